This is an optimization exercise on Yosys and OpenROAD, whose aim is small area and a short achievable clock period, not a production implementation. Where RTL was checked, it was by simulation tests only, not by an equivalence proof against the original. Order is by start time. A run may have started before the one above it ended, and the first run may already hold edits. Some runs may be left out. An edit can pass the tests and still lose a function that they never use. The RTL of runs 9 and 11 was laid out without a check of its function. The clock port is modelled as an ideal driver; clocking choices that lean on that would not hold on a real chip. Power is estimated from default activity; no workload was simulated.

$ cat design/flow/run.sh
#!/bin/bash
# synth_recipe.tcl (not shown) runs the flow's synth.tcl, then flattens the netlist and writes it again
# the make line also repeats each setting of config.mk as NAME=value (left out here)
make -C /OpenROAD-flow-scripts/flow DESIGN_CONFIG=/design/flow/config.mk WORK_HOME=/design/flow/orfs CLKGATE_MAP_FILE= SYNTH_SCRIPT=/design/flow/synth_recipe.tcl finish
$ cat design/flow/config.mk
export PLATFORM = sky130hd
export DESIGN_NAME = tomasulo_core
export DESIGN_NICKNAME = tomasulo_core
export VERILOG_FILES = /design/flow/design.v
export SDC_FILE = /design/flow/constraint.sdc
export NUM_CORES = 8
export LEC_CHECK = 0
export CAP_MARGIN = 20
export CELL_PAD_IN_SITES_DETAIL_PLACEMENT = 1
export CELL_PAD_IN_SITES_GLOBAL_PLACEMENT = 2
export CORE_MARGIN = 2
export CORE_UTILIZATION = 35
export PLACE_DENSITY = 0.5
export SLEW_MARGIN = 20
$ cat design/flow/constraint.sdc
create_clock -name core_clock -period 11.0 [get_ports {clk}]
set_input_delay 2.2000 -clock core_clock [delete_from_list [all_inputs] [get_ports {clk}]]
set_output_delay 2.2000 -clock core_clock [all_outputs]
set_load 0.01 [all_outputs]
$ cat design/flow/design.v
`timescale 1ns/1ps
module inst_decode (
	input  logic [32-1:0]       inst,
	output logic [1:0]             unit,      
	output logic [2:0]             alu_op,    
	output logic [5-1:0] rd,
	output logic [5-1:0] rs1,
	output logic [5-1:0] rs2,
	output logic [32-1:0]       imm,       
	output logic                   use_imm    
);
	localparam logic [6:0] OPC_OP     = 7'b0110011;   
	localparam logic [6:0] OPC_OP_IMM = 7'b0010011;   
	localparam logic [6:0] F7_BASE    = 7'b0000000;
	localparam logic [6:0] F7_ALT     = 7'b0100000;   
	localparam logic [6:0] F7_MULDIV  = 7'b0000001;   
	logic [6:0] opcode;
	logic [2:0] funct3;
	logic [6:0] funct7;
	assign opcode = inst[6:0];
	assign funct3 = inst[14:12];
	assign funct7 = inst[31:25];
	assign rd  = inst[11:7];
	assign rs1 = inst[19:15];
	assign rs2 = inst[24:20];
	assign imm = {{20{inst[31]}}, inst[31:20]};   
	always_comb begin
		unit    = 2'd0;                             
		alu_op  = 3'd0;
		use_imm = 1'b0;
		case (opcode)
			OPC_OP: begin
				if (funct7 == F7_MULDIV && funct3 == 3'b000) begin
					unit = 2'd2;                       
				end else if (funct7 == F7_ALT && funct3 == 3'b000) begin
					unit   = 2'd1;                     
					alu_op = 3'd1;
				end else if (funct7 == F7_BASE) begin
					case (funct3)
						3'b000:  begin unit = 2'd1; alu_op = 3'd0; end
						3'b111:  begin unit = 2'd1; alu_op = 3'd2; end
						3'b110:  begin unit = 2'd1; alu_op = 3'd3; end
						3'b100:  begin unit = 2'd1; alu_op = 3'd4; end
						default: unit = 2'd0;           
					endcase
				end
			end
			OPC_OP_IMM: begin
				if (funct3 == 3'b000) begin          
					unit    = 2'd1;
					alu_op  = 3'd0;
					use_imm = 1'b1;
				end
			end
			default: unit = 2'd0;
		endcase
	end
endmodule
`timescale 1ns/1ps
module tag_regfile (
	input  logic                   clk,
	input  logic                   rst_n,
	input  logic [5-1:0] rs1,
	input  logic [5-1:0] rs2,
	output logic [3-1:0]      op_a_tag,
	output logic [32-1:0]       op_a_val,
	output logic [3-1:0]      op_b_tag,
	output logic [32-1:0]       op_b_val,
	input  logic                   rename,       
	input  logic [5-1:0] rd,
	input  logic [3-1:0]      rename_tag,
	input  logic                   cdb_valid,
	input  logic [3-1:0]      cdb_tag,
	input  logic [32-1:0]       cdb_value,
	input  logic [5-1:0] rd_addr,      
	output logic [32-1:0]       rd_data,
	output logic                   pending       
);
	localparam int NREG = 1 << 5;
	logic [3-1:0] reg_tag [0:NREG-1];   
	logic [32-1:0]  reg_val [0:NREG-1];
	always_comb begin
		op_a_tag = reg_tag[rs1];
		op_a_val = reg_val[rs1];
		if (cdb_valid && op_a_tag != '0 && op_a_tag == cdb_tag) begin
			op_a_tag = '0;                       
			op_a_val = cdb_value;
		end
		op_b_tag = reg_tag[rs2];
		op_b_val = reg_val[rs2];
		if (cdb_valid && op_b_tag != '0 && op_b_tag == cdb_tag) begin
			op_b_tag = '0;
			op_b_val = cdb_value;
		end
	end
	assign rd_data = reg_val[rd_addr];
	always_comb begin
		pending = 1'b0;
		for (int i = 0; i < NREG; i++) begin
			pending = pending | (|reg_tag[i]);
		end
	end
	always_ff @(posedge clk) begin
		if (!rst_n) begin
			for (int i = 0; i < NREG; i++) begin
				reg_tag[i] <= '0;
				reg_val[i] <= '0;
			end
		end else begin
			for (int i = 1; i < NREG; i++) begin        
				if (cdb_valid && reg_tag[i] != '0 && reg_tag[i] == cdb_tag) begin
					reg_val[i] <= cdb_value;
					reg_tag[i] <= '0;
				end
				if (rename && rd == i[5-1:0]) begin
					reg_tag[i] <= rename_tag;                
				end
			end
		end
	end
endmodule
`timescale 1ns/1ps
module rs_bank #(
	parameter int TAG_BASE = 1
) (
	input  logic              clk,
	input  logic              rst_n,
	input  logic              issue,
	input  logic [2:0]        op,
	input  logic [3-1:0] a_tag,
	input  logic [32-1:0]  a_val,
	input  logic [3-1:0] b_tag,
	input  logic [32-1:0]  b_val,
	output logic [3-1:0] issue_tag,
	output logic              all_busy,
	output logic              empty,
	input  logic              cdb_valid,
	input  logic [3-1:0] cdb_tag,
	input  logic [32-1:0]  cdb_value,
	input  logic              accept,      
	output logic              req_valid,
	output logic [3-1:0] req_tag,     
	output logic [2:0]        req_op,
	output logic [32-1:0]  req_a,
	output logic [32-1:0]  req_b
);
	localparam int N     = 2;
	localparam int IDX_W = (N > 1) ? $clog2(N) : 1;
	logic [N-1:0]      busy;         
	logic [N-1:0]      dispatched;   
	logic [N-1:0]      ready;
	logic [2:0]        ent_op    [0:N-1];
	logic [3-1:0] ent_a_tag [0:N-1];
	logic [32-1:0]  ent_a_val [0:N-1];
	logic [3-1:0] ent_b_tag [0:N-1];
	logic [32-1:0]  ent_b_val [0:N-1];
	logic [IDX_W-1:0]  free_idx;
	logic [IDX_W-1:0]  disp_idx;
	logic              has_free;
	logic              has_ready;
	always_comb begin
		has_free  = 1'b0;
		has_ready = 1'b0;
		free_idx  = '0;
		disp_idx  = '0;
		for (int i = N - 1; i >= 0; i--) begin        
			ready[i] = busy[i] & ~dispatched[i] & (ent_a_tag[i] == '0) & (ent_b_tag[i] == '0);
			if (!busy[i]) begin
				has_free = 1'b1;
				free_idx = i[IDX_W-1:0];
			end
			if (ready[i]) begin
				has_ready = 1'b1;
				disp_idx  = i[IDX_W-1:0];
			end
		end
	end
	assign req_valid = has_ready & accept;
	assign req_tag   = 3'(TAG_BASE) + 3'(disp_idx);
	assign req_op    = ent_op[disp_idx];
	assign req_a     = ent_a_val[disp_idx];
	assign req_b     = ent_b_val[disp_idx];
	assign issue_tag = 3'(TAG_BASE) + 3'(free_idx);
	assign all_busy  = ~has_free;
	assign empty     = ~|busy;
	always_ff @(posedge clk) begin
		if (!rst_n) begin
			busy       <= '0;
			dispatched <= '0;
		end else begin
			for (int i = 0; i < N; i++) begin
				if (cdb_valid && cdb_tag == 3'(TAG_BASE + i)) begin
					busy[i]       <= 1'b0;              
					dispatched[i] <= 1'b0;
				end else if (req_valid && disp_idx == i[IDX_W-1:0]) begin
					dispatched[i] <= 1'b1;
				end
			end
			if (issue && has_free) begin
				busy[free_idx]       <= 1'b1;
				dispatched[free_idx] <= 1'b0;
			end
		end
	end
	always_ff @(posedge clk) begin
		for (int i = 0; i < N; i++) begin
			if (issue && has_free && free_idx == i[IDX_W-1:0]) begin
				ent_op[i]    <= op;
				ent_a_tag[i] <= a_tag;
				ent_a_val[i] <= a_val;
				ent_b_tag[i] <= b_tag;
				ent_b_val[i] <= b_val;
			end else begin
				if (cdb_valid && ent_a_tag[i] != '0 && ent_a_tag[i] == cdb_tag) begin
					ent_a_tag[i] <= '0;
					ent_a_val[i] <= cdb_value;
				end
				if (cdb_valid && ent_b_tag[i] != '0 && ent_b_tag[i] == cdb_tag) begin
					ent_b_tag[i] <= '0;
					ent_b_val[i] <= cdb_value;
				end
			end
		end
	end
endmodule
`timescale 1ns/1ps
module alu_unit (
	input  logic              clk,
	input  logic              rst_n,
	input  logic              issue,
	input  logic [2:0]        op,
	input  logic [3-1:0] a_tag,
	input  logic [32-1:0]  a_val,
	input  logic [3-1:0] b_tag,
	input  logic [32-1:0]  b_val,
	output logic [3-1:0] issue_tag,
	output logic              all_busy,
	input  logic              cdb_valid,
	input  logic [3-1:0] cdb_tag,
	input  logic [32-1:0]  cdb_value,
	input  logic              alu_grant,    
	output logic              res_valid,
	output logic [3-1:0] res_tag,
	output logic [32-1:0]  res_value,
	output logic              empty
);
	logic              req_valid;
	logic [3-1:0] req_tag;
	logic [2:0]        req_op;
	logic [32-1:0]  req_a;
	logic [32-1:0]  req_b;
	logic [32-1:0]  alu_val;
	logic              accept;
	assign accept = ~res_valid | alu_grant;   
	rs_bank #(.TAG_BASE(1)) u_rs_bank (
		.clk(clk), .rst_n(rst_n), .issue(issue), .op(op),
		.a_tag(a_tag), .a_val(a_val), .b_tag(b_tag), .b_val(b_val),
		.issue_tag(issue_tag), .all_busy(all_busy), .empty(empty),
		.cdb_valid(cdb_valid), .cdb_tag(cdb_tag), .cdb_value(cdb_value),
		.accept(accept), .req_valid(req_valid), .req_tag(req_tag),
		.req_op(req_op), .req_a(req_a), .req_b(req_b)
	);
	always_comb begin
		case (req_op)
			3'd1:    alu_val = req_a - req_b;   
			3'd2:    alu_val = req_a & req_b;   
			3'd3:    alu_val = req_a | req_b;   
			3'd4:    alu_val = req_a ^ req_b;   
			default: alu_val = req_a + req_b;   
		endcase
	end
	always_ff @(posedge clk) begin
		if (!rst_n) begin
			res_valid <= 1'b0;
		end else if (req_valid) begin
			res_valid <= 1'b1;
		end else if (alu_grant) begin
			res_valid <= 1'b0;
		end
	end
	always_ff @(posedge clk) begin
		if (rst_n && req_valid) begin
			res_tag   <= req_tag;
			res_value <= alu_val;
		end
	end
endmodule
`timescale 1ns/1ps
module mul_unit (
	input  logic              clk,
	input  logic              rst_n,
	input  logic              issue,
	input  logic [2:0]        op,
	input  logic [3-1:0] a_tag,
	input  logic [32-1:0]  a_val,
	input  logic [3-1:0] b_tag,
	input  logic [32-1:0]  b_val,
	output logic [3-1:0] issue_tag,
	output logic              all_busy,
	input  logic              cdb_valid,
	input  logic [3-1:0] cdb_tag,
	input  logic [32-1:0]  cdb_value,
	output logic              res_valid,    
	output logic [3-1:0] res_tag,
	output logic [32-1:0]  res_value,
	output logic              empty
);
	localparam int S = 3;
	logic              req_valid;
	logic [3-1:0] req_tag;
	logic [2:0]        req_op;
	logic [32-1:0]  req_a;
	logic [32-1:0]  req_b;
	logic [S-1:0]      pipe_valid;
	logic [3-1:0] pipe_tag [0:S-1];
	logic [32-1:0]  pipe_val [0:S-1];
	rs_bank #(.TAG_BASE(3)) u_rs_bank (
		.clk(clk), .rst_n(rst_n), .issue(issue), .op(op),
		.a_tag(a_tag), .a_val(a_val), .b_tag(b_tag), .b_val(b_val),
		.issue_tag(issue_tag), .all_busy(all_busy), .empty(empty),
		.cdb_valid(cdb_valid), .cdb_tag(cdb_tag), .cdb_value(cdb_value),
		.accept(1'b1), .req_valid(req_valid), .req_tag(req_tag),
		.req_op(req_op), .req_a(req_a), .req_b(req_b)
	);
	always_ff @(posedge clk) begin
		if (!rst_n) begin
			pipe_valid <= '0;
		end else begin
			pipe_valid[0] <= req_valid;
			for (int k = 1; k < S; k++) begin
				pipe_valid[k] <= pipe_valid[k-1];
			end
		end
	end
	always_ff @(posedge clk) begin
		pipe_tag[0] <= req_tag;
		pipe_val[0] <= req_a * req_b;   
		for (int k = 1; k < S; k++) begin
			pipe_tag[k] <= pipe_tag[k-1];
			pipe_val[k] <= pipe_val[k-1];
		end
	end
	assign res_valid = pipe_valid[S-1];
	assign res_tag   = pipe_tag[S-1];
	assign res_value = pipe_val[S-1];
endmodule
`timescale 1ns/1ps
module cdb_arbiter (
	input  logic              clk,
	input  logic              rst_n,
	input  logic              mul_valid,    
	input  logic [3-1:0] mul_tag,
	input  logic [32-1:0]  mul_value,
	input  logic              alu_valid,    
	input  logic [3-1:0] alu_tag,
	input  logic [32-1:0]  alu_value,
	output logic              alu_grant,
	output logic              cdb_valid,
	output logic [3-1:0] cdb_tag,
	output logic [32-1:0]  cdb_value
);
	assign alu_grant = alu_valid & ~mul_valid;
	always_ff @(posedge clk) begin
		if (!rst_n) begin
			cdb_valid <= 1'b0;
		end else if (mul_valid) begin
			cdb_valid <= 1'b1;
		end else if (alu_grant) begin
			cdb_valid <= 1'b1;
		end else begin
			cdb_valid <= 1'b0;      
		end
	end
	always_ff @(posedge clk) begin
		if (rst_n && mul_valid) begin
			cdb_tag   <= mul_tag;
			cdb_value <= mul_value;
		end else if (rst_n && alu_grant) begin
			cdb_tag   <= alu_tag;
			cdb_value <= alu_value;
		end
	end
endmodule
`timescale 1ns/1ps
module tomasulo_core (
	input  logic                   clk,
	input  logic                   rst_n,
	input  logic                   inst_valid,    
	input  logic [32-1:0]       inst,
	output logic                   issue_full,    
	output logic                   busy,
	output logic                   cdb_valid,
	output logic [3-1:0]      cdb_tag,
	output logic [32-1:0]       cdb_value,
	input  logic [5-1:0] reg_rd_addr,
	output logic [32-1:0]       reg_rd_data
);
	logic [1:0]             dec_unit;
	logic [2:0]             dec_alu_op;
	logic [5-1:0] dec_rd, dec_rs1, dec_rs2;
	logic [32-1:0]       dec_imm;
	logic                   dec_use_imm;
	logic [3-1:0]      op_a_tag, op_b_tag, op_b_sel_tag;
	logic [32-1:0]       op_a_val, op_b_val, op_b_sel_val;
	logic                   issue_go, alu_issue, mul_issue;
	logic [3-1:0]      alu_tag, mul_tag, rename_tag;
	logic                   alu_all_busy, mul_all_busy;
	logic                   alu_empty, mul_empty;
	logic                   alu_grant, pending;
	logic                   alu_res_valid, mul_res_valid;
	logic [3-1:0]      alu_res_tag, mul_res_tag;
	logic [32-1:0]       alu_res_value, mul_res_value;
	assign issue_full   = (dec_unit == 2'd1 && alu_all_busy) || (dec_unit == 2'd2 && mul_all_busy);
	assign issue_go     = inst_valid & ~issue_full & (dec_unit != 2'd0);
	assign alu_issue    = issue_go & (dec_unit == 2'd1);
	assign mul_issue    = issue_go & (dec_unit == 2'd2);
	assign rename_tag   = (dec_unit == 2'd2) ? mul_tag : alu_tag;
	assign op_b_sel_tag = dec_use_imm ? '0 : op_b_tag;         
	assign op_b_sel_val = dec_use_imm ? dec_imm : op_b_val;
	assign busy         = ~alu_empty | ~mul_empty | pending;
	inst_decode u_inst_decode (
		.inst(inst), .unit(dec_unit), .alu_op(dec_alu_op), .rd(dec_rd),
		.rs1(dec_rs1), .rs2(dec_rs2), .imm(dec_imm), .use_imm(dec_use_imm)
	);
	tag_regfile u_tag_regfile (
		.clk(clk), .rst_n(rst_n), .rs1(dec_rs1), .rs2(dec_rs2),
		.op_a_tag(op_a_tag), .op_a_val(op_a_val),
		.op_b_tag(op_b_tag), .op_b_val(op_b_val),
		.rename(issue_go), .rd(dec_rd), .rename_tag(rename_tag),
		.cdb_valid(cdb_valid), .cdb_tag(cdb_tag), .cdb_value(cdb_value),
		.rd_addr(reg_rd_addr), .rd_data(reg_rd_data), .pending(pending)
	);
	alu_unit u_alu_unit (
		.clk(clk), .rst_n(rst_n), .issue(alu_issue), .op(dec_alu_op),
		.a_tag(op_a_tag), .a_val(op_a_val), .b_tag(op_b_sel_tag), .b_val(op_b_sel_val),
		.issue_tag(alu_tag), .all_busy(alu_all_busy),
		.cdb_valid(cdb_valid), .cdb_tag(cdb_tag), .cdb_value(cdb_value),
		.alu_grant(alu_grant), .res_valid(alu_res_valid), .res_tag(alu_res_tag),
		.res_value(alu_res_value), .empty(alu_empty)
	);
	mul_unit u_mul_unit (
		.clk(clk), .rst_n(rst_n), .issue(mul_issue), .op(dec_alu_op),
		.a_tag(op_a_tag), .a_val(op_a_val), .b_tag(op_b_tag), .b_val(op_b_val),
		.issue_tag(mul_tag), .all_busy(mul_all_busy),
		.cdb_valid(cdb_valid), .cdb_tag(cdb_tag), .cdb_value(cdb_value),
		.res_valid(mul_res_valid), .res_tag(mul_res_tag), .res_value(mul_res_value),
		.empty(mul_empty)
	);
	cdb_arbiter u_cdb_arbiter (
		.clk(clk), .rst_n(rst_n),
		.mul_valid(mul_res_valid), .mul_tag(mul_res_tag), .mul_value(mul_res_value),
		.alu_valid(alu_res_valid), .alu_tag(alu_res_tag), .alu_value(alu_res_value),
		.alu_grant(alu_grant),
		.cdb_valid(cdb_valid), .cdb_tag(cdb_tag), .cdb_value(cdb_value)
	);
endmodule
==> reports/results.ini, run 1 <==
[status]
status=timing/DRC/antenna clean

[floorplanning]
die_h_um=535
coreArea_sq_mm=0.280
design.die.area_sq_mm=0.286
start_util=0.352
io_pins=110
die_w_um=535
rows=194

[clocking]
numCtsBuffers=194
ctsHtreeMaxLevel=4
cts_tree=done
cts_resized=0
postCtsSetupBuffers=0
path_clk_slew_ps=70
clkSinkCount=1555
clock_latency_ps=950
cts_root_buf=clkbuf_16
postCtsHoldBufs=0
cts.path.max_buffers=4

[worst_setup_path]
worstSetupPathType=register to register
critical_path_required_ps=11800
rr_endpoint=u_mul_unit.pipe_val[0][31]
worst-r2r-setup-slack_ps=1370
cp-endpoint=u_mul_unit.pipe_val[0][31]
crit_fanout=16
path_buf_inv=4
arrival_ps=10440
path_delay_family=adder cells
critPathSlowestCell=nor2_4
end_kind=register
cp-start-kind=register
worstSetupStartpoint=u_mul_unit.u_rs_bank.ent_b_tag[1][0]
crit_cells=28
crit_path_frequent_cell=fa_1
cp_slowest_stage_delay_ps=760
ff2ff_path_depth=28
worstReg2RegStart=u_mul_unit.u_rs_bank.ent_b_tag[1][0]

[drt]
wl_per_cell_um=46.1
vias_per_cell=7.06
routed_wirelength_um=699000
num_vias=107000
final_antenna_net_count=0
first_pass_iters=12
drt_iter0_markers=19000
drc=0

[grt]
grt_usage=0.471
grt_antenna_before_repair=91
first_global_vias=101000
grt_first_pass_wirelength_um=920000
grt_max_degree=250
grt_remaining_overflow=0

[power_and_ir_drop]
ir_worst_vdd_mv=0.140
clkPwrFrac=0.528
swShare=0.247
switchingPower_uw=3280
seqPwrFrac=0.437
leakagePower_uw=0.0384
power_density_mw_per_mm2=119
combinationalPowerShare=0.035
p_int_uw=10000

[logic_synthesis]
async_flop_share=0
ys_types=91
ys_seq_elements=1555
yosysWarnings=21
netlist_area_sq_mm=0.0986
post_synth.cell_area_avg_sq_um=8.62
syn_inst=11400
yosysSeqAreaShare=0.352
ys.flop_type=dfxtp_1
synth_edf_count=355

[timing]
period_minus_slack_ps=9630
setup_tns_ps=0
final-setup-viol-count=0
finalCritPeriodShare=0.876
finClkSkew_ps=85.1
hold_viol_final=0
final_max_slew_viol_count=0
worst_pin_slew_ps=1360
slew_headroom=0.0935
rsz0062_at_grt=no
max_freq_mhz=104

[finish]
design_area_sq_mm=0.112
fin_nets=11900
syn2layout_area_growth_pct=13.8
ff_latch_area_sq_mm=0.0347
multi_input_area_sq_mm=0.0600
fillers=31900
drive_gt1_frac=0.104

[place]
portBuffers=109
gp_congestion=1.00
dpl_cell_area_sq_mm=0.105
dpl.hpwl_um=436000

[job]
maxCapViolCount=0

[min_path]
hp-class=register to register

-- final cells by class --
cell class | instances | area share
Timing Repair Buffer | 500 | 0.0398
Clock inverter | 76 | 0.00979
Inverter | 371 | 0.0124
Antenna cell | 88 | 0.00196
Multi-Input combinational cell | 8563 | 0.535
Clock buffer | 278 | 0.0503
Sequential cell | 1555 | 0.309
Tap cell | 3724 | 0.0415
-- how the worst min path moves through the flow --
stage / startpoint / endpoint / slack, ps / depth (start not counted)
after floorplan: u_mul_unit.pipe_tag[0][1] / u_mul_unit.pipe_tag[1][1] / 310 / 0
after CTS: u_mul_unit.pipe_val[0][31] / u_mul_unit.pipe_val[1][31] / 320 / 0
after global placement: u_mul_unit.pipe_tag[1][1] / u_mul_unit.pipe_tag[2][1] / 310 / 0
after global routing: u_mul_unit.pipe_val[0][31] / u_mul_unit.pipe_val[1][31] / 330 / 0
final: u_mul_unit.pipe_val[0][31] / u_mul_unit.pipe_val[1][31] / 320 / 0
after detailed placement: u_mul_unit.pipe_val[1][26] / u_mul_unit.pipe_val[2][26] / 310 / 0
-- synthesized netlist by cell type, types with 149 or more instances --
| cell type | instances | share of area |
|---|---|---|
| fa_1 | 409 | 0.083 |
| o21ai_0 | 149 | 0.0076 |
| nand2_1 | 2583 | 0.098 |
| dfxtp_1 | 1200 | 0.24 |
| a21boi_0 | 934 | 0.071 |
| mux2_2 | 238 | 0.027 |
| nand4_1 | 169 | 0.011 |
| xnor2_1 | 171 | 0.015 |
| inv_1 | 371 | 0.014 |
| nand3_1 | 250 | 0.013 |
| ha_1 | 219 | 0.028 |
| a22oi_1 | 1203 | 0.092 |
| clkbuf_1 | 824 | 0.031 |
| nor2_1 | 606 | 0.023 |
| edfxtp_1 | 355 | 0.11 |
| mux2i_1 | 204 | 0.021 |
-- logic make-up (layout without fill, tap and decap cells) --
group                      Yosys count  in the layout  synth area share
other                                0             88                 0
and+or+nand+nor                   4271           4271             0.189
muxes                              471            471            0.0520
AOI/OAI and AO/OA                 2951           2951             0.223
adders and majority gates          628            628             0.111
buffers and inverters             1319           1225            0.0522
xor gates and xnor gates           242            242            0.0215
DFF                               1555           1555             0.352
-- routing by layer --
| layer | global-route usage | wire length, um | part of all wire |
|---|---|---|---|
| met4 | 0.340 | 61700 | 0.088 |
| met3 | 0.190 | 92100 | 0.13 |
| met5 | 0.0138 | 874 | 0.0013 |
| met1 | 0.576 | 261000 | 0.37 |
| met2 | 0.665 | 283000 | 0.41 |
-- placed cells by master, fill, tap and decap left out, drive strengths merged, types with 250 or more instances in the layout --
cell type  count
fa           409
clkbuf       278
dfxtp       1200
a22oi       1203
edfxtp       355
nand3        250
nor2         611
buf          393
a21boi       934
inv          379
mux2         265
nand2       2583
-- worst register-to-register path: cells and delay by family, from the launching register on --
kind                       cells  cell delay [ps]
adders and majority gates      9             3790
AOI/OAI and AO/OA              7             1980
muxes                          1              560
buffers and inverters          4              510
xor gates and xnor gates       1              150
DFF                            1              400
and+or+nand+nor                6             2170
-- flip-flops by register name, indices dropped and copies added, names as in the netlist, 3 cells and up --
name	flops
u_mul_unit.u_rs_bank.ent_b_tag	6
u_cdb_arbiter.cdb_tag	3
u_mul_unit.pipe_tag	6
u_cdb_arbiter.cdb_value	32
u_mul_unit.u_rs_bank.ent_a_val	64
u_alu_unit.u_rs_bank.ent_a_val	64
u_tag_regfile.reg_val	992
u_tag_regfile.reg_tag	93
u_alu_unit.u_rs_bank.ent_op	6
u_mul_unit.pipe_val	96
u_alu_unit.u_rs_bank.ent_b_val	64
u_alu_unit.u_rs_bank.ent_b_tag	6
u_mul_unit.pipe_valid	3
u_mul_unit.u_rs_bank.ent_b_val	64
u_alu_unit.res_value	32
u_alu_unit.u_rs_bank.ent_a_tag	6
u_mul_unit.u_rs_bank.ent_a_tag	6
-- power by group through the flow --
stage / registers [uW] / logic [uW] / clock network [uW]
finish: 5810 / 471 / 7030
global placement: 5940 / 420 / 0
detailed placement: 5940 / 422 / 0
global route: 5810 / 440 / 7230
floorplan: 5940 / 169 / 0
CTS: 5810 / 422 / 7030
-- through the flow --
step	utilization	std cells	setup WS [ps]	hold WS (ps)	total power (uW)
finish	0.401	15200	1370	318	13300
global route	0.400	15100	838	329	13500
CTS	0.399	15100	1290	323	13300
detailed placement	0.375	14700	1430	313	6360
global placement	0.375	14700	1320	311	6360
floorplan	-	11400	2340	310	6100
## Run 2: large edit since run 1, in outline
design/flow/design.v: 456 -> 3404 lines; modules unchanged: 0
  inst_decode: edited, 57 -> 23 lines
  rd_bit31: new, 20 lines
  c_ao8: new, 7 lines
  c_ao7: new, 7 lines
  rd_bit31f: new, 15 lines
  rd_dec: new, 8 lines
  rd_bit32: new, 23 lines
  rd_bit33: new, 24 lines
  tag_regfile: edited, 62 -> 79 lines
  st_bit: new, 14 lines
  st_word: new, 16 lines
  alu_unit: edited, 61 -> 554 lines, not shown
  mul_benc: new, 6 lines
  mul_benc0: new, 6 lines
  mul_core: new, 2357 lines, shown in part
  c_inv: new, 3 lines
  c_nand2: new, 3 lines
  c_nand3: new, 3 lines
  c_nand4: new, 3 lines
  c_nor2: new, 3 lines
  c_or3: new, 3 lines
  c_xor2: new, 3 lines
  c_xnor2: new, 3 lines
  c_o22ai: new, 3 lines
  c_aoi222: new, 3 lines
  c_mux2i: new, 3 lines
  c_fa: new, 4 lines
  c_ha: new, 4 lines
  c_aoi21: new, 3 lines
  c_oai21: new, 3 lines
  and 1 more new or edited module, 1 of them shown
  removed: rs_bank, mul_unit, cdb_arbiter
==> module inst_decode as of run 2 <==
module inst_decode (
	input  logic [31:0] inst,
	output logic        is_alu,
	output logic        is_mul,
	output logic        use_imm,
	output logic [2:0]  op
);
	logic [6:0] opc;
	logic [2:0] f3;
	logic [6:0] f7;
	logic       is_op, is_opi;
	assign opc = inst[6:0];
	assign f3  = inst[14:12];
	assign f7  = inst[31:25];
	assign is_op   = (opc == 7'b0110011);
	assign is_opi  = (opc == 7'b0010011);
	assign is_mul  = is_op & (f7 == 7'b0000001) & (f3 == 3'b000);
	assign use_imm = is_opi & (f3 == 3'b000);
	assign is_alu  = use_imm
	               | (is_op & (f7 == 7'b0100000) & (f3 == 3'b000))
	               | (is_op & (f7 == 7'b0000000) & ((f3 == 3'b000) | (f3 == 3'b111) | (f3 == 3'b110) | (f3 == 3'b100)));
	assign op      = {f3[2], f3[1], f3[0] | (is_op & f7[5])};
endmodule
==> module rd_bit31 as of run 2 <==
module rd_bit31 (
	input  logic [31:1] sel,
	input  logic [31:1] d,
	output logic        y
);
	logic [10:0] n;
	logic [2:0]  p;
	genvar k;
	generate
		for (k = 0; k < 10; k++) begin : g
			c_aoi222 u (.a1(sel[3*k+1]), .a2(d[3*k+1]), .b1(sel[3*k+2]), .b2(d[3*k+2]),
			            .c1(sel[3*k+3]), .c2(d[3*k+3]), .y(n[k]));
		end
	endgenerate
	c_nand2 u_last (.a(sel[31]), .b(d[31]), .y(n[10]));
	c_nand4 u_p0 (.a(n[0]), .b(n[1]), .c(n[2]), .d(n[3]), .y(p[0]));
	c_nand4 u_p1 (.a(n[4]), .b(n[5]), .c(n[6]), .d(n[7]), .y(p[1]));
	c_nand3 u_p2 (.a(n[8]), .b(n[9]), .c(n[10]), .y(p[2]));
	c_or3   u_y  (.a(p[0]), .b(p[1]), .c(p[2]), .y(y));
endmodule
==> module c_ao8 as of run 2 <==
module c_ao8 (
	input  logic [7:0] s,
	input  logic [7:0] d,
	output logic       y
);
	assign y = |(s & d);
endmodule
==> module c_ao7 as of run 2 <==
module c_ao7 (
	input  logic [6:0] s,
	input  logic [6:0] d,
	output logic       y
);
	assign y = |(s & d);
endmodule
==> module rd_bit31f as of run 2 <==
module rd_bit31f (
	input  logic [31:1] sel,
	input  logic [31:1] d,
	output logic        y
);
	logic [3:0] p;
	logic [1:0] q;
	c_ao7 u_p0 (.s(sel[7:1]),   .d(d[7:1]),   .y(p[0]));
	c_ao8 u_p1 (.s(sel[15:8]),  .d(d[15:8]),  .y(p[1]));
	c_ao8 u_p2 (.s(sel[23:16]), .d(d[23:16]), .y(p[2]));
	c_ao8 u_p3 (.s(sel[31:24]), .d(d[31:24]), .y(p[3]));
	c_nor2  u_q0 (.a(p[0]), .b(p[1]), .y(q[0]));
	c_nor2  u_q1 (.a(p[2]), .b(p[3]), .y(q[1]));
	c_nand2 u_y  (.a(q[0]), .b(q[1]), .y(y));
endmodule
==> module rd_dec as of run 2 <==
module rd_dec (
	input  logic [4:0]  a,
	output logic [31:1] y
);
	always_comb
		for (int i = 1; i < 32; i++)
			y[i] = (a == i[4:0]);
endmodule
==> module rd_bit32 as of run 2 <==
module rd_bit32 (
	input  logic [31:1] sel,
	input  logic [31:1] d,
	input  logic        xs,
	input  logic        xd,
	output logic        y
);
	logic [11:0] n;
	logic [2:0]  p;
	genvar k;
	generate
		for (k = 0; k < 10; k++) begin : g
			c_aoi222 u (.a1(sel[3*k+1]), .a2(d[3*k+1]), .b1(sel[3*k+2]), .b2(d[3*k+2]),
			            .c1(sel[3*k+3]), .c2(d[3*k+3]), .y(n[k]));
		end
	endgenerate
	c_nand2 u_l0 (.a(sel[31]), .b(d[31]), .y(n[10]));
	c_nand2 u_l1 (.a(xs), .b(xd), .y(n[11]));
	c_nand4 u_p0 (.a(n[0]), .b(n[1]), .c(n[2]), .d(n[3]), .y(p[0]));
	c_nand4 u_p1 (.a(n[4]), .b(n[5]), .c(n[6]), .d(n[7]), .y(p[1]));
	c_nand4 u_p2 (.a(n[8]), .b(n[9]), .c(n[10]), .d(n[11]), .y(p[2]));
	c_or3   u_y  (.a(p[0]), .b(p[1]), .c(p[2]), .y(y));
endmodule
==> module rd_bit33 as of run 2 <==
module rd_bit33 (
	input  logic [31:1] sel,
	input  logic [31:1] d,
	input  logic        xs,
	input  logic        xd,
	input  logic        ys,
	input  logic        yd,
	output logic        y
);
	logic [10:0] n;
	logic [2:0]  p;
	genvar k;
	generate
		for (k = 0; k < 10; k++) begin : g
			c_aoi222 u (.a1(sel[3*k+1]), .a2(d[3*k+1]), .b1(sel[3*k+2]), .b2(d[3*k+2]),
			            .c1(sel[3*k+3]), .c2(d[3*k+3]), .y(n[k]));
		end
	endgenerate
	c_aoi222 u_last (.a1(sel[31]), .a2(d[31]), .b1(xs), .b2(xd), .c1(ys), .c2(yd), .y(n[10]));
	c_nand4 u_p0 (.a(n[0]), .b(n[1]), .c(n[2]), .d(n[3]), .y(p[0]));
	c_nand4 u_p1 (.a(n[4]), .b(n[5]), .c(n[6]), .d(n[7]), .y(p[1]));
	c_nand3 u_p2 (.a(n[8]), .b(n[9]), .c(n[10]), .y(p[2]));
	c_or3   u_y  (.a(p[0]), .b(p[1]), .c(p[2]), .y(y));
endmodule
==> module tag_regfile as of run 2 <==
module tag_regfile (
	input  logic        clk,
	input  logic        rst_n,
	input  logic [4:0]  rs1,
	input  logic [4:0]  rs2,
	input  logic        imm_sel,
	input  logic [31:0] imm,
	output logic [2:0]  a_tag,
	output logic [31:0] a_val,
	output logic [2:0]  b_tag,
	output logic [31:0] b_val,
	input  logic        rename,
	input  logic [4:0]  rd,
	input  logic [2:0]  rename_tag,
	input  logic        cdb_valid,
	input  logic [2:0]  cdb_tag,
	input  logic [31:0] cdb_value,
	input  logic [4:0]  rd_addr,
	output logic [31:0] rd_data,
	output logic        pending
);
	logic [2:0]  tag [1:31];
	logic [31:0] val [1:31];
	logic [31:1] match, dec1, dec2, decd, sel1, sel2, sel2m, bsel1, bsel2;
	logic [31:0] wdata;
	logic        byp1, byp2, byp2v;
	assign wdata = cdb_value & {32{rst_n}};
	always_comb begin
		pending = 1'b0;
		for (int i = 1; i < 32; i++) begin
			match[i] = cdb_valid & (tag[i] == cdb_tag);
			dec1[i]  = (rs1 == i[4:0]);
			dec2[i]  = (rs2 == i[4:0]);
			sel1[i]  = dec1[i] & ~match[i];
			sel2[i]  = dec2[i] & ~match[i];
			bsel1[i] = dec1[i] & match[i];
			bsel2[i] = dec2[i] & match[i];
			pending  = pending | (|tag[i]);
		end
	end
	rd_dec u_decd (.a(rd_addr), .y(decd));
	assign byp1 = |bsel1;
	assign byp2 = |bsel2;
	assign byp2v = byp2 & ~imm_sel;
	assign sel2m = sel2 & {31{~imm_sel}};
	genvar b, i;
	generate
		for (b = 0; b < 3; b++) begin : g_tag
			logic [31:1] col;
			for (i = 1; i < 32; i++) begin : g_i
				assign col[i] = tag[i][b];
			end
			rd_bit31 u_ta (.sel(sel1), .d(col), .y(a_tag[b]));
			rd_bit31 u_tb (.sel(sel2m), .d(col), .y(b_tag[b]));
		end
		for (b = 0; b < 32; b++) begin : g_val
			logic [31:1] col;
			for (i = 1; i < 32; i++) begin : g_i
				assign col[i] = val[i][b];
			end
			rd_bit32 u_va (.sel(sel1), .d(col), .xs(byp1), .xd(cdb_value[b]), .y(a_val[b]));
			rd_bit33 u_vb (.sel(sel2m), .d(col), .xs(byp2v), .xd(cdb_value[b]),
			               .ys(imm_sel), .yd(imm[b]), .y(b_val[b]));
			rd_bit31f u_vd (.sel(decd), .d(col), .y(rd_data[b]));
		end
	endgenerate
	always_ff @(posedge clk) begin
		for (int i = 1; i < 32; i++) begin
			if (match[i] | ~rst_n)
				val[i] <= wdata;
			if (!rst_n)
				tag[i] <= '0;
			else if (rename && rd == i[4:0])
				tag[i] <= rename_tag;
			else if (match[i])
				tag[i] <= '0;
		end
	end
endmodule
==> module st_bit as of run 2 <==
module st_bit (
	input  logic clk,
	input  logic issue,
	input  logic x,
	input  logic cap,
	input  logic c,
	input  logic hold,
	output logic q
);
	logic n, d;
	c_aoi222 u_sel (.a1(issue), .a2(x), .b1(cap), .b2(c), .c1(hold), .c2(q), .y(n));
	c_inv    u_inv (.a(n), .y(d));
	always_ff @(posedge clk) q <= d;
endmodule
==> module st_word as of run 2 <==
module st_word (
	input  logic        clk,
	input  logic        issue,
	input  logic [31:0] x,
	input  logic        cap,
	input  logic [31:0] c,
	input  logic        hold,
	output logic [31:0] q
);
	genvar i;
	generate
		for (i = 0; i < 32; i++) begin : g
			st_bit u (.clk(clk), .issue(issue), .x(x[i]), .cap(cap), .c(c[i]), .hold(hold), .q(q[i]));
		end
	endgenerate
endmodule
==> module mul_benc as of run 2 <==
module mul_benc (input logic nb2, input logic nb1, input logic nb0,
                 output logic none, output logic ntwo, output logic nneg);
	assign none = ~(nb1 ^ nb0);
	assign ntwo = ~((~nb2 & nb1 & nb0) | (nb2 & ~nb1 & ~nb0));
	assign nneg = nb2;
endmodule
==> module mul_benc0 as of run 2 <==
module mul_benc0 (input logic nb1, input logic nb0,
                  output logic none, output logic ntwo, output logic nneg);
	assign none = nb0;
	assign ntwo = ~(~nb1 & nb0);
	assign nneg = nb1;
endmodule
==> module mul_core as of run 2, first 51 of 2357 lines <==
module mul_core (
	input  logic        clk,
	input  logic [31:0] na,
	input  logic [31:0] nb,
	output logic [31:0] p
);
	logic [15:0] none, ntwo, nneg, neg;
	mul_benc0 u_enc0 (.nb1(nb[1]), .nb0(nb[0]), .none(none[0]), .ntwo(ntwo[0]), .nneg(nneg[0]));
	c_inv u_neg0 (.a(nneg[0]), .y(neg[0]));
	logic m1;
	logic p2;
	c_nor2 u_m2 (.a(none[0]), .b(na[0]), .y(m1));
	c_xnor2 u_p2 (.a(m1), .b(nneg[0]), .y(p2));
	logic m3;
	logic p4;
	c_o22ai u_m4 (.a1(none[0]), .a2(na[1]), .b1(ntwo[0]), .b2(na[0]), .y(m3));
	c_xnor2 u_p4 (.a(m3), .b(nneg[0]), .y(p4));
	logic m5;
	logic p6;
	c_o22ai u_m6 (.a1(none[0]), .a2(na[2]), .b1(ntwo[0]), .b2(na[1]), .y(m5));
	c_xnor2 u_p6 (.a(m5), .b(nneg[0]), .y(p6));
	logic m7;
	logic p8;
	c_o22ai u_m8 (.a1(none[0]), .a2(na[3]), .b1(ntwo[0]), .b2(na[2]), .y(m7));
	c_xnor2 u_p8 (.a(m7), .b(nneg[0]), .y(p8));
	logic m9;
	logic p10;
	c_o22ai u_m10 (.a1(none[0]), .a2(na[4]), .b1(ntwo[0]), .b2(na[3]), .y(m9));
	c_xnor2 u_p10 (.a(m9), .b(nneg[0]), .y(p10));
	logic m11;
	logic p12;
	c_o22ai u_m12 (.a1(none[0]), .a2(na[5]), .b1(ntwo[0]), .b2(na[4]), .y(m11));
	c_xnor2 u_p12 (.a(m11), .b(nneg[0]), .y(p12));
	logic m13;
	logic p14;
	c_o22ai u_m14 (.a1(none[0]), .a2(na[6]), .b1(ntwo[0]), .b2(na[5]), .y(m13));
	c_xnor2 u_p14 (.a(m13), .b(nneg[0]), .y(p14));
	logic m15;
	logic p16;
	c_o22ai u_m16 (.a1(none[0]), .a2(na[7]), .b1(ntwo[0]), .b2(na[6]), .y(m15));
	c_xnor2 u_p16 (.a(m15), .b(nneg[0]), .y(p16));
	logic m17;
	logic p18;
	c_o22ai u_m18 (.a1(none[0]), .a2(na[8]), .b1(ntwo[0]), .b2(na[7]), .y(m17));
	c_xnor2 u_p18 (.a(m17), .b(nneg[0]), .y(p18));
	logic m19;
	logic p20;
	c_o22ai u_m20 (.a1(none[0]), .a2(na[9]), .b1(ntwo[0]), .b2(na[8]), .y(m19));
	c_xnor2 u_p20 (.a(m19), .b(nneg[0]), .y(p20));
	logic m21;
	logic p22;
==> module c_inv as of run 2 <==
module c_inv (input logic a, output logic y);
	assign y = ~a;
endmodule
==> module c_nand2 as of run 2 <==
module c_nand2 (input logic a, input logic b, output logic y);
	assign y = ~(a & b);
endmodule
==> module c_nand3 as of run 2 <==
module c_nand3 (input logic a, input logic b, input logic c, output logic y);
	assign y = ~(a & b & c);
endmodule
==> module c_nand4 as of run 2 <==
module c_nand4 (input logic a, input logic b, input logic c, input logic d, output logic y);
	assign y = ~(a & b & c & d);
endmodule
==> module c_nor2 as of run 2 <==
module c_nor2 (input logic a, input logic b, output logic y);
	assign y = ~(a | b);
endmodule
==> module c_or3 as of run 2 <==
module c_or3 (input logic a, input logic b, input logic c, output logic y);
	assign y = a | b | c;
endmodule
==> module c_xor2 as of run 2 <==
module c_xor2 (input logic a, input logic b, output logic y);
	assign y = a ^ b;
endmodule
==> module c_xnor2 as of run 2 <==
module c_xnor2 (input logic a, input logic b, output logic y);
	assign y = ~(a ^ b);
endmodule
==> module c_o22ai as of run 2 <==
module c_o22ai (input logic a1, input logic a2, input logic b1, input logic b2, output logic y);
	assign y = ~((a1 | a2) & (b1 | b2));
endmodule
==> module c_aoi222 as of run 2 <==
module c_aoi222 (input logic a1, input logic a2, input logic b1, input logic b2, input logic c1, input logic c2, output logic y);
	assign y = ~((a1 & a2) | (b1 & b2) | (c1 & c2));
endmodule
==> module c_mux2i as of run 2 <==
module c_mux2i (input logic a, input logic b, input logic s, output logic y);
	assign y = ~(s ? b : a);
endmodule
==> module c_fa as of run 2 <==
module c_fa (input logic a, input logic b, input logic ci, output logic s, output logic co);
	assign s  = a ^ b ^ ci;
	assign co = (a & b) | (a & ci) | (b & ci);
endmodule
==> module c_ha as of run 2 <==
module c_ha (input logic a, input logic b, output logic s, output logic co);
	assign s  = a ^ b;
	assign co = a & b;
endmodule
==> module c_aoi21 as of run 2 <==
module c_aoi21 (input logic a1, input logic a2, input logic b1, output logic y);
	assign y = ~((a1 & a2) | b1);
endmodule
==> module c_oai21 as of run 2 <==
module c_oai21 (input logic a1, input logic a2, input logic b1, output logic y);
	assign y = ~((a1 | a2) & b1);
endmodule
==> module tomasulo_core as of run 2 <==
module tomasulo_core (
	input  logic                   clk,
	input  logic                   rst_n,
	input  logic                   inst_valid,    
	input  logic [32-1:0]       inst,
	output logic                   issue_full,    
	output logic                   busy,
	output logic                   cdb_valid,
	output logic [3-1:0]      cdb_tag,
	output logic [32-1:0]       cdb_value,
	input  logic [5-1:0] reg_rd_addr,
	output logic [32-1:0]       reg_rd_data
);
	logic        d_alu, d_mul, d_imm;
	logic [2:0]  d_op;
	logic [2:0]  a_tag, b_tag;
	logic [31:0] a_val, b_val;
	logic        pending;
	logic        issue, alu_issue, mul_issue;
	logic [2:0]  rename_tag;
	inst_decode u_dec (
		.inst(inst), .is_alu(d_alu), .is_mul(d_mul), .use_imm(d_imm), .op(d_op)
	);
	logic [1:0]  a_busy, a_disp, m_busy, m_disp;
	logic [2:0]  a_op  [0:1];
	logic [2:0]  a_at  [0:1];
	logic [2:0]  a_bt  [0:1];
	logic [31:0] a_av  [0:1];
	logic [31:0] a_bv  [0:1];
	logic [2:0]  m_at  [0:1];
	logic [2:0]  m_bt  [0:1];
	logic [31:0] m_av  [0:1];
	logic [31:0] m_bv  [0:1];
	logic a_free, m_free;           
	assign a_free = a_busy[0];
	assign m_free = m_busy[0];
	assign issue_full = (d_alu & (&a_busy)) | (d_mul & (&m_busy));
	assign issue      = inst_valid & ~issue_full & (d_alu | d_mul);
	assign alu_issue  = issue & d_alu;
	assign mul_issue  = issue & d_mul;
	assign rename_tag = d_mul ? {m_free, ~m_free, ~m_free} : {1'b0, a_free, ~a_free};
	tag_regfile u_rf (
		.clk(clk), .rst_n(rst_n), .rs1(inst[19:15]), .rs2(inst[24:20]),
		.imm_sel(d_imm), .imm({{20{inst[31]}}, inst[31:20]}),
		.a_tag(a_tag), .a_val(a_val), .b_tag(b_tag), .b_val(b_val),
		.rename(issue), .rd(inst[11:7]), .rename_tag(rename_tag),
		.cdb_valid(cdb_valid), .cdb_tag(cdb_tag), .cdb_value(cdb_value),
		.rd_addr(reg_rd_addr), .rd_data(reg_rd_data), .pending(pending)
	);
	assign busy = (|a_busy) | (|m_busy) | pending;
	logic [1:0] a_rdy, m_rdy;
	logic       a_req, m_req, a_didx, m_didx;
	logic       res_valid, res_idx, alu_grant;
	logic [2:0] mv;
	logic       mi [1:3];
	always_comb begin
		for (int s = 0; s < 2; s++) begin
			a_rdy[s] = a_busy[s] & ~a_disp[s] & (a_at[s] == 3'd0) & (a_bt[s] == 3'd0);
			m_rdy[s] = m_busy[s] & ~m_disp[s] & (m_at[s] == 3'd0) & (m_bt[s] == 3'd0);
		end
	end
	assign alu_grant = res_valid & ~mv[2];
	assign a_didx    = ~a_rdy[0];
	assign m_didx    = ~m_rdy[0];
	assign a_req     = (|a_rdy) & (~res_valid | alu_grant);
	assign m_req     = |m_rdy;
	always_ff @(posedge clk) begin
		if (!rst_n) begin
			a_busy <= '0; a_disp <= '0;
			m_busy <= '0; m_disp <= '0;
		end else begin
			for (int s = 0; s < 2; s++) begin
				if (cdb_valid && cdb_tag == 3'(1 + s)) begin
					a_busy[s] <= 1'b0; a_disp[s] <= 1'b0;
				end else if (a_req && a_didx == s[0]) begin
					a_disp[s] <= 1'b1;
				end
				if (cdb_valid && cdb_tag == 3'(3 + s)) begin
					m_busy[s] <= 1'b0; m_disp[s] <= 1'b0;
				end else if (m_req && m_didx == s[0]) begin
					m_disp[s] <= 1'b1;
				end
			end
			if (alu_issue) begin
				a_busy[a_free] <= 1'b1; a_disp[a_free] <= 1'b0;
			end
			if (mul_issue) begin
				m_busy[m_free] <= 1'b1; m_disp[m_free] <= 1'b0;
			end
		end
	end
	logic [1:0] a_iss, m_iss, a_capa, a_capb, m_capa, m_capb;
	always_comb begin
		for (int s = 0; s < 2; s++) begin
			a_iss[s]  = alu_issue & (a_free == s[0]);
			m_iss[s]  = mul_issue & (m_free == s[0]);
			a_capa[s] = ~a_iss[s] & cdb_valid & (a_at[s] == cdb_tag);
			a_capb[s] = ~a_iss[s] & cdb_valid & (a_bt[s] == cdb_tag);
			m_capa[s] = ~m_iss[s] & cdb_valid & (m_at[s] == cdb_tag);
			m_capb[s] = ~m_iss[s] & cdb_valid & (m_bt[s] == cdb_tag);
		end
	end
	always_ff @(posedge clk) begin
		for (int s = 0; s < 2; s++) begin
			if (a_iss[s]) begin
				a_op[s] <= d_op; a_at[s] <= a_tag; a_bt[s] <= b_tag;
			end else begin
				if (a_capa[s]) a_at[s] <= '0;
				if (a_capb[s]) a_bt[s] <= '0;
			end
			if (m_iss[s]) begin
				m_at[s] <= a_tag; m_bt[s] <= b_tag;
			end else begin
				if (m_capa[s]) m_at[s] <= '0;
				if (m_capb[s]) m_bt[s] <= '0;
			end
		end
	end
	genvar gs;
	generate
		for (gs = 0; gs < 2; gs++) begin : g_st
			st_word u_aav (.clk(clk), .issue(a_iss[gs]), .x(a_val), .cap(a_capa[gs]), .c(cdb_value),
			               .hold(~a_iss[gs] & ~a_capa[gs]), .q(a_av[gs]));
			st_word u_abv (.clk(clk), .issue(a_iss[gs]), .x(b_val), .cap(a_capb[gs]), .c(cdb_value),
			               .hold(~a_iss[gs] & ~a_capb[gs]), .q(a_bv[gs]));
			st_word u_mav (.clk(clk), .issue(m_iss[gs]), .x(a_val), .cap(m_capa[gs]), .c(cdb_value),
			               .hold(~m_iss[gs] & ~m_capa[gs]), .q(m_av[gs]));
			st_word u_mbv (.clk(clk), .issue(m_iss[gs]), .x(b_val), .cap(m_capb[gs]), .c(cdb_value),
			               .hold(~m_iss[gs] & ~m_capb[gs]), .q(m_bv[gs]));
		end
	endgenerate
	always_ff @(posedge clk) begin
		if (!rst_n)
			res_valid <= 1'b0;
		else if (a_req)
			res_valid <= 1'b1;
		else if (alu_grant)
			res_valid <= 1'b0;
	end
	always_ff @(posedge clk) begin
		if (a_req)
			res_idx <= a_didx;
	end
	logic [31:0] alu_na, alu_nb, alu_y;
	logic [2:0]  alu_nop;
	genvar gi;
	generate
		for (gi = 0; gi < 32; gi++) begin : g_amux
			c_mux2i u_a (.a(a_av[0][gi]), .b(a_av[1][gi]), .s(res_idx), .y(alu_na[gi]));
			c_mux2i u_b (.a(a_bv[0][gi]), .b(a_bv[1][gi]), .s(res_idx), .y(alu_nb[gi]));
		end
		for (gi = 0; gi < 3; gi++) begin : g_omux
			c_mux2i u_o (.a(a_op[0][gi]), .b(a_op[1][gi]), .s(res_idx), .y(alu_nop[gi]));
		end
	endgenerate
	alu_unit u_alu (.nop(alu_nop), .na(alu_na), .nb(alu_nb), .y(alu_y));
	logic [31:0] mul_na, mul_nb, mul_y;
	always_ff @(posedge clk) begin
		if (!rst_n)
			mv <= '0;
		else
			mv <= {mv[1:0], m_req};
	end
	always_ff @(posedge clk) begin
		mi[1] <= m_didx;
		mi[2] <= mi[1];
		mi[3] <= mi[2];
	end
	generate
		for (gi = 0; gi < 32; gi++) begin : g_mmux
			c_mux2i u_a (.a(m_av[0][gi]), .b(m_av[1][gi]), .s(mi[2]), .y(mul_na[gi]));
			c_mux2i u_b (.a(m_bv[0][gi]), .b(m_bv[1][gi]), .s(mi[2]), .y(mul_nb[gi]));
		end
	endgenerate
	mul_core u_mul (.clk(clk), .na(mul_na), .nb(mul_nb), .p(mul_y));
	always_ff @(posedge clk) begin
		if (!rst_n)
			cdb_valid <= 1'b0;
		else
			cdb_valid <= mv[2] | res_valid;
	end
	always_ff @(posedge clk) begin
		if (mv[2]) begin
			cdb_tag   <= {mi[3], ~mi[3], ~mi[3]};
			cdb_value <= mul_y;
		end else begin
			cdb_tag   <= {1'b0, res_idx, ~res_idx};
			cdb_value <= alu_y;
		end
	end
endmodule
--- a/design/flow/config.mk
+++ b/design/flow/config.mk
@@ -10,5 +10,8 @@
 export CELL_PAD_IN_SITES_GLOBAL_PLACEMENT = 2
 export CORE_MARGIN = 2
 export CORE_UTILIZATION = 35
+export CTS_CLUSTER_DIAMETER = 60
 export PLACE_DENSITY = 0.5
+export SETUP_SLACK_MARGIN = 5
 export SLEW_MARGIN = 20
+export SYNTH_HIERARCHICAL = 1
==> reports/results.ini, run 2 <==
[logic_synthesis]
post_synth.cell_area_avg_sq_um=12.2  ; was 8.62 sq um
ys.flop_type=edfxtp_1  ; was dfxtp_1
synth_top_cell_by_area=edfxtp_1  ; was dfxtp_1
ys_seq_elements=1486  ; was 1555
yosys-top-cells-area=edfxtp_1 39%, a222oi_1 13%, dfxtp_1 12%  ; was dfxtp_1 24%, edfxtp_1 11%, nand2_1 9.8%
syn_inst=6480  ; was 11400
async_flop_share=0  ; unchanged
yosysWarnings=29  ; was 21
yosysMostFrequentCell=a222oi_1  ; was nand2_1
synth_common_cells=1052 x a222oi_1, 1023 x edfxtp_1, 463 x dfxtp_1, 448 x a22oi_1, 432 x xnor2_1  ; was 2583 x nand2_1, 1203 x a22oi_1, 1200 x dfxtp_1, 934 x a21boi_0, 824 x clkbuf_1
yosysSeqAreaShare=0.505  ; was 0.352
synth_edf_count=1023  ; was 355
yosysTopAreaCellShare=0.388  ; was 0.244
netlist_area_sq_mm=0.0791  ; was 0.0986 sq mm
ys_types=68  ; was 91

[clocking]
ctsHtreeMaxLevel=4  ; unchanged
cts.path.max_buffers=3  ; was 4
clock_latency_ps=880  ; was 950 ps
clkSinkCount=1486  ; was 1555
path_clk_slew_ps=60  ; was 70 ps
cts_root_buf=clkbuf_16  ; unchanged
numCtsBuffers=189  ; was 194
cts_tree=done  ; unchanged

[place]
place_ws_ps=3200  ; was 1430 ps
portBuffers=109  ; unchanged
gp_congestion=0.919  ; was 1.00
dpl_cell_area_sq_mm=0.0866  ; was 0.105 sq mm
dpl.hpwl_um=256000  ; was 436000 um
dp.cells=9743  ; was 14700

[drt]
vias_per_cell=7.07  ; was 7.06
wl_per_cell_um=42.1  ; was 46.1 um
final_antenna_net_count=0  ; unchanged
routed_wirelength_um=430000  ; was 699000 um
num_vias=72300  ; was 107000
drt_iter0_markers=14700  ; was 19000
drc=0  ; unchanged
first_pass_iters=13  ; was 12

[floorplanning]
die_h_um=479  ; was 535 um
design.die.area_sq_mm=0.230  ; was 0.286 sq mm
coreArea_sq_mm=0.225  ; was 0.280 sq mm
io_pins=110  ; unchanged
start_util=0.352  ; about the same
die_w_um=479  ; was 535 um
rows=174  ; was 194

[grt]
grt_util_met1=0.466  ; was 0.576
grt_first_pass_wirelength_um=586000  ; was 920000 um
grt_remaining_overflow=0  ; unchanged
grt_usage=0.360  ; was 0.471
use_met2=0.554  ; was 0.665
gr-usage-met3=0.114  ; was 0.190
first_global_vias=71800  ; was 101000
gr-max-usage-layer=met2  ; unchanged
grt_max_degree=68  ; was 250
grt_antenna_before_repair=23  ; was 91

[power_and_ir_drop]
leakagePower_uw=0.0349  ; was 0.0384 uW
power_density_mw_per_mm2=144  ; was 119 mW/mm^2
ir_worst_vdd_mv=0.156  ; was 0.140 mV

[finish]
syn2layout_area_growth_pct=21.4  ; was 13.8%
fillers=23400  ; was 31900
multi_input_area_sq_mm=0.0392  ; was 0.0600 sq mm
layout_commonest_cell=a222oi_1  ; was nand2_1
layout.cells.non_filler=10200  ; was 15200
largest_reg_flops=992  ; unchanged
ff_latch_area_sq_mm=0.0400  ; was 0.0347 sq mm
fin_nets=7320  ; was 11900
top_register=u_rf.val  ; was u_tag_regfile.reg_val
drive_gt1_frac=0.178  ; was 0.104
mostFrequentLayoutCells=1052 x a222oi_1, 1023 x edfxtp_1, 457 x dfxtp_1  ; was 2582 x nand2_1, 1203 x a22oi_1, 1199 x dfxtp_1
design_area_sq_mm=0.0960  ; was 0.112 sq mm
reg.largest.list=u_rf.val (992), u_rf.tag (93)  ; was u_tag_regfile.reg_val (992), u_mul_unit.pipe_val (96), u_tag_regfile.reg_tag (93)

[timing]
finClkSkew_ps=50.1  ; was 85.1 ps
rsz0062_at_grt=yes  ; was no
setup_tns_ps=0  ; unchanged
worst_pin_slew_ps=1320  ; was 1360 ps
slew_headroom=0.120  ; was 0.0935
hold_viol_final=0  ; unchanged
period_minus_slack_ps=6380  ; was 9630 ps
final_max_slew_viol_count=0  ; unchanged
max_freq_mhz=157  ; was 104 MHz
final-setup-viol-count=0  ; unchanged
finalCritPeriodShare=0.580  ; was 0.876
setup_ws_ps=4620  ; was 1370 ps

[worst_setup_path]
path_delay_family=simple AND/OR/NAND/NOR gates  ; was adder cells
path_buf_inv=6  ; was 4
cp_slowest_stage_delay_ps=320  ; was 760 ps
crit_fanout=8  ; was 16
crit_chain=buf_12, or3b_4, buf_12, nor2_4, buf_12, buf_12, buf_16, a22oi_1, nand4_1, nor2_2, nand2_1, buf_2
critical_path_required_ps=8800  ; was 11800 ps
arrival_ps=4180  ; was 10440 ps
worstSetupPathType=primary input to primary output  ; was register to register
end_kind=primary output  ; was register
cp-start-kind=primary input  ; was register
critPathSlowestCell=nand4_1  ; was nor2_4
crit_path_frequent_cell=buf_12  ; was fa_1

[min_path]
hp-class=register to register  ; unchanged

[job]
maxCapViolCount=0  ; unchanged

[status]
status=timing/DRC/antenna clean  ; unchanged

run 2: cell count changes in the layout (fill, tap and decap cells not counted), moves of 213 or more:
cell / previous run / this run
a22oi_1: 1203 / 400
nor2_1: 514 / 163
fa_1: 409 / 196
o22ai_1: 58 / 271
nand2_1: 2582 / 343
edfxtp_1: 355 / 1023
a21boi_0: 934 / 71
dfxtp_1: 1199 / 457
xnor2_1: 171 / 423
a222oi_1: 94 / 1052
run 2: cell type report:
type,instances,area share
flip-flops and latches,1486,0.417
multi-input cells,4542,0.408
repair buffers,481,0.0544
clock buffers,246,0.0543
well taps,2992,0.0390
inverters,355,0.0139
clock inverters,104,0.0132
diodes,10,0.000261
run 2: where the power goes:
| part | internal, uW | total (uW) | switching (uW) |
|---|---|---|---|
| Sequential | 6180 | 6360 | 181 |
| Combinational | 242 | 973 | 731 |
| Clock | 3820 | 6510 | 2690 |
| Total | 10200 | 13800 | 3610 |
run 2: final timing paths:
| path | from | to | slack (ps) | cells past startpoint |
|---|---|---|---|---|
| setup / recovery | reg_rd_addr[0] | reg_rd_data[7] | 4620 | 12 |
| hold / removal | mi[1] | mi[2] | 330 | 0 |
| setup reg to reg | mi[2] | u_mul.s_q[28] | 5190 | 14 |
| hold reg to reg | mi[1] | mi[2] | 330 | 0 |
run 2: worst reg2reg max path: cells and delay by family, from the launching register on:
kind,cells,cell delay [ps]
xor gates and xnor gates,1,280
and+or+nand+nor,1,230
adders and majority gates,6,3100
muxes,1,370
buffers and inverters,3,830
DFF,1,530
AOI/OAI and AO/OA,2,290
run 2: per-stage QoR:
stage          total power [uW]  utilization  hold WS (ps)
3_5_place_dp               7320        0.386           341
6_report                  13800        0.427           335
2_1_floorplan              6750            -           309
3_3_place_gp               7320        0.385           340
4_1_cts                   13900        0.425           346
5_1_grt                   14200        0.427           344
run 2: per-module statistics from Yosys, one instance, submodules excluded, a selection:
module,cell area (sq um),copies in the design
c_aoi222,10.0,1020
c_mux2i,10.0,131
c_aoi21,8.76,81
c_nor2,3.75,145
c_xnor2,8.76,355
c_nand4,6.26,172
c_ao7,30.0,32
run 2: cells by family after synthesis:
family / Yosys count / synth area share
AOI/OAI and AO/OA: 2063 / 0.224
adders and majority gates: 225 / 0.0542
DFF: 1486 / 0.505
buffers and inverters: 452 / 0.0246
other: 1 / 0.0000474
xor gates and xnor gates: 591 / 0.0706
muxes: 163 / 0.0211
and+or+nand+nor: 1499 / 0.100
run 2: layer usage:
layer | up-vias | wire length [um] | share of wire
li1 | 28800 | - | -
met1 | 37200 | 169000 | 0.39
met2 | 5123 | 189000 | 0.44
met3 | 1140 | 51700 | 0.12
met4 | 16 | 20000 | 0.047
met5 | - | 102 | 0.00024
run 2: timing repair:
action,4_1_cts,5_1_grt
hold buffers,0,0
setup buffers,71,15
setup endpoints to repair,169,105
pin swaps,172,105
gates cloned,17,5
resized for setup,482,66
==> inputs of run 3 (changes only) <==
--- a/design/flow/design.v
+++ b/design/flow/design.v
@@ -150,7 +150,7 @@
 );
 	logic [2:0]  tag [1:31];
 	logic [31:0] val [1:31];
-	logic [31:1] match, dec1, dec2, decd, sel1, sel2, sel2m, bsel1, bsel2;
+	logic [31:1] match, dec1, dec2, decd, decd2, sel1, sel2, sel2m, bsel1, bsel2;
 	logic [31:0] wdata;
 	logic        byp1, byp2, byp2v;
 	assign wdata = cdb_value & {32{rst_n}};
@@ -168,6 +168,7 @@
 		end
 	end
 	rd_dec u_decd (.a(rd_addr), .y(decd));
+	rd_dec u_decd2 (.a(rd_addr), .y(decd2));
 	assign byp1 = |bsel1;
 	assign byp2 = |bsel2;
 	assign byp2v = byp2 & ~imm_sel;
@@ -190,7 +191,7 @@
 			rd_bit32 u_va (.sel(sel1), .d(col), .xs(byp1), .xd(cdb_value[b]), .y(a_val[b]));
 			rd_bit33 u_vb (.sel(sel2m), .d(col), .xs(byp2v), .xd(cdb_value[b]),
 			               .ys(imm_sel), .yd(imm[b]), .y(b_val[b]));
-			rd_bit31f u_vd (.sel(decd), .d(col), .y(rd_data[b]));
+			rd_bit31f u_vd (.sel(b < 16 ? decd : decd2), .d(col), .y(rd_data[b]));
 		end
 	endgenerate
 	always_ff @(posedge clk) begin
--- a/design/flow/config.mk
+++ b/design/flow/config.mk
@@ -10,7 +10,8 @@
 export CELL_PAD_IN_SITES_GLOBAL_PLACEMENT = 2
 export CORE_MARGIN = 2
 export CORE_UTILIZATION = 35
-export CTS_CLUSTER_DIAMETER = 60
+export CTS_CLUSTER_DIAMETER = 120
+export CTS_CLUSTER_SIZE = 20
 export PLACE_DENSITY = 0.5
 export SETUP_SLACK_MARGIN = 5
 export SLEW_MARGIN = 20
==> reports/results.ini, run 3 <==
[worst_setup_path]
end_kind=primary output  ; unchanged
worstSetupPathType=primary input to primary output  ; unchanged
crit_chain=buf_12, or3b_4, nor2_2, buf_6, buf_12, buf_4, a22oi_2, nand4_1, nor2_4, nand2_2, buf_6  ; was buf_12, or3b_4, buf_12, nor2_4, buf_12, buf_12, buf_16, a22oi_1, nand4_1, nor2_2, nand2_1, buf_2
path_buf_inv=5  ; was 6
cp_slowest_stage_delay_ps=320  ; about the same
ff2ff_path_depth=14  ; unchanged
arrival_ps=4090  ; was 4180 ps
rr_endpoint=u_mul.s_q[29]  ; was u_mul.s_q[28]
worst-r2r-setup-slack_ps=5200  ; was 5190 ps
cp-start-kind=primary input  ; unchanged
path_delay_family=simple AND/OR/NAND/NOR gates  ; unchanged
critPathSlowestCell=nand4_1  ; unchanged
worstReg2RegStart=mi[2]  ; unchanged
crit_fanout=8  ; unchanged
critical_path_required_ps=8800  ; about the same

[clocking]
cts_root_buf=clkbuf_16  ; unchanged
path_clk_slew_ps=80  ; was 60 ps
cts.path.max_buffers=3  ; unchanged
clkSinkCount=1486  ; unchanged
postCtsHoldBufs=0  ; unchanged
clock_latency_ps=810  ; was 880 ps
cts_tree=done  ; unchanged
ctsHtreeMaxLevel=3  ; was 4
numCtsBuffers=86  ; was 189

[logic_synthesis]
ys_seq_elements=1486  ; unchanged
synth_top_cell_by_area=edfxtp_1  ; unchanged
ys.flop_type=edfxtp_1  ; unchanged
yosysWarnings=29  ; unchanged
yosys-mux-area-fraction=0.0211  ; about the same
yosysTopAreaCellShare=0.387  ; was 0.388
syn_inst=6526  ; was 6480
yosys-top-cells-area=edfxtp_1 39%, a222oi_1 13%, dfxtp_1 12%  ; unchanged
yosysSeqAreaShare=0.504  ; was 0.505
yosysMostFrequentCell=a222oi_1  ; unchanged
synth_xor_area_frac=0.0704  ; was 0.0706
synth-simple-area-share=0.103  ; was 0.100
ys_types=68  ; unchanged
synth_comb_area_leader=compound AO/OA/AOI/OAI gates  ; unchanged
async_flop_share=0  ; unchanged
netlist_area_sq_mm=0.0793  ; was 0.0791 sq mm
synth-compound-area-share=0.223  ; was 0.224
post_synth.cell_area_avg_sq_um=12.2  ; about the same
synth_common_cells=1052 x a222oi_1, 1023 x edfxtp_1, 463 x dfxtp_1, 448 x a22oi_1, 432 x xnor2_1  ; unchanged
synthAdderAreaFrac=0.0540  ; was 0.0542
synth_edf_count=1023  ; unchanged

[power_and_ir_drop]
power_density_mw_per_mm2=118  ; was 144 mW/mm^2
power_uw=10900  ; was 13800 uW
leakagePower_uw=0.0332  ; was 0.0349 uW
ir_worst_vdd_mv=0.146  ; was 0.156 mV

[floorplanning]
start_util=0.352  ; about the same
design.die.area_sq_mm=0.231  ; was 0.230 sq mm
rows=174  ; unchanged
die_w_um=480  ; was 479 um
die_h_um=480  ; was 479 um
io_pins=110  ; unchanged
coreArea_sq_mm=0.225  ; about the same

[timing]
final-setup-viol-count=0  ; unchanged
setup_ws_ps=4710  ; was 4620 ps
final_max_slew_viol_count=0  ; unchanged
slew_headroom=0.304  ; was 0.120
worst_pin_slew_ps=1040  ; was 1320 ps
hold_viol_final=0  ; unchanged
finClkSkew_ps=76.7  ; was 50.1 ps
max_freq_mhz=159  ; was 157 MHz
period_minus_slack_ps=6290  ; was 6380 ps
setup_tns_ps=0  ; unchanged
finalCritPeriodShare=0.572  ; was 0.580
rsz0062_at_grt=yes  ; unchanged

[finish]
drive_gt1_frac=0.170  ; was 0.178
fin_nets=7319  ; was 7320
layout.cells.non_filler=10100  ; was 10200
mostFrequentLayoutCells=1052 x a222oi_1, 1023 x edfxtp_1, 457 x dfxtp_1  ; unchanged
finish.utilization=0.413  ; was 0.427
syn2layout_area_growth_pct=17.1  ; was 21.4%
layout_commonest_cell=a222oi_1  ; unchanged
reg.largest.list=u_rf.val (992), u_rf.tag (93)  ; unchanged
top_register=u_rf.val  ; unchanged
largest_reg_flops=992  ; unchanged

[min_path]
hp-start=mi[1]  ; unchanged
hp-class=register to register  ; unchanged
holdPathStages=0  ; unchanged
holdPathEnd=mi[2]  ; unchanged

[grt]
grt_usage=0.342  ; was 0.360
first_global_vias=70200  ; was 71800
grt_remaining_overflow=0  ; unchanged
grt_max_degree=64  ; was 68
grt_first_pass_wirelength_um=566000  ; was 586000 um
grt_antenna_before_repair=33  ; was 23

[place]
dpl.hpwl_um=262000  ; was 256000 um
gp_congestion=0.913  ; was 0.919
place_ws_ps=3200  ; about the same
dp.cells=9785  ; was 9743
portBuffers=109  ; unchanged

[job]
maxCapViolCount=0  ; unchanged

[drt]
vias_per_cell=7.05  ; was 7.07
drc=0  ; unchanged
drt_iter0_markers=13600  ; was 14700
num_vias=71400  ; was 72300
routed_wirelength_um=411000  ; was 430000 um
wl_per_cell_um=40.6  ; was 42.1 um
final_antenna_net_count=0  ; unchanged
first_pass_iters=11  ; was 13

[status]
status=timing/DRC/antenna clean  ; unchanged

## run 3: cell count changes in the layout (fill, tap and decap cells not counted), sizes merged, moves of 2 or more
cell / before / now
nor2: 253 / 284
clkinv: 64 / 5
nand3b: 7 / 10
clkbuf: 254 / 124
buf: 405 / 470
bufinv: 19 / 2
clkinvlp: 7 / 2
inv: 369 / 361
or3b: 3 / 6
diode: 10 / 21
nand2b: 14 / 16
## run 3: metal layers
| layer | track usage | wire [um] | vias to the layer above |
|---|---|---|---|
| met4 | 0.110 | 13500 | 6 |
| met1 | 0.468 | 171000 | 37200 |
| li1 | - | - | 28700 |
| met2 | 0.522 | 181000 | 4568 |
| met5 | 0 | 44 | - |
| met3 | 0.0952 | 45100 | 818 |
## run 3: metrics by stage
step	hold slack (ps)	instance area (sq um)
3_5_place_dp	320	86600
3_3_place_gp	312	86600
2_1_floorplan	309	79400
4_1_cts	339	92100
6_report	334	92900
5_1_grt	347	92900
## run 3: logic make-up (layout without fill, tap and decap cells)
kind of cell             Yosys count  count (layout)
other                              1              22
AND/OR/NAND/NOR                 1542            1542
buffers and inverters            455            1031
adder cells (fa/ha/maj)          225             225
XOR/XNOR                         591             591
flip-flops                      1486            1486
multiplexers                     163             163
AO/OA/AOI/OAI                   2063            2063
## run 3: Yosys stat by module, one instance, submodules excluded, excerpt
module | cells | times used | flip-flops and latches | cell area [sq um]
tag_regfile | 1935 | 1 | 1085 | 37300
mul_core | 64 | 1 | 63 | 1260
inst_decode | 17 | 1 | 0 | 120
mul_benc | 5 | 15 | 0 | 37.5
c_ao8 | 5 | 96 | 0 | 36.3
c_ao7 | 4 | 32 | 0 | 30.0
mul_benc0 | 3 | 1 | 0 | 21.3
c_mux2i | 1 | 131 | 0 | 10.0
c_xor2 | 1 | 104 | 0 | 8.76
c_o22ai | 1 | 256 | 0 | 6.26
c_nand4 | 1 | 172 | 0 | 6.26
c_oai21 | 1 | 70 | 0 | 5.00
c_nand3 | 1 | 38 | 0 | 5.00
c_nand2 | 1 | 189 | 0 | 3.75
c_inv | 1 | 342 | 0 | 3.75
## run 3: timing repair
item                       CTS  global route
setup endpoints to repair  175           177
resized for setup          530           117
setup buffers              125            31
gates cloned                14             3
pin swaps                  175           127
## run 3: area by class of cell
cell class,count,area (sq um)
Multi-Input combinational cell,4585,39700
Sequential cell,1486,40000
Timing Repair Buffer,540,5580
Inverter,355,1330
Clock buffer,121,2280
Fill cell,23500,132000
Antenna cell,21,52.6
Clock inverter,15,211
Tap cell,2992,3740
## run 3: worst max path at each step
stage	from	end	cells after the start	slack, ps
2_1_floorplan	res_idx	cdb_value[24]	15	3380
3_3_place_gp	reg_rd_addr[2]	reg_rd_data[26]	8	3080
3_5_place_dp	reg_rd_addr[0]	reg_rd_data[5]	8	3200
4_1_cts	reg_rd_addr[1]	reg_rd_data[11]	11	4830
5_1_grt	reg_rd_addr[1]	reg_rd_data[1]	11	4720
6_report	reg_rd_addr[1]	reg_rd_data[0]	11	4710
## run 3: power breakdown
part	total, uW	switching [uW]	internal [uW]	leakage [uW]
clock	3590	2070	1520	0.00119
sequential	6370	200	6170	0.0142
combinational	980	720	260	0.0178
total	10900	2990	7950	0.0332
==> inputs of run 4 (changes only) <==
--- a/design/flow/design.v
+++ b/design/flow/design.v
@@ -76,9 +76,24 @@
 	input  logic [4:0]  a,
 	output logic [31:1] y
 );
-	always_comb
-		for (int i = 1; i < 32; i++)
-			y[i] = (a == i[4:0]);
+	logic [4:0] an;
+	logic [3:0] lo_n;    
+	logic [7:0] hi_n;    
+	genvar k, j;
+	generate
+		for (k = 0; k < 5; k++) begin : g_inv
+			c_inv u (.a(a[k]), .y(an[k]));
+		end
+		for (k = 0; k < 4; k++) begin : g_lo
+			c_nand2 u (.a(k[1] ? a[1] : an[1]), .b(k[0] ? a[0] : an[0]), .y(lo_n[k]));
+		end
+		for (j = 0; j < 8; j++) begin : g_hi
+			c_nand3 u (.a(j[2] ? a[4] : an[4]), .b(j[1] ? a[3] : an[3]), .c(j[0] ? a[2] : an[2]), .y(hi_n[j]));
+		end
+		for (k = 1; k < 32; k++) begin : g_y
+			c_nor2 u (.a(lo_n[k % 4]), .b(hi_n[k / 4]), .y(y[k]));
+		end
+	endgenerate
 endmodule
 module rd_bit32 (
 	input  logic [31:1] sel,
==> reports/results.ini, run 4 <==
[status]
status=timing/DRC/antenna clean  ; unchanged

[power_and_ir_drop]
leakagePower_uw=0.0330  ; was 0.0332 uW
ir_worst_vdd_mv=0.133  ; was 0.146 mV
power_density_mw_per_mm2=119  ; was 118 mW/mm^2

[logic_synthesis]
yosysSeqAreaShare=0.504  ; about the same
synth_top_cell_by_area=edfxtp_1  ; unchanged
yosysMostFrequentCell=a222oi_1  ; unchanged
ys.flop_type=edfxtp_1  ; unchanged
async_flop_share=0  ; unchanged
ys_seq_elements=1486  ; unchanged
ys_types=67  ; was 68
syn_inst=6530  ; was 6526
post_synth.cell_area_avg_sq_um=12.1  ; was 12.2 sq um
yosysWarnings=28  ; was 29
synth_edf_count=1023  ; unchanged
yosys-top-cells-area=edfxtp_1 39%, a222oi_1 13%, dfxtp_1 12%  ; unchanged
yosysTopAreaCellShare=0.387  ; about the same
netlist_area_sq_mm=0.0793  ; about the same
synth_common_cells=1052 x a222oi_1, 1023 x edfxtp_1, 463 x dfxtp_1, 448 x a22oi_1, 432 x xnor2_1  ; unchanged

[timing]
slew_headroom=0.198  ; was 0.304
worst_pin_slew_ps=1190  ; was 1040 ps
whs_ps=331  ; was 334 ps
setup_tns_ps=0  ; unchanged
hold_viol_final=0  ; unchanged
rsz0062_at_grt=yes  ; unchanged
finClkSkew_ps=72.5  ; was 76.7 ps
final_max_slew_viol_count=0  ; unchanged
period_minus_slack_ps=6310  ; was 6290 ps
final-setup-viol-count=0  ; unchanged
finalCritPeriodShare=0.573  ; was 0.572
max_freq_mhz=159  ; about the same

[floorplanning]
rows=174  ; unchanged
coreArea_sq_mm=0.225  ; unchanged
die_w_um=480  ; about the same
start_util=0.352  ; about the same
die_h_um=480  ; about the same
io_pins=110  ; unchanged
design.die.area_sq_mm=0.230  ; was 0.231 sq mm

[grt]
first_global_vias=69200  ; was 70200
grt_usage=0.333  ; was 0.342
grt_remaining_overflow=0  ; unchanged
grt_antenna_before_repair=24  ; was 33
grt_first_pass_wirelength_um=553000  ; was 566000 um
grt_max_degree=91  ; was 64

[drt]
num_vias=71000  ; was 71400
routed_wirelength_um=402000  ; was 411000 um
vias_per_cell=7.05  ; about the same
drc=0  ; unchanged
drt_iter0_markers=14500  ; was 13600
first_pass_iters=11  ; unchanged
wl_per_cell_um=39.9  ; was 40.6 um
final_antenna_net_count=0  ; unchanged

[finish]
mostFrequentLayoutCells=1052 x a222oi_1, 1023 x edfxtp_1, 457 x dfxtp_1  ; unchanged
largest_reg_flops=992  ; unchanged
syn2layout_area_growth_pct=16.4  ; was 17.1%
drive_gt1_frac=0.163  ; was 0.170
top_register=u_rf.val  ; unchanged
layout.cells.non_filler=10100  ; about the same
multi_input_area_sq_mm=0.0397  ; about the same
ff_latch_area_sq_mm=0.0400  ; unchanged
design_area_sq_mm=0.0923  ; was 0.0929 sq mm
fin_nets=7286  ; was 7319
reg.largest.list=u_rf.val (992), u_rf.tag (93)  ; unchanged
fillers=23600  ; was 23500
layout_commonest_cell=a222oi_1  ; unchanged

[job]
maxCapViolCount=0  ; unchanged

[place]
dpl.hpwl_um=257000  ; was 262000 um
dp.cells=9788  ; was 9785
gp_congestion=0.932  ; was 0.913
portBuffers=109  ; unchanged
dpl_cell_area_sq_mm=0.0866  ; about the same

[worst_setup_path]
ff2ff_path_depth=14  ; unchanged
worstReg2RegStart=mi[2]  ; unchanged
worstSetupPathType=primary input to primary output  ; unchanged
path_delay_family=simple AND/OR/NAND/NOR gates  ; unchanged
crit_cells=10  ; was 11
crit_chain=buf_16, inv_1, nand2_4, nor2_1, buf_6, a22oi_2, nand4_1, nor2_4, nand2_2, dlygate4sd2_1  ; was buf_12, or3b_4, nor2_2, buf_6, buf_12, buf_4, a22oi_2, nand4_1, nor2_4, nand2_2, buf_6
end_kind=primary output  ; unchanged
rr_endpoint=u_mul.s_q[30]  ; was u_mul.s_q[29]
worst-r2r-setup-slack_ps=5170  ; was 5200 ps
cp-start-kind=primary input  ; unchanged
path_buf_inv=4  ; was 5
critPathSlowestCell=nand4_1  ; unchanged
cp_slowest_stage_delay_ps=350  ; was 320 ps
arrival_ps=4110  ; was 4090 ps
crit_fanout=16  ; was 8
critical_path_required_ps=8800  ; about the same

[min_path]
hp-start=mi[1]  ; unchanged
holdPathStages=0  ; unchanged
holdPathEnd=mi[2]  ; unchanged
hp-class=register to register  ; unchanged

[clocking]
numCtsBuffers=88  ; was 86
clock_latency_ps=820  ; was 810 ps
postCtsHoldBufs=0  ; unchanged
ctsHtreeMaxLevel=3  ; unchanged
cts_root_buf=clkbuf_16  ; unchanged
cts_tree=done  ; unchanged
path_clk_slew_ps=90  ; was 80 ps
clkSinkCount=1486  ; unchanged
cts.path.max_buffers=3  ; unchanged

==> run 4: cell count changes after synthesis <==
cell,delta
clkbuf_1,-6
or3b_4,-6
nand2b_1,-4
nand2_1,+6
nand3_1,+14
nand3b_1,-6
or3_1,-2
inv_1,+10
or2_2,-2
==> run 4: kinds of logic after synthesis <==
group,after synthesis,synth area share
and+or+nand+nor,1542,0.102
other,1,0.0000473
xor gates and xnor gates,591,0.0705
AOI/OAI and AO/OA,2063,0.223
muxes,163,0.0211
DFF,1486,0.504
buffers and inverters,459,0.0248
adders and majority gates,225,0.0541
==> run 4: worst max path at each step <==
| stage | startpoint | end |
|---|---|---|
| after floorplan | res_idx | cdb_value[24] |
| after global placement | reg_rd_addr[0] | reg_rd_data[25] |
| after detailed placement | reg_rd_addr[1] | reg_rd_data[23] |
| after CTS | reg_rd_addr[0] | reg_rd_data[9] |
| after global routing | reg_rd_addr[0] | reg_rd_data[0] |
| final | reg_rd_addr[0] | reg_rd_data[8] |
==> run 4: per-module statistics from Yosys (local to each module, per instance), excerpt <==
module,cells,cell area (sq um),times used,flops+latches
c_ao7,4,30.0,32,0
c_ao8,5,36.3,96,0
c_aoi21,1,8.76,81,0
c_fa,1,20.0,196,0
c_inv,1,3.75,352,0
c_nand3,1,5.00,54,0
c_nand4,1,6.26,172,0
c_nor2,1,3.75,207,0
c_oai21,1,5.00,70,0
c_xnor2,1,8.76,355,0
c_xor2,1,8.76,104,0
inst_decode,17,120,1,0
mul_benc0,3,21.3,1,0
mul_core,64,1260,1,63
tomasulo_core,275,3360,1,82
==> run 4: final cells by class <==
cell class | instances | share of cell area
multi-input cells | 4585 | 0.430
repair buffers | 495 | 0.0532
clock buffers | 114 | 0.0251
diodes | 7 | 0.000190
flip-flops and latches | 1486 | 0.433
clock inverters | 16 | 0.00279
inverters | 365 | 0.0150
well taps | 2992 | 0.0406
==> run 4: through the flow <==
stage                     total power, uW  setup WS, ps   util
after floorplan                      6750          3380      -
after global placement               7310          3390  0.384
after detailed placement             7310          3310  0.385
after CTS                           11000          4820  0.407
after global routing                11200          4660  0.410
final                               11000          4690  0.410
==> run 4: power breakdown <==
| group | leakage (uW) | switching [uW] | internal (uW) |
|---|---|---|---|
| Clock | 0.00124 | 2090 | 1540 |
| Sequential | 0.0142 | 195 | 6170 |
| Combinational | 0.0176 | 710 | 244 |
| Total | 0.0330 | 3000 | 7960 |
==> run 4: repair_timing <==
item                       CTS  global route
hold endpoints to repair     0             0
setup buffers               96            24
cloned                       8             5
gates resized for setup    470            92
pin swaps                  178            88
setup endpoints to repair  136           138
==> run 4: layer usage <==
| layer | track usage | wire length, um |
|---|---|---|
| met5 | 0 | 28 |
| met4 | 0.111 | 14000 |
| met3 | 0.0856 | 43900 |
| met2 | 0.510 | 178000 |
| met1 | 0.458 | 166000 |
==> inputs of run 5 (changes only) <==
==> design/flow/flow/run.sh (new file) <==
#!/bin/bash
# Own layout flow: the standard layout (standard.sh) with three changes:
#  - the port buffers are buf_2 cells instead of the default delay-buffer cells,
#  - clock tree synthesis inserts no dummy loads,
#  - after clock tree synthesis, cells whose paths keep at least DS_MARGIN ns of slack
#    are swapped for smaller cells of the same function (flow/downsize.tcl).
# Each step's output goes to a log file of its own in the work folder.
set -euo pipefail
X=(
	"BUFFER_PORTS_ARGS=-buffer_cell sky130_fd_sc_hd__buf_2"
	"CTS_ARGS=-sink_clustering_enable -repair_clock_nets -sink_clustering_size 20 -sink_clustering_max_diameter 120 -dont_use_dummy_load"
)
bash standard.sh "${X[@]}" cts > make_to_cts.log 2>&1
RESULTS=orfs/results/${FLOW_PLATFORM}/tomasulo_core/base DS_MARGIN=5.0 \
	openroad -no_init -exit flow/downsize.tcl > downsize.log 2>&1
bash standard.sh "${X[@]}" finish > make_finish.log 2>&1
==> design/flow/flow/downsize.tcl (new file) <==
# Swap cells for smaller ones of the same function where the path through the cell keeps
# at least DS_MARGIN ns of setup slack and the worst slack does not get worse.
# Reads and rewrites RESULTS/4_cts.odb (the clock tree synthesis result).
set results $::env(RESULTS)
read_liberty $::env(FLOW_HOME)/platforms/sky130hd/lib/sky130_fd_sc_hd__tt_025C_1v80.lib
read_db $results/4_cts.odb
read_sdc $results/4_cts.sdc
source $::env(FLOW_HOME)/platforms/sky130hd/setRC.tcl
set_propagated_clock [all_clocks]
estimate_parasitics -placement
sta::make_equiv_cells [get_libs *]
set margin $::env(DS_MARGIN)
set wns0 [sta::worst_slack_cmd max]
puts "worst slack [expr {$wns0 * 1e9}] ns, design area [expr {[rsz::design_area] * 1e12}] um2"
set n 0
set tried 0
foreach inst [get_cells *] {
	set lc [get_lib_cells -quiet -of_objects $inst]
	if {$lc eq "" || $lc eq "NULL"} continue
	set name [get_name $lc]
	if {[regexp {df|clkbuf|clkinv|tap|fill|decap|conb|dly|bufinv} $name]} continue
	if {[regexp {^clk} [get_name $inst]]} continue
	set outs [get_pins -of_objects $inst -filter "direction==output"]
	if {[llength $outs] != 1} continue
	set sl [get_property $outs slack_max]
	if {$sl eq "" || $sl < $margin + 0.05} continue
	set a0 [get_property $lc area]
	set eqs [sta::find_equiv_cells $lc]
	if {$eqs eq "NULL" || $eqs eq ""} continue
	set cands {}
	foreach e $eqs {
		if {$e eq "NULL"} continue
		set en [get_name $e]
		set ea [get_property $e area]
		if {$ea < $a0 - 0.01 && ![regexp {lp|dly|clk} $en]} { lappend cands [list $ea $e] }
	}
	foreach c [lsort -real -index 0 $cands] {
		incr tried
		replace_cell $inst [lindex $c 1]
		set op [get_pins -of_objects $inst -filter "direction==output"]
		set sl2 [get_property $op slack_max]
		set slew [get_property $op slew_max]
		if {$sl2 >= $margin && [sta::worst_slack_cmd max] >= $wns0 - 1e-12 && $slew < 1.0} {
			incr n
			break
		}
		replace_cell $inst $lc
	}
}
puts "downsized $n cells ($tried tries)"
puts "worst slack [expr {[sta::worst_slack_cmd max] * 1e9}] ns, design area [expr {[rsz::design_area] * 1e12}] um2"
write_db $results/4_cts.odb
==> design/flow/standard.sh (new file) <==
#!/bin/bash
# synth_recipe.tcl (not shown) runs the flow's synth.tcl, then flattens the netlist and writes it again
# the make line also repeats each setting of config.mk as NAME=value (left out here)
make -C /OpenROAD-flow-scripts/flow DESIGN_CONFIG=/design/flow/config.mk WORK_HOME=/design/flow/orfs CLKGATE_MAP_FILE= SYNTH_SCRIPT=/design/flow/synth_recipe.tcl "${@:-finish}"
removed: design/flow/run.sh
==> reports/results.ini, run 5 <==
[status]
status=timing/DRC/antenna clean  ; unchanged

[drt]
drc=0  ; unchanged
final_antenna_net_count=0  ; unchanged
wl_per_cell_um=41.1  ; was 39.9 um
first_pass_iters=14  ; was 11
vias_per_cell=7.08  ; was 7.05
num_vias=71100  ; was 71000
drt_iter0_markers=14500  ; about the same
routed_wirelength_um=412000  ; was 402000 um

[worst_setup_path]
rr_endpoint=u_mul.s_q[23]  ; was u_mul.s_q[30]
arrival_ps=4000  ; was 4110 ps
worstSetupPathType=primary input to primary output  ; unchanged
path_delay_family=simple AND/OR/NAND/NOR gates  ; unchanged
cp_slowest_stage_delay_ps=290  ; was 350 ps
worst-r2r-setup-slack_ps=5190  ; was 5170 ps
crit_fanout=16  ; unchanged
critical_path_required_ps=8800  ; about the same
critPathSlowestCell=nand4_1  ; unchanged
worstReg2RegStart=mi[2]  ; unchanged
end_kind=primary output  ; unchanged
path_buf_inv=5  ; was 4
ff2ff_path_depth=14  ; unchanged
cp-start-kind=primary input  ; unchanged
crit_chain=buf_8, inv_2, nand2_4, nor2_1, buf_6, buf_4, a22oi_1, nand4_1, nor2_4, nand2_2, buf_2  ; was buf_16, inv_1, nand2_4, nor2_1, buf_6, a22oi_2, nand4_1, nor2_4, nand2_2, dlygate4sd2_1

[power_and_ir_drop]
power_density_mw_per_mm2=120  ; was 119 mW/mm^2
ir_worst_vdd_mv=0.129  ; was 0.133 mV
leakagePower_uw=0.0320  ; was 0.0330 uW

[place]
dp.cells=9803  ; was 9788
dpl.hpwl_um=262000  ; was 257000 um
gp_congestion=0.898  ; was 0.932
portBuffers=109  ; unchanged

[timing]
worst_pin_slew_ps=1240  ; was 1190 ps
period_minus_slack_ps=6200  ; was 6310 ps
final_max_slew_viol_count=0  ; unchanged
slew_headroom=0.163  ; was 0.198
hold_viol_final=0  ; unchanged
final-setup-viol-count=0  ; unchanged
rsz0062_at_grt=yes  ; unchanged
setup_tns_ps=0  ; unchanged
finalCritPeriodShare=0.564  ; was 0.573
max_freq_mhz=161  ; was 159 MHz
finClkSkew_ps=110  ; was 72.5 ps

[grt]
grt_remaining_overflow=0  ; unchanged
first_global_vias=69400  ; was 69200
grt_usage=0.343  ; was 0.333
grt_max_degree=129  ; was 91
grt_first_pass_wirelength_um=566000  ; was 553000 um
grt_antenna_before_repair=34  ; was 24

[clocking]
clkSinkCount=1486  ; unchanged
cts_root_buf=clkbuf_16  ; unchanged
numCtsBuffers=87  ; was 88
ctsHtreeMaxLevel=3  ; unchanged
cts_tree=done  ; unchanged
cts.path.max_buffers=3  ; unchanged
postCtsHoldBufs=0  ; unchanged
clock_latency_ps=800  ; was 820 ps
path_clk_slew_ps=90  ; about the same

[logic_synthesis]
ys_types=67  ; unchanged
ys.flop_type=edfxtp_1  ; unchanged
yosysWarnings=28  ; unchanged
async_flop_share=0  ; unchanged
synth_top_cell_by_area=edfxtp_1  ; unchanged
post_synth.cell_area_avg_sq_um=12.1  ; unchanged
ys_seq_elements=1486  ; unchanged
yosysMostFrequentCell=a222oi_1  ; unchanged
synth_edf_count=1023  ; unchanged
netlist_area_sq_mm=0.0793  ; unchanged
synth_common_cells=1052 x a222oi_1, 1023 x edfxtp_1, 463 x dfxtp_1, 448 x a22oi_1, 432 x xnor2_1  ; unchanged
yosysTopAreaCellShare=0.387  ; unchanged
syn_inst=6530  ; unchanged
yosys-top-cells-area=edfxtp_1 39%, a222oi_1 13%, dfxtp_1 12%  ; unchanged
yosysSeqAreaShare=0.504  ; unchanged

[finish]
mostFrequentLayoutCells=1052 x a222oi_1, 1023 x edfxtp_1, 477 x xnor2_1  ; was 1052 x a222oi_1, 1023 x edfxtp_1, 457 x dfxtp_1
drive_gt1_frac=0.114  ; was 0.163
finish.utilization=0.396  ; was 0.410
fin_nets=7299  ; was 7286
layout.cells.non_filler=10000  ; was 10100
layout_commonest_cell=a222oi_1  ; unchanged
reg.largest.list=u_rf.val (992), u_rf.tag (93)  ; unchanged
largest_reg_flops=992  ; unchanged
syn2layout_area_growth_pct=12.4  ; was 16.4%
top_register=u_rf.val  ; unchanged

[min_path]
holdPathStages=0  ; unchanged
holdPathEnd=mi[2]  ; unchanged
hp-class=register to register  ; unchanged
hp-start=mi[1]  ; unchanged

[job]
maxCapViolCount=0  ; unchanged

[floorplanning]
design.die.area_sq_mm=0.230  ; unchanged
rows=174  ; unchanged
coreArea_sq_mm=0.225  ; unchanged
die_w_um=480  ; unchanged
die_h_um=480  ; unchanged
start_util=0.352  ; unchanged
io_pins=110  ; unchanged

run 5: cell counts after synthesis:
No cell type changed its count.
run 5: cell families after synthesis:
group                      after synthesis  share of synthesized area
adders and majority gates              225                     0.0541
other                                    1                  0.0000473
AOI/OAI and AO/OA                     2063                      0.223
xor gates and xnor gates               591                     0.0705
and+or+nand+nor                       1542                      0.102
buffers and inverters                  459                     0.0248
DFF                                   1486                      0.504
muxes                                  163                     0.0211
run 5: layout make-up:
type	count	area (sq um)
tap	2992	3740
timing repair buffer	507	4070
clock buffer	87	2180
fill	23900	136000
inverter	365	1390
antenna	18	45.0
multi-input combinational	4587	37700
sequential	1486	40000
run 5: what timing repair did:
| item | CTS | global route |
|---|---|---|
| gates resized for setup | 255 | 203 |
| pin swaps | 120 | 107 |
| endpoints found under the setup margin | 65 | 290 |
| setup buffers | 71 | 41 |
| gates cloned | 8 | 6 |
run 5: worst max path at each step:
stage | from | endpoint | depth (start not counted)
6_report | reg_rd_addr[1] | reg_rd_data[1] | 11
5_1_grt | reg_rd_addr[2] | reg_rd_data[21] | 10
4_1_cts | reg_rd_addr[2] | reg_rd_data[29] | 10
3_5_place_dp | mi[2] | u_mul.s_q[30] | 14
3_3_place_gp | mi[2] | u_mul.s_q[26] | 11
2_1_floorplan | res_idx | cdb_value[24] | 15
run 5: power by group:
part           switching [uW]  internal, uW  total, uW  leakage [uW]
sequential                190          6170       6360        0.0142
clock                    1980          1410       3390       0.00107
combinational             707           213        920        0.0167
total                    2880          7790      10700        0.0320
run 5: per-module statistics from Yosys, one instance, submodules excluded, a selection:
module | area [sq um] | flops+latches
c_oai21 | 5.00 | 0
mul_benc0 | 21.3 | 0
c_nand3 | 5.00 | 0
mul_benc | 37.5 | 0
c_nand2 | 3.75 | 0
c_aoi222 | 10.0 | 0
run 5: stage by stage:
step | hold slack, ps | setup slack (ps) | area, sq um | total power [uW]
after detailed placement | 349 | 4050 | 86200 | 7290
after floorplan | 309 | 3380 | 79400 | 6750
after global routing | 369 | 4770 | 89100 | 10900
after CTS | 363 | 4920 | 90300 | 10700
after global placement | 348 | 3950 | 86000 | 7280
final | 357 | 4800 | 89200 | 10700
run 5: worst register-to-register path, stage by stage (launching register included):
cell and delay, ps:
dfxtp_4 380, buf_12 120, buf_6 280, mux2i_1 280, buf_6 410, and3b_1 250, a21oi_2 390, clkbuf_4 460
o22ai_1 150, xnor2_1 180, fa_1 670, fa_1 520, fa_1 550, fa_1 520, fa_1 530
run 5: routing by layer:
layer,up-vias,GRT usage,part of all wire
met5,-,0,0.00033
met4,22,0.101,0.034
met3,802,0.0836,0.11
met2,4668,0.534,0.44
met1,37000,0.473,0.41
li1,28600,-,-
==> inputs of run 6 (changes only) <==
--- a/design/flow/flow/run.sh
+++ b/design/flow/flow/run.sh
@@ -11,6 +11,6 @@
 	"CTS_ARGS=-sink_clustering_enable -repair_clock_nets -sink_clustering_size 20 -sink_clustering_max_diameter 120 -dont_use_dummy_load"
 )
 bash standard.sh "${X[@]}" cts > make_to_cts.log 2>&1
-RESULTS=orfs/results/${FLOW_PLATFORM}/tomasulo_core/base DS_MARGIN=5.0 \
+RESULTS=orfs/results/${FLOW_PLATFORM}/tomasulo_core/base DS_MARGIN=4.95 \
 	openroad -no_init -exit flow/downsize.tcl > downsize.log 2>&1
 bash standard.sh "${X[@]}" finish > make_finish.log 2>&1
==> design/flow/config.mk (replaced) <==
export PLATFORM = sky130hd
export DESIGN_NAME = tomasulo_core
export DESIGN_NICKNAME = tomasulo_core
export VERILOG_FILES = /design/flow/design.v
export SDC_FILE = /design/flow/constraint.sdc
export NUM_CORES = 8
export LEC_CHECK = 0
export CAP_MARGIN = 20
export CELL_PAD_IN_SITES_DETAIL_PLACEMENT = 0
export CELL_PAD_IN_SITES_GLOBAL_PLACEMENT = 0
export CORE_MARGIN = 2
export CORE_UTILIZATION = 35
export CTS_CLUSTER_DIAMETER = 120
export CTS_CLUSTER_SIZE = 20
export PLACE_DENSITY = 0.5
export SETUP_SLACK_MARGIN = 4.85
export SLEW_MARGIN = 20
export SYNTH_HIERARCHICAL = 1
==> reports/results.ini, run 6 <==
[clocking]
cts_root_buf=clkbuf_16  ; unchanged
clock_latency_ps=800  ; about the same
ctsHtreeMaxLevel=3  ; unchanged
clkSinkCount=1486  ; unchanged
postCtsHoldBufs=0  ; unchanged
cts.path.max_buffers=3  ; unchanged
numCtsBuffers=86  ; was 87
path_clk_slew_ps=90  ; about the same
cts_tree=done  ; unchanged

[logic_synthesis]
yosys-top-cells-area=edfxtp_1 39%, a222oi_1 13%, dfxtp_1 12%  ; unchanged
synth_xor_area_frac=0.0705  ; unchanged
yosysMostFrequentCell=a222oi_1  ; unchanged
syn_inst=6530  ; unchanged
netlist_area_sq_mm=0.0793  ; unchanged
post_synth.cell_area_avg_sq_um=12.1  ; unchanged
synth-simple-area-share=0.102  ; unchanged
ys_types=67  ; unchanged
async_flop_share=0  ; unchanged
ys_seq_elements=1486  ; unchanged
synth_common_cells=1052 x a222oi_1, 1023 x edfxtp_1, 463 x dfxtp_1, 448 x a22oi_1, 432 x xnor2_1  ; unchanged
synth-compound-area-share=0.223  ; unchanged
yosysWarnings=28  ; unchanged
yosys-mux-area-fraction=0.0211  ; unchanged
synthAdderAreaFrac=0.0541  ; unchanged
ys.flop_type=edfxtp_1  ; unchanged
synth_top_cell_by_area=edfxtp_1  ; unchanged
yosysTopAreaCellShare=0.387  ; unchanged
synth_comb_area_leader=compound AO/OA/AOI/OAI gates  ; unchanged
synth_edf_count=1023  ; unchanged
yosysSeqAreaShare=0.504  ; unchanged

[timing]
finalCritPeriodShare=0.570  ; was 0.564
final-setup-viol-count=0  ; unchanged
worst_pin_slew_ps=1160  ; was 1240 ps
slew_headroom=0.218  ; was 0.163
hold_viol_final=0  ; unchanged
max_freq_mhz=160  ; was 161 MHz
setup_tns_ps=0  ; unchanged
period_minus_slack_ps=6270  ; was 6200 ps
rsz0062_at_grt=yes  ; unchanged
finClkSkew_ps=107  ; was 110 ps
final_max_slew_viol_count=0  ; unchanged

[worst_setup_path]
worstSetupPathType=primary input to primary output  ; unchanged
ff2ff_path_depth=12  ; was 14
critical_path_required_ps=8800  ; about the same
worstReg2RegStart=mi[2]  ; unchanged
end_kind=primary output  ; unchanged
arrival_ps=4070  ; was 4000 ps
cp-endpoint=reg_rd_data[8]  ; was reg_rd_data[1]
cp-start-kind=primary input  ; unchanged
crit_fanout=8  ; was 16
rr_endpoint=u_mul.s_q[30]  ; was u_mul.s_q[23]
worst-r2r-setup-slack_ps=4970  ; was 5190 ps
worstSetupStartpoint=reg_rd_addr[1]  ; unchanged

[place]
dpl.hpwl_um=223000  ; was 262000 um
portBuffers=109  ; unchanged
gp_congestion=0.932  ; was 0.898
dp.cells=9757  ; was 9803

[drt]
vias_per_cell=7.10  ; was 7.08
num_vias=70900  ; was 71100
wl_per_cell_um=36.0  ; was 41.1 um
routed_wirelength_um=360000  ; was 412000 um
drt_iter0_markers=17300  ; was 14500
final_antenna_net_count=0  ; unchanged
first_pass_iters=15  ; was 14
drc=0  ; unchanged

[grt]
first_global_vias=66400  ; was 69400
grt_usage=0.294  ; was 0.343
grt_antenna_before_repair=26  ; was 34
grt_first_pass_wirelength_um=496000  ; was 566000 um
grt_max_degree=79  ; was 129
grt_remaining_overflow=0  ; unchanged

[floorplanning]
coreArea_sq_mm=0.225  ; unchanged
die_h_um=480  ; unchanged
start_util=0.352  ; unchanged
design.die.area_sq_mm=0.230  ; unchanged
die_w_um=480  ; unchanged
rows=174  ; unchanged
io_pins=110  ; unchanged

[finish]
syn2layout_area_growth_pct=11.4  ; was 12.4%
layout_commonest_cell=a222oi_1  ; unchanged
layout.cells.non_filler=9981  ; was 10000
top_register=u_rf.val  ; unchanged
mostFrequentLayoutCells=1052 x a222oi_1, 1023 x edfxtp_1, 479 x xnor2_1  ; was 1052 x a222oi_1, 1023 x edfxtp_1, 477 x xnor2_1
reg.largest.list=u_rf.val (992), u_rf.tag (93)  ; unchanged
drive_gt1_frac=0.103  ; was 0.114
fillers=21600  ; was 23900
fin_nets=7247  ; was 7299
largest_reg_flops=992  ; unchanged

[job]
maxCapViolCount=0  ; unchanged

[power_and_ir_drop]
ir_worst_vdd_mv=0.138  ; was 0.129 mV
power_density_mw_per_mm2=119  ; was 120 mW/mm^2
leakagePower_uw=0.0317  ; was 0.0320 uW

[min_path]
hp-class=register to register  ; unchanged

[status]
status=timing/DRC/antenna clean  ; unchanged

[run 6: changes by cell type in the layout (fill, tap and decap cells not counted), moves of 11 or more]
cell     delta
a22oi_1    +50
a22oi_2    -50
buf_1      -23
buf_6      -26
nor2_1     -11
[run 6: repair_timing]
action,4_1_cts,5_1_grt
gates resized for setup,128,163
pin swaps,59,64
setup buffers,69,41
setup endpoints to repair,43,80
cloned,2,9
hold endpoints to repair,0,0
[run 6: final cells by class]
class / instances / area, sq um / share of cell area
Antenna cell: 9 / 22.5 / 0.000255
Clock buffer: 86 / 2150 / 0.0244
Inverter: 365 / 1390 / 0.0157
Multi-Input combinational cell: 4586 / 37300 / 0.422
Sequential cell: 1486 / 40000 / 0.453
Tap cell: 2992 / 3740 / 0.0424
Timing Repair Buffer: 457 / 3720 / 0.0421
[run 6: through the flow]
| stage | util | total power [uW] | setup WS (ps) | instance area [sq um] | hold WS, ps |
|---|---|---|---|---|---|
| 2_1_floorplan | - | 6750 | 3380 | 79300 | 309 |
| 4_1_cts | 0.397 | 10500 | 4830 | 89300 | 328 |
| 3_3_place_gp | 0.380 | 7210 | 4180 | 85600 | 313 |
| 3_5_place_dp | 0.381 | 7220 | 4210 | 85700 | 312 |
| 6_report | 0.392 | 10500 | 4730 | 88400 | 328 |
| 5_1_grt | 0.392 | 10800 | 4730 | 88300 | 336 |
[run 6: logic make-up (layout without fill, tap and decap cells)]
group           after synthesis  after routing
fa+ha+maj                   225            225
compound gates             2063           2063
simple gates               1542           1542
flops                      1486           1486
other cells                   1             10
xor+xnor                    591            591
buf+inv                     459            908
mux                         163            164
[run 6: worst min-delay path by stage]
stage               depth (start not counted)  start  slack, ps  endpoint
detailed placement                          0  mi[1]        310     mi[2]
floorplan                                   0  mi[1]        310     mi[2]
CTS                                         0  mi[1]        330     mi[2]
global placement                            0  mi[1]        310     mi[2]
global route                                0  mi[1]        340     mi[2]
finish                                      0  mi[1]        330     mi[2]
[run 6: per-module statistics from Yosys (local to each module, per instance), excerpt]
module	cells	times used	area, sq um
c_oai21	1	70	5.00
c_aoi21	1	81	8.76
c_xor2	1	104	8.76
tomasulo_core	275	1	3360
st_bit	1	256	20.0
c_aoi222	1	1020	10.0
mul_core	64	1	1260
c_ha	1	29	12.5
[run 6: layer usage]
layer	track usage	vias up	share of wire
met2	0.451	5998	0.44
met1	0.388	35200	0.38
li1	-	28500	-
met5	0	-	0.00015
met4	0.113	8	0.044
met3	0.0896	1160	0.14
[run 6: power breakdown]
group          switching, uW  internal, uW
Clock                   1900          1390
Combinational            656           203
Sequential               184          6170
[run 6: critical path, stage by stage]
cell and delay, ps:
buf_12 110, clkinvlp_4 180, nand2_4 160, buf_12 150
nor2_4 70, clkbuf_16 180, a22oi_1 200, nand4_1 270
nor2_2 260, nand2_1 110, buf_2 160
==> inputs of run 7 (changes only) <==
--- a/design/flow/config.mk
+++ b/design/flow/config.mk
@@ -6,8 +6,8 @@
 export NUM_CORES = 8
 export LEC_CHECK = 0
 export CAP_MARGIN = 20
-export CELL_PAD_IN_SITES_DETAIL_PLACEMENT = 0
-export CELL_PAD_IN_SITES_GLOBAL_PLACEMENT = 0
+export CELL_PAD_IN_SITES_DETAIL_PLACEMENT = 1
+export CELL_PAD_IN_SITES_GLOBAL_PLACEMENT = 2
 export CORE_MARGIN = 2
 export CORE_UTILIZATION = 35
 export CTS_CLUSTER_DIAMETER = 120
==> reports/results.ini, run 7 <==
[status]
status=timing/DRC/antenna clean  ; unchanged

[timing]
finalCritPeriodShare=0.567  ; was 0.570
max_freq_mhz=160  ; about the same
finClkSkew_ps=117  ; was 107 ps
hold_viol_final=0  ; unchanged
period_minus_slack_ps=6230  ; was 6270 ps
worst_pin_slew_ps=1220  ; was 1160 ps
whs_ps=347  ; was 328 ps
setup_tns_ps=0  ; unchanged
final_max_slew_viol_count=0  ; unchanged
rsz0062_at_grt=yes  ; unchanged
final-setup-viol-count=0  ; unchanged
slew_headroom=0.188  ; was 0.218

[clocking]
cts_tree=done  ; unchanged
clkSinkCount=1486  ; unchanged
cts_root_buf=clkbuf_16  ; unchanged
postCtsHoldBufs=0  ; unchanged
path_clk_slew_ps=90  ; about the same
clock_latency_ps=820  ; was 800 ps
ctsHtreeMaxLevel=3  ; unchanged
numCtsBuffers=86  ; unchanged
cts.path.max_buffers=3  ; unchanged

[floorplanning]
io_pins=110  ; unchanged
design.die.area_sq_mm=0.230  ; unchanged
coreArea_sq_mm=0.225  ; unchanged
die_h_um=480  ; unchanged
start_util=0.352  ; unchanged
rows=174  ; unchanged
die_w_um=480  ; unchanged

[finish]
design_area_sq_mm=0.0880  ; was 0.0884 sq mm
drive_gt1_frac=0.100  ; was 0.103
top_register=u_rf.val  ; unchanged
largest_reg_flops=992  ; unchanged
finish.utilization=0.391  ; was 0.392
syn2layout_area_growth_pct=11.0  ; was 11.4%
layout_commonest_cell=a222oi_1  ; unchanged
mostFrequentLayoutCells=1052 x a222oi_1, 1023 x edfxtp_1, 479 x xnor2_1  ; unchanged
reg.largest.list=u_rf.val (992), u_rf.tag (93)  ; unchanged
fin_nets=7234  ; was 7247

[logic_synthesis]
synth_common_cells=1052 x a222oi_1, 1023 x edfxtp_1, 463 x dfxtp_1, 448 x a22oi_1, 432 x xnor2_1  ; unchanged
ys_seq_elements=1486  ; unchanged
yosysSeqAreaShare=0.504  ; unchanged
netlist_area_sq_mm=0.0793  ; unchanged
yosys-top-cells-area=edfxtp_1 39%, a222oi_1 13%, dfxtp_1 12%  ; unchanged
ys.flop_type=edfxtp_1  ; unchanged
post_synth.cell_area_avg_sq_um=12.1  ; unchanged
syn_inst=6530  ; unchanged
yosysWarnings=28  ; unchanged
async_flop_share=0  ; unchanged
yosysTopAreaCellShare=0.387  ; unchanged
synth_top_cell_by_area=edfxtp_1  ; unchanged
ys_types=67  ; unchanged
yosysMostFrequentCell=a222oi_1  ; unchanged
synth_edf_count=1023  ; unchanged

[grt]
gr-usage-met3=0.0793  ; was 0.0896
grt_antenna_before_repair=33  ; was 26
gr-max-usage-layer=met2  ; unchanged
grt_max_degree=75  ; was 79
grt_remaining_overflow=0  ; unchanged
grt_first_pass_wirelength_um=555000  ; was 496000 um
use_met2=0.518  ; was 0.451
first_global_vias=68600  ; was 66400
grt_util_met1=0.464  ; was 0.388
grt_usage=0.335  ; was 0.294

[drt]
drt_iter0_markers=14200  ; was 17300
vias_per_cell=7.07  ; was 7.10
drc=0  ; unchanged
num_vias=70500  ; was 70900
final_antenna_net_count=0  ; unchanged
wl_per_cell_um=40.4  ; was 36.0 um
routed_wirelength_um=403000  ; was 360000 um
first_pass_iters=14  ; was 15

[worst_setup_path]
critical_path_required_ps=8800  ; about the same
cp-start-kind=primary input  ; unchanged
worstSetupPathType=primary input to primary output  ; unchanged
worstSetupStartpoint=reg_rd_addr[2]  ; was reg_rd_addr[1]
worstReg2RegStart=mi[2]  ; unchanged
end_kind=primary output  ; unchanged
crit_fanout=10  ; was 8
arrival_ps=4030  ; was 4070 ps

[place]
portBuffers=109  ; unchanged
gp_congestion=0.897  ; was 0.932
dpl.hpwl_um=260000  ; was 223000 um
dpl_cell_area_sq_mm=0.0860  ; was 0.0857 sq mm

[min_path]
hp-start=mi[1]  ; unchanged
hp-class=register to register  ; unchanged

[power_and_ir_drop]
ir_worst_vdd_mv=0.117  ; was 0.138 mV
leakagePower_uw=0.0315  ; was 0.0317 uW
power_density_mw_per_mm2=121  ; was 119 mW/mm^2
power_uw=10600  ; was 10500 uW

[job]
maxCapViolCount=0  ; unchanged

## run 7: cell type report
cell class / instances / area, sq um
Fill cell: 24000 / 137000
Sequential cell: 1486 / 40000
Multi-Input combinational cell: 4586 / 37400
Tap cell: 2992 / 3740
Timing Repair Buffer: 444 / 3320
Clock buffer: 86 / 2150
Inverter: 365 / 1400
Antenna cell: 14 / 35.0
## run 7: worst paths after layout
| path | cells past startpoint | slack (ps) | to |
|---|---|---|---|
| max reg2reg | 14 | 4980 | u_mul.s_q[30] |
| min reg2reg | 0 | 350 | mi[2] |
| min | 0 | 350 | mi[2] |
| max | 10 | 4770 | reg_rd_data[15] |
## run 7: cell families after synthesis
kind of cell | Yosys count | synth area share
other cells | 1 | 0.0000473
buf+inv | 459 | 0.0248
xor+xnor | 591 | 0.0705
mux | 163 | 0.0211
simple gates | 1542 | 0.102
compound gates | 2063 | 0.223
fa+ha+maj | 225 | 0.0541
flops | 1486 | 0.504
## run 7: where the power goes
group	leakage (uW)	internal, uW	switching, uW	total [uW]
Sequential	0.0142	6170	189	6360
Clock	0.00106	1390	1960	3350
Combinational	0.0163	199	700	899
## run 7: per-stage QoR
stage                     setup WS (ps)  instances
after global routing               4720       9967
after detailed placement           4160       9794
final                              4770       9973
after floorplan                    3380       6530
after global placement             4180       9791
after CTS                          4780       9930
## run 7: what timing repair did
action / in CTS / in global routing
endpoints found under the hold margin: 0 / 0
cloned: 2 / 5
endpoints found under the setup margin: 56 / 157
setup buffers: 48 / 18
pin swaps: 64 / 84
gates resized for setup: 145 / 177
## run 7: critical path: stages
cell and delay (ps):
buf_12 130, clkinvlp_4 130, nand3_4 120, nor2_2 110, buf_6 190, a22oi_1 240
nand4_1 280, nor2_4 290, nand2_1 160, buf_2 180
## run 7: modules after synthesis, one instance, submodules excluded, excerpt
module / flip-flops and latches / cell area (sq um) / times used
tag_regfile: 1085 / 37300 / 1
mul_core: 63 / 1260 / 1
inst_decode: 0 / 120 / 1
mul_benc: 0 / 37.5 / 15
c_ao8: 0 / 36.3 / 96
st_bit: 1 / 20.0 / 256
c_fa: 0 / 20.0 / 196
c_aoi21: 0 / 8.76 / 81
c_xnor2: 0 / 8.76 / 355
c_or3: 0 / 6.26 / 70
c_o22ai: 0 / 6.26 / 256
c_oai21: 0 / 5.00 / 70
## run 7: layer usage
layer	share of wire	wire length (um)
met4	0.034	13800
met1	0.42	167000
met3	0.11	43000
met2	0.44	178000
met5	0.000097	39
==> inputs of run 8 (changes only) <==
--- a/design/flow/flow/run.sh
+++ b/design/flow/flow/run.sh
@@ -8,7 +8,7 @@
 set -euo pipefail
 X=(
 	"BUFFER_PORTS_ARGS=-buffer_cell sky130_fd_sc_hd__buf_2"
-	"CTS_ARGS=-sink_clustering_enable -repair_clock_nets -sink_clustering_size 20 -sink_clustering_max_diameter 120 -dont_use_dummy_load"
+	"CTS_ARGS=-sink_clustering_enable -repair_clock_nets -sink_clustering_size 24 -sink_clustering_max_diameter 140 -dont_use_dummy_load"
 )
 bash standard.sh "${X[@]}" cts > make_to_cts.log 2>&1
 RESULTS=orfs/results/${FLOW_PLATFORM}/tomasulo_core/base DS_MARGIN=4.95 \
--- a/design/flow/flow/downsize.tcl
+++ b/design/flow/flow/downsize.tcl
@@ -18,7 +18,7 @@
 	set lc [get_lib_cells -quiet -of_objects $inst]
 	if {$lc eq "" || $lc eq "NULL"} continue
 	set name [get_name $lc]
-	if {[regexp {df|clkbuf|clkinv|tap|fill|decap|conb|dly|bufinv} $name]} continue
+	if {[regexp {edf|clkbuf|clkinv|tap|fill|decap|conb|dly|bufinv} $name]} continue
 	if {[regexp {^clk} [get_name $inst]]} continue
 	set outs [get_pins -of_objects $inst -filter "direction==output"]
 	if {[llength $outs] != 1} continue
--- a/design/flow/config.mk
+++ b/design/flow/config.mk
@@ -10,8 +10,8 @@
 export CELL_PAD_IN_SITES_GLOBAL_PLACEMENT = 2
 export CORE_MARGIN = 2
 export CORE_UTILIZATION = 35
-export CTS_CLUSTER_DIAMETER = 120
-export CTS_CLUSTER_SIZE = 20
+export CTS_CLUSTER_DIAMETER = 140
+export CTS_CLUSTER_SIZE = 24
 export PLACE_DENSITY = 0.5
 export SETUP_SLACK_MARGIN = 4.85
 export SLEW_MARGIN = 20
==> reports/results.ini, run 8 <==
[status]
status=timing/DRC/antenna clean  ; unchanged

[logic_synthesis]
synth_common_cells=1052 x a222oi_1, 1023 x edfxtp_1, 463 x dfxtp_1, 448 x a22oi_1, 432 x xnor2_1  ; unchanged
synth_top_cell_by_area=edfxtp_1  ; unchanged
netlist_area_sq_mm=0.0793  ; unchanged
syn_inst=6530  ; unchanged
ys_seq_elements=1486  ; unchanged
async_flop_share=0  ; unchanged
post_synth.cell_area_avg_sq_um=12.1  ; unchanged
ys.flop_type=edfxtp_1  ; unchanged
yosys-top-cells-area=edfxtp_1 39%, a222oi_1 13%, dfxtp_1 12%  ; unchanged
synth_xor_area_frac=0.0705  ; unchanged
synthAdderAreaFrac=0.0541  ; unchanged
synth_edf_count=1023  ; unchanged
synth-compound-area-share=0.223  ; unchanged
ys_types=67  ; unchanged
yosysMostFrequentCell=a222oi_1  ; unchanged
synth_comb_area_leader=compound AO/OA/AOI/OAI gates  ; unchanged
yosysSeqAreaShare=0.504  ; unchanged
yosysTopAreaCellShare=0.387  ; unchanged
yosys-mux-area-fraction=0.0211  ; unchanged
yosysWarnings=28  ; unchanged
synth-simple-area-share=0.102  ; unchanged

[floorplanning]
start_util=0.352  ; unchanged
die_w_um=480  ; unchanged
io_pins=110  ; unchanged
die_h_um=480  ; unchanged
design.die.area_sq_mm=0.230  ; unchanged
rows=174  ; unchanged
coreArea_sq_mm=0.225  ; unchanged

[grt]
grt_antenna_before_repair=36  ; was 33
grt_usage=0.335  ; about the same
grt_first_pass_wirelength_um=555000  ; about the same
grt_remaining_overflow=0  ; unchanged
first_global_vias=68400  ; was 68600
grt_max_degree=75  ; unchanged

[timing]
max_freq_mhz=161  ; was 160 MHz
setup_ws_ps=4770  ; about the same
period_minus_slack_ps=6230  ; about the same
hold_viol_final=0  ; unchanged
whs_ps=355  ; was 347 ps
final_max_slew_viol_count=0  ; unchanged
finalCritPeriodShare=0.566  ; was 0.567
worst_pin_slew_ps=1250  ; was 1220 ps
slew_headroom=0.167  ; was 0.188
final-setup-viol-count=0  ; unchanged
finClkSkew_ps=130  ; was 117 ps
setup_tns_ps=0  ; unchanged
rsz0062_at_grt=yes  ; unchanged

[drt]
routed_wirelength_um=403000  ; about the same
final_antenna_net_count=0  ; unchanged
drc=0  ; unchanged
drt_iter0_markers=14000  ; was 14200
first_pass_iters=13  ; was 14
wl_per_cell_um=40.5  ; was 40.4 um
num_vias=70600  ; was 70500
vias_per_cell=7.07  ; about the same

[worst_setup_path]
crit_fanout=16  ; was 10
worstReg2RegStart=mi[2]  ; unchanged
end_kind=primary output  ; unchanged
critPathSlowestCell=nor2_4  ; unchanged
arrival_ps=4030  ; about the same
crit_chain=buf_8, clkinvlp_4, nand3_2, nor2_1, buf_4, a22oi_1, nand4_1, nor2_4, nand2_1, buf_2  ; was buf_12, clkinvlp_4, nand3_4, nor2_2, buf_6, a22oi_1, nand4_1, nor2_4, nand2_1, buf_2
cp-start-kind=primary input  ; unchanged
path_delay_family=simple AND/OR/NAND/NOR gates  ; unchanged
path_buf_inv=4  ; unchanged
worstSetupStartpoint=reg_rd_addr[3]  ; was reg_rd_addr[2]
cp_slowest_stage_delay_ps=250  ; was 290 ps
worstSetupPathType=primary input to primary output  ; unchanged
critical_path_required_ps=8800  ; about the same

[finish]
syn2layout_area_growth_pct=10.7  ; was 11.0%
mostFrequentLayoutCells=1052 x a222oi_1, 1023 x edfxtp_1, 479 x xnor2_1  ; unchanged
layout.cells.non_filler=9973  ; unchanged
reg.largest.list=u_rf.val (992), u_rf.tag (93)  ; unchanged
drive_gt1_frac=0.0985  ; was 0.100
largest_reg_flops=992  ; unchanged
top_register=u_rf.val  ; unchanged
layout_commonest_cell=a222oi_1  ; unchanged
fin_nets=7232  ; was 7234

[power_and_ir_drop]
seqPwrFrac=0.612  ; was 0.599
power_density_mw_per_mm2=118  ; was 121 mW/mm^2
p_int_uw=7580  ; was 7760 uW
switchingPower_uw=2810  ; was 2850 uW
clkPwrFrac=0.301  ; was 0.316
ir_worst_vdd_mv=0.124  ; was 0.117 mV
swShare=0.271  ; was 0.269
power_uw=10400  ; was 10600 uW
leakagePower_uw=0.0314  ; was 0.0315 uW
combinationalPowerShare=0.086  ; was 0.085

[min_path]
hp-class=register to register  ; unchanged
hp-start=mi[1]  ; unchanged

[clocking]
cts.path.max_buffers=3  ; unchanged
clock_latency_ps=810  ; was 820 ps
clkSinkCount=1486  ; unchanged
cts_tree=done  ; unchanged
postCtsHoldBufs=0  ; unchanged
numCtsBuffers=74  ; was 86
ctsHtreeMaxLevel=3  ; unchanged
path_clk_slew_ps=100  ; was 90 ps
cts_root_buf=clkbuf_16  ; unchanged

[job]
maxCapViolCount=0  ; unchanged

[place]
portBuffers=109  ; unchanged
place_ws_ps=4160  ; unchanged
gp_congestion=0.897  ; unchanged
dp.cells=9794  ; unchanged
dpl.hpwl_um=260000  ; unchanged

-- run 8: final timing paths --
| kind | to | slack [ps] | cells past startpoint |
|---|---|---|---|
| worst max-delay path | reg_rd_data[7] | 4770 | 10 |
| worst min-delay path | mi[2] | 350 | 0 |
| worst min register to register | mi[2] | 350 | 0 |
| worst max register to register | u_mul.s_q[30] | 5070 | 12 |
-- run 8: Yosys stat by module (local to each module, per instance), excerpt --
module | copies in the design | flip-flops and latches | cells inside | area [sq um]
c_aoi21 | 81 | 0 | 1 | 8.76
c_nor2 | 207 | 0 | 1 | 3.75
c_nand2 | 197 | 0 | 1 | 3.75
mul_benc0 | 1 | 0 | 3 | 21.3
c_aoi222 | 1020 | 0 | 1 | 10.0
c_or3 | 70 | 0 | 1 | 6.26
c_oai21 | 70 | 0 | 1 | 5.00
c_ha | 29 | 0 | 1 | 12.5
c_fa | 196 | 0 | 1 | 20.0
inst_decode | 1 | 0 | 17 | 120
c_xnor2 | 355 | 0 | 1 | 8.76
c_o22ai | 256 | 0 | 1 | 6.26
c_mux2i | 131 | 0 | 1 | 10.0
-- run 8: final cells by class --
| class | instances | area [sq um] |
|---|---|---|
| multi-input cells | 4587 | 37400 |
| well taps | 2992 | 3740 |
| diodes | 16 | 40.0 |
| clock buffers | 74 | 1850 |
| inverters | 365 | 1390 |
| repair buffers | 453 | 3390 |
| fillers | 24000 | 137000 |
| flip-flops and latches | 1486 | 40000 |
-- run 8: layer usage --
metal  up-vias  global-route usage  wire, um
li1      28500                   -         -
met1     36700               0.468    170000
met2      4552               0.519    179000
met3       809              0.0757     41500
met4        10              0.0964     13700
met5         -             0.00601        53
-- run 8: worst register-to-register path: cells and delay by family (launching register included) --
family                   cells  cell delay, ps
XOR/XNOR                     1             370
buffers and inverters        1             310
flip-flops                   1             450
AO/OA/AOI/OAI                2             730
AND/OR/NAND/NOR              1             280
multiplexers                 1             850
adder cells (fa/ha/maj)      6            2920
-- run 8: kinds of logic after synthesis --
logic type               after synthesis
AO/OA/AOI/OAI                       2063
XOR/XNOR                             591
adder cells (fa/ha/maj)              225
buffers and inverters                459
flip-flops                          1486
multiplexers                         163
other                                  1
AND/OR/NAND/NOR                     1542
-- run 8: timing repair --
action                     in CTS  in global routing
resized for setup             149                173
pin swaps                      61                 72
setup endpoints to repair      56                149
setup buffers                  50                 19
cloned                          3                  9
-- run 8: power by group through the flow --
stage,logic [uW],registers [uW],clock network (uW)
floorplan,341,6400,0
global placement,814,6470,0
detailed placement,819,6470,0
CTS,854,6350,3220
global route,912,6380,3380
finish,898,6360,3130
-- run 8: metrics by stage --
step	util	area, sq um
6_report	0.390	87800
5_1_grt	0.390	87800
3_5_place_dp	0.382	86000
4_1_cts	0.396	89200
2_1_floorplan	-	79300
3_3_place_gp	0.382	85900
==> inputs of run 9 (changes only) <==
--- a/design/flow/design.v
+++ b/design/flow/design.v
@@ -142,6 +142,88 @@
 	c_nand3 u_p2 (.a(n[8]), .b(n[9]), .c(n[10]), .y(p[2]));
 	c_or3   u_y  (.a(p[0]), .b(p[1]), .c(p[2]), .y(y));
 endmodule
+module rf_ctl (
+	input  logic [2:0] t,
+	input  logic [1:0] c,
+	input  logic       b4,
+	input  logic       b123,
+	input  logic       rst_n,
+	input  logic       nrst,
+	input  logic       ren,
+	output logic       m,
+	output logic       nm,
+	output logic       we,
+	output logic       hd
+);
+	logic e1, e0;
+	c_xnor2 u_e1 (.a(t[1]), .b(c[1]), .y(e1));
+	c_xnor2 u_e0 (.a(t[0]), .b(c[0]), .y(e0));
+	c_a32oi u_nm (.a1(b123), .a2(e1), .a3(e0), .b1(b4), .b2(t[2]), .y(nm));
+	c_inv   u_m  (.a(nm), .y(m));
+	c_nand2 u_we (.a(nm), .b(rst_n), .y(we));      
+	c_nor3  u_hd (.a(nrst), .b(ren), .c(m), .y(hd));  
+endmodule
+module rf_tagnext (
+	input  logic       ld,
+	input  logic       hd,
+	input  logic [2:0] nt,
+	input  logic [2:0] t,
+	output logic [2:0] d
+);
+	assign d = ({3{ld}} & nt) | ({3{hd}} & t);
+endmodule
+module rd_dec_m (
+	input  logic [4:0]  a,
+	input  logic        en,
+	input  logic [31:1] m,
+	input  logic [31:1] nm,
+	output logic [31:1] sel,
+	output logic [31:1] bsel
+);
+	logic [4:0] an;
+	logic [3:0] lo_n;
+	logic [7:0] hi_n;
+	genvar k, j;
+	generate
+		for (k = 0; k < 5; k++) begin : g_inv
+			c_inv u (.a(a[k]), .y(an[k]));
+		end
+		for (k = 0; k < 4; k++) begin : g_lo
+			c_nand2 u (.a(k[1] ? a[1] : an[1]), .b(k[0] ? a[0] : an[0]), .y(lo_n[k]));
+		end
+		for (j = 0; j < 8; j++) begin : g_hi
+			c_nand4 u (.a(en), .b(j[2] ? a[4] : an[4]), .c(j[1] ? a[3] : an[3]), .d(j[0] ? a[2] : an[2]), .y(hi_n[j]));
+		end
+		for (k = 1; k < 32; k++) begin : g_y
+			c_nor3 u_s (.a(lo_n[k % 4]), .b(hi_n[k / 4]), .c(m[k]), .y(sel[k]));
+			c_nor3 u_b (.a(lo_n[k % 4]), .b(hi_n[k / 4]), .c(nm[k]), .y(bsel[k]));
+		end
+	endgenerate
+endmodule
+module rd_dec_e (
+	input  logic [4:0]  a,
+	input  logic        en,
+	output logic [31:1] y
+);
+	logic [4:0] an;
+	logic [3:0] lo_n;
+	logic [7:0] hi_n;
+	genvar k, j;
+	generate
+		for (k = 0; k < 5; k++) begin : g_inv
+			c_inv u (.a(a[k]), .y(an[k]));
+		end
+		for (k = 0; k < 4; k++) begin : g_lo
+			c_nand2 u (.a(k[1] ? a[1] : an[1]), .b(k[0] ? a[0] : an[0]), .y(lo_n[k]));
+		end
+		for (j = 0; j < 8; j++) begin : g_hi
+			c_nand4 u (.a(en), .b(j[2] ? a[4] : an[4]), .c(j[1] ? a[3] : an[3]), .d(j[0] ? a[2] : an[2]), .y(hi_n[j]));
+		end
+		for (k = 1; k < 32; k++) begin : g_y
+			c_nor2 u (.a(lo_n[k % 4]), .b(hi_n[k / 4]), .y(y[k]));
+		end
+	endgenerate
+endmodule
 module tag_regfile (
 	input  logic        clk,
 	input  logic        rst_n,
@@ -160,34 +242,34 @@
 	input  logic [2:0]  cdb_tag,
 	input  logic [31:0] cdb_value,
 	input  logic [4:0]  rd_addr,
-	output logic [31:0] rd_data,
-	output logic        pending
+	output logic [31:0] rd_data
 );
 	logic [2:0]  tag [1:31];
 	logic [31:0] val [1:31];
-	logic [31:1] match, dec1, dec2, decd, decd2, sel1, sel2, sel2m, bsel1, bsel2;
+	logic [2:0]  tag_d [1:31];
+	logic [31:1] match, nmatch, we, ld, hd, decd, decd2, sel1, sel2m, bsel1, bsel2;
 	logic [31:0] wdata;
-	logic        byp1, byp2, byp2v;
-	assign wdata = cdb_value & {32{rst_n}};
-	always_comb begin
-		pending = 1'b0;
-		for (int i = 1; i < 32; i++) begin
-			match[i] = cdb_valid & (tag[i] == cdb_tag);
-			dec1[i]  = (rs1 == i[4:0]);
-			dec2[i]  = (rs2 == i[4:0]);
-			sel1[i]  = dec1[i] & ~match[i];
-			sel2[i]  = dec2[i] & ~match[i];
-			bsel1[i] = dec1[i] & match[i];
-			bsel2[i] = dec2[i] & match[i];
-			pending  = pending | (|tag[i]);
+	logic        byp1, byp2v, bus4, bus123;
+	assign wdata  = cdb_value & {32{rst_n}};
+	assign bus4   = cdb_valid & cdb_tag[2];
+	assign bus123 = cdb_valid & ~cdb_tag[2];
+	logic nrst;
+	assign nrst = ~rst_n;
+	rd_dec_e u_ren (.a(rd), .en(rename & rst_n), .y(ld));
+	genvar r;
+	generate
+		for (r = 1; r < 32; r++) begin : g_r
+			rf_ctl u_ctl (.t(tag[r]), .c(cdb_tag[1:0]), .b4(bus4), .b123(bus123), .rst_n(rst_n),
+			              .nrst(nrst), .ren(ld[r]), .m(match[r]), .nm(nmatch[r]), .we(we[r]), .hd(hd[r]));
+			rf_tagnext u_tn (.ld(ld[r]), .hd(hd[r]), .nt(rename_tag), .t(tag[r]), .d(tag_d[r]));
 		end
-	end
+	endgenerate
+	rd_dec_m u_dec1 (.a(rs1), .en(1'b1), .m(match), .nm(nmatch), .sel(sel1), .bsel(bsel1));
+	rd_dec_m u_dec2 (.a(rs2), .en(~imm_sel), .m(match), .nm(nmatch), .sel(sel2m), .bsel(bsel2));
+	assign byp1  = |bsel1;
+	assign byp2v = |bsel2;
 	rd_dec u_decd (.a(rd_addr), .y(decd));
 	rd_dec u_decd2 (.a(rd_addr), .y(decd2));
-	assign byp1 = |bsel1;
-	assign byp2 = |bsel2;
-	assign byp2v = byp2 & ~imm_sel;
-	assign sel2m = sel2 & {31{~imm_sel}};
 	genvar b, i;
 	generate
 		for (b = 0; b < 3; b++) begin : g_tag
@@ -211,14 +293,9 @@
 	endgenerate
 	always_ff @(posedge clk) begin
 		for (int i = 1; i < 32; i++) begin
-			if (match[i] | ~rst_n)
+			if (we[i])
 				val[i] <= wdata;
-			if (!rst_n)
-				tag[i] <= '0;
-			else if (rename && rd == i[4:0])
-				tag[i] <= rename_tag;
-			else if (match[i])
-				tag[i] <= '0;
+			tag[i] <= tag_d[i];
 		end
 	end
 endmodule
@@ -253,6 +330,24 @@
 		end
 	endgenerate
 endmodule
+module st_field #(
+	parameter int W = 3
+) (
+	input  logic         clk,
+	input  logic         issue,
+	input  logic [W-1:0] x,
+	input  logic         hold,
+	output logic [W-1:0] q
+);
+	logic [W-1:0] d;
+	genvar i;
+	generate
+		for (i = 0; i < W; i++) begin : g
+			c_a22o u (.a1(issue), .a2(x[i]), .b1(hold), .b2(q[i]), .y(d[i]));
+		end
+	endgenerate
+	always_ff @(posedge clk) q <= d;
+endmodule
 `timescale 1ns/1ps
 module alu_unit (
 	input  logic [2:0]  nop,
@@ -3226,6 +3321,15 @@
 module c_oai21 (input logic a1, input logic a2, input logic b1, output logic y);
 	assign y = ~((a1 | a2) & b1);
 endmodule
+module c_nor3 (input logic a, input logic b, input logic c, output logic y);
+	assign y = ~(a | b | c);
+endmodule
+module c_a32oi (input logic a1, input logic a2, input logic a3, input logic b1, input logic b2, output logic y);
+	assign y = ~((a1 & a2 & a3) | (b1 & b2));
+endmodule
+module c_a22o (input logic a1, input logic a2, input logic b1, input logic b2, output logic y);
+	assign y = (a1 & a2) | (b1 & b2);
+endmodule
 `timescale 1ns/1ps
 module tomasulo_core (
 	input  logic                   clk,
@@ -3244,7 +3348,6 @@
 	logic [2:0]  d_op;
 	logic [2:0]  a_tag, b_tag;
 	logic [31:0] a_val, b_val;
-	logic        pending;
 	logic        issue, alu_issue, mul_issue;
 	logic [2:0]  rename_tag;
 	inst_decode u_dec (
@@ -3274,9 +3377,9 @@
 		.a_tag(a_tag), .a_val(a_val), .b_tag(b_tag), .b_val(b_val),
 		.rename(issue), .rd(inst[11:7]), .rename_tag(rename_tag),
 		.cdb_valid(cdb_valid), .cdb_tag(cdb_tag), .cdb_value(cdb_value),
-		.rd_addr(reg_rd_addr), .rd_data(reg_rd_data), .pending(pending)
+		.rd_addr(reg_rd_addr), .rd_data(reg_rd_data)
 	);
-	assign busy = (|a_busy) | (|m_busy) | pending;
+	assign busy = (|a_busy) | (|m_busy);
 	logic [1:0] a_rdy, m_rdy;
 	logic       a_req, m_req, a_didx, m_didx;
 	logic       res_valid, res_idx, alu_grant;
@@ -3329,25 +3432,14 @@
 			m_capb[s] = ~m_iss[s] & cdb_valid & (m_bt[s] == cdb_tag);
 		end
 	end
-	always_ff @(posedge clk) begin
-		for (int s = 0; s < 2; s++) begin
-			if (a_iss[s]) begin
-				a_op[s] <= d_op; a_at[s] <= a_tag; a_bt[s] <= b_tag;
-			end else begin
-				if (a_capa[s]) a_at[s] <= '0;
-				if (a_capb[s]) a_bt[s] <= '0;
-			end
-			if (m_iss[s]) begin
-				m_at[s] <= a_tag; m_bt[s] <= b_tag;
-			end else begin
-				if (m_capa[s]) m_at[s] <= '0;
-				if (m_capb[s]) m_bt[s] <= '0;
-			end
-		end
-	end
 	genvar gs;
 	generate
 		for (gs = 0; gs < 2; gs++) begin : g_st
+			st_field #(.W(3)) u_aop (.clk(clk), .issue(a_iss[gs]), .x(d_op), .hold(~a_iss[gs]), .q(a_op[gs]));
+			st_field #(.W(3)) u_aat (.clk(clk), .issue(a_iss[gs]), .x(a_tag), .hold(~a_iss[gs] & ~a_capa[gs]), .q(a_at[gs]));
+			st_field #(.W(3)) u_abt (.clk(clk), .issue(a_iss[gs]), .x(b_tag), .hold(~a_iss[gs] & ~a_capb[gs]), .q(a_bt[gs]));
+			st_field #(.W(3)) u_mat (.clk(clk), .issue(m_iss[gs]), .x(a_tag), .hold(~m_iss[gs] & ~m_capa[gs]), .q(m_at[gs]));
+			st_field #(.W(3)) u_mbt (.clk(clk), .issue(m_iss[gs]), .x(b_tag), .hold(~m_iss[gs] & ~m_capb[gs]), .q(m_bt[gs]));
 			st_word u_aav (.clk(clk), .issue(a_iss[gs]), .x(a_val), .cap(a_capa[gs]), .c(cdb_value),
 			               .hold(~a_iss[gs] & ~a_capa[gs]), .q(a_av[gs]));
 			st_word u_abv (.clk(clk), .issue(a_iss[gs]), .x(b_val), .cap(a_capb[gs]), .c(cdb_value),
==> reports/results.ini, run 9 <==
[logic_synthesis]
yosysTopAreaCellShare=0.384  ; was 0.387
yosysMostFrequentCell=a222oi_1  ; unchanged
syn_inst=6218  ; was 6530
netlist_area_sq_mm=0.0776  ; was 0.0793 sq mm
ys_seq_elements=1486  ; unchanged
async_flop_share=0  ; unchanged
ys_types=57  ; was 67
post_synth.cell_area_avg_sq_um=12.5  ; was 12.1 sq um
synth_edf_count=993  ; was 1023
ys.flop_type=edfxtp_1  ; unchanged
synth_top_cell_by_area=edfxtp_1  ; unchanged
synth_common_cells=1052 x a222oi_1, 993 x edfxtp_1, 493 x dfxtp_1, 450 x xnor2_1, 448 x a22oi_1  ; was 1052 x a222oi_1, 1023 x edfxtp_1, 463 x dfxtp_1, 448 x a22oi_1, 432 x xnor2_1
yosysWarnings=27  ; was 28
yosys-top-cells-area=edfxtp_1 38%, a222oi_1 14%, dfxtp_1 13%  ; was edfxtp_1 39%, a222oi_1 13%, dfxtp_1 12%
yosysSeqAreaShare=0.511  ; was 0.504

[timing]
setup_tns_ps=0  ; unchanged
final-setup-viol-count=0  ; unchanged
final_max_slew_viol_count=0  ; unchanged
hold_viol_final=0  ; unchanged
finClkSkew_ps=88.2  ; was 130 ps
period_minus_slack_ps=6280  ; was 6230 ps
rsz0062_at_grt=yes  ; unchanged
max_freq_mhz=159  ; was 161 MHz
worst_pin_slew_ps=1210  ; was 1250 ps
finalCritPeriodShare=0.570  ; was 0.566
slew_headroom=0.190  ; was 0.167

[grt]
first_global_vias=67000  ; was 68400
grt_first_pass_wirelength_um=543000  ; was 555000 um
grt_usage=0.336  ; was 0.335
grt_antenna_before_repair=20  ; was 36
grt_remaining_overflow=0  ; unchanged
grt_max_degree=53  ; was 75

[power_and_ir_drop]
p_int_uw=7520  ; was 7580 uW
seqPwrFrac=0.615  ; was 0.612
switchingPower_uw=2710  ; was 2810 uW
power_density_mw_per_mm2=117  ; was 118 mW/mm^2
clkPwrFrac=0.304  ; was 0.301
ir_worst_vdd_mv=0.110  ; was 0.124 mV
leakagePower_uw=0.0321  ; was 0.0314 uW
swShare=0.265  ; was 0.271
combinationalPowerShare=0.081  ; was 0.086

[finish]
largest_reg_flops=992  ; unchanged
mostFrequentLayoutCells=1052 x a222oi_1, 993 x edfxtp_1, 490 x dfxtp_1  ; was 1052 x a222oi_1, 1023 x edfxtp_1, 479 x xnor2_1
multi_input_area_sq_mm=0.0366  ; was 0.0374 sq mm
layout.cells.non_filler=9762  ; was 9973
fillers=23400  ; was 24000
layout_commonest_cell=a222oi_1  ; unchanged
drive_gt1_frac=0.121  ; was 0.0985
top_register=u_rf.val  ; unchanged
ff_latch_area_sq_mm=0.0397  ; was 0.0400 sq mm
reg.largest.list=u_rf.val (992), u_rf.tag (93)  ; unchanged
syn2layout_area_growth_pct=12.8  ; was 10.7%
fin_nets=7065  ; was 7232

[min_path]
hp-class=register to register  ; unchanged
hp-start=mi[1]  ; unchanged

[worst_setup_path]
crit_cells=12  ; was 10
cp-endpoint=reg_rd_data[11]  ; was reg_rd_data[7]
crit_fanout=8  ; was 16
worstReg2RegStart=cdb_valid  ; was mi[2]
cp-start-kind=primary input  ; unchanged
path_buf_inv=6  ; was 4
end_kind=primary output  ; unchanged
crit_path_frequent_cell=buf_12
worstSetupStartpoint=reg_rd_addr[2]  ; was reg_rd_addr[3]
critical_path_required_ps=8800  ; about the same
worst-r2r-setup-slack_ps=4940  ; was 5070 ps
ff2ff_path_depth=12  ; unchanged
crit_chain=buf_12, buf_12, inv_8, nand3_4, buf_12, nor2_4, buf_12, a22oi_2, nand4_1, nor2_4, nand2_4, buf_6  ; was buf_8, clkinvlp_4, nand3_2, nor2_1, buf_4, a22oi_1, nand4_1, nor2_4, nand2_1, buf_2
cp_slowest_stage_delay_ps=320  ; was 250 ps
rr_endpoint=g_st[1].u_mav.g[27].u.q  ; was u_mul.s_q[30]
worstSetupPathType=primary input to primary output  ; unchanged
arrival_ps=4080  ; was 4030 ps
path_delay_family=simple AND/OR/NAND/NOR gates  ; unchanged
critPathSlowestCell=nand4_1  ; was nor2_4

[status]
status=timing/DRC/antenna clean  ; unchanged

[clocking]
clkSinkCount=1486  ; unchanged
cts_tree=done  ; unchanged
path_clk_slew_ps=110  ; was 100 ps
postCtsHoldBufs=0  ; unchanged
cts_root_buf=clkbuf_16  ; unchanged
cts.path.max_buffers=3  ; unchanged
clock_latency_ps=770  ; was 810 ps
numCtsBuffers=73  ; was 74
ctsHtreeMaxLevel=3  ; unchanged

[floorplanning]
rows=172  ; was 174
design.die.area_sq_mm=0.225  ; was 0.230 sq mm
die_w_um=475  ; was 480 um
io_pins=110  ; unchanged
coreArea_sq_mm=0.220  ; was 0.225 sq mm
die_h_um=475  ; was 480 um
start_util=0.353  ; was 0.352

[place]
dpl.hpwl_um=265000  ; was 260000 um
dp.cells=9548  ; was 9794
portBuffers=109  ; unchanged
gp_congestion=0.909  ; was 0.897

[drt]
drc=0  ; unchanged
wl_per_cell_um=40.6  ; was 40.5 um
routed_wirelength_um=396000  ; was 403000 um
vias_per_cell=7.03  ; was 7.07
num_vias=68600  ; was 70600
drt_iter0_markers=13600  ; was 14000
first_pass_iters=14  ; was 13
final_antenna_net_count=0  ; unchanged

[job]
maxCapViolCount=0  ; unchanged

==> run 9: layout make-up <==
| cell class | instances | share of cell area |
|---|---|---|
| timing repair buffer | 527 | 0.0473 |
| multi-input combinational | 4302 | 0.418 |
| clock buffer | 73 | 0.0209 |
| inverter | 410 | 0.0179 |
| antenna | 6 | 0.000172 |
| sequential | 1486 | 0.454 |
| tap | 2958 | 0.0423 |
==> run 9: worst reg2reg max path: cells and delay by family (launching register included) <==
family | cells | cell delay, ps
and+or+nand+nor | 4 | 1680
buffers and inverters | 5 | 2040
DFF | 1 | 330
AOI/OAI and AO/OA | 3 | 1800
==> run 9: repair_timing <==
item / CTS / global route
gates resized for setup: 211 / 337
setup buffers: 55 / 52
pin swaps: 66 / 168
endpoints found under the setup margin: 189 / 226
cloned: 6 / 15
==> run 9: modules after synthesis, one instance, submodules excluded, a selection <==
module,copies in the design,cell area (sq um)
alu_unit,1,22.5
c_a22o,30,8.76
c_ao7,32,30.0
c_ao8,96,36.3
c_aoi21,81,8.76
c_nand4,196,6.26
c_xor2,104,8.76
tomasulo_core,1,2240
==> run 9: stage by stage <==
step | hold WS (ps) | setup slack, ps | util | cell area, sq um | power (uW)
after detailed placement | 333 | 3850 | 0.387 | 85100 | 7160
after floorplan | 309 | 3380 | - | 77900 | 6670
after global placement | 330 | 3870 | 0.387 | 85000 | 7150
after CTS | 344 | 4770 | 0.402 | 88300 | 10300
final | 333 | 4720 | 0.398 | 87500 | 10200
after global routing | 346 | 4730 | 0.398 | 87500 | 10500
==> run 9: power groups by stage <==
stage | Clock, uW | Sequential (uW) | Combinational, uW
final | 3110 | 6300 | 830
after global routing | 3340 | 6310 | 846
after CTS | 3180 | 6280 | 796
after detailed placement | 0 | 6410 | 752
after global placement | 0 | 6400 | 744
after floorplan | 0 | 6350 | 315
==> run 9: logic make-up after synthesis <==
group / Yosys count / synth area share
AO/OA/AOI/OAI: 2102 / 0.235
XOR/XNOR: 560 / 0.0632
adder cells (fa/ha/maj): 225 / 0.0552
buffers and inverters: 442 / 0.0226
flip-flops: 1486 / 0.511
multiplexers: 163 / 0.0215
other: 2 / 0.0000968
AND/OR/NAND/NOR: 1238 / 0.0911
==> run 9: worst min path at each step <==
stage,endpoint,depth (start not counted)
finish,mi[2],0
global placement,mi[2],0
global route,mi[2],0
CTS,mi[2],0
detailed placement,mi[2],0
floorplan,mi[2],0
==> run 9: metal layers <==
metal	wire length (um)	part of all wire	vias to the layer above	GRT usage
li1	-	-	27900	-
met1	165000	0.42	35900	0.462
met2	176000	0.44	4184	0.520
met3	40400	0.10	642	0.0783
met4	14500	0.037	6	0.114
met5	51	0.00013	-	0
==> inputs of run 10 (changes only) <==
--- a/design/flow/design.v
+++ b/design/flow/design.v
@@ -330,24 +330,6 @@
 		end
 	endgenerate
 endmodule
-module st_field #(
-	parameter int W = 3
-) (
-	input  logic         clk,
-	input  logic         issue,
-	input  logic [W-1:0] x,
-	input  logic         hold,
-	output logic [W-1:0] q
-);
-	logic [W-1:0] d;
-	genvar i;
-	generate
-		for (i = 0; i < W; i++) begin : g
-			c_a22o u (.a1(issue), .a2(x[i]), .b1(hold), .b2(q[i]), .y(d[i]));
-		end
-	endgenerate
-	always_ff @(posedge clk) q <= d;
-endmodule
 `timescale 1ns/1ps
 module alu_unit (
 	input  logic [2:0]  nop,
@@ -3327,9 +3309,6 @@
 module c_a32oi (input logic a1, input logic a2, input logic a3, input logic b1, input logic b2, output logic y);
 	assign y = ~((a1 & a2 & a3) | (b1 & b2));
 endmodule
-module c_a22o (input logic a1, input logic a2, input logic b1, input logic b2, output logic y);
-	assign y = (a1 & a2) | (b1 & b2);
-endmodule
 `timescale 1ns/1ps
 module tomasulo_core (
 	input  logic                   clk,
@@ -3432,14 +3411,25 @@
 			m_capb[s] = ~m_iss[s] & cdb_valid & (m_bt[s] == cdb_tag);
 		end
 	end
+	always_ff @(posedge clk) begin
+		for (int s = 0; s < 2; s++) begin
+			if (a_iss[s]) begin
+				a_op[s] <= d_op; a_at[s] <= a_tag; a_bt[s] <= b_tag;
+			end else begin
+				if (a_capa[s]) a_at[s] <= '0;
+				if (a_capb[s]) a_bt[s] <= '0;
+			end
+			if (m_iss[s]) begin
+				m_at[s] <= a_tag; m_bt[s] <= b_tag;
+			end else begin
+				if (m_capa[s]) m_at[s] <= '0;
+				if (m_capb[s]) m_bt[s] <= '0;
+			end
+		end
+	end
 	genvar gs;
 	generate
 		for (gs = 0; gs < 2; gs++) begin : g_st
-			st_field #(.W(3)) u_aop (.clk(clk), .issue(a_iss[gs]), .x(d_op), .hold(~a_iss[gs]), .q(a_op[gs]));
-			st_field #(.W(3)) u_aat (.clk(clk), .issue(a_iss[gs]), .x(a_tag), .hold(~a_iss[gs] & ~a_capa[gs]), .q(a_at[gs]));
-			st_field #(.W(3)) u_abt (.clk(clk), .issue(a_iss[gs]), .x(b_tag), .hold(~a_iss[gs] & ~a_capb[gs]), .q(a_bt[gs]));
-			st_field #(.W(3)) u_mat (.clk(clk), .issue(m_iss[gs]), .x(a_tag), .hold(~m_iss[gs] & ~m_capa[gs]), .q(m_at[gs]));
-			st_field #(.W(3)) u_mbt (.clk(clk), .issue(m_iss[gs]), .x(b_tag), .hold(~m_iss[gs] & ~m_capb[gs]), .q(m_bt[gs]));
 			st_word u_aav (.clk(clk), .issue(a_iss[gs]), .x(a_val), .cap(a_capa[gs]), .c(cdb_value),
 			               .hold(~a_iss[gs] & ~a_capa[gs]), .q(a_av[gs]));
 			st_word u_abv (.clk(clk), .issue(a_iss[gs]), .x(b_val), .cap(a_capb[gs]), .c(cdb_value),
==> reports/results.ini, run 10 <==
[logic_synthesis]
netlist_area_sq_mm=0.0779  ; was 0.0776 sq mm
synth-simple-area-share=0.0928  ; was 0.0911
async_flop_share=0  ; unchanged
yosysSeqAreaShare=0.514  ; was 0.511
ys_types=59  ; was 57
ys.flop_type=edfxtp_1  ; unchanged
synth_comb_area_leader=compound AO/OA/AOI/OAI gates  ; unchanged
synth_xor_area_frac=0.0630  ; was 0.0632
synth_edf_count=1023  ; was 993
yosysTopAreaCellShare=0.395  ; was 0.384
yosysWarnings=31  ; was 27
post_synth.cell_area_avg_sq_um=12.5  ; about the same
yosys-mux-area-fraction=0.0215  ; about the same
ys_seq_elements=1486  ; unchanged
syn_inst=6222  ; was 6218
synthAdderAreaFrac=0.0551  ; was 0.0552
yosys-top-cells-area=edfxtp_1 39%, a222oi_1 14%, dfxtp_1 12%  ; was edfxtp_1 38%, a222oi_1 14%, dfxtp_1 13%
synth_top_cell_by_area=edfxtp_1  ; unchanged
synth_common_cells=1052 x a222oi_1, 1023 x edfxtp_1, 463 x dfxtp_1, 450 x xnor2_1, 448 x a22oi_1  ; was 1052 x a222oi_1, 993 x edfxtp_1, 493 x dfxtp_1, 450 x xnor2_1, 448 x a22oi_1
synth-compound-area-share=0.231  ; was 0.235
yosysMostFrequentCell=a222oi_1  ; unchanged

[grt]
grt_usage=0.325  ; was 0.336
grt_remaining_overflow=0  ; unchanged
grt_first_pass_wirelength_um=528000  ; was 543000 um
grt_antenna_before_repair=23  ; was 20
first_global_vias=67500  ; was 67000
grt_max_degree=72  ; was 53

[timing]
rsz0062_at_grt=yes  ; unchanged
setup_ws_ps=4790  ; was 4720 ps
final_max_slew_viol_count=0  ; unchanged
finalCritPeriodShare=0.565  ; was 0.570
setup_tns_ps=0  ; unchanged
final-setup-viol-count=0  ; unchanged
period_minus_slack_ps=6210  ; was 6280 ps
finClkSkew_ps=92.3  ; was 88.2 ps
whs_ps=355  ; was 333 ps
hold_viol_final=0  ; unchanged
slew_headroom=0.184  ; was 0.190
max_freq_mhz=161  ; was 159 MHz
worst_pin_slew_ps=1220  ; was 1210 ps

[worst_setup_path]
cp-start-kind=primary input  ; unchanged
worstSetupPathType=primary input to primary output  ; unchanged
crit_fanout=8  ; unchanged
arrival_ps=4010  ; was 4080 ps
critical_path_required_ps=8800  ; about the same
end_kind=primary output  ; unchanged

[finish]
syn2layout_area_growth_pct=11.1  ; was 12.8%
largest_reg_flops=992  ; unchanged
mostFrequentLayoutCells=1052 x a222oi_1, 1023 x edfxtp_1, 460 x dfxtp_1  ; was 1052 x a222oi_1, 993 x edfxtp_1, 490 x dfxtp_1
reg.largest.list=u_rf.val (992), u_rf.tag (93)  ; unchanged
layout.cells.non_filler=9723  ; was 9762
layout_commonest_cell=a222oi_1  ; unchanged
top_register=u_rf.val  ; unchanged
drive_gt1_frac=0.104  ; was 0.121
fin_nets=7011  ; was 7065

[job]
maxCapViolCount=0  ; unchanged

[drt]
num_vias=68400  ; was 68600
routed_wirelength_um=385000  ; was 396000 um
wl_met1_um=158000  ; was 165000 um
wl_met3_um=35900  ; was 40400 um
met2_wirelength_um=176000  ; about the same
drc=0  ; unchanged
drt_iter0_markers=13700  ; was 13600
first_pass_iters=13  ; was 14
wl_per_cell_um=39.6  ; was 40.6 um
final_antenna_net_count=0  ; unchanged
vias_per_cell=7.03  ; about the same
top_layer_used=met5  ; unchanged

[floorplanning]
die_h_um=476  ; was 475 um
io_pins=110  ; unchanged
coreArea_sq_mm=0.222  ; was 0.220 sq mm
start_util=0.351  ; was 0.353
design.die.area_sq_mm=0.226  ; was 0.225 sq mm
die_w_um=476  ; was 475 um
rows=173  ; was 172

[clocking]
cts_tree=done  ; unchanged
numCtsBuffers=73  ; unchanged
path_clk_slew_ps=100  ; was 110 ps
cts.path.max_buffers=3  ; unchanged
clock_latency_ps=770  ; about the same
ctsHtreeMaxLevel=3  ; unchanged
cts_root_buf=clkbuf_16  ; unchanged
clkSinkCount=1486  ; unchanged

[place]
place_ws_ps=4000  ; was 3850 ps
portBuffers=109  ; unchanged
dp.cells=9557  ; was 9548
dpl.hpwl_um=249000  ; was 265000 um
gp_congestion=0.883  ; was 0.909

[power_and_ir_drop]
ir_worst_vdd_mv=0.127  ; was 0.110 mV
power_uw=10200  ; about the same
power_density_mw_per_mm2=118  ; was 117 mW/mm^2
leakagePower_uw=0.0316  ; was 0.0321 uW

[min_path]
hp-class=register to register  ; unchanged

[status]
status=timing/DRC/antenna clean  ; unchanged

[run 10: per-module statistics from Yosys (local to each module, per instance), a selection]
module / times used / area [sq um] / cells inside
c_xnor2: 417 / 8.76 / 1
c_aoi222: 1020 / 10.0 / 1
mul_benc0: 1 / 21.3 / 3
c_mux2i: 131 / 10.0 / 1
tomasulo_core: 1 / 3370 / 271
c_ha: 29 / 12.5 / 1
c_xor2: 104 / 8.76 / 1
c_fa: 196 / 20.0 / 1
st_bit: 256 / 20.0 / 1
inst_decode: 1 / 120 / 17
c_a32oi: 31 / 8.76 / 1
[run 10: cells by family after synthesis]
family	Yosys count
compound gates	2078
fa+ha+maj	225
flops	1486
other cells	2
buf+inv	448
simple gates	1260
xor+xnor	560
mux	163
[run 10: layout make-up]
class                   count  area [sq um]
flip-flops and latches   1486         40000
well taps                2975          3720
fillers                 23700        135000
diodes                      4          10.0
inverters                 413          1570
clock buffers              73          1830
repair buffers            476          3330
multi-input cells        4296         36100
[run 10: critical path, stage by stage]
cell and delay [ps]:
buf_12 140, inv_4 80, nand2_8 100, nor2_4 70, buf_6 150, buf_8 160
a22oi_2 190, nand4_1 280, nor2_4 350, nand2_2 120, buf_6 140
[run 10: what timing repair did]
action,in CTS,in global routing
hold buffers,0,0
gates resized for setup,133,175
setup buffers,38,34
gates cloned,1,11
setup endpoints to repair,142,238
pin swaps,41,58
[run 10: routing by layer]
metal,global-route usage,vias up
met2,0.518,4172
met5,0.00426,-
li1,-,27800
met4,0.115,10
met3,0.0597,793
met1,0.441,35700
[run 10: metrics by stage]
stage / utilization / area [sq um]
after detailed placement: 0.385 / 85300
after global placement: 0.384 / 85200
final: 0.390 / 86500
after CTS: 0.397 / 88100
after floorplan: - / 78100
after global routing: 0.390 / 86500
[run 10: worst paths after layout]
check                 startpoint               to  slack, ps  cells after the start
setup / recovery  reg_rd_addr[0]  reg_rd_data[15]       4790                     11
hold / removal             mi[1]            mi[2]        360                      0
setup reg to reg           mi[2]    u_mul.s_q[30]       4960                     12
hold reg to reg            mi[1]            mi[2]        360                      0
[run 10: power by group]
| part | internal (uW) | total [uW] | switching [uW] |
|---|---|---|---|
| registers | 6160 | 6330 | 172 |
| logic | 193 | 802 | 609 |
| clock network | 1190 | 3100 | 1910 |
==> inputs of run 11 (changes only) <==
--- a/design/flow/design.v
+++ b/design/flow/design.v
@@ -330,6 +330,24 @@
 		end
 	endgenerate
 endmodule
+module st_field #(
+	parameter int W = 3
+) (
+	input  logic         clk,
+	input  logic         issue,
+	input  logic [W-1:0] x,
+	input  logic         hold,
+	output logic [W-1:0] q
+);
+	logic [W-1:0] d;
+	genvar i;
+	generate
+		for (i = 0; i < W; i++) begin : g
+			c_a22o u (.a1(issue), .a2(x[i]), .b1(hold), .b2(q[i]), .y(d[i]));
+		end
+	endgenerate
+	always_ff @(posedge clk) q <= d;
+endmodule
 `timescale 1ns/1ps
 module alu_unit (
 	input  logic [2:0]  nop,
@@ -3309,6 +3327,9 @@
 module c_a32oi (input logic a1, input logic a2, input logic a3, input logic b1, input logic b2, output logic y);
 	assign y = ~((a1 & a2 & a3) | (b1 & b2));
 endmodule
+module c_a22o (input logic a1, input logic a2, input logic b1, input logic b2, output logic y);
+	assign y = (a1 & a2) | (b1 & b2);
+endmodule
 `timescale 1ns/1ps
 module tomasulo_core (
 	input  logic                   clk,
@@ -3411,25 +3432,14 @@
 			m_capb[s] = ~m_iss[s] & cdb_valid & (m_bt[s] == cdb_tag);
 		end
 	end
-	always_ff @(posedge clk) begin
-		for (int s = 0; s < 2; s++) begin
-			if (a_iss[s]) begin
-				a_op[s] <= d_op; a_at[s] <= a_tag; a_bt[s] <= b_tag;
-			end else begin
-				if (a_capa[s]) a_at[s] <= '0;
-				if (a_capb[s]) a_bt[s] <= '0;
-			end
-			if (m_iss[s]) begin
-				m_at[s] <= a_tag; m_bt[s] <= b_tag;
-			end else begin
-				if (m_capa[s]) m_at[s] <= '0;
-				if (m_capb[s]) m_bt[s] <= '0;
-			end
-		end
-	end
 	genvar gs;
 	generate
 		for (gs = 0; gs < 2; gs++) begin : g_st
+			st_field #(.W(3)) u_aop (.clk(clk), .issue(a_iss[gs]), .x(d_op), .hold(~a_iss[gs]), .q(a_op[gs]));
+			st_field #(.W(3)) u_aat (.clk(clk), .issue(a_iss[gs]), .x(a_tag), .hold(~a_iss[gs] & ~a_capa[gs]), .q(a_at[gs]));
+			st_field #(.W(3)) u_abt (.clk(clk), .issue(a_iss[gs]), .x(b_tag), .hold(~a_iss[gs] & ~a_capb[gs]), .q(a_bt[gs]));
+			st_field #(.W(3)) u_mat (.clk(clk), .issue(m_iss[gs]), .x(a_tag), .hold(~m_iss[gs] & ~m_capa[gs]), .q(m_at[gs]));
+			st_field #(.W(3)) u_mbt (.clk(clk), .issue(m_iss[gs]), .x(b_tag), .hold(~m_iss[gs] & ~m_capb[gs]), .q(m_bt[gs]));
 			st_word u_aav (.clk(clk), .issue(a_iss[gs]), .x(a_val), .cap(a_capa[gs]), .c(cdb_value),
 			               .hold(~a_iss[gs] & ~a_capa[gs]), .q(a_av[gs]));
 			st_word u_abv (.clk(clk), .issue(a_iss[gs]), .x(b_val), .cap(a_capb[gs]), .c(cdb_value),
--- a/design/flow/config.mk
+++ b/design/flow/config.mk
@@ -9,10 +9,10 @@
 export CELL_PAD_IN_SITES_DETAIL_PLACEMENT = 1
 export CELL_PAD_IN_SITES_GLOBAL_PLACEMENT = 2
 export CORE_MARGIN = 2
-export CORE_UTILIZATION = 35
+export CORE_UTILIZATION = 45
 export CTS_CLUSTER_DIAMETER = 140
 export CTS_CLUSTER_SIZE = 24
-export PLACE_DENSITY = 0.5
+export PLACE_DENSITY = 0.58
 export SETUP_SLACK_MARGIN = 4.85
 export SLEW_MARGIN = 20
 export SYNTH_HIERARCHICAL = 1
==> reports/results.ini, run 11 <==
[place]
portBuffers=109  ; unchanged
place_ws_ps=4040  ; was 4000 ps
gp_congestion=0.972  ; was 0.883
dpl.hpwl_um=230000  ; was 249000 um
dp.cells=8859  ; was 9557

[timing]
setup_tns_ps=0  ; unchanged
rsz0062_at_grt=yes  ; unchanged
finalCritPeriodShare=0.572  ; was 0.565
period_minus_slack_ps=6290  ; was 6210 ps
final-setup-viol-count=0  ; unchanged
worst_pin_slew_ps=1200  ; was 1220 ps
hold_viol_final=0  ; unchanged
setup_ws_ps=4710  ; was 4790 ps
final_max_slew_viol_count=0  ; unchanged
max_freq_mhz=159  ; was 161 MHz
slew_headroom=0.202  ; was 0.184
finClkSkew_ps=136  ; was 92.3 ps

[logic_synthesis]
async_flop_share=0  ; unchanged
synth_edf_count=993  ; was 1023
ys_seq_elements=1486  ; unchanged
ys.flop_type=edfxtp_1  ; unchanged
yosysSeqAreaShare=0.511  ; was 0.514
netlist_area_sq_mm=0.0776  ; was 0.0779 sq mm
yosysTopAreaCellShare=0.384  ; was 0.395
post_synth.cell_area_avg_sq_um=12.5  ; about the same
yosys-top-cells-area=edfxtp_1 38%, a222oi_1 14%, dfxtp_1 13%  ; was edfxtp_1 39%, a222oi_1 14%, dfxtp_1 12%
synth_top_cell_by_area=edfxtp_1  ; unchanged
yosysWarnings=27  ; was 31
yosysMostFrequentCell=a222oi_1  ; unchanged
ys_types=57  ; was 59
syn_inst=6218  ; was 6222
synth_common_cells=1052 x a222oi_1, 993 x edfxtp_1, 493 x dfxtp_1, 450 x xnor2_1, 448 x a22oi_1  ; was 1052 x a222oi_1, 1023 x edfxtp_1, 463 x dfxtp_1, 450 x xnor2_1, 448 x a22oi_1

[drt]
drt_iter0_markers=14900  ; was 13700
first_pass_iters=12  ; was 13
vias_per_cell=7.61  ; was 7.03
num_vias=69000  ; was 68400
drc=0  ; unchanged
wl_per_cell_um=39.1  ; was 39.6 um
routed_wirelength_um=355000  ; was 385000 um
final_antenna_net_count=0  ; unchanged

[floorplanning]
coreArea_sq_mm=0.172  ; was 0.222 sq mm
design.die.area_sq_mm=0.176  ; was 0.226 sq mm
die_h_um=419  ; was 476 um
rows=152  ; was 173
io_pins=110  ; unchanged
die_w_um=419  ; was 476 um
start_util=0.452  ; was 0.351

[power_and_ir_drop]
power_density_mw_per_mm2=117  ; was 118 mW/mm^2
ir_worst_vdd_mv=0.146  ; was 0.127 mV
leakagePower_uw=0.0319  ; was 0.0316 uW

[finish]
top_register=u_rf.val  ; unchanged
reg.largest.list=u_rf.val (992), u_rf.tag (93)  ; unchanged
layout.cells.non_filler=9071  ; was 9723
layout_commonest_cell=a222oi_1  ; unchanged
largest_reg_flops=992  ; unchanged
drive_gt1_frac=0.119  ; was 0.104
mostFrequentLayoutCells=1052 x a222oi_1, 993 x edfxtp_1, 491 x dfxtp_1  ; was 1052 x a222oi_1, 1023 x edfxtp_1, 460 x dfxtp_1
fin_nets=7025  ; was 7011
syn2layout_area_growth_pct=11.6  ; was 11.1%

[grt]
grt_max_degree=63  ; was 72
first_global_vias=67800  ; was 67500
gr-usage-met3=0.108  ; was 0.0597
gr-max-usage-layer=met2  ; unchanged
grt_usage=0.387  ; was 0.325
grt_util_met1=0.504  ; was 0.441
grt_antenna_before_repair=11  ; was 23
grt_remaining_overflow=0  ; unchanged
use_met2=0.604  ; was 0.518
grt_first_pass_wirelength_um=496000  ; was 528000 um

[worst_setup_path]
cp-start-kind=primary input  ; unchanged
worstReg2RegStart=cdb_tag[2]  ; was mi[2]
rr_endpoint=g_st[0].u_aav.g[21].u.q  ; was u_mul.s_q[30]
ff2ff_path_depth=13  ; was 12
end_kind=primary output  ; unchanged
worstSetupPathType=primary input to primary output  ; unchanged
worst-r2r-setup-slack_ps=4870  ; was 4960 ps
arrival_ps=4090  ; was 4010 ps
crit_fanout=8  ; unchanged
critical_path_required_ps=8800  ; about the same

[clocking]
cts_root_buf=clkbuf_16  ; unchanged
postCtsHoldBufs=0  ; unchanged
cts.path.max_buffers=3  ; unchanged
clock_latency_ps=770  ; about the same
clkSinkCount=1486  ; unchanged
path_clk_slew_ps=100  ; about the same
numCtsBuffers=72  ; was 73
cts_tree=done  ; unchanged
ctsHtreeMaxLevel=3  ; unchanged

[min_path]
holdPathStages=0  ; unchanged
hp-class=register to register  ; unchanged
holdPathEnd=mi[2]  ; unchanged
hp-start=mi[1]  ; unchanged

[job]
maxCapViolCount=0  ; unchanged

[status]
status=timing/DRC/antenna clean  ; unchanged

-- run 11: critical path: stages --
cell,delay [ps]
buf_12,90
clkinvlp_4,110
buf_12,150
nand3_4,140
nor2_4,90
buf_6,180
a22oi_2,210
nand4_1,330
nor2_4,300
nand2_1,110
buf_2,150
-- run 11: per-module statistics from Yosys, one instance, submodules excluded, excerpt --
module	flip-flops and latches	times used	cells	cell area (sq um)
mul_core	63	1	64	1260
mul_benc	0	15	5	37.5
c_ao8	0	96	5	36.3
alu_unit	0	1	3	22.5
st_bit	1	256	1	20.0
c_aoi222	0	1020	1	10.0
c_xnor2	0	417	1	8.76
c_a22o	0	30	1	8.76
c_or3	0	70	1	6.26
c_o22ai	0	256	1	6.26
c_nor2	0	238	1	3.75
-- run 11: area by class of cell --
class	instances	area [sq um]
Fill cell	17800	85000
Sequential cell	1486	39700
Multi-Input combinational cell	4299	36600
Timing Repair Buffer	491	4040
Tap cell	2310	2890
Clock buffer	72	1800
Inverter	410	1560
Antenna cell	3	7.51
-- run 11: through the flow --
step	power (uW)	utilization	hold slack, ps	instance area, sq um
detailed placement	7100	0.490	335	84000
global route	10300	0.505	356	86600
global placement	7080	0.489	336	84000
CTS	10100	0.513	355	87900
finish	10100	0.505	352	86600
floorplan	6670	-	309	77900
-- run 11: repair_timing --
action	in CTS	in global routing
setup buffers	93	30
cloned	4	5
pin swaps	93	129
endpoints found under the setup margin	90	283
resized for setup	199	192
-- run 11: cells by family after synthesis --
kind of cell | Yosys count | share of synthesized area
adders and majority gates | 225 | 0.0552
and+or+nand+nor | 1238 | 0.0911
AOI/OAI and AO/OA | 2102 | 0.235
buffers and inverters | 442 | 0.0226
xor gates and xnor gates | 560 | 0.0632
other | 2 | 0.0000968
DFF | 1486 | 0.511
muxes | 163 | 0.0215
-- run 11: routing by layer --
layer,routed length (um),vias to the layer above
met2,160000,5158
met1,133000,35100
met5,31,-
met4,15300,6
li1,-,27800
met3,46300,926
-- run 11: worst max-delay path by stage --
| stage | from | end | slack, ps | depth (start not counted) |
|---|---|---|---|---|
| 6_report | reg_rd_addr[2] | reg_rd_data[11] | 4710 | 11 |
| 5_1_grt | reg_rd_addr[1] | reg_rd_data[19] | 4750 | 12 |
| 4_1_cts | reg_rd_addr[3] | reg_rd_data[0] | 4830 | 11 |
| 3_5_place_dp | inst[6] | g_st[1].u_abv.g[6].u.q | 4040 | 18 |
| 3_3_place_gp | inst[6] | g_st[0].u_abv.g[21].u.q | 4140 | 15 |
| 2_1_floorplan | res_idx | cdb_value[24] | 3380 | 15 |
-- run 11: where the power goes --
group / switching, uW / internal [uW]
sequential: 170 / 6130
combinational: 586 / 204
clock: 1830 / 1180
==> inputs of run 12 (changes only) <==
--- a/design/flow/design.v
+++ b/design/flow/design.v
@@ -330,24 +330,6 @@
 		end
 	endgenerate
 endmodule
-module st_field #(
-	parameter int W = 3
-) (
-	input  logic         clk,
-	input  logic         issue,
-	input  logic [W-1:0] x,
-	input  logic         hold,
-	output logic [W-1:0] q
-);
-	logic [W-1:0] d;
-	genvar i;
-	generate
-		for (i = 0; i < W; i++) begin : g
-			c_a22o u (.a1(issue), .a2(x[i]), .b1(hold), .b2(q[i]), .y(d[i]));
-		end
-	endgenerate
-	always_ff @(posedge clk) q <= d;
-endmodule
 `timescale 1ns/1ps
 module alu_unit (
 	input  logic [2:0]  nop,
@@ -3327,9 +3309,6 @@
 module c_a32oi (input logic a1, input logic a2, input logic a3, input logic b1, input logic b2, output logic y);
 	assign y = ~((a1 & a2 & a3) | (b1 & b2));
 endmodule
-module c_a22o (input logic a1, input logic a2, input logic b1, input logic b2, output logic y);
-	assign y = (a1 & a2) | (b1 & b2);
-endmodule
 `timescale 1ns/1ps
 module tomasulo_core (
 	input  logic                   clk,
@@ -3432,14 +3411,25 @@
 			m_capb[s] = ~m_iss[s] & cdb_valid & (m_bt[s] == cdb_tag);
 		end
 	end
+	always_ff @(posedge clk) begin
+		for (int s = 0; s < 2; s++) begin
+			if (a_iss[s]) begin
+				a_op[s] <= d_op; a_at[s] <= a_tag; a_bt[s] <= b_tag;
+			end else begin
+				if (a_capa[s]) a_at[s] <= '0;
+				if (a_capb[s]) a_bt[s] <= '0;
+			end
+			if (m_iss[s]) begin
+				m_at[s] <= a_tag; m_bt[s] <= b_tag;
+			end else begin
+				if (m_capa[s]) m_at[s] <= '0;
+				if (m_capb[s]) m_bt[s] <= '0;
+			end
+		end
+	end
 	genvar gs;
 	generate
 		for (gs = 0; gs < 2; gs++) begin : g_st
-			st_field #(.W(3)) u_aop (.clk(clk), .issue(a_iss[gs]), .x(d_op), .hold(~a_iss[gs]), .q(a_op[gs]));
-			st_field #(.W(3)) u_aat (.clk(clk), .issue(a_iss[gs]), .x(a_tag), .hold(~a_iss[gs] & ~a_capa[gs]), .q(a_at[gs]));
-			st_field #(.W(3)) u_abt (.clk(clk), .issue(a_iss[gs]), .x(b_tag), .hold(~a_iss[gs] & ~a_capb[gs]), .q(a_bt[gs]));
-			st_field #(.W(3)) u_mat (.clk(clk), .issue(m_iss[gs]), .x(a_tag), .hold(~m_iss[gs] & ~m_capa[gs]), .q(m_at[gs]));
-			st_field #(.W(3)) u_mbt (.clk(clk), .issue(m_iss[gs]), .x(b_tag), .hold(~m_iss[gs] & ~m_capb[gs]), .q(m_bt[gs]));
 			st_word u_aav (.clk(clk), .issue(a_iss[gs]), .x(a_val), .cap(a_capa[gs]), .c(cdb_value),
 			               .hold(~a_iss[gs] & ~a_capa[gs]), .q(a_av[gs]));
 			st_word u_abv (.clk(clk), .issue(a_iss[gs]), .x(b_val), .cap(a_capb[gs]), .c(cdb_value),
==> reports/results.ini, run 12 <==
[status]
status=timing/DRC/antenna clean  ; unchanged

[clocking]
numCtsBuffers=72  ; unchanged
ctsHtreeMaxLevel=3  ; unchanged
clock_latency_ps=730  ; was 770 ps
cts.path.max_buffers=3  ; unchanged
cts_root_buf=clkbuf_16  ; unchanged
cts_tree=done  ; unchanged
clkSinkCount=1486  ; unchanged
path_clk_slew_ps=100  ; about the same
postCtsHoldBufs=0  ; unchanged

[finish]
layout_commonest_cell=a222oi_1  ; unchanged
layout.cells.non_filler=9092  ; was 9071
reg.largest.list=u_rf.val (992), u_rf.tag (93)  ; unchanged
drive_gt1_frac=0.122  ; was 0.119
syn2layout_area_growth_pct=12.0  ; was 11.6%
top_register=u_rf.val  ; unchanged
fin_nets=7047  ; was 7025
fillers=17700  ; was 17800
largest_reg_flops=992  ; unchanged
mostFrequentLayoutCells=1052 x a222oi_1, 1023 x edfxtp_1, 461 x dfxtp_1  ; was 1052 x a222oi_1, 993 x edfxtp_1, 491 x dfxtp_1
design_area_sq_mm=0.0872  ; was 0.0866 sq mm

[drt]
routed_wirelength_um=358000  ; was 355000 um
drt_iter0_markers=14700  ; was 14900
drc=0  ; unchanged
final_antenna_net_count=0  ; unchanged
num_vias=69500  ; was 69000
wl_per_cell_um=39.3  ; was 39.1 um
vias_per_cell=7.64  ; was 7.61
first_pass_iters=14  ; was 12

[timing]
hold_viol_final=0  ; unchanged
whs_ps=355  ; was 352 ps
period_minus_slack_ps=6400  ; was 6290 ps
final-setup-viol-count=0  ; unchanged
max_freq_mhz=156  ; was 159 MHz
finalCritPeriodShare=0.581  ; was 0.572
slew_headroom=0.205  ; was 0.202
rsz0062_at_grt=yes  ; unchanged
worst_pin_slew_ps=1190  ; was 1200 ps
finClkSkew_ps=80.5  ; was 136 ps
final_max_slew_viol_count=0  ; unchanged
setup_tns_ps=0  ; unchanged

[worst_setup_path]
crit_fanout=7  ; was 8
critPathSlowestCell=nand4_1  ; unchanged
ff2ff_path_depth=14  ; was 13
cp_slowest_stage_delay_ps=360  ; was 330 ps
arrival_ps=4200  ; was 4090 ps
crit_chain=buf_12, clkinvlp_4, nand2_8, nor2_4, buf_12, buf_12, a22oi_1, nand4_1, nor2_2, nand2_2, buf_6  ; was buf_12, clkinvlp_4, buf_12, nand3_4, nor2_4, buf_6, a22oi_2, nand4_1, nor2_4, nand2_1, buf_2
end_kind=primary output  ; unchanged
worstSetupPathType=primary input to primary output  ; unchanged
worst-r2r-setup-slack_ps=4870  ; about the same
critical_path_required_ps=8800  ; about the same
crit_path_frequent_cell=buf_12
worstReg2RegStart=mi[2]  ; was cdb_tag[2]
rr_endpoint=u_mul.s_q[30]  ; was g_st[0].u_aav.g[21].u.q
cp-start-kind=primary input  ; unchanged

[grt]
grt_remaining_overflow=0  ; unchanged
grt_first_pass_wirelength_um=499000  ; was 496000 um
grt_usage=0.388  ; was 0.387
first_global_vias=67800  ; about the same
grt_max_degree=59  ; was 63
grt_antenna_before_repair=6  ; was 11

[logic_synthesis]
yosysMostFrequentCell=a222oi_1  ; unchanged
synth-simple-area-share=0.0928  ; was 0.0911
synth_edf_count=1023  ; was 993
netlist_area_sq_mm=0.0779  ; was 0.0776 sq mm
yosysTopAreaCellShare=0.395  ; was 0.384
yosysWarnings=31  ; was 27
post_synth.cell_area_avg_sq_um=12.5  ; about the same
synth-compound-area-share=0.231  ; was 0.235
ys_seq_elements=1486  ; unchanged
synthAdderAreaFrac=0.0551  ; was 0.0552
synth_common_cells=1052 x a222oi_1, 1023 x edfxtp_1, 463 x dfxtp_1, 450 x xnor2_1, 448 x a22oi_1  ; was 1052 x a222oi_1, 993 x edfxtp_1, 493 x dfxtp_1, 450 x xnor2_1, 448 x a22oi_1
yosysSeqAreaShare=0.514  ; was 0.511
yosys-mux-area-fraction=0.0215  ; about the same
synth_top_cell_by_area=edfxtp_1  ; unchanged
synth_comb_area_leader=compound AO/OA/AOI/OAI gates  ; unchanged
async_flop_share=0  ; unchanged
ys_types=59  ; was 57
syn_inst=6222  ; was 6218
ys.flop_type=edfxtp_1  ; unchanged
synth_xor_area_frac=0.0630  ; was 0.0632
yosys-top-cells-area=edfxtp_1 39%, a222oi_1 14%, dfxtp_1 12%  ; was edfxtp_1 38%, a222oi_1 14%, dfxtp_1 13%

[min_path]
hp-start=mi[1]  ; unchanged
holdPathStages=0  ; unchanged
holdPathEnd=mi[2]  ; unchanged
hp-class=register to register  ; unchanged

[floorplanning]
coreArea_sq_mm=0.172  ; about the same
io_pins=110  ; unchanged
start_util=0.453  ; was 0.452
design.die.area_sq_mm=0.176  ; about the same
die_w_um=420  ; was 419 um
die_h_um=420  ; was 419 um
rows=152  ; unchanged

[place]
dp.cells=8842  ; was 8859
dpl_cell_area_sq_mm=0.0840  ; about the same
portBuffers=109  ; unchanged
dpl.hpwl_um=228000  ; was 230000 um
gp_congestion=0.943  ; was 0.972

[job]
maxCapViolCount=0  ; unchanged

[power_and_ir_drop]
ir_worst_vdd_mv=0.161  ; was 0.146 mV
power_uw=10200  ; was 10100 uW
leakagePower_uw=0.0321  ; was 0.0319 uW
power_density_mw_per_mm2=117  ; about the same

run 12: changes by cell type in the layout (fill, tap and decap cells not counted), sizes merged, moves of 2 or more:
cell    previous run  this run
a21o               0         2
a22o             126        96
and2              38        62
buf              460       466
clkbuf           103       113
dfxtp            493       463
edfxtp           993      1023
inv              404       407
nand2b             1         3
nor2             269       271
nor2b              8         3
o21ai             73        77
run 12: critical path: cells and delay by family:
family          cells  cell delay [ps]
simple gates        5             1030
buf+inv             5              770
compound gates      1              180
run 12: timing repair:
| action | 4_1_cts | 5_1_grt |
|---|---|---|
| cloned | 6 | 11 |
| setup endpoints to repair | 74 | 206 |
| pin swaps | 89 | 135 |
| setup buffers | 104 | 52 |
| gates resized for setup | 168 | 201 |
run 12: Yosys stat by module, one instance, submodules excluded, excerpt:
module      flops+latches  cell area (sq um)  copies in the design  cells
c_mux2i                 0               10.0                   131      1
mul_benc                0               37.5                    15      5
st_bit                  1               20.0                   256      1
c_xnor2                 0               8.76                   417      1
alu_unit                0               22.5                     1      3
rf_tagnext              0               26.3                    31      3
c_a32oi                 0               8.76                    31      1
run 12: report_power, final:
| group | leakage (uW) | total [uW] | switching (uW) | internal (uW) |
|---|---|---|---|---|
| combinational | 0.0170 | 823 | 606 | 217 |
| sequential | 0.0142 | 6340 | 181 | 6160 |
| clock | 0.000887 | 3020 | 1850 | 1180 |
run 12: per-layer routing:
layer	track usage	share of wire
met1	0.517	0.38
met2	0.595	0.44
met3	0.107	0.13
met4	0.162	0.043
met5	0	0.00037
run 12: cell type report:
class	count	area [sq um]	area share
Tap cell	2310	2890	0.0331
Inverter	413	1570	0.0180
Clock buffer	72	1800	0.0207
Antenna cell	2	5.00	0.0000574
Sequential cell	1486	40000	0.458
Timing Repair Buffer	508	4330	0.0496
Multi-Input combinational cell	4301	36600	0.420
run 12: cells by family after synthesis:
group,count (synthesis)
xor+xnor,560
flops,1486
buf+inv,448
simple gates,1260
compound gates,2078
mux,163
fa+ha+maj,225
other cells,2
run 12: stage by stage:
| step | setup slack [ps] | util |
|---|---|---|
| after floorplan | 3380 | - |
| after CTS | 4820 | 0.513 |
| after detailed placement | 4090 | 0.489 |
| after global routing | 4700 | 0.508 |
| final | 4600 | 0.508 |
| after global placement | 4150 | 0.489 |
run 12: worst max-delay path by stage:
| stage | from | slack (ps) | endpoint | cells after the start |
|---|---|---|---|---|
| finish | reg_rd_addr[1] | 4600 | reg_rd_data[17] | 11 |
| floorplan | res_idx | 3380 | cdb_value[24] | 15 |
| CTS | reg_rd_addr[2] | 4820 | reg_rd_data[26] | 10 |
| detailed placement | inst[6] | 4090 | g_st[1].u_abv.g[9].u.q | 18 |
| global route | reg_rd_addr[1] | 4700 | reg_rd_data[17] | 11 |
| global placement | inst[6] | 4150 | g_st[1].u_abv.g[9].u.q | 18 |

what the ideal ports hide:
The flow's constraints put no driver on any port. The routed layouts listed below were extracted and timed again, unchanged, in two steps. Step 1: set_driving_cell puts a clkbuf_16 on clk and a buf_2 on each other input, an assumption about the parent block. Step 2 times the ports against the registers' clock, not the clock port: input delays grow and output delays shrink by t, the midpoint of the rising clock arrivals with the driver on. Three values: no drivers, after step 1, after step 2; two values: the first two.
| run | t, ns | slack for setup (ns) | clock arrival spread, ns | slew at the worst register clock pin (ns) | pins driven straight from the clock port |
|---|---|---|---|---|---|
| run 1 | 1.031 | 1.366 / 1.366 / 1.366 | 0.091 / 0.090 | 0.07 / 0.07 | 1 |
| run 2 | 0.946 | 4.621 / 4.572 / 4.058 | 0.051 / 0.050 | 0.07 / 0.07 | 1 |
| run 3 | 0.859 | 4.707 / 4.538 / 4.294 | 0.086 / 0.085 | 0.11 / 0.11 | 1 |
| run 4 | 0.880 | 4.692 / 4.549 / 4.256 | 0.074 / 0.074 | 0.10 / 0.10 | 1 |
| run 5 | 0.832 | 4.800 / 4.607 / 4.370 | 0.112 / 0.112 | 0.10 / 0.10 | 1 |
| run 6 | 0.839 | 4.732 / 4.561 / 4.122 | 0.108 / 0.109 | 0.10 / 0.10 | 1 |
| run 7 | 0.848 | 4.766 / 4.599 / 4.172 | 0.126 / 0.125 | 0.10 / 0.10 | 1 |
| run 8 | 0.820 | 4.770 / 4.574 / 4.171 | 0.161 / 0.161 | 0.11 / 0.11 | 1 |
| run 9 | 0.817 | 4.725 / 4.548 / 4.126 | 0.089 / 0.090 | 0.11 / 0.11 | 1 |
| run 10 | 0.811 | 4.790 / 4.598 / 4.268 | 0.093 / 0.092 | 0.11 / 0.11 | 1 |
| run 11 | 0.788 | 4.711 / 4.562 / 4.167 | 0.137 / 0.137 | 0.11 / 0.11 | 1 |
| run 12 | 0.783 | 4.604 / 4.541 / 4.368 | 0.083 / 0.084 | 0.11 / 0.11 | 1 |
After both steps setup and hold are still met in every run listed. For run 6, which loses most, drivers alone change the setup slack by -0.171 ns; drivers and shift together by -0.610 ns.
